What follows belongs to an exercise in optimizing a design on an open flow for small area, a short achievable clock period and few clock cycles per item; a production flow would make more cautious choices. The RTL was checked by simulation tests, not by an equivalence proof against the original design. The runs stand in the order in which they began. Some may have run side by side, so a run need not build on the results above it, and the first need not be the original design. Not every run is shown, and edits may drop behaviour that the tests do not exercise. Power and IR drop assume default switching activity.

[flow/config.mk]
export PLATFORM = sky130hd
export DESIGN_NAME = exp_golomb_bit_reader_top
export DESIGN_NICKNAME = exp_golomb_bit_reader_top
export VERILOG_FILES = /design/flow/design.v
export SDC_FILE = /design/flow/constraint.sdc
export NUM_CORES = 4
export LEC_CHECK = 0
export CAP_MARGIN = 20
export CORE_MARGIN = 2
export CORE_UTILIZATION = 30
export PLACE_DENSITY = 0.5
export SLEW_MARGIN = 20
[flow/constraint.sdc]
create_clock -name core_clock -period 5.0 [get_ports {i_clk}]
set_input_delay 1.0000 -clock core_clock [delete_from_list [all_inputs] [get_ports {i_clk}]]
set_output_delay 1.0000 -clock core_clock [all_outputs]
set_load 0.01 [all_outputs]
[flow/design.v]
package egbr_pkg;
    localparam int BUFFER_WORDS_DEF     = 3;
    localparam int MAX_PREFIX_ZEROS_DEF = 15;
    localparam int QUEUE_DEPTH          = 2;
    localparam int QPTR_W               = $clog2(QUEUE_DEPTH);
    localparam int QCNT_W               = $clog2(QUEUE_DEPTH + 1);
    localparam int MAX_COUNT            = 32;
    localparam logic [2:0] KIND_LOAD = 3'd0;
    localparam logic [2:0] KIND_GET  = 3'd1;
    localparam logic [2:0] KIND_SHOW = 3'd2;
    localparam logic [2:0] KIND_UE   = 3'd3;
    localparam logic [2:0] KIND_SE   = 3'd4;
    localparam logic [1:0] ST_OK    = 2'd0;
    localparam logic [1:0] ST_UNDER = 2'd1;
    localparam logic [1:0] ST_LONG  = 2'd2;
    localparam logic [1:0] ST_FULL  = 2'd3;
    typedef enum logic [2:0] {
        OP_NONE,
        OP_LOAD,
        OP_GET,
        OP_SHOW,
        OP_UE,
        OP_SE
    } t_op;
    typedef struct packed {
        logic [2:0]  kind;
        logic [31:0] stream_word;
        logic [5:0]  bit_count;
    } t_in_word;
    typedef struct packed {
        logic signed [32:0] value;
        logic [1:0]         status;
        logic [6:0]         bits_available;
    } t_out_word;
    typedef struct packed {
        t_op         op;
        logic [31:0] stream_word;
        logic [5:0]  count;
    } t_op_word;
    localparam int OP_WORD_W = 3 + 32 + 6;
    typedef struct packed {
        logic     valid;
        t_op_word entry;
    } t_q_head;
endpackage
module egbr_front
(
    input  logic     i_clk,
    input  logic     i_rst_n,
    input  logic     i_in_valid,
    input  egbr_pkg::t_in_word i_in_word,
    output logic     o_in_stall,
    input  logic     i_q_full,
    output logic     o_push,
    output egbr_pkg::t_op_word o_push_word
);
    assign o_in_stall = i_q_full;
    assign o_push     = i_in_valid && !i_q_full;
    always_comb begin
        o_push_word.stream_word = i_in_word.stream_word;
        o_push_word.count       = (i_in_word.bit_count > 6'(egbr_pkg::MAX_COUNT)) ?
                                  6'(egbr_pkg::MAX_COUNT) : i_in_word.bit_count;
        unique case (i_in_word.kind)
            egbr_pkg::KIND_LOAD: o_push_word.op = egbr_pkg::OP_LOAD;
            egbr_pkg::KIND_GET:  o_push_word.op = egbr_pkg::OP_GET;
            egbr_pkg::KIND_SHOW: o_push_word.op = egbr_pkg::OP_SHOW;
            egbr_pkg::KIND_UE:   o_push_word.op = egbr_pkg::OP_UE;
            egbr_pkg::KIND_SE:   o_push_word.op = egbr_pkg::OP_SE;
            default:   o_push_word.op = egbr_pkg::OP_NONE;
        endcase
    end
endmodule
module egbr_queue
(
    input  logic     i_clk,
    input  logic     i_rst_n,
    input  logic     i_push,
    input  egbr_pkg::t_op_word i_push_word,
    input  logic     i_pop,
    output logic     o_full,
    output egbr_pkg::t_q_head  o_head
);
    logic [egbr_pkg::OP_WORD_W-1:0] r_mem [0:egbr_pkg::QUEUE_DEPTH-1];
    logic [egbr_pkg::QPTR_W-1:0]   r_wr_ptr;
    logic [egbr_pkg::QPTR_W-1:0]   r_rd_ptr;
    logic [egbr_pkg::QCNT_W-1:0]   r_count;
    assign o_full       = (r_count == egbr_pkg::QCNT_W'(egbr_pkg::QUEUE_DEPTH));
    assign o_head.valid = (r_count != '0);
    assign o_head.entry = r_mem[r_rd_ptr];
    always_ff @(posedge i_clk) begin
        if (!i_rst_n) begin
            r_wr_ptr <= '0;
            r_rd_ptr <= '0;
            r_count  <= '0;
        end else begin
            if (i_push) r_wr_ptr <= r_wr_ptr + 1'b1;
            if (i_pop)  r_rd_ptr <= r_rd_ptr + 1'b1;
            priority if (i_push && !i_pop) r_count <= r_count + 1'b1;
            else if (!i_push && i_pop)     r_count <= r_count - 1'b1;
            else                           r_count <= r_count;
        end
    end
    always_ff @(posedge i_clk) begin
        if (i_push) r_mem[r_wr_ptr] <= i_push_word;
    end
endmodule
module egbr_back
#(
    parameter int BUFFER_WORDS     = egbr_pkg::BUFFER_WORDS_DEF,
    parameter int MAX_PREFIX_ZEROS = egbr_pkg::MAX_PREFIX_ZEROS_DEF
) (
    input  logic      i_clk,
    input  logic      i_rst_n,
    input  egbr_pkg::t_q_head   i_head,
    output logic      o_pop,
    output logic      o_out_valid,
    output egbr_pkg::t_out_word o_out_word,
    input  logic      i_out_stall
);
    localparam int BUF_W   = BUFFER_WORDS * 32;
    localparam int CNT_W   = $clog2(BUF_W + 1);
    localparam int Z_W     = $clog2(MAX_PREFIX_ZEROS + 2);
    localparam int PREFIX  = MAX_PREFIX_ZEROS + 1;
    logic [BUF_W-1:0] r_buf, n_buf;
    logic [CNT_W-1:0] r_held, n_held;
    logic             r_out_valid;
    egbr_pkg::t_out_word        r_out, n_out;
    logic [31:0]      top32;
    logic [Z_W-1:0]   zeros;
    logic [5:0]       code_len;
    logic [31:0]      code;
    logic [31:0]      peek;
    logic [31:0]      mag;
    assign top32 = r_buf[BUF_W-1 -: 32];
    assign o_pop = i_head.valid && (!r_out_valid || !i_out_stall);
    always_comb begin
        zeros = Z_W'(PREFIX);
        for (int i = MAX_PREFIX_ZEROS; i >= 0; i--) begin
            if (top32[31-i]) zeros = Z_W'(i);
        end
    end
    assign code_len = 6'({zeros, 1'b1});
    assign code     = top32 >> (6'd31 - 6'({zeros, 1'b0}));
    assign mag      = code >> 1;
    assign peek     = (i_head.entry.count == '0) ? '0 :
                      top32 >> (6'(egbr_pkg::MAX_COUNT) - i_head.entry.count);
    always_comb begin
        n_buf      = r_buf;
        n_held     = r_held;
        n_out.value  = '0;
        n_out.status = egbr_pkg::ST_OK;
        unique case (i_head.entry.op)
            egbr_pkg::OP_LOAD: begin
                if (({1'b0, r_held} + (CNT_W+1)'(32)) > (CNT_W+1)'(BUF_W)) begin
                    n_out.status = egbr_pkg::ST_FULL;
                end else begin
                    n_buf  = r_buf | ({i_head.entry.stream_word, {(BUF_W-32){1'b0}}}
                                      >> r_held);
                    n_held = r_held + CNT_W'(32);
                end
            end
            egbr_pkg::OP_GET, egbr_pkg::OP_SHOW: begin
                if (CNT_W'(i_head.entry.count) > r_held) begin
                    n_out.status = egbr_pkg::ST_UNDER;
                end else begin
                    n_out.value = 33'({1'b0, peek});
                    if (i_head.entry.op == egbr_pkg::OP_GET) begin
                        n_buf  = r_buf << i_head.entry.count;
                        n_held = r_held - CNT_W'(i_head.entry.count);
                    end
                end
            end
            egbr_pkg::OP_UE, egbr_pkg::OP_SE: begin
                priority if (zeros == Z_W'(PREFIX)) begin
                    n_out.status = (r_held >= CNT_W'(PREFIX)) ? egbr_pkg::ST_LONG : egbr_pkg::ST_UNDER;
                end else if (CNT_W'(code_len) > r_held) begin
                    n_out.status = egbr_pkg::ST_UNDER;
                end else begin
                    n_buf  = r_buf << code_len;
                    n_held = r_held - CNT_W'(code_len);
                    if (i_head.entry.op == egbr_pkg::OP_UE) begin
                        n_out.value = 33'({1'b0, code - 32'h1});
                    end else if (code[0] == 1'b1) begin
                        n_out.value = -$signed(33'({1'b0, mag}));
                    end else begin
                        n_out.value = 33'({1'b0, mag});
                    end
                end
            end
            default: ;
        endcase
        n_out.bits_available = 7'(n_held);
    end
    always_ff @(posedge i_clk) begin
        if (!i_rst_n) begin
            r_buf  <= '0;
            r_held <= '0;
        end else if (o_pop) begin
            r_buf  <= n_buf;
            r_held <= n_held;
        end
    end
    always_ff @(posedge i_clk) begin
        if (!i_rst_n) begin
            r_out_valid <= 1'b0;
        end else if (!r_out_valid || !i_out_stall) begin
            r_out_valid <= o_pop;
        end
    end
    always_ff @(posedge i_clk) begin
        if (o_pop) r_out <= n_out;
    end
    assign o_out_valid = r_out_valid;
    assign o_out_word  = r_out;
endmodule
module exp_golomb_bit_reader_top
#(
    parameter int BUFFER_WORDS     = egbr_pkg::BUFFER_WORDS_DEF,
    parameter int MAX_PREFIX_ZEROS = egbr_pkg::MAX_PREFIX_ZEROS_DEF
) (
    input  logic      i_clk,
    input  logic      i_rst_n,
    input  logic        i_in_valid,
    input  logic [40:0] i_in_word,     
    output logic        o_in_stall,
    output logic        o_out_valid,
    output logic [41:0] o_out_word,    
    input  logic        i_out_stall
);
    egbr_pkg::t_in_word  in_word;
    egbr_pkg::t_out_word out_word;
    assign in_word    = egbr_pkg::t_in_word'(i_in_word);
    assign o_out_word = out_word;
    logic     q_full;
    logic     push;
    egbr_pkg::t_op_word push_word;
    logic     pop;
    egbr_pkg::t_q_head  q_head;
    egbr_front u_front (
        .i_clk       (i_clk),
        .i_rst_n     (i_rst_n),
        .i_in_valid  (i_in_valid),
        .i_in_word   (in_word),
        .o_in_stall  (o_in_stall),
        .i_q_full    (q_full),
        .o_push      (push),
        .o_push_word (push_word)
    );
    egbr_queue u_queue (
        .i_clk       (i_clk),
        .i_rst_n     (i_rst_n),
        .i_push      (push),
        .i_push_word (push_word),
        .i_pop       (pop),
        .o_full      (q_full),
        .o_head      (q_head)
    );
    egbr_back #(
        .BUFFER_WORDS     (BUFFER_WORDS),
        .MAX_PREFIX_ZEROS (MAX_PREFIX_ZEROS)
    ) u_back (
        .i_clk       (i_clk),
        .i_rst_n     (i_rst_n),
        .i_head      (q_head),
        .o_pop       (pop),
        .o_out_valid (o_out_valid),
        .o_out_word  (out_word),
        .i_out_stall (i_out_stall)
    );
endmodule
[flow/run.sh]
#!/bin/bash
# synth_recipe.tcl (not shown) runs the flow's synth.tcl, then flattens the netlist and writes it again
# the make line also repeats each setting of config.mk as NAME=value (left out here)
make -C /OpenROAD-flow-scripts/flow DESIGN_CONFIG=/design/flow/config.mk WORK_HOME=/design/flow/orfs CLKGATE_MAP_FILE= SYNTH_SCRIPT=/design/flow/synth_recipe.tcl finish
==> results of run 1 <==
[flip-flops by register name (all words and copies together) (netlist names), named ones only]
register and cells:
u_queue.r_mem 82, u_queue.r_rd_ptr 1, u_queue.r_wr_ptr 1, u_back.r_out 42
u_back.r_held 7, u_queue.r_count 2, u_back.r_out_valid 1, u_back.r_buf 96
[per-layer routing]
layer  up-vias  GRT usage [%]
met4         2           13.7
met2      1199           47.1
met5         -              0
met3       249           4.79
li1      10418              -
met1     11554           38.0
[cells by family after synthesis]
family	synth area share, %
XOR/XNOR	1.58
flip-flops	26.7
adder cells (fa/ha/maj)	1.26
AO/OA/AOI/OAI	24.3
multiplexers	23.8
AND/OR/NAND/NOR	17.2
buffers and inverters	5.20
[synth_stat cells (all sizes together), types with 14 or more instances]
| library cell | n |
|---|---|
| o211ai | 24 |
| mux4 | 33 |
| nand2 | 423 |
| mux2 | 50 |
| o22ai | 25 |
| a22oi | 23 |
| nor2 | 274 |
| and3 | 19 |
| o221ai | 35 |
| a221oi | 56 |
| o21ai | 223 |
| mux2i | 394 |
| a31oi | 33 |
| and2 | 14 |
| xnor2 | 25 |
| a21oi | 221 |
| xor2 | 15 |
| a211oi | 26 |
| nand3 | 70 |
| buf | 98 |
| nor4 | 15 |
| nor3 | 38 |
| clkbuf | 136 |
| ha | 19 |
| inv | 40 |
| dfxtp | 109 |
| edfxtp | 124 |
[through the flow]
stage	std cells	utilization (%)	hold slack [ns]	setup slack, ns
after CTS	3782	35.0	0.495	0.0189
after global placement	3728	33.8	0.482	-0.0497
after floorplan	2764	-	0.475	0.729
after detailed placement	3729	33.8	0.474	-0.152
final	3788	35.1	0.496	0.299
after global routing	3787	35.1	0.532	0.0130
[worst max-delay path by stage]
stage / startpoint / endpoint / slack [ns]
2_1_floorplan: u_back.r_buf[95] / u_back.r_buf[71] / 0.73
3_3_place_gp: u_back.r_buf[89] / u_back.r_buf[70] / -0.05
3_5_place_dp: u_back.r_buf[90] / u_back.r_buf[70] / -0.15
4_1_cts: u_back.r_buf[90] / u_back.r_buf[70] / 0.02
5_1_grt: u_back.r_buf[89] / u_back.r_out[39] / 0.01
6_report: register / u_back.r_buf[70] / 0.30
[area by class of cell]
cell class	instances	share of cell area [%]
multi-input cells	2253	59.3
flip-flops and latches	233	23.1
repair buffers	245	8.74
well taps	959	4.68
clock buffers	32	2.88
inverters	44	0.669
clock inverters	21	0.640
diodes	1	0.00976
[timing repair]
item | CTS | global route
pin swaps | 0 | 1
hold buffers | 0 | 0
gates cloned | 0 | 0
resized for setup | 1 | 6
endpoints found under the setup margin | 1 | 47
setup buffers | 0 | 5
[worst reg2reg max path, cell delays in order (launching register included)]
cell	delay, ns
dfxtp_2	0.44
nor2_1	0.34
a22o_1	0.52
buf_4	0.29
nor2_1	0.16
nor2_4	0.17
buf_4	0.41
mux2_2	0.43
o21ai_0	0.32
mux2i_1	0.15
mux2i_1	0.62
nor2_1	0.14
a2111oi_2	0.54
==> run_results.csv, run 1 <==
group,metric,value,unit
worst_setup_path,worstPathCellList,"nor2_1 > a22o_1 > buf_4 > nor2_1 > nor2_4 > buf_4 > mux2_2 > o21ai_0 > mux2i_1 > mux2i_1 > nor2_1 > a2111oi_2",
worst_setup_path,worst-path-stages,12,
grt,grt-ovfl-total,0,
place,portBuffers,88,
cts,cts_sinks,233,
place,dpl_cell_area,24700,um2
cells_and_area,final_area,25600,um2
cells_and_area,fill_cells,7613,
worst_setup_path,critPathBufInv,2,
cells_and_area,drive_gt1_share,12.5,%
cts,cts_root_buf,"clkbuf_16",
worst_setup_path,critPathMaxFanout,27,
worst_setup_path,path_class,"reg -> reg",
sta,max_freq,0.213,GHz
yosys,synth_cell_types,91,
worst_setup_path,reg2regPathDepth,12,
routing,num_vias,23422,
sta,period_share,94.0,%
routing,wirelength,113,mm
cells_and_area,area_growth,15.9,%
routing,drc_errors,0,
yosys,synthTopCellsByArea,"mux2i_1, edfxtp_1, dfxtp_1, nand2_1, a21oi_1",
die,die_h,276,um
worst_setup_path,cpPeakStageDelay,0.62,ns
grt,track_usage,29.2,%
worst_setup_path,r2r_end,"u_back.r_buf[70]",
yosys,synth_top_area_share,17.7,%
hold_path,hold_path_class,"reg -> reg",
hold_path,min_to,"u_back.r_out_valid",
routing,drt_iter0_drc,2854,
grt,antenna_found_initial,3,
worst_setup_path,crit_arrival,5.14,ns
sta,hold_viol_final,0,
yosys,ys_seq_area_share,26.7,%
yosys,synth.largest_area_cell,"mux2i_1",
sta,rsz0062_at_grt,"no",
grt,grt_max_degree,115,
yosys,synth_edf_count,124,
cells_and_area,layout_commonest_cell,"nand2_1",
cells_and_area,multi_input_area,15200,um2
grt,grt_pass1_wl,163,mm
worst_setup_path,crit_slowest_cell,"mux2i_1",
yosys,ys_warn_count,3,
place,place.gp.congestion,1.02,
worst_setup_path,start_kind,"register",
yosys,syn_area_per_cell,8.00,um2
die,start_util,30.3,%
routing,wl_met2,51.5,mm
yosys,mappedNetlistNets,2830,
cts,clkTransAtPathRegs,0.06,ns
sta,finalMaxSlewViolations,0,
yosys,synth_cells,2764,
worst_setup_path,critical_path.endpoint_type,"register",
sta,fin_crit,4.70,ns
sta,tns,0,ns
cells_and_area,mostFrequentLayoutCells,"nand2_1, mux2i_1, nor2_1",
cells_and_area,ff_latch_area,5910,um2
cts,numCtsBuffers,29,
cts,cts.htree.levels,1,
sta,worst_pin_slew,1.08,ns
routing,top_layer,"met5",
yosys,synth_ff_type,"edfxtp_1",
die,rows,99,
yosys,synth_seq_cells,233,
sta,slew_headroom,27.6,%
cts,clk_latency,0.61,ns
flow_run,cap_violations,0,
die,core-area,73000,um2
die,ioPinCount,89,
yosys,syn_area,22100,um2
routing,dr.pass1.iters,6,
sta,finalSetupViolCount,0,
cts,clk_path_buf_depth,3,
sta,fin_skew,0.0226,ns
routing,wl_met3,8.58,mm
die,die_w,276,um
hold_path,worstHoldStart,"u_back.r_out_valid",
worst_setup_path,critPathRequiredTime,5.44,ns
routing,drt-met1-wl,47.2,mm
place,detailed_place_hpwl,87.2,mm
routing,antenna_left,0,
grt,first_global_vias,22732,
worst_setup_path,crit_path_frequent_cell,"nor2_1",
die,dieArea,75900,um2
cells_and_area,nNetsFinal,2872,
worst_setup_path,critPathTopFamily,"compound AO/OA/AOI/OAI gates",
yosys,postSynth.asyncResetShare,0,%
routing,via_per_inst,6.18,
worst_setup_path,r2r_setup_slack,0.30,ns
outcome,status,"timing/DRC/antenna clean",
cts,cts_tree,"done",
hold_path,hold_depth,2,
routing,avgRoutedWirePerCell,30.0,um
Testbench counts, summed over its fixed seeds: cycles 12,016, items 12,000.
Power of run 1 is not shown: default switching activity piles up to over one toggle a cycle in this logic, so the estimate is an artifact.
==> run 2: changes to the inputs <==
==> flow/design.v (replaced) <==
package egbr_pkg;
    localparam int BUFFER_WORDS_DEF     = 3;
    localparam int MAX_PREFIX_ZEROS_DEF = 15;
    localparam int QUEUE_DEPTH          = 2;
    localparam int QPTR_W               = $clog2(QUEUE_DEPTH);
    localparam int QCNT_W               = $clog2(QUEUE_DEPTH + 1);
    localparam int MAX_COUNT            = 32;
    localparam logic [2:0] KIND_LOAD = 3'd0;
    localparam logic [2:0] KIND_GET  = 3'd1;
    localparam logic [2:0] KIND_SHOW = 3'd2;
    localparam logic [2:0] KIND_UE   = 3'd3;
    localparam logic [2:0] KIND_SE   = 3'd4;
    localparam logic [1:0] ST_OK    = 2'd0;
    localparam logic [1:0] ST_UNDER = 2'd1;
    localparam logic [1:0] ST_LONG  = 2'd2;
    localparam logic [1:0] ST_FULL  = 2'd3;
    typedef enum logic [2:0] {
        OP_NONE,
        OP_LOAD,
        OP_GET,
        OP_SHOW,
        OP_UE,
        OP_SE
    } t_op;
    typedef struct packed {
        logic [2:0]  kind;
        logic [31:0] stream_word;
        logic [5:0]  bit_count;
    } t_in_word;
    typedef struct packed {
        logic signed [32:0] value;
        logic [1:0]         status;
        logic [6:0]         bits_available;
    } t_out_word;
    typedef struct packed {
        t_op         op;
        logic [31:0] stream_word;
        logic [5:0]  count;
    } t_op_word;
    localparam int OP_WORD_W = 3 + 32 + 6;
    typedef struct packed {
        logic     valid;
        t_op_word entry;
    } t_q_head;
endpackage
module exp_golomb_bit_reader_top
#(
    parameter int BUFFER_WORDS     = egbr_pkg::BUFFER_WORDS_DEF,
    parameter int MAX_PREFIX_ZEROS = egbr_pkg::MAX_PREFIX_ZEROS_DEF
) (
    input  logic      i_clk,
    input  logic      i_rst_n,
    input  logic        i_in_valid,
    input  logic [40:0] i_in_word,     
    output logic        o_in_stall,
    output logic        o_out_valid,
    output logic [41:0] o_out_word,    
    input  logic        i_out_stall
);
    localparam logic [1:0] M_ZERO = 2'd0;
    localparam logic [1:0] M_RAW  = 2'd1;
    localparam logic [1:0] M_UE   = 2'd2;
    localparam logic [1:0] M_SE   = 2'd3;
    logic [31:0] r_w0, r_w1, r_w2;
    logic [4:0]  r_ofs;          
    logic [1:0]  r_nw;           
    logic        r_out_valid;
    logic [31:0] r_raw;
    logic [1:0]  r_mode;
    logic [1:0]  r_status;
    logic [2:0]  kind;
    logic [31:0] data;
    logic [5:0]  count;
    assign kind  = i_in_word[40:38];
    assign data  = i_in_word[37:6];
    assign count = i_in_word[5] ? 6'd32 : i_in_word[5:0];
    logic is_load, is_get, is_rd, is_ue, is_exp;
    assign is_load = (kind == egbr_pkg::KIND_LOAD);
    assign is_get  = (kind == egbr_pkg::KIND_GET);
    assign is_rd   = (kind == egbr_pkg::KIND_GET) || (kind == egbr_pkg::KIND_SHOW);
    assign is_ue   = (kind == egbr_pkg::KIND_UE);
    assign is_exp  = (kind == egbr_pkg::KIND_UE) || (kind == egbr_pkg::KIND_SE);
    logic stall, take;
    assign stall      = r_out_valid && i_out_stall;
    assign take       = i_in_valid && !stall;
    assign o_in_stall = stall;
    logic [63:0] cat_sh;
    logic [31:0] top32;
    assign cat_sh = {r_w0, r_w1} << r_ofs;
    assign top32  = cat_sh[63:32];
    logic [4:0] zeros;
    always_comb begin
        zeros = 5'd16;
        for (int i = 15; i >= 0; i--) begin
            if (top32[31-i]) zeros = 5'(i);
        end
    end
    logic       long_code;
    logic [5:0] nbits;
    logic [5:0] sum;
    logic       under;
    logic       held16;
    assign long_code = zeros[4];
    assign nbits     = is_exp ? {1'b0, zeros[3:0], 1'b1} : count;
    assign sum       = {1'b0, r_ofs} + nbits;
    always_comb begin
        unique case (r_nw)
            2'd0:    under = (nbits != 6'd0);
            2'd1:    under = sum[5] && (sum[4:0] != 5'd0);
            default: under = 1'b0;
        endcase
    end
    assign held16 = r_nw[1] || (r_nw[0] && (r_ofs <= 5'd16));
    logic [1:0] status;
    logic [1:0] mode;
    logic       consume;
    logic       load_ok;
    always_comb begin
        status  = egbr_pkg::ST_OK;
        mode    = M_ZERO;
        consume = 1'b0;
        load_ok = 1'b0;
        if (is_load) begin
            if (r_nw == 2'd3) status = egbr_pkg::ST_FULL;
            else              load_ok = 1'b1;
        end else if (is_rd) begin
            if (under) begin
                status = egbr_pkg::ST_UNDER;
            end else begin
                mode    = (count == 6'd0) ? M_ZERO : M_RAW;
                consume = is_get;
            end
        end else if (is_exp) begin
            if (long_code) begin
                status = held16 ? egbr_pkg::ST_LONG : egbr_pkg::ST_UNDER;
            end else if (under) begin
                status = egbr_pkg::ST_UNDER;
            end else begin
                mode    = is_ue ? M_UE : M_SE;
                consume = 1'b1;
            end
        end
    end
    logic [4:0]  rsh;
    logic [31:0] raw;
    assign rsh = is_exp ? {~zeros[3:0], 1'b1} : 5'(6'd32 - count);
    assign raw = top32 >> rsh;
    logic shift_words;
    assign shift_words = take && consume && sum[5];
    always_ff @(posedge i_clk) begin
        if (!i_rst_n) begin
            r_ofs <= '0;
            r_nw  <= '0;
        end else if (take) begin
            if (consume) r_ofs <= sum[4:0];
            if (load_ok)          r_nw <= r_nw + 2'd1;
            else if (shift_words) r_nw <= r_nw - 2'd1;
        end
    end
    always_ff @(posedge i_clk) begin
        if (take && load_ok && r_nw == 2'd0) r_w0 <= data;
        else if (shift_words)                r_w0 <= r_w1;
    end
    always_ff @(posedge i_clk) begin
        if (take && load_ok && r_nw == 2'd1) r_w1 <= data;
        else if (shift_words)                r_w1 <= r_w2;
    end
    always_ff @(posedge i_clk) begin
        if (take && load_ok && r_nw == 2'd2) r_w2 <= data;
    end
    always_ff @(posedge i_clk) begin
        if (!i_rst_n)   r_out_valid <= 1'b0;
        else if (!stall) r_out_valid <= i_in_valid;
    end
    always_ff @(posedge i_clk) begin
        if (take) begin
            r_raw    <= raw;
            r_mode   <= mode;
            r_status <= status;
        end
    end
    logic [32:0] value;
    logic [32:0] mag;
    assign mag = {2'b0, r_raw[31:1]};
    always_comb begin
        unique case (r_mode)
            M_ZERO:  value = '0;
            M_RAW:   value = {1'b0, r_raw};
            M_UE:    value = {1'b0, r_raw - 32'd1};
            default: value = r_raw[0] ? -mag : mag;
        endcase
    end
    assign o_out_valid = r_out_valid;
    assign o_out_word  = {value, r_status, 7'({r_nw, 5'b0}) - 7'(r_ofs)};
endmodule
==> run_results.csv, run 2 <==
group,metric,value,unit
routing,drt-met1-wl,21.0,mm
place,detailed_place_hpwl,38.7,mm
pwr,ir_worst_vdd,0.273,mV
routing,num_vias,12470,
cells_and_area,fill_cells,4487,
grt,grt-ovfl-total,0,
routing,avgRoutedWirePerCell,22.4,um
cts,ctsHoldBuffers,0,
sta,worst_pin_slew,0.941,ns
cells_and_area,area_growth,32.5,%
routing,wl_met2,24.5,mm
die,ioPinCount,89,
hold_path,hold_depth,1,
worst_setup_path,crit_arrival,5.26,ns
yosys,synth_top_area_share,29.0,%
worst_setup_path,cpPeakStageDelay,0.56,ns
routing,antenna_left,0,
yosys,synth_cells,1385,
die,die_w,218,um
yosys,syn_area,13700,um2
worst_setup_path,worst-path-stages,19,
routing,drt_iter0_drc,1058,
pwr,p_leak,6.72,nW
sta,hold_ws,0.537,ns
pwr,power.total,3.74,mW
routing,top_layer,"met4",
place,portBuffers,88,
yosys,synthTopCellsByCount,"mux2i_1, edfxtp_1, nand2_1, mux2_2, nor2_1",
cells_and_area,nNetsFinal,1707,
yosys,ys_warn_count,1,
yosys,synth_seq_cells,140,
worst_setup_path,start_kind,"register",
pwr,power_density,206,nW/um2
hold_path,min_to,"r_w1[31]",
sta,slew_headroom,37.3,%
routing,via_per_inst,5.52,
cts,cts_sinks,140,
hold_path,hold_path_class,"reg -> reg",
sta,tns,-5.10,ns
worst_setup_path,critical_path.endpoint_type,"register",
die,die_h,218,um
cts,clk_path_buf_depth,2,
yosys,mappedNetlistNets,1445,
grt,first_global_vias,12511,
sta,rsz0062_at_grt,"yes",
worst_setup_path,critPathMaxFanout,8,
worst_setup_path,critPathRequiredTime,5.15,ns
grt,antenna_found_initial,0,
cells_and_area,layout_commonest_cell,"buf_4",
routing,wl_met3,2.41,mm
outcome,so_faults,"setup timing",
die,start_util,30.3,%
cts,numCtsBuffers,17,
sta,finalMaxSlewViolations,0,
place,place.gp.congestion,0.949,
cells_and_area,antenna_cells,0,
yosys,synth.largest_area_cell,"edfxtp_1",
sta,fin_crit,5.11,ns
cells_and_area,final_cells,2260,
yosys,postSynth.asyncResetShare,0,%
cts,cts.htree.levels,4,
worst_setup_path,critPathTopFamily,"compound AO/OA/AOI/OAI gates",
place,placed_cells,2189,
cells_and_area,final_area,18100,um2
cts,clk_latency,0.46,ns
outcome,status,"complete, but fails checks",
grt,grt_max_degree,58,
cts,clkTransAtPathRegs,0.07,ns
grt,track_usage,21.2,%
cts,cts_tree,"done",
yosys,ys_seq_area_share,30.2,%
sta,finalSetupViolCount,68,
worst_setup_path,r2r_end,"r_w1[14]",
worst_setup_path,reg2regPathDepth,19,
sta,period_share,102,%
cells_and_area,post-route-util,40.1,%
yosys,synth_edf_count,132,
cells_and_area,drive_gt1_share,36.4,%
worst_setup_path,critPathBufInv,3,
place,dpl_cell_area,16600,um2
worst_setup_path,r2r_setup_slack,-0.11,ns
yosys,synth_cell_types,84,
yosys,synth_most_common_cell,"mux2i_1",
worst_setup_path,reg2reg_from,"r_w0[1]",
die,core-area,45200,um2
sta,fin_skew,0.0235,ns
sta,hold_viol_final,0,
grt,grt_pass1_wl,76.5,mm
yosys,synthTopCellsByArea,"edfxtp_1, mux2_2, mux2i_1, mux4_2, nand2_1",
routing,dr.pass1.iters,7,
hold_path,worstHoldStart,"r_w2[31]",
worst_setup_path,crit_slowest_cell,"mux4_2",
routing,wirelength,50.7,mm
routing,drc_errors,0,
worst_setup_path,path_class,"reg -> reg",
sta,worst_slack,-0.110,ns
place,pre_cts_ws,-0.446,ns
cts,cts_root_buf,"clkbuf_16",
worst_setup_path,worstPathCellList,"buf_6 > mux2_4 > mux4_2 > a22o_4 > a211oi_4 > nand2_2 > a211oi_4 > o221ai_4 > buf_6 > fa_2 > xor2_2 > or4_4 > o21ai_2 > o2bb2ai_2 > nor2_1 > o21a_1 > nand2b_4 > buf_12 > nand2_8",
die,rows,78,
yosys,syn_area_per_cell,9.88,um2
cells_and_area,mostFrequentLayoutCells,"buf_4, mux2i_1, edfxtp_1",
sta,max_freq,0.196,GHz
die,dieArea,47300,um2
flow_run,cap_violations,0,
yosys,synth_ff_type,"edfxtp_1",
[run 2: cell types whose count changed in the layout (fill, tap and decap cells not counted), moves of 26 or more]
| cell | change |
|---|---|
| nor2_1 | -167 |
| a21oi_1 | -184 |
| mux2i_1 | -260 |
| o221ai_1 | -26 |
| nand2_1 | -299 |
| dfxtp_1 | -101 |
| buf_4 | +92 |
| a221oi_1 | -48 |
| nand3_1 | -48 |
| o21ai_0 | -156 |
| mux2_2 | +70 |
[run 2: metal layers]
| metal | vias up | track usage [%] |
|---|---|---|
| met2 | 402 | 35.6 |
| met1 | 6086 | 26.1 |
| met3 | 122 | 3.12 |
| met4 | 0 | 11.8 |
| met5 | - | 0 |
| li1 | 5860 | - |
[run 2: timing repair]
item / 4_1_cts / 5_1_grt
gates cloned: 9 / 0
setup buffers: 15 / 18
pin swaps: 14 / 24
resized for setup: 96 / 89
setup endpoints to repair: 93 / 91
[run 2: worst register-to-register path, stage by stage (launching register included)]
cell and delay (ns):
edfxtp_1 0.51, buf_6 0.18, mux2_4 0.28, mux4_2 0.56
a22o_4 0.27, a211oi_4 0.28, nand2_2 0.12, a211oi_4 0.31
o221ai_4 0.16, buf_6 0.14, fa_2 0.36, xor2_2 0.16
or4_4 0.49, o21ai_2 0.16, o2bb2ai_2 0.08, nor2_1 0.08
o21a_1 0.19, nand2b_4 0.13, buf_12 0.19, nand2_8 0.15
[run 2: cell type report]
type	count	area [um2]	share of cell area [%]
repair buffers	345	2960	16.4
clock buffers	17	425	2.35
clock inverters	15	180	0.994
inverters	22	82.6	0.456
flip-flops and latches	140	4140	22.8
well taps	600	751	4.14
multi-input cells	1121	9590	52.9
[run 2: report_power, final]
group / switching (mW) / total, mW / internal [mW] / leakage [nW]
registers: 0.0662 / 1.40 / 1.33 / 1.29
clock network: 0.594 / 1.35 / 0.755 / 0.298
logic: 0.526 / 0.987 / 0.461 / 5.13
total: 1.19 / 3.74 / 2.55 / 6.72
[run 2: how the worst max path moves through the flow]
stage	start	end	slack (ns)
5_1_grt	r_ofs[1]	r_nw[1]	-0.29
2_1_floorplan	r_ofs[1]	r_nw[1]	0.003
6_report	r_w0[1]	r_w1[14]	-0.11
3_3_place_gp	r_ofs[1]	r_ofs[3]	-0.32
4_1_cts	r_ofs[1]	r_w1[14]	-0.11
3_5_place_dp	r_ofs[3]	r_ofs[3]	-0.45
[run 2: cells by family after synthesis]
group / after synthesis / share of synthesized area [%]
AND/OR/NAND/NOR: 402 / 14.1
multiplexers: 317 / 29.2
AO/OA/AOI/OAI: 314 / 16.0
flip-flops: 140 / 30.1
buffers and inverters: 130 / 4.81
XOR/XNOR: 67 / 4.29
adder cells (fa/ha/maj): 15 / 1.43
Testbench counts for the RTL of run 2, summed over its fixed seeds: cycles 12,008, items 12,000.
==> run 3: changes to the inputs <==
--- a/flow/design.v
+++ b/flow/design.v
@@ -62,10 +62,12 @@
     localparam logic [1:0] M_UE   = 2'd2;
     localparam logic [1:0] M_SE   = 2'd3;
     logic [31:0] r_w0, r_w1, r_w2;
+    logic [2:0]  r_rsel;         
     logic [4:0]  r_ofs;          
     logic [1:0]  r_nw;           
     logic        r_out_valid;
-    logic [31:0] r_raw;
+    logic [31:0] r_part;         
+    logic [2:0]  r_rsh;          
     logic [1:0]  r_mode;
     logic [1:0]  r_status;
     logic [2:0]  kind;
@@ -84,110 +86,157 @@
     assign stall      = r_out_valid && i_out_stall;
     assign take       = i_in_valid && !stall;
     assign o_in_stall = stall;
-    logic [63:0] cat_sh;
+    logic [31:0] first, second;
+    assign first  = ({32{r_rsel[0]}} & r_w0) | ({32{r_rsel[1]}} & r_w1) | ({32{r_rsel[2]}} & r_w2);
+    assign second = ({32{r_rsel[0]}} & r_w1) | ({32{r_rsel[1]}} & r_w2) | ({32{r_rsel[2]}} & r_w0);
+    logic [62:0] a0;
+    logic [46:0] a1;
+    logic [38:0] a2;
+    logic [34:0] a3;
+    logic [32:0] a4;
     logic [31:0] top32;
-    assign cat_sh = {r_w0, r_w1} << r_ofs;
-    assign top32  = cat_sh[63:32];
+    assign a0    = {first, second[31:1]};
+    assign a1    = r_ofs[4] ? a0[46:0] : a0[62:16];
+    assign a2    = r_ofs[3] ? a1[38:0] : a1[46:8];
+    assign a3    = r_ofs[2] ? a2[34:0] : a2[38:4];
+    assign a4    = r_ofs[1] ? a3[32:0] : a3[34:2];
+    assign top32 = r_ofs[0] ? a4[31:0] : a4[32:1];
+    logic [15:0] top16;
+    assign top16 = top32[31:16];
+    logic [15:0] first_one;
+    logic        long_code;
+    always_comb begin
+        for (int k = 0; k < 16; k++)
+            first_one[k] = top16[15-k] && ((top16 & ~(16'hFFFF >> k)) == 16'd0);
+    end
+    assign long_code = (top16 == 16'd0);
+    logic [6:0] exp_pick;
+    always_comb begin
+        logic [5:0] s;
+        exp_pick = '0;
+        for (int k = 0; k < 16; k++) begin
+            s = {1'b0, r_ofs} + 6'(2*k + 1);
+            exp_pick = exp_pick | ({7{first_one[k]}} & {s[5] && (s[4:0] != 5'd0), s[5], s[4:0]});
+        end
+    end
+    logic       exp_over, exp_wrap;
+    logic [4:0] exp_ofs;
+    assign {exp_over, exp_wrap, exp_ofs} = exp_pick;
     logic [4:0] zeros;
     always_comb begin
         zeros = 5'd16;
-        for (int i = 15; i >= 0; i--) begin
-            if (top32[31-i]) zeros = 5'(i);
-        end
-    end
-    logic       long_code;
-    logic [5:0] nbits;
-    logic [5:0] sum;
-    logic       under;
-    logic       held16;
-    assign long_code = zeros[4];
-    assign nbits     = is_exp ? {1'b0, zeros[3:0], 1'b1} : count;
-    assign sum       = {1'b0, r_ofs} + nbits;
-    always_comb begin
-        unique case (r_nw)
-            2'd0:    under = (nbits != 6'd0);
-            2'd1:    under = sum[5] && (sum[4:0] != 5'd0);
-            default: under = 1'b0;
-        endcase
-    end
+        for (int i = 0; i < 16; i++) begin
+            if (top16[i]) zeros = 5'(15 - i);
+        end
+    end
+    logic [5:0] sum_rd;
+    logic       rd_wrap, rd_over;
+    assign sum_rd  = {1'b0, r_ofs} + count;
+    assign rd_wrap = sum_rd[5];
+    assign rd_over = sum_rd[5] && (sum_rd[4:0] != 5'd0);
+    logic held16;
     assign held16 = r_nw[1] || (r_nw[0] && (r_ofs <= 5'd16));
     logic [1:0] status;
     logic [1:0] mode;
     logic       consume;
+    logic       wrap;
     logic       load_ok;
     always_comb begin
         status  = egbr_pkg::ST_OK;
         mode    = M_ZERO;
         consume = 1'b0;
         load_ok = 1'b0;
+        wrap    = 1'b0;
         if (is_load) begin
             if (r_nw == 2'd3) status = egbr_pkg::ST_FULL;
             else              load_ok = 1'b1;
         end else if (is_rd) begin
-            if (under) begin
+            if ((r_nw == 2'd0 && count != 6'd0) || (r_nw == 2'd1 && rd_over)) begin
                 status = egbr_pkg::ST_UNDER;
             end else begin
                 mode    = (count == 6'd0) ? M_ZERO : M_RAW;
                 consume = is_get;
+                wrap    = rd_wrap;
             end
         end else if (is_exp) begin
             if (long_code) begin
                 status = held16 ? egbr_pkg::ST_LONG : egbr_pkg::ST_UNDER;
-            end else if (under) begin
+            end else if (r_nw == 2'd0 || (r_nw == 2'd1 && exp_over)) begin
                 status = egbr_pkg::ST_UNDER;
             end else begin
                 mode    = is_ue ? M_UE : M_SE;
                 consume = 1'b1;
+                wrap    = exp_wrap;
             end
         end
     end
+    logic [4:0] ofs_next;
+    assign ofs_next = is_exp ? exp_ofs : sum_rd[4:0];
     logic [4:0]  rsh;
-    logic [31:0] raw;
-    assign rsh = is_exp ? {~zeros[3:0], 1'b1} : 5'(6'd32 - count);
-    assign raw = top32 >> rsh;
-    logic shift_words;
-    assign shift_words = take && consume && sum[5];
+    logic [31:0] p1, part;
+    assign rsh  = is_exp ? {~zeros[3:0], 1'b1} : 5'(6'd32 - count);
+    assign p1   = rsh[4] ? {16'b0, top32[31:16]} : top32;
+    assign part = rsh[3] ? {8'b0, p1[31:8]} : p1;
+    logic [2:0] wsel;
+    always_comb begin
+        unique case (r_nw)
+            2'd0:    wsel = r_rsel;
+            2'd1:    wsel = {r_rsel[1:0], r_rsel[2]};
+            default: wsel = {r_rsel[0], r_rsel[2:1]};
+        endcase
+    end
     always_ff @(posedge i_clk) begin
         if (!i_rst_n) begin
-            r_ofs <= '0;
-            r_nw  <= '0;
+            r_rsel <= 3'b001;
+            r_ofs  <= '0;
+            r_nw   <= '0;
         end else if (take) begin
-            if (consume) r_ofs <= sum[4:0];
-            if (load_ok)          r_nw <= r_nw + 2'd1;
-            else if (shift_words) r_nw <= r_nw - 2'd1;
-        end
-    end
-    always_ff @(posedge i_clk) begin
-        if (take && load_ok && r_nw == 2'd0) r_w0 <= data;
-        else if (shift_words)                r_w0 <= r_w1;
-    end
-    always_ff @(posedge i_clk) begin
-        if (take && load_ok && r_nw == 2'd1) r_w1 <= data;
-        else if (shift_words)                r_w1 <= r_w2;
-    end
-    always_ff @(posedge i_clk) begin
-        if (take && load_ok && r_nw == 2'd2) r_w2 <= data;
-    end
-    always_ff @(posedge i_clk) begin
-        if (!i_rst_n)   r_out_valid <= 1'b0;
+            if (consume) r_ofs <= ofs_next;
+            if (consume && wrap) r_rsel <= {r_rsel[1:0], r_rsel[2]};
+            if (load_ok)               r_nw <= r_nw + 2'd1;
+            else if (consume && wrap)  r_nw <= r_nw - 2'd1;
+        end
+    end
+    always_ff @(posedge i_clk) begin
+        if (take && load_ok && wsel[0]) r_w0 <= data;
+    end
+    always_ff @(posedge i_clk) begin
+        if (take && load_ok && wsel[1]) r_w1 <= data;
+    end
+    always_ff @(posedge i_clk) begin
+        if (take && load_ok && wsel[2]) r_w2 <= data;
+    end
+    always_ff @(posedge i_clk) begin
+        if (!i_rst_n)    r_out_valid <= 1'b0;
         else if (!stall) r_out_valid <= i_in_valid;
     end
     always_ff @(posedge i_clk) begin
         if (take) begin
-            r_raw    <= raw;
+            r_part   <= part;
+            r_rsh    <= rsh[2:0];
             r_mode   <= mode;
             r_status <= status;
         end
     end
+    logic [31:0] q1, q2, code;
+    assign q1   = r_rsh[2] ? {4'b0, r_part[31:4]} : r_part;
+    assign q2   = r_rsh[1] ? {2'b0, q1[31:2]} : q1;
+    assign code = r_rsh[0] ? {1'b0, q2[31:1]} : q2;
+    logic [15:0] any_below;      
+    always_comb begin
+        for (int i = 0; i < 16; i++) any_below[i] = |(code[15:0] & 16'((32'd1 << i) - 32'd1));
+    end
     logic [32:0] value;
-    logic [32:0] mag;
-    assign mag = {2'b0, r_raw[31:1]};
     always_comb begin
         unique case (r_mode)
             M_ZERO:  value = '0;
-            M_RAW:   value = {1'b0, r_raw};
-            M_UE:    value = {1'b0, r_raw - 32'd1};
-            default: value = r_raw[0] ? -mag : mag;
+            M_RAW:   value = {1'b0, code};
+            M_UE:    value = {17'b0, code[15:0] ^ ~any_below};
+            default: begin
+                for (int i = 0; i < 15; i++)
+                    value[i] = code[i+1] ^ (code[0] && ((code[15:0] & 16'((32'd2 << i) - 32'd2)) != '0));
+                value[32:15] = {18{code[0] && (code[15:1] != 15'd0)}};
+            end
         endcase
     end
     assign o_out_valid = r_out_valid;
--- a/flow/config.mk
+++ b/flow/config.mk
@@ -5,8 +5,9 @@
 export SDC_FILE = /design/flow/constraint.sdc
 export NUM_CORES = 4
 export LEC_CHECK = 0
+export ABC_AREA = 1
 export CAP_MARGIN = 20
 export CORE_MARGIN = 2
-export CORE_UTILIZATION = 30
-export PLACE_DENSITY = 0.5
+export CORE_UTILIZATION = 45
+export PLACE_DENSITY = 0.65
 export SLEW_MARGIN = 20
==> run_results.csv, run 3 <==
group,metric,value,unit
grt,track_usage,27.2,%
sta,fin_crit,4.71,ns
yosys,synth_ff_type,"edfxtp_1",
cells_and_area,antenna_cells,0,
cts,clk_path_buf_depth,2,
sta,fin_skew,0.0155,ns
cts,cts_tree,"done",
sta,tns,0,ns
yosys,synth_cell_types,54,
sta,hold_viol_final,0,
routing,antenna_left,0,
cells_and_area,final_cells,2292,
worst_setup_path,critical_path.endpoint_type,"output port",
worst_setup_path,start_kind,"register",
sta,max_freq,0.212,GHz
hold_path,hold_depth,2,
routing,drt_iter0_drc,1238,
cells_and_area,area_growth,14.4,%
worst_setup_path,crit_path_frequent_cell,"inv_2",
sta,worst_pin_slew,0.798,ns
pwr,ir_worst_vdd,0.200,mV
die,die_w,171,um
cells_and_area,fill_cells,2754,
cts,clk_latency,0.44,ns
routing,via_per_inst,5.58,
pwr,power.total,4.20,mW
routing,num_vias,12782,
cells_and_area,mostFrequentLayoutCells,"nand2_1, nand3_1, edfxtp_1",
worst_setup_path,crit_slowest_cell,"clkdlybuf4s50_1",
yosys,synth_cells,1854,
die,ioPinCount,89,
yosys,synthTopCellsByCount,"nand2_1, nand3_1, o21ai_0, edfxtp_1, nor2_1",
die,rows,61,
yosys,syn_area,12600,um2
sta,slew_headroom,46.6,%
pwr,power_density,292,nW/um2
die,dieArea,29300,um2
yosys,synth_most_common_cell,"nand2_1",
cells_and_area,post-route-util,52.1,%
hold_path,worstHoldStart,"r_out_valid",
cts,cts_sinks,146,
yosys,synth_seq_cells,146,
hold_path,hold_path_class,"reg -> reg",
worst_setup_path,crit_arrival,3.71,ns
sta,period_share,94.3,%
sta,hold_ws,0.494,ns
outcome,status,"timing/DRC/antenna clean",
cts,numCtsBuffers,17,
worst_setup_path,reg2reg_from,"r_rsel[1]",
grt,first_global_vias,11788,
yosys,synth_edf_count,135,
cells_and_area,nNetsFinal,1965,
routing,avgRoutedWirePerCell,17.0,um
cts,cts.htree.levels,4,
cells_and_area,layout_commonest_cell,"nand2_1",
worst_setup_path,worstPathCellList,"buf_4 > nand2_1 > nand2_1 > o21ai_2 > inv_2 > o21ai_4 > inv_2 > nor2_1 > inv_1 > nor2_2 > inv_2 > nor2_2 > inv_2 > nor2_4 > inv_2 > nor2_4 > nand3_2 > nor3_4 > nor3_2 > clkinvlp_2 > buf_4 > o21ai_1 > clkdlybuf4s50_1",
yosys,postSynth.asyncResetShare,0,%
cts,cts_root_buf,"clkbuf_16",
hold_path,min_to,"r_out_valid",
grt,grt_pass1_wl,62.3,mm
flow_run,cap_violations,0,
routing,drc_errors,0,
grt,antenna_found_initial,0,
routing,dr.pass1.iters,6,
sta,finalMaxSlewViolations,0,
yosys,ys_warn_count,1,
yosys,mappedNetlistNets,1918,
yosys,ys_seq_area_share,34.0,%
die,core-area,27600,um2
cells_and_area,drive_gt1_share,9.98,%
worst_setup_path,path_class,"reg -> out",
worst_setup_path,cpPeakStageDelay,0.48,ns
worst_setup_path,critPathRequiredTime,4.00,ns
place,portBuffers,88,
worst_setup_path,reg2regPathDepth,22,
worst_setup_path,r2r_end,"r_part[5]",
place,placed_cells,2254,
routing,wirelength,39.1,mm
yosys,syn_area_per_cell,6.79,um2
worst_setup_path,critPathMaxFanout,10,
sta,finalSetupViolCount,0,
yosys,synthTopCellsByArea,"edfxtp_1, nand2_1, nand3_1, o21ai_0, nor2_1",
cts,clkTransAtPathRegs,0.07,ns
pwr,p_leak,6.23,nW
yosys,synth.largest_area_cell,"edfxtp_1",
place,place.gp.congestion,0.968,
die,start_util,45.5,%
die,die_h,171,um
grt,grt_max_degree,55,
place,detailed_place_hpwl,29.4,mm
yosys,synth_top_area_share,32.2,%
worst_setup_path,r2r_setup_slack,0.92,ns
grt,grt-ovfl-total,0,
[run 3: cell types whose count changed after synthesis, moves of 21 or more]
cell / before / now
nor2_1: 107 / 135
mux2i_1: 137 / 12
nand4_1: 1 / 32
nand3_1: 23 / 219
clkbuf_1: 49 / 28
o22ai_1: 31 / 7
mux2_2: 125 / 0
o21ai_0: 68 / 136
nand2_1: 126 / 622
inv_1: 19 / 128
xnor2_1: 33 / 4
nor2b_1: 21 / 0
mux4_2: 52 / 0
nand2_2: 0 / 29
[run 3: layer usage]
| layer | GRT usage (%) | routed length, um | part of all wire, % |
|---|---|---|---|
| met1 | 37.7 | 17800 | 45 |
| met2 | 44.9 | 18200 | 47 |
| met3 | 3.41 | 2370 | 6.1 |
| met4 | 7.00 | 722 | 1.8 |
| met5 | 0 | 0 | 0 |
[run 3: area by class of cell]
class                   instances  area (um2)  area share [%]
repair buffers                123        1180            8.20
flip-flops and latches        146        4280            29.7
inverters                     152         574            3.99
clock inverters                15         160            1.11
repair inverters                2        10.0          0.0695
well taps                     378         473            3.29
multi-input cells            1459        7290            50.7
clock buffers                  17         425            2.96
[run 3: metrics by stage]
step	cell area [um2]	setup WS, ns
2_1_floorplan	12600	0.512
3_3_place_gp	13700	0.443
3_5_place_dp	13700	0.301
4_1_cts	14300	0.150
5_1_grt	14400	-0.0106
6_report	14400	0.286
[run 3: logic make-up after synthesis]
logic type               Yosys count  synth area share (%)
AO/OA/AOI/OAI                    291                  13.1
XOR/XNOR                          26                  1.81
adder cells (fa/ha/maj)           19                  1.95
buffers and inverters            249                  8.89
flip-flops                       146                  34.0
multiplexers                      12                 0.955
AND/OR/NAND/NOR                 1111                  39.4
[run 3: worst max-delay path by stage]
stage,startpoint,endpoint,slack (ns),cells after the start
floorplan,i_out_stall,r_w1[0],0.51,5
global placement,r_rsh[2],o_out_word[24],0.44,20
detailed placement,r_rsh[2],o_out_word[28],0.30,19
CTS,r_rsh[2],o_out_word[28],0.15,21
global route,r_rsh[2],o_out_word[30],-0.01,23
finish,r_rsh[2],o_out_word[36],0.29,23
[run 3: report_power, final]
part	switching (mW)	internal, mW	leakage [nW]
Combinational	0.969	0.505	4.60
Clock	0.615	0.669	0.283
Sequential	0.0379	1.41	1.34
Total	1.62	2.58	6.23
[run 3: worst max-delay path, delay by kind of cell (launching register included)]
kind	cells	cell delay, ns
and+or+nand+nor	10	1.22
DFF	1	0.41
AOI/OAI and AO/OA	3	0.38
buffers and inverters	10	1.27
[run 3: timing repair]
| action | in CTS | in global routing |
|---|---|---|
| setup endpoints to repair | 18 | 20 |
| gates resized for setup | 1 | 28 |
| cloned | 0 | 2 |
| pin swaps | 0 | 1 |
| setup buffers | 1 | 3 |
| hold buffers | 0 | 0 |
| endpoints found under the hold margin | 0 | 0 |
Testbench counts for the RTL of run 3, summed over its fixed seeds: cycles 12,008, items 12,000.
==> run 4: changes to the inputs <==
--- a/flow/config.mk
+++ b/flow/config.mk
@@ -10,4 +10,5 @@
 export CORE_MARGIN = 2
 export CORE_UTILIZATION = 45
 export PLACE_DENSITY = 0.65
+export SETUP_SLACK_MARGIN = 1.2
 export SLEW_MARGIN = 20
==> run_results.csv, run 4 <==
group,metric,value,unit
routing,antenna_left,0,
yosys,synth_top_area_share,32.2,%
sta,fin_crit,4.36,ns
worst_setup_path,critPathMaxFanout,6,
hold_path,hold_path_class,"reg -> reg",
yosys,syn_area_per_cell,6.79,um2
worst_setup_path,crit_slowest_cell,"edfxtp_1",
cells_and_area,area_growth,19.8,%
routing,wirelength,41.7,mm
cells_and_area,layout_commonest_cell,"nand2_1",
sta,worst_pin_slew,0.794,ns
die,die_h,171,um
sta,fin_skew,0.0156,ns
sta,period_share,87.1,%
sta,slew_headroom,46.9,%
yosys,ys_warn_count,1,
cts,clkTransAtPathRegs,0.07,ns
die,core-area,27600,um2
die,dieArea,29300,um2
die,die_w,171,um
cells_and_area,post-route-util,54.6,%
yosys,synth_most_common_cell,"nand2_1",
yosys,synth_seq_cells,146,
cts,numCtsBuffers,17,
cts,clk_latency,0.45,ns
grt,antenna_found_initial,0,
worst_setup_path,critPathRequiredTime,4.00,ns
routing,avgRoutedWirePerCell,17.8,um
flow_run,cap_violations,0,
sta,hold_viol_final,0,
cells_and_area,multi_input_area,7540,um2
sta,worst_slack,0.644,ns
cts,cts_sinks,146,
routing,drc_errors,0,
yosys,synth_edf_count,135,
routing,drt_iter0_drc,1475,
cells_and_area,ff_latch_area,4290,um2
worst_setup_path,cpPeakStageDelay,0.41,ns
sta,rsz0062_at_grt,"yes",
yosys,syn_area,12600,um2
routing,dr.pass1.iters,6,
sta,max_freq,0.230,GHz
yosys,synth.largest_area_cell,"edfxtp_1",
routing,via_per_inst,5.64,
pwr,ir_worst_vdd,0.152,mV
grt,grt_pass1_wl,64.4,mm
worst_setup_path,start_kind,"register",
sta,finalSetupViolCount,0,
cells_and_area,final_cells,2338,
place,pre_cts_ws,0.454,ns
yosys,mappedNetlistNets,1918,
sta,finalMaxSlewViolations,0,
die,ioPinCount,89,
cts,ctsHoldBuffers,0,
grt,grt-ovfl-total,0,
worst_setup_path,path_class,"reg -> out",
cells_and_area,drive_gt1_share,15.9,%
yosys,ys_seq_area_share,34.0,%
place,portBuffers,88,
grt,first_global_vias,12160,
worst_setup_path,crit_arrival,3.36,ns
cells_and_area,antenna_cells,0,
pwr,p_leak,6.61,nW
cts,cts_root_buf,"clkbuf_16",
die,start_util,45.5,%
outcome,status,"timing/DRC/antenna clean",
worst_setup_path,critical_path.endpoint_type,"output port",
grt,grt_max_degree,47,
yosys,synth_cell_types,54,
yosys,synthTopCellsByArea,"edfxtp_1, nand2_1, nand3_1, o21ai_0, nor2_1",
place,detailed_place_hpwl,29.9,mm
place,placed_cells,2260,
grt,track_usage,28.1,%
cells_and_area,mostFrequentLayoutCells,"nand2_1, nand3_1, edfxtp_1",
cts,cts_tree,"done",
place,place.gp.congestion,0.945,
die,rows,61,
sta,tns,0,ns
cts,cts.htree.levels,4,
yosys,synth_ff_type,"edfxtp_1",
worst_setup_path,crit_path_frequent_cell,"inv_2",
routing,num_vias,13198,
yosys,synthTopCellsByCount,"nand2_1, nand3_1, o21ai_0, edfxtp_1, nor2_1",
yosys,postSynth.asyncResetShare,0,%
cts,clk_path_buf_depth,2,
cells_and_area,fill_cells,2676,
yosys,synth_cells,1854,
pwr,power_density,289,nW/um2
cells_and_area,nNetsFinal,2011,
==> run 4: changes by cell type in the layout (fill, tap and decap cells not counted), sizes merged <==
cell,previous run,this run
dlymetal6s2s,3,1
clkinv,5,11
clkdlybuf4s50,85,57
clkbuf,17,21
buf,35,101
bufbuf,0,1
dlygate4sd2,0,5
clkinvlp,5,3
inv,159,155
==> run 4: cell families (layout without fill, tap and decap cells) <==
kind of cell    Yosys count  after routing  synth area share [%]
xor+xnor                 26             26                  1.81
mux                      12             12                 0.955
simple gates           1111           1111                  39.4
buf+inv                 249            355                  8.89
fa+ha+maj                19             19                  1.95
flops                   146            146                  34.0
compound gates          291            291                  13.1
==> run 4: timing repair <==
action                     4_1_cts  5_1_grt
cloned                           3        2
gates resized for setup        141       96
setup endpoints to repair       62       65
setup buffers                   23       18
pin swaps                       15       22
==> run 4: cell type report <==
class,instances,area share [%]
clock buffer,17,2.82
clock inverter,15,1.22
timing repair inverter,2,0.0830
tap,378,3.14
sequential,146,28.5
inverter,152,3.98
multi-input combinational,1459,50.0
timing repair buffer,169,10.3
==> run 4: routing by layer <==
| layer | wire (um) | vias to the layer above | part of all wire, % | GRT usage, % |
|---|---|---|---|---|
| met1 | 18100 | 6234 | 43 | 37.7 |
| met5 | 0 | - | 0 | 0 |
| met4 | 640 | 0 | 1.5 | 6.85 |
| met2 | 20100 | 480 | 48 | 48.1 |
| li1 | - | 6432 | - | - |
| met3 | 2870 | 52 | 6.9 | 4.00 |
==> run 4: stage by stage <==
stage	hold slack, ns	power [mW]	cell area (um2)
5_1_grt	0.510	4.60	15100
3_5_place_dp	0.475	2.91	13800
3_3_place_gp	0.474	2.90	13800
6_report	0.493	4.36	15100
2_1_floorplan	0.498	2.47	12700
4_1_cts	0.493	4.26	14700
==> run 4: path summary, 6_finish.rpt <==
path / startpoint / endpoint / slack, ns / cells after the start
setup / recovery: r_rsh[2] / o_out_word[24] / 0.64 / 25
setup reg to reg: r_ofs[2] / r_nw[0] / 1.46 / 21
hold / removal: r_out_valid / r_out_valid / 0.49 / 2
hold reg to reg: r_out_valid / r_out_valid / 0.49 / 2
==> run 4: where the power goes <==
group,internal (mW),total [mW],switching (mW)
logic,0.564,1.61,1.04
registers,1.41,1.45,0.0413
clock network,0.676,1.31,0.633
total,2.65,4.36,1.72
==> run 4: critical path, delay by kind of cell, from the launching register on <==
kind | cells | cell delay (ns)
XOR/XNOR | 1 | 0.13
AND/OR/NAND/NOR | 11 | 1.04
flip-flops | 1 | 0.41
AO/OA/AOI/OAI | 3 | 0.42
buffers and inverters | 10 | 0.93
==> run 5: changes to the inputs <==
--- a/flow/design.v
+++ b/flow/design.v
@@ -65,11 +65,13 @@
     logic [2:0]  r_rsel;         
     logic [4:0]  r_ofs;          
     logic [1:0]  r_nw;           
-    logic        r_out_valid;
+    logic        r_mid_valid;
     logic [31:0] r_part;         
     logic [2:0]  r_rsh;          
     logic [1:0]  r_mode;
     logic [1:0]  r_status;
+    logic        r_out_valid;
+    logic [41:0] r_out;
     logic [2:0]  kind;
     logic [31:0] data;
     logic [5:0]  count;
@@ -83,7 +85,7 @@
     assign is_ue   = (kind == egbr_pkg::KIND_UE);
     assign is_exp  = (kind == egbr_pkg::KIND_UE) || (kind == egbr_pkg::KIND_SE);
     logic stall, take;
-    assign stall      = r_out_valid && i_out_stall;
+    assign stall      = r_mid_valid && r_out_valid && i_out_stall;
     assign take       = i_in_valid && !stall;
     assign o_in_stall = stall;
     logic [31:0] first, second;
@@ -207,8 +209,8 @@
         if (take && load_ok && wsel[2]) r_w2 <= data;
     end
     always_ff @(posedge i_clk) begin
-        if (!i_rst_n)    r_out_valid <= 1'b0;
-        else if (!stall) r_out_valid <= i_in_valid;
+        if (!i_rst_n)    r_mid_valid <= 1'b0;
+        else if (!stall) r_mid_valid <= i_in_valid;
     end
     always_ff @(posedge i_clk) begin
         if (take) begin
@@ -239,6 +241,15 @@
             end
         endcase
     end
+    logic adv;
+    assign adv = !(r_out_valid && i_out_stall);
+    always_ff @(posedge i_clk) begin
+        if (!i_rst_n)  r_out_valid <= 1'b0;
+        else if (adv)  r_out_valid <= r_mid_valid;
+    end
+    always_ff @(posedge i_clk) begin
+        if (adv && r_mid_valid) r_out <= {value, r_status, 7'({r_nw, 5'b0}) - 7'(r_ofs)};
+    end
     assign o_out_valid = r_out_valid;
-    assign o_out_word  = {value, r_status, 7'({r_nw, 5'b0}) - 7'(r_ofs)};
+    assign o_out_word  = r_out;
 endmodule
==> run_results.csv, run 5 <==
group,metric,value,unit
outcome,status,"timing/DRC/antenna clean",
cts,cts.htree.levels,4,
sta,worst_slack,1.41,ns
grt,first_global_vias,12604,
worst_setup_path,critPathRequiredTime,5.22,ns
routing,via_per_inst,5.68,
yosys,syn_area_per_cell,7.26,um2
place,detailed_place_hpwl,31.2,mm
routing,drc_errors,0,
cells_and_area,mostFrequentLayoutCells,"nand2_1, nand3_1, edfxtp_1",
yosys,synth_top_area_share,37.7,%
cts,numCtsBuffers,17,
grt,grt-ovfl-total,0,
worst_setup_path,r2r_setup_slack,1.41,ns
cts,cts_tree,"done",
worst_setup_path,r2r_end,"r_mode[0]",
sta,fin_skew,0.0161,ns
place,pre_cts_ws,0.575,ns
yosys,mappedNetlistNets,2005,
hold_path,hold_depth,0,
yosys,synthTopCellsByArea,"edfxtp_1, nand2_1, nand3_1, o21ai_0, nor2_1",
hold_path,min_to,"r_out[8]",
sta,period_share,71.7,%
grt,track_usage,25.4,%
sta,max_freq,0.279,GHz
worst_setup_path,reg2regPathDepth,22,
pwr,p_leak,6.71,nW
sta,finalSetupViolCount,0,
hold_path,hold_path_class,"reg -> reg",
sta,worst_pin_slew,0.725,ns
yosys,synth_edf_count,177,
routing,dr.pass1.iters,6,
routing,antenna_left,0,
worst_setup_path,crit_arrival,3.80,ns
routing,avgRoutedWirePerCell,17.7,um
cells_and_area,largest_reg_flops,42,
pwr,power_density,304,nW/um2
pwr,ir_worst_vdd,0.271,mV
sta,hold_viol_final,0,
worst_setup_path,critical_path.endpoint_type,"register",
cells_and_area,regMostFlops,"r_out",
die,die_w,181,um
routing,wirelength,42.5,mm
yosys,synth_cell_types,60,
die,rows,64,
yosys,synth.largest_area_cell,"edfxtp_1",
cts,clk_path_buf_depth,2,
die,dieArea,32700,um2
routing,drt_iter0_drc,1425,
flow_run,cap_violations,0,
worst_setup_path,critPathMaxFanout,29,
sta,slew_headroom,51.3,%
yosys,postSynth.asyncResetShare,0,%
yosys,synth_seq_cells,189,
yosys,ys_seq_area_share,39.4,%
grt,use_met1,33.7,%
die,start_util,45.9,%
sta,tns,0,ns
cts,clk_latency,0.47,ns
worst_setup_path,start_kind,"register",
die,ioPinCount,89,
sta,rsz0062_at_grt,"yes",
cts,clkTransAtPathRegs,0.07,ns
cells_and_area,area_growth,13.5,%
cells_and_area,antenna_cells,0,
grt,gr-usage-met3,3.93,%
yosys,synth_ff_type,"edfxtp_1",
cts,ctsHoldBuffers,0,
sta,fin_crit,3.59,ns
yosys,synth_cells,1941,
grt,met2_usage,42.2,%
hold_path,worstHoldStart,"r_status[1]",
die,core-area,30700,um2
cts,cts_root_buf,"clkbuf_16",
grt,antenna_found_initial,0,
sta,hold_ws,0.423,ns
die,die_h,181,um
cells_and_area,drive_gt1_share,9.55,%
worst_setup_path,path_class,"reg -> reg",
place,place.gp.congestion,0.976,
yosys,synth_most_common_cell,"nand2_1",
grt,grt_pass1_wl,66.4,mm
place,portBuffers,88,
yosys,synthTopCellsByCount,"nand2_1, nand3_1, edfxtp_1, nor2_1, o21ai_0",
routing,num_vias,13604,
yosys,syn_area,14100,um2
sta,finalMaxSlewViolations,0,
cts,cts_sinks,189,
yosys,ys_warn_count,1,
grt,grt.busiest_layer,"met2",
worst_setup_path,reg2reg_from,"r_rsel[0]",
cells_and_area,nNetsFinal,2051,
cells_and_area,layout_commonest_cell,"nand2_1",
grt,grt_max_degree,58,
## run 5: timing repair
| action | in CTS | in global routing |
|---|---|---|
| endpoints found under the setup margin | 43 | 49 |
| gates cloned | 1 | 2 |
| gates resized for setup | 7 | 22 |
| setup buffers | 0 | 9 |
## run 5: where the power goes
part | internal [mW] | total (mW) | leakage (nW) | switching (mW)
logic | 0.500 | 1.57 | 4.66 | 1.07
clock network | 0.747 | 1.39 | 0.283 | 0.644
registers | 1.85 | 1.89 | 1.76 | 0.0425
## run 5: cells by family (layout without fill, tap and decap cells)
group / after synthesis / count (layout) / synth area share [%]
multiplexers: 3 / 3 / 0.213
flip-flops: 189 / 189 / 39.4
AO/OA/AOI/OAI: 287 / 287 / 11.7
AND/OR/NAND/NOR: 1165 / 1165 / 37.0
adder cells (fa/ha/maj): 19 / 19 / 1.74
XOR/XNOR: 25 / 25 / 1.55
buffers and inverters: 253 / 312 / 8.36
## run 5: final cells by class
cell class                 instances  area, um2
sequential                       189       5570
multi-input combinational       1499       7440
clock inverter                    14        161
fill                            3042      14700
inverter                         152        592
timing repair buffer             126       1280
tap                              396        495
timing repair inverter             2       15.0
clock buffer                      18        429
## run 5: routing by layer
layer  wire length [um]  share of wire (%)
met1              18300                 43
met3               2810                6.6
met2              20000                 47
met5                  0                  0
met4               1290                3.0
## run 5: per-stage QoR
stage	power, mW	util [%]	cell area [um2]	instances
global placement	3.43	49.4	15200	2351
CTS	4.84	51.4	15800	2384
global route	5.12	52.1	16000	2396
finish	4.85	52.1	16000	2396
detailed placement	3.45	49.4	15200	2351
floorplan	3.02	-	14100	1941
## run 5: critical path, stage by stage, from the launching register on
cell and delay (ns):
dfxtp_4 0.42, buf_12 0.19, nand2_2 0.07, nand3_1 0.22, nand2_1 0.15, nand2_1 0.07
nand2_1 0.08, nand3_1 0.13, nand3_2 0.13, nand2_1 0.08, nand2_1 0.06, nand2_1 0.18
nand3_2 0.19, nor2_1 0.05, nor2_1 0.16, nand2_1 0.08, nor2_1 0.10, nand2_1 0.07
nor2_1 0.17, nand3_1 0.12, nand2_2 0.12, nand3_1 0.09, a21oi_1 0.37
## run 5: how the worst max path moves through the flow
stage,startpoint,slack (ns),cells past startpoint,to
floorplan,r_ofs[0],1.34,27,r_nw[0]
global placement,i_in_word[5],0.69,18,r_nw[0]
detailed placement,i_in_word[5],0.58,18,r_nw[1]
CTS,r_rsel[2],1.21,21,r_part[25]
global route,r_rsh[2],1.19,16,r_out[24]
finish,r_rsel[0],1.41,22,r_mode[0]
Testbench counts for the RTL of run 5, summed over its fixed seeds: cycles 12,016, items 12,000.
==> run 6: changes to the inputs <==
--- a/flow/config.mk
+++ b/flow/config.mk
@@ -10,5 +10,5 @@
 export CORE_MARGIN = 2
 export CORE_UTILIZATION = 45
 export PLACE_DENSITY = 0.65
-export SETUP_SLACK_MARGIN = 1.2
+export SETUP_SLACK_MARGIN = 1.8
 export SLEW_MARGIN = 20
==> run_results.csv, run 6 <==
group,metric,value,unit
outcome,status,"timing/DRC/antenna clean",
cells_and_area,nNetsFinal,2158,
yosys,synth_top_area_share,37.7,%
grt,grt.busiest_layer,"met2",
pwr,p_leak,7.57,nW
yosys,ys_seq_area_share,39.4,%
sta,period_share,65.4,%
sta,hold_ws,0.427,ns
grt,antenna_found_initial,0,
yosys,synth.largest_area_cell,"edfxtp_1",
cells_and_area,largest_reg_flops,42,
pwr,intPower,3.24,mW
cells_and_area,layout_commonest_cell,"nand2_1",
die,ioPinCount,89,
routing,wirelength,47.4,mm
worst_setup_path,r2r_setup_slack,1.73,ns
yosys,syn_area_per_cell,7.26,um2
yosys,synthTopCellsByArea,"edfxtp_1, nand2_1, nand3_1, o21ai_0, nor2_1",
place,detailed_place_hpwl,31.8,mm
grt,met2_usage,44.6,%
die,die_w,181,um
die,rows,64,
routing,avgRoutedWirePerCell,18.9,um
yosys,synthTopCellsByCount,"nand2_1, nand3_1, edfxtp_1, nor2_1, o21ai_0",
grt,grt-ovfl-total,0,
cts,clk_path_buf_depth,2,
pwr,switching_share,38.1,%
die,dieArea,32700,um2
worst_setup_path,critical_path.endpoint_type,"register",
cts,cts_root_buf,"clkbuf_16",
yosys,synth_cell_types,60,
pwr,p_seq_share,36.2,%
yosys,syn_area,14100,um2
grt,use_met1,36.2,%
worst_setup_path,path_class,"reg -> reg",
routing,antenna_left,0,
grt,first_global_vias,13231,
yosys,ys_warn_count,1,
die,start_util,45.9,%
pwr,ir_worst_vdd,0.284,mV
routing,num_vias,14359,
yosys,synth_most_common_cell,"nand2_1",
pwr,comb_power_share,38.5,%
cts,cts_sinks,189,
routing,via_per_inst,5.74,
sta,worst_pin_slew,0.728,ns
cts,cts_tree,"done",
worst_setup_path,critPathMaxFanout,7,
grt,grt_max_degree,47,
yosys,synth_ff_type,"edfxtp_1",
routing,drc_errors,0,
sta,fin_skew,0.0122,ns
cells_and_area,ff_latch_area,5580,um2
sta,slew_headroom,50.1,%
sta,finalMaxSlewViolations,0,
worst_setup_path,critPathRequiredTime,5.39,ns
routing,dr.pass1.iters,8,
flow_run,cap_violations,0,
hold_path,hold_path_class,"reg -> reg",
cells_and_area,fill_cells,2797,
cts,clkTransAtPathRegs,0.08,ns
sta,hold_viol_final,0,
grt,track_usage,27.3,%
routing,drt_iter0_drc,1486,
sta,max_freq,0.306,GHz
pwr,p_switching,1.99,mW
cells_and_area,area_growth,28.7,%
yosys,synth_edf_count,177,
sta,fin_crit,3.27,ns
worst_setup_path,crit_arrival,3.66,ns
yosys,synth_cells,1941,
cells_and_area,post-route-util,59.1,%
cells_and_area,multi_input_area,8340,um2
cts,clk_latency,0.47,ns
sta,tns,0,ns
grt,gr-usage-met3,3.81,%
die,core-area,30700,um2
pwr,power_density,289,nW/um2
cts,numCtsBuffers,17,
place,portBuffers,88,
cts,cts.htree.levels,4,
yosys,postSynth.asyncResetShare,0,%
worst_setup_path,start_kind,"register",
place,place.gp.congestion,1.01,
sta,rsz0062_at_grt,"yes",
cells_and_area,drive_gt1_share,21.7,%
grt,grt_pass1_wl,70.8,mm
yosys,synth_seq_cells,189,
cts,ctsHoldBuffers,0,
yosys,mappedNetlistNets,2005,
cells_and_area,antenna_cells,0,
cells_and_area,mostFrequentLayoutCells,"nand2_1, nand3_1, edfxtp_1",
pwr,power_frac_clock,25.3,%
die,die_h,181,um
sta,finalSetupViolCount,0,
cells_and_area,regMostFlops,"r_out",
run 6: area by class of cell:
| class | count | area share [%] |
|---|---|---|
| Clock inverter | 13 | 0.697 |
| Inverter | 152 | 3.85 |
| Tap cell | 396 | 2.73 |
| Timing Repair inverter | 8 | 0.304 |
| Timing Repair Buffer | 224 | 13.2 |
| Clock buffer | 19 | 2.39 |
| Multi-Input combinational cell | 1502 | 46.0 |
| Sequential cell | 189 | 30.8 |
run 6: power groups by stage:
stage          Sequential (mW)  Clock, mW  Combinational, mW
6_report                  1.89       1.33               2.01
3_5_place_dp              1.93          0               1.53
2_1_floorplan             1.93          0               1.10
5_1_grt                   1.90       1.40               2.19
4_1_cts                   1.89       1.34               1.68
3_3_place_gp              1.93          0               1.52
run 6: logic make-up after synthesis:
kind of cell,Yosys count,synth area share (%)
adders and majority gates,19,1.74
buffers and inverters,253,8.36
and+or+nand+nor,1165,37.0
xor gates and xnor gates,25,1.55
muxes,3,0.213
DFF,189,39.4
AOI/OAI and AO/OA,287,11.7
run 6: worst paths after layout:
kind,from,end,depth (start not counted)
worst max-delay path,r_rsel[0],r_rsel[1],23
worst min-delay path,r_status[0],r_out[7],0
worst max register to register,r_rsel[0],r_rsel[1],23
worst min register to register,r_status[0],r_out[7],0
run 6: worst max-delay path, stage by stage (launching register included):
cell and delay (ns):
dfxtp_4 0.46, clkbuf_16 0.21, nand2_1 0.07, nand4_1 0.17, nand3_1 0.14, nand2_1 0.10, nand2_1 0.06, nand3_1 0.14
nand2_1 0.11, o21ai_4 0.24, nor2_4 0.09, nand2_4 0.12, nor2_8 0.07, nand4_1 0.07, nand2_1 0.06, nor2_2 0.17
nand3_2 0.11, nand2_4 0.09, nand3_4 0.10, nand2_8 0.14, nand3_4 0.14, nand2_2 0.11, nand2_2 0.06, nor2_4 0.15
run 6: stage by stage:
step,instances,setup slack (ns),power [mW],cell area (um2)
floorplan,1941,1.78,3.03,14300
global placement,2353,0.582,3.45,15300
detailed placement,2353,0.602,3.46,15300
CTS,2439,1.76,4.91,16800
global route,2503,1.58,5.49,18100
finish,2503,1.73,5.23,18100
run 6: metal layers:
metal	share of wire, %	vias to the layer above
met4	3.9	0
met2	47	592
met1	42	6790
met5	0	-
met3	6.8	114
li1	-	6863
run 6: timing repair:
item	CTS	global route
resized for setup	116	200
cloned	12	13
setup buffers	42	51
setup endpoints to repair	72	133
pin swaps	28	78
==> run 7: changes to the inputs <==
--- a/flow/design.v
+++ b/flow/design.v
@@ -65,13 +65,11 @@
     logic [2:0]  r_rsel;         
     logic [4:0]  r_ofs;          
     logic [1:0]  r_nw;           
-    logic        r_mid_valid;
+    logic        r_out_valid;
     logic [31:0] r_part;         
     logic [2:0]  r_rsh;          
     logic [1:0]  r_mode;
     logic [1:0]  r_status;
-    logic        r_out_valid;
-    logic [41:0] r_out;
     logic [2:0]  kind;
     logic [31:0] data;
     logic [5:0]  count;
@@ -85,7 +83,7 @@
     assign is_ue   = (kind == egbr_pkg::KIND_UE);
     assign is_exp  = (kind == egbr_pkg::KIND_UE) || (kind == egbr_pkg::KIND_SE);
     logic stall, take;
-    assign stall      = r_mid_valid && r_out_valid && i_out_stall;
+    assign stall      = r_out_valid && i_out_stall;
     assign take       = i_in_valid && !stall;
     assign o_in_stall = stall;
     logic [31:0] first, second;
@@ -209,8 +207,8 @@
         if (take && load_ok && wsel[2]) r_w2 <= data;
     end
     always_ff @(posedge i_clk) begin
-        if (!i_rst_n)    r_mid_valid <= 1'b0;
-        else if (!stall) r_mid_valid <= i_in_valid;
+        if (!i_rst_n)    r_out_valid <= 1'b0;
+        else if (!stall) r_out_valid <= i_in_valid;
     end
     always_ff @(posedge i_clk) begin
         if (take) begin
@@ -224,9 +222,13 @@
     assign q1   = r_rsh[2] ? {4'b0, r_part[31:4]} : r_part;
     assign q2   = r_rsh[1] ? {2'b0, q1[31:2]} : q1;
     assign code = r_rsh[0] ? {1'b0, q2[31:1]} : q2;
-    logic [15:0] any_below;      
-    always_comb begin
-        for (int i = 0; i < 16; i++) any_below[i] = |(code[15:0] & 16'((32'd1 << i) - 32'd1));
+    logic [15:0] any_below;
+    logic [15:0] any_above0;
+    assign any_below[0]  = 1'b0;
+    assign any_above0[0] = 1'b0;
+    for (genvar i = 1; i < 16; i++) begin : g_or
+        egbr_or #(.W(i)) u_below (.i_x(code[i-1:0]), .o_y(any_below[i]));
+        egbr_or #(.W(i)) u_above (.i_x(code[i:1]),   .o_y(any_above0[i]));
     end
     logic [32:0] value;
     always_comb begin
@@ -235,21 +237,17 @@
             M_RAW:   value = {1'b0, code};
             M_UE:    value = {17'b0, code[15:0] ^ ~any_below};
             default: begin
-                for (int i = 0; i < 15; i++)
-                    value[i] = code[i+1] ^ (code[0] && ((code[15:0] & 16'((32'd2 << i) - 32'd2)) != '0));
-                value[32:15] = {18{code[0] && (code[15:1] != 15'd0)}};
+                for (int i = 0; i < 15; i++) value[i] = code[i+1] ^ (code[0] && any_above0[i]);
+                value[32:15] = {18{code[0] && any_above0[15]}};
             end
         endcase
     end
-    logic adv;
-    assign adv = !(r_out_valid && i_out_stall);
-    always_ff @(posedge i_clk) begin
-        if (!i_rst_n)  r_out_valid <= 1'b0;
-        else if (adv)  r_out_valid <= r_mid_valid;
-    end
-    always_ff @(posedge i_clk) begin
-        if (adv && r_mid_valid) r_out <= {value, r_status, 7'({r_nw, 5'b0}) - 7'(r_ofs)};
-    end
     assign o_out_valid = r_out_valid;
-    assign o_out_word  = r_out;
+    assign o_out_word  = {value, r_status, 7'({r_nw, 5'b0}) - 7'(r_ofs)};
 endmodule
+module egbr_or #(parameter int W = 1) (
+    input  logic [W-1:0] i_x,
+    output logic         o_y
+);
+    assign o_y = |i_x;
+endmodule
--- a/flow/config.mk
+++ b/flow/config.mk
@@ -9,6 +9,9 @@
 export CAP_MARGIN = 20
 export CORE_MARGIN = 2
 export CORE_UTILIZATION = 45
+export CTS_BUF_LIST = sky130_fd_sc_hd__clkbuf_4 sky130_fd_sc_hd__clkbuf_8
 export PLACE_DENSITY = 0.65
-export SETUP_SLACK_MARGIN = 1.8
+export SETUP_SLACK_MARGIN = 1.2
 export SLEW_MARGIN = 20
+export SYNTH_HIERARCHICAL = 1
+export SYNTH_MINIMUM_KEEP_SIZE = 0
==> run_results.csv, run 7 <==
group,metric,value,unit
outcome,status,"timing/DRC/antenna clean",
yosys,synthTopCellsByCount,"nand2_1, nor2_1, nand3_1, inv_1, o21ai_0",
die,dieArea,31400,um2
worst_setup_path,start_kind,"register",
die,ioPinCount,89,
routing,drc_errors,0,
yosys,synth_ff_type,"edfxtp_1",
sta,fin_skew,0.0214,ns
pwr,ir_worst_vdd,0.165,mV
yosys,synth_comb_area_leader,"simple AND/OR/NAND/NOR gates",
yosys,synth_mux_area_share,0.148,%
worst_setup_path,r2r_end,"r_part[3]",
pwr,power_frac_clock,22.8,%
die,start_util,45.6,%
die,die_w,177,um
yosys,synth_cell_types,59,
yosys,mappedNetlistNets,2200,
sta,finalMaxSlewViolations,0,
worst_setup_path,path_class,"reg -> out",
place,placed_cells,2555,
grt,grt-ovfl-total,0,
cts,ctsHoldBuffers,0,
worst_setup_path,critical_path.endpoint_type,"output port",
yosys,ys_warn_count,7,
grt,track_usage,29.3,%
pwr,intPower,2.56,mW
flow_run,cap_violations,0,
die,rows,63,
cells_and_area,final_cells,2669,
grt,grt_max_degree,57,
routing,dr.pass1.iters,9,
sta,fin_crit,4.06,ns
hold_path,worstHoldStart,"r_out_valid",
worst_setup_path,reg2regPathDepth,18,
sta,rsz0062_at_grt,"yes",
yosys,yosys.area_share.adder,1.35,%
cts,cts_sinks,146,
yosys,yosys.area_share.simple,43.6,%
worst_setup_path,crit_arrival,3.06,ns
pwr,power_density,270,nW/um2
yosys,synth_edf_count,135,
cells_and_area,layout_commonest_cell,"nand2_1",
place,place.gp.congestion,0.979,
cells_and_area,drive_gt1_share,13.6,%
sta,period_share,81.3,%
yosys,syn_area,13500,um2
cells_and_area,nNetsFinal,2325,
cells_and_area,area_growth,20.1,%
cts,numCtsBuffers,17,
place,dpl_cell_area,14700,um2
worst_setup_path,reg2reg_from,"r_rsel[0]",
yosys,synth_cells,2141,
yosys,synth_most_common_cell,"nand2_1",
sta,worst_pin_slew,0.639,ns
cts,clk_latency,0.47,ns
yosys,postSynth.asyncResetShare,0,%
routing,drt_iter0_drc,1439,
yosys,synth_seq_cells,146,
pwr,p_seq_share,33.0,%
sta,hold_viol_final,0,
yosys,synth_top_area_share,30.0,%
sta,max_freq,0.246,GHz
place,detailed_place_hpwl,33.0,mm
routing,num_vias,15096,
worst_setup_path,critPathMaxFanout,7,
routing,via_per_inst,5.66,
pwr,comb_power_share,44.2,%
cells_and_area,mostFrequentLayoutCells,"nand2_1, nor2_1, nand3_1",
cells_and_area,fill_cells,2959,
worst_setup_path,r2r_setup_slack,1.43,ns
cts,cts_tree,"done",
routing,antenna_left,0,
place,portBuffers,88,
cts,clk_path_buf_depth,2,
yosys,synth_compound_gate_area_share,12.7,%
sta,tns,0,ns
cts,cts_root_buf,"clkbuf_8",
cts,cts.htree.levels,4,
routing,avgRoutedWirePerCell,17.9,um
pwr,power.total,4.38,mW
die,die_h,177,um
cts,clkTransAtPathRegs,0.09,ns
cells_and_area,multi_input_area,8270,um2
pwr,switching_share,41.5,%
yosys,ys_seq_area_share,31.7,%
hold_path,hold_depth,2,
pwr,p_switching,1.82,mW
die,core-area,29600,um2
grt,grt_pass1_wl,71.9,mm
sta,hold_ws,0.492,ns
hold_path,hold_path_class,"reg -> reg",
routing,wirelength,47.6,mm
worst_setup_path,critPathRequiredTime,4.00,ns
cells_and_area,final_area,16200,um2
grt,antenna_found_initial,1,
yosys,synth.largest_area_cell,"edfxtp_1",
yosys,synthTopCellsByArea,"edfxtp_1, nand2_1, nand3_1, nor2_1, o21ai_0",
cells_and_area,antenna_cells,0,
sta,finalSetupViolCount,0,
grt,first_global_vias,13584,
cells_and_area,ff_latch_area,4290,um2
yosys,synth_xor_area_share,1.23,%
yosys,syn_area_per_cell,6.30,um2
sta,slew_headroom,57.2,%
pwr,p_leak,7.26,nW
hold_path,min_to,"r_out_valid",
[run 7: cell types whose count changed in the layout (fill, tap and decap cells not counted), sizes merged, moves of 6 or more]
cell,change
a21oi,+15
a221o,+11
buf,-11
clkdlybuf4s50,-28
dlygate4sd2,+21
edfxtp,-42
inv,+26
nand2,+67
nand3,+8
nor2,+124
o22ai,-6
or2,+7
[run 7: layer usage]
| layer | share of wire, % | GRT usage [%] | routed length [um] | vias to the layer above |
|---|---|---|---|---|
| li1 | - | - | - | 7349 |
| met1 | 42 | 39.5 | 20200 | 6919 |
| met2 | 46 | 46.5 | 21700 | 730 |
| met3 | 9.5 | 6.29 | 4550 | 96 |
| met4 | 2.5 | 9.68 | 1210 | 2 |
| met5 | 0.027 | 0 | 13 | - |
[run 7: cell type report]
type	count	area share, %
Multi-Input combinational cell	1712	51.0
Sequential cell	146	26.5
Timing Repair Buffer	204	12.2
Inverter	178	4.41
Tap cell	390	3.01
Clock buffer	17	1.44
Clock inverter	15	1.13
Timing Repair inverter	7	0.324
[run 7: metrics by stage]
stage / util, % / setup slack, ns
2_1_floorplan: - / 1.24
3_3_place_gp: 49.6 / 0.634
3_5_place_dp: 49.6 / 0.553
4_1_cts: 53.1 / 0.992
5_1_grt: 54.8 / 0.786
6_report: 54.8 / 0.937
[run 7: cell families (layout without fill, tap and decap cells)]
kind of cell / after synthesis / in the layout
AOI/OAI and AO/OA: 301 / 302
xor gates and xnor gates: 19 / 19
adders and majority gates: 14 / 14
buffers and inverters: 284 / 421
DFF: 146 / 146
muxes: 2 / 2
and+or+nand+nor: 1375 / 1375
[run 7: how the worst max path moves through the flow]
stage                     end      from  slack (ns)  cells after the start
6_report       o_out_word[18]  r_rsh[1]        0.94                     16
5_1_grt        o_out_word[20]  r_rsh[2]        0.79                     17
2_1_floorplan  o_out_word[25]  r_rsh[2]        1.24                     16
4_1_cts        o_out_word[36]  r_rsh[2]        0.99                     16
3_5_place_dp   o_out_word[36]  r_rsh[1]        0.55                     15
3_3_place_gp   o_out_word[36]  r_rsh[1]        0.63                     15
[run 7: power by group through the flow]
stage | registers, mW | clock network [mW] | logic (mW)
after floorplan | 1.45 | 0 | 1.12
after global placement | 1.47 | 0 | 1.62
after detailed placement | 1.48 | 0 | 1.63
after CTS | 1.45 | 1.01 | 1.81
after global routing | 1.45 | 1.06 | 2.13
final | 1.44 | 0.997 | 1.94
[run 7: worst max-delay path, stage by stage, from the launching register on]
cell,delay (ns)
edfxtp_1,0.38
buf_12,0.14
clkinvlp_4,0.17
buf_4,0.19
o21ai_2,0.13
nand2_1,0.09
nand2_2,0.12
clkinvlp_4,0.14
buf_6,0.16
or2_1,0.22
nor2_1,0.10
nand2_1,0.06
nand2_1,0.09
a21oi_1,0.06
o21ai_0,0.14
nand2_1,0.11
dlygate4sd2_1,0.30
[run 7: repair_timing]
| action | CTS | global route |
|---|---|---|
| setup endpoints to repair | 76 | 82 |
| hold endpoints to repair | 0 | 0 |
| setup buffers | 39 | 32 |
| cloned | 8 | 3 |
| resized for setup | 155 | 75 |
| pin swaps | 19 | 8 |
Testbench counts for the RTL of run 7, summed over its fixed seeds: cycles 12,008, items 12,000.
==> run 8: changes to the inputs <==
--- a/flow/design.v
+++ b/flow/design.v
@@ -65,11 +65,13 @@
     logic [2:0]  r_rsel;         
     logic [4:0]  r_ofs;          
     logic [1:0]  r_nw;           
-    logic        r_out_valid;
+    logic        r_mid_valid;
     logic [31:0] r_part;         
     logic [2:0]  r_rsh;          
     logic [1:0]  r_mode;
     logic [1:0]  r_status;
+    logic        r_out_valid;
+    logic [41:0] r_out;
     logic [2:0]  kind;
     logic [31:0] data;
     logic [5:0]  count;
@@ -83,7 +85,7 @@
     assign is_ue   = (kind == egbr_pkg::KIND_UE);
     assign is_exp  = (kind == egbr_pkg::KIND_UE) || (kind == egbr_pkg::KIND_SE);
     logic stall, take;
-    assign stall      = r_out_valid && i_out_stall;
+    assign stall      = r_mid_valid && r_out_valid && i_out_stall;
     assign take       = i_in_valid && !stall;
     assign o_in_stall = stall;
     logic [31:0] first, second;
@@ -207,8 +209,8 @@
         if (take && load_ok && wsel[2]) r_w2 <= data;
     end
     always_ff @(posedge i_clk) begin
-        if (!i_rst_n)    r_out_valid <= 1'b0;
-        else if (!stall) r_out_valid <= i_in_valid;
+        if (!i_rst_n)    r_mid_valid <= 1'b0;
+        else if (!stall) r_mid_valid <= i_in_valid;
     end
     always_ff @(posedge i_clk) begin
         if (take) begin
@@ -242,8 +244,17 @@
             end
         endcase
     end
+    logic adv;
+    assign adv = !(r_out_valid && i_out_stall);
+    always_ff @(posedge i_clk) begin
+        if (!i_rst_n)  r_out_valid <= 1'b0;
+        else if (adv)  r_out_valid <= r_mid_valid;
+    end
+    always_ff @(posedge i_clk) begin
+        if (adv && r_mid_valid) r_out <= {value, r_status, 7'({r_nw, 5'b0}) - 7'(r_ofs)};
+    end
     assign o_out_valid = r_out_valid;
-    assign o_out_word  = {value, r_status, 7'({r_nw, 5'b0}) - 7'(r_ofs)};
+    assign o_out_word  = r_out;
 endmodule
 module egbr_or #(parameter int W = 1) (
     input  logic [W-1:0] i_x,
==> run_results.csv, run 8 <==
group,metric,value,unit
grt,track_usage,26.6,%
sta,worst_pin_slew,1.07,ns
cells_and_area,layout_commonest_cell,"nand2_1",
yosys,synth_mux_area_share,1.16,%
sta,period_share,72.4,%
die,core-area,32400,um2
flow_run,cap_violations,0,
routing,num_vias,14555,
cells_and_area,drive_gt1_share,7.55,%
sta,hold_viol_final,0,
place,place.gp.congestion,1.03,
pwr,power_density,291,nW/um2
yosys,synthTopCellsByCount,"nand2_1, nor2_1, nand3_1, edfxtp_1, inv_1",
outcome,status,"timing/DRC/antenna clean",
routing,via_per_inst,5.54,
yosys,synth_top_area_share,36.2,%
hold_path,worstHoldStart,"r_status[0]",
worst_setup_path,crit_slowest_cell,"clkdlybuf4s50_1",
yosys,synth_ff_type,"edfxtp_1",
routing,drt_iter0_drc,1563,
yosys,postSynth.asyncResetShare,0,%
worst_setup_path,crit_path_frequent_cell,"nor2_1",
yosys,ys_seq_area_share,37.8,%
yosys,mappedNetlistNets,2179,
yosys,ys_warn_count,7,
worst_setup_path,critPathRequiredTime,5.41,ns
worst_setup_path,cpPeakStageDelay,0.56,ns
yosys,synth_edf_count,177,
yosys,synth_most_common_cell,"nand2_1",
worst_setup_path,crit_start,"i_in_word[5]",
worst_setup_path,reg2reg_from,"r_rsh[2]",
place,detailed_place_hpwl,33.0,mm
worst_setup_path,critPathMaxFanout,9,
grt,grt-ovfl-total,0,
sta,tns,0,ns
die,die_w,185,um
routing,dr.pass1.iters,8,
yosys,synthTopCellsByArea,"edfxtp_1, nand2_1, nand3_1, nor2_1, o21ai_0",
die,start_util,45.4,%
worst_setup_path,path_class,"in -> reg",
cts,clk_path_buf_depth,2,
sta,slew_headroom,28.4,%
cts,clkTransAtPathRegs,0.09,ns
yosys,yosys.area_share.simple,37.1,%
cells_and_area,area_growth,12.4,%
cts,clk_latency,0.52,ns
place,portBuffers,88,
pwr,p_leak,7.03,nW
die,dieArea,34100,um2
sta,finalSetupViolCount,0,
grt,grt_max_degree,68,
yosys,synth_comb_area_leader,"simple AND/OR/NAND/NOR gates",
grt,antenna_found_initial,0,
cts,cts_sinks,189,
yosys,syn_area_per_cell,6.93,um2
yosys,syn_area,14700,um2
cells_and_area,mostFrequentLayoutCells,"nand2_1, nor2_1, nand3_1",
die,die_h,185,um
cells_and_area,regMostFlops,"r_out",
cells_and_area,largest_reg_flops,42,
worst_setup_path,critPathBufInv,2,
cts,numCtsBuffers,17,
sta,fin_skew,0.0167,ns
sta,fin_crit,3.62,ns
worst_setup_path,critical_path.endpoint_type,"register",
yosys,synth_compound_gate_area_share,12.4,%
cells_and_area,post-route-util,51.0,%
worst_setup_path,start_kind,"input pin",
cts,cts_root_buf,"clkbuf_8",
routing,drc_errors,0,
worst_setup_path,crit_arrival,4.03,ns
yosys,synth.largest_area_cell,"edfxtp_1",
worst_setup_path,worstPathCellList,"clkdlybuf4s50_1 > nor2_1 > ha_1 > fa_1 > xor2_1 > nor3_1 > nand3_1 > nand3_1 > o21ai_0 > inv_1 > nor2_1 > nor2_1 > nand3_4 > nand2_1 > nand2_1 > nor2_1",
hold_path,hold_path_class,"reg -> reg",
routing,avgRoutedWirePerCell,17.1,um
yosys,synth_xor_area_share,1.67,%
yosys,yosys.area_share.adder,1.24,%
cells_and_area,nNetsFinal,2232,
cells_and_area,final_cells,2627,
cts,ctsHoldBuffers,0,
pwr,ir_worst_vdd,0.243,mV
cells_and_area,antenna_cells,0,
yosys,synth_cell_types,56,
grt,grt_pass1_wl,70.8,mm
yosys,synth_seq_cells,189,
worst_setup_path,critPathTopFamily,"simple AND/OR/NAND/NOR gates",
cts,cts.htree.levels,4,
sta,finalMaxSlewViolations,0,
sta,rsz0062_at_grt,"yes",
routing,antenna_left,0,
routing,wirelength,45.0,mm
sta,max_freq,0.276,GHz
cts,cts_tree,"done",
die,rows,66,
grt,first_global_vias,13574,
place,placed_cells,2584,
die,ioPinCount,89,
yosys,synth_cells,2120,
-- run 8: kinds of logic after synthesis --
| kind of cell | count (synthesis) |
|---|---|
| xor gates and xnor gates | 28 |
| muxes | 17 |
| and+or+nand+nor | 1275 |
| AOI/OAI and AO/OA | 306 |
| buffers and inverters | 291 |
| DFF | 189 |
| adders and majority gates | 14 |
-- run 8: worst paths after layout --
path,endpoint,slack (ns),cells after the start
max,r_rsel[2],1.38,16
min,r_out[7],0.43,0
max reg2reg,r_out[27],1.43,15
min reg2reg,r_out[7],0.43,0
-- run 8: timing repair --
item                       CTS  global route
setup endpoints to repair   32            57
setup buffers                0             8
gates resized for setup      4            29
cloned                       0             4
-- run 8: final cells by class --
class,count,area [um2]
fillers,3242,15800
multi-input cells,1640,7940
flip-flops and latches,189,5570
repair buffers,133,1280
inverters,189,739
well taps,442,553
clock buffers,18,241
clock inverters,13,181
repair inverters,3,17.5
-- run 8: per-stage QoR --
step	setup slack [ns]	hold slack, ns	cell area [um2]	power, mW
global placement	0.959	0.414	15900	3.64
CTS	1.22	0.430	16300	4.77
detailed placement	0.890	0.407	15900	3.66
floorplan	1.42	0.400	14700	3.17
global route	1.14	0.453	16500	5.11
finish	1.38	0.429	16500	4.80
-- run 8: metal layers --
layer	wire (um)	track usage (%)	vias up
li1	-	-	7168
met5	0	0	-
met2	21200	43.8	588
met3	3410	5.12	83
met4	1270	9.78	0
met1	19200	34.7	6716
-- run 8: power by group --
group          internal [mW]  leakage [nW]  switching, mW
Clock                  0.512         0.211          0.600
Combinational          0.562          5.06           1.23
Sequential              1.85          1.76         0.0491
Testbench counts for the RTL of run 8, summed over its fixed seeds: cycles 12,016, items 12,000.
==> run 9: changes to the inputs <==
--- a/flow/design.v
+++ b/flow/design.v
@@ -88,17 +88,20 @@
     assign stall      = r_mid_valid && r_out_valid && i_out_stall;
     assign take       = i_in_valid && !stall;
     assign o_in_stall = stall;
-    logic [31:0] first, second;
-    assign first  = ({32{r_rsel[0]}} & r_w0) | ({32{r_rsel[1]}} & r_w1) | ({32{r_rsel[2]}} & r_w2);
-    assign second = ({32{r_rsel[0]}} & r_w1) | ({32{r_rsel[1]}} & r_w2) | ({32{r_rsel[2]}} & r_w0);
-    logic [62:0] a0;
+    logic [5:0]  wsh;            
+    assign wsh = {r_rsel & {3{r_ofs[4]}}, r_rsel & {3{!r_ofs[4]}}};
+    logic [95:0] ring0, ring1, ring2;    
+    assign ring0 = {r_w0, r_w1, r_w2};
+    assign ring1 = {r_w1, r_w2, r_w0};
+    assign ring2 = {r_w2, r_w0, r_w1};
     logic [46:0] a1;
     logic [38:0] a2;
     logic [34:0] a3;
     logic [32:0] a4;
     logic [31:0] top32;
-    assign a0    = {first, second[31:1]};
-    assign a1    = r_ofs[4] ? a0[46:0] : a0[62:16];
+    assign a1    = ({47{wsh[0]}} & ring0[95:49]) | ({47{wsh[1]}} & ring1[95:49])
+                 | ({47{wsh[2]}} & ring2[95:49]) | ({47{wsh[3]}} & ring0[79:33])
+                 | ({47{wsh[4]}} & ring1[79:33]) | ({47{wsh[5]}} & ring2[79:33]);
     assign a2    = r_ofs[3] ? a1[38:0] : a1[46:8];
     assign a3    = r_ofs[2] ? a2[34:0] : a2[38:4];
     assign a4    = r_ofs[1] ? a3[32:0] : a3[34:2];
@@ -115,15 +118,17 @@
     logic [6:0] exp_pick;
     always_comb begin
         logic [5:0] s;
-        exp_pick = '0;
+        logic       bad;
+        exp_pick = {1'b0, 1'b0, r_ofs} & {7{long_code}};
         for (int k = 0; k < 16; k++) begin
-            s = {1'b0, r_ofs} + 6'(2*k + 1);
-            exp_pick = exp_pick | ({7{first_one[k]}} & {s[5] && (s[4:0] != 5'd0), s[5], s[4:0]});
-        end
-    end
-    logic       exp_over, exp_wrap;
+            s   = {1'b0, r_ofs} + 6'(2*k + 1);
+            bad = (r_nw == 2'd0) || (r_nw == 2'd1 && s[5] && (s[4:0] != 5'd0));
+            exp_pick = exp_pick | ({7{first_one[k]}} & {bad, !bad && s[5], bad ? r_ofs : s[4:0]});
+        end
+    end
+    logic       exp_bad, exp_wrap;
     logic [4:0] exp_ofs;
-    assign {exp_over, exp_wrap, exp_ofs} = exp_pick;
+    assign {exp_bad, exp_wrap, exp_ofs} = exp_pick;
     logic [4:0] zeros;
     always_comb begin
         zeros = 5'd16;
@@ -138,42 +143,44 @@
     assign rd_over = sum_rd[5] && (sum_rd[4:0] != 5'd0);
     logic held16;
     assign held16 = r_nw[1] || (r_nw[0] && (r_ofs <= 5'd16));
+    logic       rd_bad;
+    assign rd_bad = (r_nw == 2'd0 && count != 6'd0) || (r_nw == 2'd1 && rd_over);
     logic [1:0] status;
     logic [1:0] mode;
-    logic       consume;
+    logic       load_ok;
     logic       wrap;
-    logic       load_ok;
-    always_comb begin
-        status  = egbr_pkg::ST_OK;
-        mode    = M_ZERO;
-        consume = 1'b0;
-        load_ok = 1'b0;
-        wrap    = 1'b0;
+    logic [4:0] ofs_next;
+    always_comb begin
+        status   = egbr_pkg::ST_OK;
+        mode     = M_ZERO;
+        load_ok  = 1'b0;
+        wrap     = 1'b0;
+        ofs_next = r_ofs;
         if (is_load) begin
             if (r_nw == 2'd3) status = egbr_pkg::ST_FULL;
             else              load_ok = 1'b1;
         end else if (is_rd) begin
-            if ((r_nw == 2'd0 && count != 6'd0) || (r_nw == 2'd1 && rd_over)) begin
+            if (rd_bad) begin
                 status = egbr_pkg::ST_UNDER;
             end else begin
-                mode    = (count == 6'd0) ? M_ZERO : M_RAW;
-                consume = is_get;
-                wrap    = rd_wrap;
+                mode = (count == 6'd0) ? M_ZERO : M_RAW;
+                if (is_get) begin
+                    wrap     = rd_wrap;
+                    ofs_next = sum_rd[4:0];
+                end
             end
         end else if (is_exp) begin
+            wrap     = exp_wrap;
+            ofs_next = exp_ofs;
             if (long_code) begin
                 status = held16 ? egbr_pkg::ST_LONG : egbr_pkg::ST_UNDER;
-            end else if (r_nw == 2'd0 || (r_nw == 2'd1 && exp_over)) begin
+            end else if (exp_bad) begin
                 status = egbr_pkg::ST_UNDER;
             end else begin
-                mode    = is_ue ? M_UE : M_SE;
-                consume = 1'b1;
-                wrap    = exp_wrap;
+                mode = is_ue ? M_UE : M_SE;
             end
         end
     end
-    logic [4:0] ofs_next;
-    assign ofs_next = is_exp ? exp_ofs : sum_rd[4:0];
     logic [4:0]  rsh;
     logic [31:0] p1, part;
     assign rsh  = is_exp ? {~zeros[3:0], 1'b1} : 5'(6'd32 - count);
@@ -193,10 +200,10 @@
             r_ofs  <= '0;
             r_nw   <= '0;
         end else if (take) begin
-            if (consume) r_ofs <= ofs_next;
-            if (consume && wrap) r_rsel <= {r_rsel[1:0], r_rsel[2]};
-            if (load_ok)               r_nw <= r_nw + 2'd1;
-            else if (consume && wrap)  r_nw <= r_nw - 2'd1;
+            r_ofs <= ofs_next;
+            if (wrap) r_rsel <= {r_rsel[1:0], r_rsel[2]};
+            if (load_ok)    r_nw <= r_nw + 2'd1;
+            else if (wrap)  r_nw <= r_nw - 2'd1;
         end
     end
     always_ff @(posedge i_clk) begin
--- a/flow/config.mk
+++ b/flow/config.mk
@@ -9,9 +9,6 @@
 export CAP_MARGIN = 20
 export CORE_MARGIN = 2
 export CORE_UTILIZATION = 45
-export CTS_BUF_LIST = sky130_fd_sc_hd__clkbuf_4 sky130_fd_sc_hd__clkbuf_8
 export PLACE_DENSITY = 0.65
 export SETUP_SLACK_MARGIN = 1.2
 export SLEW_MARGIN = 20
-export SYNTH_HIERARCHICAL = 1
-export SYNTH_MINIMUM_KEEP_SIZE = 0
==> run_results.csv, run 9 <==
group,metric,value,unit
outcome,status,"timing/DRC/antenna clean",
yosys,synth_seq_cells,189,
pwr,power.total,4.99,mW
cells_and_area,antenna_cells,0,
cts,clk_latency,0.47,ns
routing,dr.pass1.iters,7,
yosys,synth_top_area_share,35.0,%
cells_and_area,fill_cells,3305,
place,detailed_place_hpwl,41.2,mm
hold_path,hold_path_class,"reg -> reg",
yosys,synth_cells,2275,
grt,track_usage,30.9,%
yosys,postSynth.asyncResetShare,0,%
worst_setup_path,critPathRequiredTime,5.35,ns
sta,max_freq,0.272,GHz
routing,wirelength,55.1,mm
grt,antenna_found_initial,0,
sta,slew_headroom,30.7,%
yosys,synth_cell_types,49,
yosys,synth_edf_count,177,
yosys,ys_warn_count,1,
cells_and_area,largest_reg_flops,42,
yosys,ys_seq_area_share,36.6,%
cells_and_area,mostFrequentLayoutCells,"nand2_1, nand3_1, nor2_1",
cts,clkTransAtPathRegs,0.09,ns
grt,first_global_vias,14993,
pwr,power_density,278,nW/um2
sta,fin_skew,0.0217,ns
cts,cts_root_buf,"clkbuf_16",
place,portBuffers,88,
cts,cts.htree.levels,4,
yosys,synth_most_common_cell,"nand2_1",
place,place.gp.congestion,1.07,
routing,avgRoutedWirePerCell,19.5,um
sta,worst_pin_slew,1.04,ns
worst_setup_path,path_class,"reg -> reg",
grt,grt_max_degree,55,
die,start_util,45.5,%
worst_setup_path,critPathMaxFanout,48,
yosys,synth.largest_area_cell,"edfxtp_1",
sta,rsz0062_at_grt,"yes",
sta,hold_ws,0.431,ns
sta,hold_viol_final,0,
flow_run,cap_violations,0,
cells_and_area,regMostFlops,"r_out",
die,rows,67,
routing,antenna_left,0,
worst_setup_path,crit_arrival,4.02,ns
sta,finalMaxSlewViolations,0,
yosys,synthTopCellsByArea,"edfxtp_1, nand2_1, nand3_1, nor2_1, inv_1",
sta,fin_crit,3.67,ns
routing,drt_iter0_drc,1742,
routing,via_per_inst,5.84,
sta,tns,0,ns
grt,grt_pass1_wl,84.8,mm
die,die_h,188,um
cts,cts_sinks,189,
yosys,syn_area,15200,um2
routing,drc_errors,0,
cts,numCtsBuffers,17,
sta,finalSetupViolCount,0,
grt,grt-ovfl-total,0,
worst_setup_path,start_kind,"register",
yosys,synth_ff_type,"edfxtp_1",
die,dieArea,35200,um2
pwr,ir_worst_vdd,0.263,mV
die,ioPinCount,89,
yosys,syn_area_per_cell,6.67,um2
sta,period_share,73.4,%
die,die_w,188,um
routing,num_vias,16516,
yosys,synthTopCellsByCount,"nand2_1, nand3_1, nor2_1, inv_1, edfxtp_1",
cells_and_area,drive_gt1_share,10.3,%
pwr,p_leak,7.84,nW
cts,cts_tree,"done",
cells_and_area,nNetsFinal,2431,
cells_and_area,area_growth,18.1,%
yosys,mappedNetlistNets,2339,
die,core-area,33400,um2
cts,clk_path_buf_depth,2,
cells_and_area,layout_commonest_cell,"nand2_1",
worst_setup_path,critical_path.endpoint_type,"register",
cts,ctsHoldBuffers,0,
[run 9: cell types whose count changed after synthesis, sizes merged, moves of 10 or more]
cell    delta
nand3    +153
inv       +23
mux2i     -16
nand2     -13
nor2      +13
o211ai    -11
a221oi    +10
[run 9: stage by stage]
step,std cells,worst slack [ns],util [%],cell area [um2]
final,2828,1.33,53.7,17900
after global routing,2828,1.17,53.7,17900
after CTS,2793,1.20,51.8,17300
after detailed placement,2748,0.374,49.5,16500
after global placement,2748,0.285,49.5,16500
after floorplan,2275,1.02,-,15200
[run 9: routing by layer]
metal	vias to the layer above	routed length (um)	GRT usage, %
met5	-	0	0
met4	0	2020	11.8
met1	7639	23200	41.9
met2	895	24800	49.0
met3	147	5060	5.65
li1	7835	-	-
[run 9: cell type report]
cell class,count,area [um2],area share (%)
timing repair inverter,3,20.0,0.112
tap,448,561,3.13
timing repair buffer,186,1730,9.66
multi-input combinational,1754,8630,48.2
inverter,216,856,4.78
sequential,189,5570,31.1
clock buffer,18,429,2.39
clock inverter,14,128,0.712
[run 9: where the power goes]
part / internal (mW) / leakage [nW] / switching (mW)
clock network: 0.657 / 0.277 / 0.692
registers: 1.85 / 1.76 / 0.0515
logic: 0.563 / 5.80 / 1.17
[run 9: final timing paths]
| check | start | end | slack [ns] | cells after the start |
|---|---|---|---|---|
| max | r_ofs[4] | r_nw[1] | 1.33 | 22 |
| min | r_status[1] | r_out[8] | 0.43 | 0 |
| max reg2reg | r_ofs[4] | r_nw[1] | 1.33 | 22 |
| min reg2reg | r_status[1] | r_out[8] | 0.43 | 0 |
[run 9: cells by family after synthesis]
family | share of synthesized area, %
simple gates | 39.5
compound gates | 11.5
fa+ha+maj | 1.62
mux | 0.0660
buf+inv | 8.97
xor+xnor | 1.67
flops | 36.6
[run 9: timing repair]
| action | CTS | global route |
|---|---|---|
| setup buffers | 12 | 32 |
| hold endpoints to repair | 0 | 0 |
| gates cloned | 1 | 3 |
| endpoints found under the setup margin | 52 | 65 |
| pin swaps | 2 | 10 |
| resized for setup | 30 | 98 |
[run 9: critical path, stage by stage, from the launching register on]
cell and delay [ns]:
dfxtp_4 0.44, buf_8 0.32, nor2_4 0.10, buf_12 0.16
nand2_1 0.05, nand2_1 0.05, nor2_1 0.10, nand2_1 0.09
nand2_1 0.07, nand3_1 0.16, nand3_1 0.21, nand2_4 0.11
nor2_2 0.16, nand2_2 0.16, nor3_4 0.20, buf_4 0.17
nand2_1 0.14, o21ai_1 0.17, nor2_1 0.08, nand3_1 0.15
nand2_4 0.13, a21oi_1 0.20, nor2_1 0.07
Testbench counts for the RTL of run 9, summed over its fixed seeds: cycles 12,016, items 12,000.
==> run 10: changes to the inputs <==
==> flow/flow/run.sh (new file) <==
#!/bin/bash
set -euo pipefail
export BUFFER_PORTS_ARGS="-buffer_cell sky130_fd_sc_hd__buf_2"
bash standard.sh > flow_make.log 2>&1
==> flow/standard.sh (new file) <==
#!/bin/bash
# synth_recipe.tcl (not shown) runs the flow's synth.tcl, then flattens the netlist and writes it again
# the make line also repeats each setting of config.mk as NAME=value (left out here)
make -C /OpenROAD-flow-scripts/flow DESIGN_CONFIG=/design/flow/config.mk WORK_HOME=/design/flow/orfs CLKGATE_MAP_FILE= SYNTH_SCRIPT=/design/flow/synth_recipe.tcl "${@:-finish}"
--- a/flow/config.mk
+++ b/flow/config.mk
@@ -9,6 +9,7 @@
 export CAP_MARGIN = 20
 export CORE_MARGIN = 2
 export CORE_UTILIZATION = 45
+export CTS_BUF_LIST = sky130_fd_sc_hd__clkbuf_4 sky130_fd_sc_hd__clkbuf_8
 export PLACE_DENSITY = 0.65
 export SETUP_SLACK_MARGIN = 1.2
 export SLEW_MARGIN = 20
removed: flow/run.sh
==> run_results.csv, run 10 <==
group,metric,value,unit
grt,grt_max_degree,66,
worst_setup_path,critPathTopFamily,"simple AND/OR/NAND/NOR gates",
place,place.gp.congestion,0.999,
die,die_h,188,um
cts,clk_latency,0.53,ns
outcome,status,"timing/DRC/antenna clean",
cells_and_area,mostFrequentLayoutCells,"nand2_1, nand3_1, nor2_1",
cells_and_area,regMostFlops,"r_out",
worst_setup_path,worst-path-stages,18,
grt,grt_pass1_wl,82.5,mm
worst_setup_path,critical_path.endpoint_type,"register",
yosys,ys_warn_count,1,
die,dieArea,35200,um2
cts,clk_path_buf_depth,2,
cells_and_area,fill_cells,3385,
yosys,syn_area,15200,um2
worst_setup_path,path_class,"reg -> reg",
die,start_util,45.5,%
die,rows,67,
grt,first_global_vias,14684,
routing,avgRoutedWirePerCell,19.6,um
yosys,synth_most_common_cell,"nand2_1",
worst_setup_path,start_kind,"register",
cells_and_area,post-route-util,51.7,%
routing,via_per_inst,5.86,
worst_setup_path,crit_start,"r_ofs[2]",
yosys,synth_cell_types,49,
worst_setup_path,reg2reg_from,"r_ofs[2]",
cells_and_area,antenna_cells,0,
worst_setup_path,cpPeakStageDelay,0.61,ns
worst_setup_path,crit_slowest_cell,"nor2_1",
yosys,synthTopCellsByArea,"edfxtp_1, nand2_1, nand3_1, nor2_1, inv_1",
yosys,synth_seq_cells,189,
cts,cts_root_buf,"clkbuf_8",
cts,cts.htree.levels,4,
place,dpl_cell_area,16100,um2
sta,hold_viol_final,0,
sta,rsz0062_at_grt,"yes",
routing,drc_errors,0,
pwr,p_leak,7.69,nW
pwr,ir_worst_vdd,0.201,mV
sta,fin_crit,3.74,ns
place,portBuffers,88,
cts,cts_sinks,189,
sta,finalMaxSlewViolations,0,
flow_run,cap_violations,0,
sta,max_freq,0.267,GHz
yosys,synthTopCellsByCount,"nand2_1, nand3_1, nor2_1, inv_1, edfxtp_1",
cts,cts_tree,"done",
cts,clkTransAtPathRegs,0.12,ns
sta,tns,0,ns
sta,worst_pin_slew,0.921,ns
worst_setup_path,critPathMaxFanout,44,
yosys,ys_seq_area_share,36.6,%
place,detailed_place_hpwl,40.0,mm
yosys,synth.largest_area_cell,"edfxtp_1",
die,ioPinCount,89,
worst_setup_path,crit_arrival,4.00,ns
cells_and_area,area_growth,13.8,%
routing,antenna_left,0,
hold_path,hold_path_class,"reg -> reg",
worst_setup_path,r2r_end,"r_status[0]",
sta,fin_skew,0.0232,ns
routing,drt_iter0_drc,1770,
hold_path,hold_depth,0,
grt,track_usage,30.1,%
yosys,synth_edf_count,177,
pwr,power_density,267,nW/um2
grt,antenna_found_initial,0,
worst_setup_path,critPathRequiredTime,5.26,ns
worst_setup_path,worstPathCellList,"buf_6 > nor2_1 > nand2_1 > nand2_1 > inv_2 > nand3_1 > nand3_1 > nand2_2 > inv_2 > nand2_2 > nor2_4 > buf_4 > nand3_1 > nor2_1 > nor3_1 > nand4_1 > nand3_1 > nand3_1",
worst_setup_path,crit_path_frequent_cell,"nand3_1",
yosys,synth_ff_type,"edfxtp_1",
cts,numCtsBuffers,17,
sta,finalSetupViolCount,0,
sta,period_share,74.8,%
worst_setup_path,r2r_setup_slack,1.26,ns
worst_setup_path,cp-endpoint,"r_status[0]",
cells_and_area,drive_gt1_share,13.5,%
die,core-area,33400,um2
yosys,postSynth.asyncResetShare,0,%
worst_setup_path,critPathBufInv,4,
cells_and_area,layout_commonest_cell,"nand2_1",
die,die_w,188,um
routing,num_vias,16522,
worst_setup_path,reg2regPathDepth,18,
routing,wirelength,55.3,mm
yosys,syn_area_per_cell,6.67,um2
cells_and_area,largest_reg_flops,42,
cells_and_area,final_area,17300,um2
yosys,synth_cells,2275,
routing,dr.pass1.iters,6,
yosys,mappedNetlistNets,2339,
grt,grt-ovfl-total,0,
yosys,synth_top_area_share,35.0,%
cells_and_area,nNetsFinal,2424,
sta,slew_headroom,38.6,%
-- run 10: power by group --
group          internal, mW  switching (mW)
logic                 0.506            1.18
registers              1.85          0.0470
clock network         0.411           0.615
-- run 10: how the worst min path moves through the flow --
stage / slack (ns) / from / endpoint
floorplan: 0.40 / r_status[0] / r_out[7]
finish: 0.43 / r_status[1] / r_out[8]
detailed placement: 0.42 / r_status[0] / r_out[7]
CTS: 0.44 / r_status[0] / r_out[7]
global placement: 0.42 / r_status[1] / r_out[8]
global route: 0.44 / r_status[0] / r_out[7]
-- run 10: metrics by stage --
stage | cells | power [mW] | hold slack (ns) | worst slack [ns]
detailed placement | 2747 | 3.47 | 0.417 | 0.693
CTS | 2795 | 4.53 | 0.439 | 1.20
global route | 2821 | 4.86 | 0.445 | 1.09
floorplan | 2275 | 3.00 | 0.400 | 1.02
finish | 2821 | 4.61 | 0.434 | 1.26
global placement | 2747 | 3.47 | 0.421 | 0.728
-- run 10: what timing repair did --
| item | 4_1_cts | 5_1_grt |
|---|---|---|
| setup buffers | 13 | 19 |
| gates cloned | 3 | 7 |
| hold buffers | 0 | 0 |
| pin swaps | 5 | 7 |
| setup endpoints to repair | 69 | 64 |
| resized for setup | 29 | 91 |
-- run 10: cell families (layout without fill, tap and decap cells) --
| logic type | Yosys count | in the layout | share of synthesized area (%) |
|---|---|---|---|
| adders and majority gates | 19 | 19 | 1.62 |
| and+or+nand+nor | 1412 | 1412 | 39.5 |
| DFF | 189 | 189 | 36.6 |
| xor gates and xnor gates | 29 | 29 | 1.67 |
| buffers and inverters | 332 | 430 | 8.97 |
| muxes | 1 | 1 | 0.0660 |
| AOI/OAI and AO/OA | 293 | 293 | 11.5 |
-- run 10: layout make-up --
cell class / count / area, um2 / share of cell area, %
timing repair buffer: 176 / 1280 / 7.42
tap: 448 / 561 / 3.25
clock inverter: 15 / 153 / 0.884
sequential: 189 / 5570 / 32.2
inverter: 216 / 853 / 4.94
clock buffer: 17 / 234 / 1.36
multi-input combinational: 1754 / 8580 / 49.7
timing repair inverter: 6 / 37.5 / 0.217
-- run 10: worst reg2reg max path: stages, from the launching register on --
cell     delay (ns)
dfxtp_1        0.37
buf_6          0.24
nor2_1         0.63
nand2_1        0.18
nand2_1        0.12
inv_2          0.04
nand3_1        0.10
nand3_1        0.12
nand2_2        0.24
inv_2          0.06
nand2_2        0.08
nor2_4         0.05
buf_4          0.17
nand3_1        0.20
nor2_1         0.12
nor3_1         0.26
nand4_1        0.25
nand3_1        0.14
nand3_1        0.10
-- run 10: per-layer routing --
layer  vias to the layer above  GRT usage, %  part of all wire (%)
met5                         -             0                     0
met4                         0          11.8                   3.9
met3                       151          5.47                   8.4
met2                       862          48.6                    46
met1                      7693          40.2                    42
li1                       7816             -                     -
==> run 11: changes to the inputs <==
==> flow/design.v: back to that of run 5 <==
==> run_results.csv, run 11 <==
group,metric,value,unit
outcome,status,"timing/DRC/antenna clean",
sta,finalSetupViolCount,0,
worst_setup_path,crit_arrival,3.86,ns
sta,hold_viol_final,0,
worst_setup_path,cpPeakStageDelay,0.44,ns
yosys,ys_seq_area_share,39.4,%
sta,finalMaxSlewViolations,0,
sta,max_freq,0.286,GHz
pwr,intPower,2.70,mW
sta,fin_skew,0.0223,ns
hold_path,hold_path_class,"reg -> reg",
pwr,power_density,287,nW/um2
pwr,p_switching,1.72,mW
cts,ctsHoldBuffers,0,
sta,worst_pin_slew,0.776,ns
cells_and_area,layout_commonest_cell,"nand2_1",
cells_and_area,final_area,15400,um2
grt,grt-ovfl-total,0,
yosys,syn_area,14100,um2
cts,clkTransAtPathRegs,0.10,ns
die,rows,64,
yosys,synthTopCellsByArea,"edfxtp_1, nand2_1, nand3_1, o21ai_0, nor2_1",
sta,tns,0,ns
sta,slew_headroom,47.8,%
die,die_h,181,um
routing,antenna_left,0,
cells_and_area,largest_reg_flops,42,
routing,via_per_inst,5.64,
worst_setup_path,crit_slowest_cell,"dfxtp_4",
cts,cts_root_buf,"clkbuf_8",
cells_and_area,nNetsFinal,2061,
pwr,switching_share,38.9,%
cells_and_area,drive_gt1_share,14.6,%
cts,clk_path_buf_depth,2,
grt,antenna_found_initial,0,
place,place.gp.congestion,1.00,
routing,num_vias,13572,
die,dieArea,32700,um2
cts,numCtsBuffers,17,
die,core-area,30700,um2
cts,cts_sinks,189,
yosys,synth_cells,1941,
yosys,synth_most_common_cell,"nand2_1",
die,start_util,45.9,%
routing,dr.pass1.iters,8,
pwr,comb_power_share,34.7,%
worst_setup_path,start_kind,"register",
pwr,power_frac_clock,22.5,%
grt,track_usage,25.2,%
place,dpl_cell_area,14700,um2
routing,drc_errors,0,
place,detailed_place_hpwl,31.3,mm
sta,fin_crit,3.50,ns
yosys,synth.largest_area_cell,"edfxtp_1",
cells_and_area,regMostFlops,"r_out",
cts,clk_latency,0.52,ns
routing,drt_iter0_drc,1223,
flow_run,cap_violations,0,
place,placed_cells,2354,
yosys,postSynth.asyncResetShare,0,%
pwr,p_leak,6.63,nW
cts,cts.htree.levels,4,
worst_setup_path,crit_path_frequent_cell,"nand2_1",
sta,period_share,69.9,%
yosys,synth_ff_type,"edfxtp_1",
place,portBuffers,88,
yosys,mappedNetlistNets,2005,
worst_setup_path,path_class,"reg -> reg",
cells_and_area,area_growth,9.07,%
die,ioPinCount,89,
yosys,synth_edf_count,177,
cts,cts_tree,"done",
yosys,synth_cell_types,60,
grt,first_global_vias,12564,
die,die_w,181,um
worst_setup_path,critical_path.endpoint_type,"register",
worst_setup_path,critPathMaxFanout,35,
grt,grt_pass1_wl,66.1,mm
cells_and_area,final_cells,2406,
pwr,p_seq_share,42.9,%
worst_setup_path,critPathRequiredTime,5.36,ns
cells_and_area,mostFrequentLayoutCells,"nand2_1, nand3_1, edfxtp_1",
cells_and_area,antenna_cells,0,
yosys,syn_area_per_cell,7.26,um2
routing,wirelength,42.1,mm
yosys,synthTopCellsByCount,"nand2_1, nand3_1, edfxtp_1, nor2_1, o21ai_0",
pwr,ir_worst_vdd,0.258,mV
yosys,synth_top_area_share,37.7,%
yosys,ys_warn_count,1,
worst_setup_path,r2r_setup_slack,1.50,ns
routing,avgRoutedWirePerCell,17.5,um
worst_setup_path,worstPathCellList,"buf_4 > nand2_2 > nand3_1 > nand2_1 > nand2_1 > nand2_1 > nand3_1 > nand2_1 > nand2_1 > nand3_2 > nand2_2 > nor2_4 > nand2_2 > o21ai_0 > nand2_1 > nand2_1 > o21a_1 > buf_6 > clkinvlp_4 > buf_4 > o21ai_0",
grt,grt_max_degree,53,
yosys,synth_seq_cells,189,
sta,rsz0062_at_grt,"yes",
==> run 11: final timing paths <==
kind,start,end,depth (start not counted)
max,r_rsel[0],r_part[10],21
min,r_status[1],r_out[8],0
max reg2reg,r_rsel[0],r_part[10],21
min reg2reg,r_status[1],r_out[8],0
==> run 11: stage by stage <==
step	worst slack, ns	power [mW]	hold slack, ns	utilization [%]
2_1_floorplan	1.34	3.02	0.400	-
3_3_place_gp	0.854	3.38	0.411	47.9
3_5_place_dp	0.791	3.39	0.420	47.9
4_1_cts	1.30	4.38	0.435	49.2
5_1_grt	1.19	4.69	0.438	50.1
6_report	1.50	4.41	0.439	50.1
==> run 11: per-layer routing <==
metal  track usage (%)  wire length (um)  vias up
li1                  -                 -     6654
met1              33.4             18400     6282
met2              41.6             19700      556
met3              4.54              2830       80
met4              8.71              1160        0
met5                 0                 0        -
==> run 11: layout make-up <==
cell class	instances	area, um2
clock inverters	11	97.6
inverters	152	598
repair buffers	135	860
clock buffers	21	270
repair inverters	2	15.0
well taps	396	495
multi-input cells	1500	7450
fillers	3037	15300
flip-flops and latches	189	5570
==> run 11: cell families after synthesis <==
| kind of cell | after synthesis | share of synthesized area, % |
|---|---|---|
| adders and majority gates | 19 | 1.74 |
| AOI/OAI and AO/OA | 287 | 11.7 |
| buffers and inverters | 253 | 8.36 |
| muxes | 3 | 0.213 |
| xor gates and xnor gates | 25 | 1.55 |
| and+or+nand+nor | 1165 | 37.0 |
| DFF | 189 | 39.4 |
==> run 11: power by group through the flow <==
stage                     sequential, mW  combinational [mW]  clock (mW)
after floorplan                     1.93                1.09           0
after global placement              1.93                1.45           0
after detailed placement            1.93                1.46           0
after CTS                           1.90                1.46        1.02
after global routing                1.90                1.71        1.08
final                               1.89                1.53       0.991
==> run 11: worst max-delay path: cells and delay by family, from the launching register on <==
| kind | cells | cell delay (ns) |
|---|---|---|
| AOI/OAI and AO/OA | 3 | 0.50 |
| and+or+nand+nor | 14 | 1.60 |
| DFF | 1 | 0.44 |
| buffers and inverters | 4 | 0.77 |
==> run 11: timing repair <==
action | 4_1_cts | 5_1_grt
gates cloned | 0 | 3
pin swaps | 0 | 1
gates resized for setup | 5 | 27
setup endpoints to repair | 27 | 63
setup buffers | 0 | 17
Testbench counts for the RTL of run 11, summed over its fixed seeds: cycles 12,016, items 12,000.
==> run 12: changes to the inputs <==
--- a/flow/config.mk
+++ b/flow/config.mk
@@ -11,5 +11,5 @@
 export CORE_UTILIZATION = 45
 export CTS_BUF_LIST = sky130_fd_sc_hd__clkbuf_4 sky130_fd_sc_hd__clkbuf_8
 export PLACE_DENSITY = 0.65
-export SETUP_SLACK_MARGIN = 1.2
+export SETUP_SLACK_MARGIN = 1.5
 export SLEW_MARGIN = 20
==> run_results.csv, run 12 <==
group,metric,value,unit
outcome,status,"timing/DRC/antenna clean",
routing,drt_iter0_drc,1326,
cts,clk_path_buf_depth,2,
die,rows,64,
yosys,synth_ff_type,"edfxtp_1",
die,dieArea,32700,um2
pwr,p_leak,6.93,nW
yosys,synth_top_area_share,37.7,%
routing,num_vias,13775,
routing,wirelength,43.3,mm
worst_setup_path,worstPathCellList,"clkinv_4 > buf_4 > buf_4 > o211ai_1 > o21ai_1 > nand2_1 > o21ai_4 > inv_2 > nor2_4 > inv_2 > nor2_4 > inv_2 > nor2_4 > nand2_2 > nor2_2 > inv_2 > nor2_4 > nand3_2 > inv_2 > nand3_4 > nor2_4 > nor3_2 > bufinv_8 > o21ai_0",
cts,cts_root_buf,"clkbuf_8",
routing,top_layer,"met4",
yosys,ys_warn_count,1,
yosys,syn_area_per_cell,7.26,um2
cells_and_area,mostFrequentLayoutCells,"nand2_1, nand3_1, edfxtp_1",
grt,track_usage,25.4,%
yosys,synth_most_common_cell,"nand2_1",
cts,cts_sinks,189,
worst_setup_path,critPathRequiredTime,5.26,ns
yosys,synthTopCellsByArea,"edfxtp_1, nand2_1, nand3_1, o21ai_0, nor2_1",
cells_and_area,regMostFlops,"r_out",
cts,numCtsBuffers,17,
place,portBuffers,88,
cts,ctsHoldBuffers,0,
routing,wl_met3,2.67,mm
sta,finalMaxSlewViolations,0,
yosys,mappedNetlistNets,2005,
routing,avgRoutedWirePerCell,17.8,um
cells_and_area,drive_gt1_share,17.4,%
sta,fin_crit,3.32,ns
hold_path,hold_path_class,"reg -> reg",
routing,drt-met1-wl,18.8,mm
yosys,synth_edf_count,177,
sta,fin_skew,0.0230,ns
routing,antenna_left,0,
die,core-area,30700,um2
cells_and_area,antenna_cells,0,
cts,cts.htree.levels,4,
worst_setup_path,start_kind,"register",
cells_and_area,area_growth,13.7,%
cells_and_area,nNetsFinal,2095,
worst_setup_path,critical_path.endpoint_type,"register",
cts,clkTransAtPathRegs,0.11,ns
cts,clk_latency,0.53,ns
yosys,synth_seq_cells,189,
worst_setup_path,path_class,"reg -> reg",
cells_and_area,post-route-util,52.2,%
sta,rsz0062_at_grt,"yes",
routing,dr.pass1.iters,10,
worst_setup_path,crit_slowest_cell,"edfxtp_1",
yosys,synthTopCellsByCount,"nand2_1, nand3_1, edfxtp_1, nor2_1, o21ai_0",
die,ioPinCount,89,
cells_and_area,final_cells,2440,
grt,grt-ovfl-total,0,
pwr,ir_worst_vdd,0.297,mV
yosys,postSynth.asyncResetShare,0,%
place,detailed_place_hpwl,31.0,mm
worst_setup_path,crit_arrival,3.57,ns
cells_and_area,multi_input_area,7670,um2
sta,tns,0,ns
routing,wl_met2,20.5,mm
sta,slew_headroom,49.3,%
routing,drc_errors,0,
yosys,synth_cell_types,60,
sta,worst_pin_slew,0.758,ns
routing,via_per_inst,5.65,
place,place.gp.congestion,0.983,
die,start_util,45.9,%
cells_and_area,layout_commonest_cell,"nand2_1",
yosys,ys_seq_area_share,39.4,%
sta,finalSetupViolCount,0,
sta,period_share,66.3,%
yosys,synth.largest_area_cell,"edfxtp_1",
cells_and_area,fill_cells,3038,
grt,antenna_found_initial,0,
cells_and_area,ff_latch_area,5580,um2
sta,hold_viol_final,0,
grt,first_global_vias,12598,
die,die_h,181,um
grt,grt_max_degree,69,
place,placed_cells,2350,
pwr,power_density,289,nW/um2
flow_run,cap_violations,0,
cells_and_area,largest_reg_flops,42,
grt,grt_pass1_wl,66.2,mm
sta,max_freq,0.302,GHz
yosys,syn_area,14100,um2
yosys,synth_cells,1941,
sta,worst_slack,1.68,ns
worst_setup_path,critPathMaxFanout,9,
worst_setup_path,cpPeakStageDelay,0.56,ns
die,die_w,181,um
cts,cts_tree,"done",
worst_setup_path,r2r_setup_slack,1.68,ns
place,pre_cts_ws,1.02,ns
## run 12: power by group
group | total [mW] | switching (mW) | internal [mW]
Sequential | 1.89 | 0.0452 | 1.85
Clock | 1.07 | 0.632 | 0.435
Combinational | 1.66 | 1.14 | 0.526
## run 12: cells by family (layout without fill, tap and decap cells)
| group | count (synthesis) | count (layout) | share of synthesized area [%] |
|---|---|---|---|
| buf+inv | 253 | 352 | 8.36 |
| flops | 189 | 189 | 39.4 |
| xor+xnor | 25 | 25 | 1.55 |
| compound gates | 287 | 287 | 11.7 |
| simple gates | 1165 | 1169 | 37.0 |
| fa+ha+maj | 19 | 19 | 1.74 |
| mux | 3 | 3 | 0.213 |
## run 12: critical path: cells and delay by family (launching register included)
kind | cells | cell delay, ns
AOI/OAI and AO/OA | 4 | 0.36
buffers and inverters | 9 | 0.96
DFF | 1 | 0.56
and+or+nand+nor | 11 | 1.16
## run 12: metrics by stage
step                total power, mW  hold WS, ns  cell area [um2]
floorplan                      3.02        0.400            14100
global placement               3.39        0.424            14700
detailed placement             3.40        0.407            14700
CTS                            4.46        0.444            15200
global route                   4.89        0.451            16000
finish                         4.62        0.442            16000
## run 12: what timing repair did
action	CTS	global route
resized for setup	14	88
cloned	2	11
setup endpoints to repair	66	67
setup buffers	0	45
pin swaps	0	19
## run 12: final timing paths
check / start / to / cells past startpoint
hold / removal: r_status[0] / r_out[7] / 0
hold reg to reg: r_status[0] / r_out[7] / 0
setup / recovery: r_rsh[2] / r_out[38] / 24
setup reg to reg: r_rsh[2] / r_out[38] / 24
## run 12: layout make-up
type                            count  area share, %
Inverter                          152           3.88
Timing Repair Buffer              163           7.41
Clock buffer                       18           1.55
Clock inverter                     14           1.09
Tap cell                          396           3.10
Sequential cell                   189           34.8
Multi-Input combinational cell   1503           47.9
Timing Repair inverter              5          0.188
## run 12: routing by layer
metal	up-vias	track usage, %
li1	6730	-
met1	6394	33.3
met2	564	42.5
met3	87	3.93
met4	0	9.06
met5	-	0
==> run 13: changes to the inputs <==
--- a/flow/config.mk
+++ b/flow/config.mk
@@ -9,7 +9,7 @@
 export CAP_MARGIN = 20
 export CORE_MARGIN = 2
 export CORE_UTILIZATION = 45
-export CTS_BUF_LIST = sky130_fd_sc_hd__clkbuf_4 sky130_fd_sc_hd__clkbuf_8
+export CTS_BUF_LIST = sky130_fd_sc_hd__clkbuf_8
 export PLACE_DENSITY = 0.65
-export SETUP_SLACK_MARGIN = 1.5
+export SETUP_SLACK_MARGIN = 1.8
 export SLEW_MARGIN = 20
==> run_results.csv, run 13 <==
group,metric,value,unit
sta,hold_ws,0.449,ns
yosys,synthTopCellsByCount,"nand2_1, nand3_1, edfxtp_1, nor2_1, o21ai_0",
pwr,intPower,3.04,mW
pwr,p_seq_share,38.0,%
die,ioPinCount,89,
routing,num_vias,14569,
worst_setup_path,r2r_setup_slack,1.75,ns
worst_setup_path,crit_arrival,3.66,ns
sta,fin_skew,0.0161,ns
grt,track_usage,27.2,%
cells_and_area,post-route-util,58.2,%
cells_and_area,mostFrequentLayoutCells,"nand2_1, nand3_1, edfxtp_1",
die,start_util,45.9,%
place,dpl_cell_area,14800,um2
worst_setup_path,critPathBufInv,4,
pwr,p_leak,7.65,nW
cells_and_area,antenna_cells,0,
cts,clk_latency,0.52,ns
cells_and_area,largest_reg_flops,42,
grt,antenna_found_initial,1,
yosys,synth_seq_cells,189,
die,dieArea,32700,um2
cts,numCtsBuffers,17,
routing,via_per_inst,5.78,
yosys,postSynth.asyncResetShare,0,%
yosys,synthTopCellsByArea,"edfxtp_1, nand2_1, nand3_1, o21ai_0, nor2_1",
place,place.gp.congestion,0.985,
yosys,synth_cell_types,60,
sta,hold_viol_final,0,
cells_and_area,final_cells,2519,
grt,grt_max_degree,47,
sta,worst_pin_slew,0.956,ns
sta,rsz0062_at_grt,"yes",
cts,cts_tree,"done",
sta,period_share,65.0,%
place,portBuffers,88,
worst_setup_path,path_class,"reg -> reg",
sta,finalSetupViolCount,0,
die,rows,64,
grt,first_global_vias,13046,
cells_and_area,area_growth,26.6,%
yosys,synth_edf_count,177,
sta,max_freq,0.308,GHz
cts,clk_path_buf_depth,2,
sta,fin_crit,3.25,ns
die,die_h,181,um
cts,cts.htree.levels,4,
yosys,synth_top_area_share,37.7,%
cells_and_area,drive_gt1_share,26.3,%
pwr,switching_share,39.2,%
grt,grt-ovfl-total,0,
yosys,syn_area_per_cell,7.26,um2
die,die_w,181,um
cts,clkTransAtPathRegs,0.10,ns
yosys,synth_cells,1941,
place,placed_cells,2350,
cells_and_area,regMostFlops,"r_out",
place,detailed_place_hpwl,31.4,mm
outcome,status,"timing/DRC/antenna clean",
routing,avgRoutedWirePerCell,19.2,um
sta,slew_headroom,36.2,%
yosys,synth.largest_area_cell,"edfxtp_1",
hold_path,hold_path_class,"reg -> reg",
cells_and_area,nNetsFinal,2175,
cells_and_area,layout_commonest_cell,"nand2_1",
yosys,synth_most_common_cell,"nand2_1",
flow_run,cap_violations,0,
routing,wirelength,48.4,mm
cells_and_area,final_area,17800,um2
routing,drc_errors,0,
yosys,ys_warn_count,1,
die,core-area,30700,um2
pwr,power.total,5.00,mW
cts,cts_sinks,189,
pwr,power_frac_clock,20.9,%
cts,cts_root_buf,"clkbuf_8",
yosys,synth_ff_type,"edfxtp_1",
pwr,ir_worst_vdd,0.238,mV
place,pre_cts_ws,0.977,ns
pwr,power_density,280,nW/um2
worst_setup_path,critical_path.endpoint_type,"register",
worst_setup_path,critPathRequiredTime,5.41,ns
worst_setup_path,critPathTopFamily,"simple AND/OR/NAND/NOR gates",
grt,grt_pass1_wl,70.1,mm
yosys,syn_area,14100,um2
pwr,comb_power_share,41.1,%
sta,worst_slack,1.75,ns
yosys,ys_seq_area_share,39.4,%
pwr,p_switching,1.96,mW
worst_setup_path,crit_slowest_cell,"dfxtp_4",
worst_setup_path,start_kind,"register",
worst_setup_path,crit_path_frequent_cell,"nand2_2",
worst_setup_path,cpPeakStageDelay,0.43,ns
sta,finalMaxSlewViolations,0,
sta,tns,0,ns
yosys,mappedNetlistNets,2005,
routing,antenna_left,0,
routing,dr.pass1.iters,6,
worst_setup_path,critPathMaxFanout,8,
routing,drt_iter0_drc,1456,
[run 13: repair_timing]
item | in CTS | in global routing
cloned | 11 | 17
setup buffers | 32 | 78
pin swaps | 12 | 54
resized for setup | 92 | 237
hold buffers | 0 | 0
endpoints found under the setup margin | 73 | 83
[run 13: path summary, 6_finish.rpt]
check | startpoint | end | cells after the start
min reg2reg | r_status[1] | r_out[8] | 0
max reg2reg | r_rsel[2] | r_ofs[3] | 25
max | r_rsel[2] | r_ofs[3] | 25
min | r_status[1] | r_out[8] | 0
[run 13: power by group through the flow]
stage	Clock [mW]	Sequential, mW	Combinational [mW]
after floorplan	0	1.93	1.10
after global placement	0	1.93	1.47
after detailed placement	0	1.93	1.48
after CTS	1.06	1.89	1.60
after global routing	1.12	1.91	2.22
final	1.05	1.90	2.05
[run 13: final cells by class]
cell class	count	area, um2
Fill cell	2824	12800
Clock buffer	17	234
Timing Repair inverter	10	73.8
Multi-Input combinational cell	1502	8400
Timing Repair Buffer	239	2170
Inverter	152	723
Sequential cell	189	5590
Clock inverter	14	149
Tap cell	396	495
[run 13: cells by family after synthesis]
logic type	share of synthesized area, %
AOI/OAI and AO/OA	11.7
xor gates and xnor gates	1.55
adders and majority gates	1.74
buffers and inverters	8.36
DFF	39.4
muxes	0.213
and+or+nand+nor	37.0
[run 13: routing by layer]
layer / track usage, % / vias up / part of all wire [%]
met1: 35.9 / 6783 / 41
met4: 11.9 / 0 / 3.8
met5: 0 / - / 0
met2: 43.7 / 750 / 47
met3: 4.96 / 124 / 8.2
li1: - / 6912 / -
[run 13: worst reg2reg max path, cell delays in order, from the launching register on]
cell and delay, ns:
dfxtp_4 0.43, buf_12 0.17, nand2_1 0.07, nand4_1 0.22, nand3_2 0.13, nand2_2 0.08
nand2_1 0.07, nand2_1 0.06, inv_2 0.07, nand3_2 0.08, nand2_4 0.15, nand2_8 0.10
nor2_8 0.19, buf_12 0.13, nand4_4 0.14, nor2_4 0.16, nand2_2 0.06, nand2_2 0.06
nor2_2 0.04, nand3_2 0.08, nand2_2 0.09, nand3_4 0.11, nand2_8 0.09, buf_4 0.16
a21oi_4 0.12, nor3_2 0.07
==> run 14: changes to the inputs <==
--- a/flow/config.mk
+++ b/flow/config.mk
@@ -11,5 +11,5 @@
 export CORE_UTILIZATION = 45
 export CTS_BUF_LIST = sky130_fd_sc_hd__clkbuf_8
 export PLACE_DENSITY = 0.65
-export SETUP_SLACK_MARGIN = 1.8
+export SETUP_SLACK_MARGIN = 1.5
 export SLEW_MARGIN = 20
==> run_results.csv, run 14 <==
group,metric,value,unit
yosys,synth_ff_type,"edfxtp_1",
cts,numCtsBuffers,17,
sta,period_share,66.3,%
sta,fin_crit,3.32,ns
worst_setup_path,critical_path.endpoint_type,"register",
yosys,synthTopCellsByArea,"edfxtp_1, nand2_1, nand3_1, o21ai_0, nor2_1",
place,portBuffers,88,
worst_setup_path,critPathMaxFanout,9,
cells_and_area,layout_commonest_cell,"nand2_1",
worst_setup_path,critPathBufInv,9,
routing,antenna_left,0,
die,die_w,181,um
cells_and_area,post-route-util,52.2,%
yosys,postSynth.asyncResetShare,0,%
yosys,synth_xor_area_share,1.55,%
die,dieArea,32700,um2
yosys,synth_seq_cells,189,
yosys,syn_area_per_cell,7.26,um2
sta,tns,0,ns
yosys,synth_compound_gate_area_share,11.7,%
routing,wirelength,43.3,mm
routing,avgRoutedWirePerCell,17.8,um
routing,via_per_inst,5.65,
yosys,synth.largest_area_cell,"edfxtp_1",
cells_and_area,nNetsFinal,2095,
sta,fin_skew,0.0230,ns
cells_and_area,mostFrequentLayoutCells,"nand2_1, nand3_1, edfxtp_1",
yosys,ys_warn_count,1,
die,start_util,45.9,%
worst_setup_path,critPathRequiredTime,5.26,ns
grt,first_global_vias,12598,
worst_setup_path,path_class,"reg -> reg",
routing,wl_met3,2.67,mm
grt,grt_pass1_wl,66.2,mm
cts,cts.htree.levels,4,
pwr,power_density,289,nW/um2
routing,drc_errors,0,
cells_and_area,regMostFlops,"r_out",
yosys,yosys.area_share.adder,1.74,%
yosys,synth_cells,1941,
cts,ctsHoldBuffers,0,
routing,drt_iter0_drc,1326,
cells_and_area,fill_cells,3038,
die,die_h,181,um
yosys,synthTopCellsByCount,"nand2_1, nand3_1, edfxtp_1, nor2_1, o21ai_0",
sta,finalSetupViolCount,0,
grt,grt-ovfl-total,0,
flow_run,cap_violations,0,
place,detailed_place_hpwl,31.0,mm
worst_setup_path,start_kind,"register",
cells_and_area,largest_reg_flops,42,
worst_setup_path,crit_arrival,3.57,ns
routing,dr.pass1.iters,10,
yosys,mappedNetlistNets,2005,
yosys,ys_seq_area_share,39.4,%
die,rows,64,
cts,cts_tree,"done",
grt,antenna_found_initial,0,
cts,clkTransAtPathRegs,0.11,ns
yosys,synth_edf_count,177,
worst_setup_path,cpPeakStageDelay,0.56,ns
sta,rsz0062_at_grt,"yes",
sta,slew_headroom,49.3,%
worst_setup_path,worstPathCellList,"clkinv_4 > buf_4 > buf_4 > o211ai_1 > o21ai_1 > nand2_1 > o21ai_4 > inv_2 > nor2_4 > inv_2 > nor2_4 > inv_2 > nor2_4 > nand2_2 > nor2_2 > inv_2 > nor2_4 > nand3_2 > inv_2 > nand3_4 > nor2_4 > nor3_2 > bufinv_8 > o21ai_0",
outcome,status,"timing/DRC/antenna clean",
yosys,synth_mux_area_share,0.213,%
die,core-area,30700,um2
sta,finalMaxSlewViolations,0,
grt,grt_max_degree,69,
yosys,synth_top_area_share,37.7,%
grt,track_usage,25.4,%
routing,drt-met1-wl,18.8,mm
die,ioPinCount,89,
yosys,synth_comb_area_leader,"simple AND/OR/NAND/NOR gates",
cells_and_area,antenna_cells,0,
yosys,synth_cell_types,60,
hold_path,hold_path_class,"reg -> reg",
worst_setup_path,crit_slowest_cell,"edfxtp_1",
sta,worst_pin_slew,0.758,ns
place,place.gp.congestion,0.983,
routing,top_layer,"met4",
sta,max_freq,0.302,GHz
cts,cts_sinks,189,
yosys,yosys.area_share.simple,37.0,%
routing,wl_met2,20.5,mm
worst_setup_path,critPathTopFamily,"simple AND/OR/NAND/NOR gates",
pwr,ir_worst_vdd,0.297,mV
cells_and_area,area_growth,13.7,%
cts,clk_path_buf_depth,2,
sta,hold_viol_final,0,
yosys,synth_most_common_cell,"nand2_1",
pwr,p_leak,6.93,nW
routing,num_vias,13775,
cells_and_area,drive_gt1_share,17.4,%
cts,cts_root_buf,"clkbuf_8",
cts,clk_latency,0.53,ns
yosys,syn_area,14100,um2
==> run 14: final timing paths <==
check	startpoint	slack, ns	endpoint	cells after the start
max	r_rsh[2]	1.68	r_out[38]	24
min	r_status[0]	0.44	r_out[7]	0
max reg2reg	r_rsh[2]	1.68	r_out[38]	24
min reg2reg	r_status[0]	0.44	r_out[7]	0
==> run 14: layout make-up <==
class                      instances  area [um2]  share of cell area, %
sequential                       189        5580                   34.8
timing repair buffer             163        1190                   7.41
tap                              396         495                   3.10
multi-input combinational       1503        7670                   47.9
inverter                         152         622                   3.88
clock inverter                    14         175                   1.09
clock buffer                      18         248                   1.55
timing repair inverter             5        30.0                  0.188
==> run 14: cells by family after synthesis <==
family / Yosys count
DFF: 189
muxes: 3
xor gates and xnor gates: 25
adders and majority gates: 19
buffers and inverters: 253
and+or+nand+nor: 1165
AOI/OAI and AO/OA: 287
==> run 14: what timing repair did <==
item	4_1_cts	5_1_grt
resized for setup	14	88
gates cloned	2	11
setup buffers	0	45
pin swaps	0	19
setup endpoints to repair	66	67
==> run 14: report_power, final <==
part | switching [mW] | total [mW] | internal, mW
combinational | 1.14 | 1.66 | 0.526
sequential | 0.0452 | 1.89 | 1.85
clock | 0.632 | 1.07 | 0.435
total | 1.82 | 4.62 | 2.81
==> run 14: metal layers <==
metal,GRT usage (%),vias to the layer above
met5,0,-
met4,9.06,0
met3,3.93,87
met2,42.5,564
met1,33.3,6394
li1,-,6730
==> run 14: through the flow <==
step                      setup WS, ns  total power [mW]  area, um2  hold slack (ns)  instances
after detailed placement          1.02              3.40      14700            0.407       2350
after global routing              1.45              4.89      16000            0.451       2440
final                             1.68              4.62      16000            0.442       2440
after CTS                         1.44              4.46      15200            0.444       2384
after global placement            1.01              3.39      14700            0.424       2350
after floorplan                   1.53              3.02      14100            0.400       1941
==> run 15: changes to the inputs <==
--- a/flow/config.mk
+++ b/flow/config.mk
@@ -5,7 +5,7 @@
 export SDC_FILE = /design/flow/constraint.sdc
 export NUM_CORES = 4
 export LEC_CHECK = 0
-export ABC_AREA = 1
+export ABC_AREA = 0
 export CAP_MARGIN = 20
 export CORE_MARGIN = 2
 export CORE_UTILIZATION = 45
==> run_results.csv, run 15 <==
group,metric,value,unit
pwr,intPower,2.72,mW
place,place.gp.congestion,1.00,
sta,finalSetupViolCount,0,
grt,first_global_vias,12709,
pwr,p_leak,7.00,nW
yosys,syn_area,13900,um2
die,die_h,180,um
pwr,switching_share,33.4,%
sta,hold_ws,0.430,ns
sta,finalMaxSlewViolations,0,
yosys,synthTopCellsByArea,"edfxtp_1, mux2i_1, nand2_1, a222oi_1, nor2_1",
sta,slew_headroom,31.9,%
place,portBuffers,88,
cells_and_area,nNetsFinal,1776,
place,detailed_place_hpwl,32.5,mm
worst_setup_path,critPathRequiredTime,5.41,ns
yosys,synth_edf_count,177,
yosys,synth_seq_cells,189,
cells_and_area,layout_commonest_cell,"buf_4",
cells_and_area,drive_gt1_share,35.0,%
pwr,comb_power_share,30.8,%
hold_path,hold_path_class,"reg -> reg",
yosys,synthTopCellsByCount,"edfxtp_1, nand2_1, nor2_1, o21ai_0, mux2i_1",
cells_and_area,mostFrequentLayoutCells,"buf_4, edfxtp_1, nand2_1",
cts,cts_root_buf,"clkbuf_8",
cts,cts_tree,"done",
cells_and_area,antenna_cells,0,
cts,ctsHoldBuffers,0,
die,core-area,30600,um2
place,placed_cells,1935,
worst_setup_path,critPathMaxFanout,11,
yosys,mappedNetlistNets,1528,
worst_setup_path,path_class,"reg -> reg",
sta,fin_crit,4.36,ns
sta,tns,0,ns
pwr,ir_worst_vdd,0.393,mV
worst_setup_path,crit_arrival,4.77,ns
grt,track_usage,28.0,%
sta,period_share,87.2,%
grt,antenna_found_initial,0,
yosys,postSynth.asyncResetShare,0,%
sta,worst_pin_slew,0.996,ns
cts,numCtsBuffers,17,
sta,hold_viol_final,0,
pwr,power_frac_clock,23.9,%
yosys,synth_most_common_cell,"edfxtp_1",
die,ioPinCount,89,
cts,cts.htree.levels,4,
die,start_util,45.6,%
cells_and_area,final_cells,2121,
cells_and_area,area_growth,30.0,%
outcome,status,"timing/DRC/antenna clean",
yosys,synth_top_area_share,38.1,%
cts,clkTransAtPathRegs,0.11,ns
grt,grt_pass1_wl,72.2,mm
yosys,synth_cells,1464,
cts,clk_path_buf_depth,2,
routing,avgRoutedWirePerCell,22.4,um
cts,clk_latency,0.52,ns
pwr,p_seq_share,45.3,%
die,rows,64,
routing,drc_errors,0,
cts,cts_sinks,189,
sta,max_freq,0.229,GHz
sta,rsz0062_at_grt,"yes",
yosys,syn_area_per_cell,9.53,um2
flow_run,cap_violations,0,
worst_setup_path,critical_path.endpoint_type,"register",
yosys,ys_warn_count,1,
worst_setup_path,start_kind,"register",
die,die_w,180,um
cells_and_area,largest_reg_flops,42,
die,dieArea,32400,um2
cells_and_area,fill_cells,2611,
sta,fin_skew,0.0181,ns
cells_and_area,regMostFlops,"r_out",
yosys,synth.largest_area_cell,"edfxtp_1",
yosys,synth_cell_types,94,
grt,grt-ovfl-total,0,
grt,grt_max_degree,72,
routing,drt_iter0_drc,1670,
routing,via_per_inst,6.44,
routing,wirelength,47.6,mm
routing,num_vias,13661,
pwr,power_density,226,nW/um2
routing,dr.pass1.iters,9,
yosys,ys_seq_area_share,39.8,%
yosys,synth_ff_type,"edfxtp_1",
routing,antenna_left,0,
pwr,p_switching,1.37,mW
## run 15: cell count changes after synthesis, sizes merged, moves of 39 or more
cell	before	now
nand3	243	38
mux2i	3	99
o21ai	152	106
a222oi	0	60
inv	147	26
nand2	698	174
clkbuf	32	71
## run 15: cell families after synthesis
group           Yosys count  share of synthesized area, %
flops                   189                          39.8
fa+ha+maj                19                          1.76
mux                     147                          12.8
xor+xnor                 38                          2.39
simple gates            468                          15.1
buf+inv                 144                          4.63
compound gates          459                          23.4
## run 15: power groups by stage
| stage | clock network, mW | registers, mW | logic (mW) |
|---|---|---|---|
| final | 0.978 | 1.85 | 1.26 |
| after global routing | 1.06 | 1.86 | 1.36 |
| after CTS | 0.996 | 1.85 | 1.14 |
| after detailed placement | 0 | 1.89 | 0.993 |
| after global placement | 0 | 1.89 | 0.981 |
| after floorplan | 0 | 1.89 | 0.717 |
## run 15: area by class of cell
class                   count  area (um2)  share of cell area (%)
multi-input cells        1136        8800                    48.5
flip-flops and latches    189        5570                    30.7
repair buffers            340        2790                    15.4
well taps                 396         495                    2.73
clock buffers              17         234                    1.29
clock inverters            15         135                   0.745
inverters                  28         113                   0.621
## run 15: what timing repair did
action                     in CTS  in global routing
setup endpoints to repair      71                 66
pin swaps                      53                 46
gates cloned                   10                  4
resized for setup             108                 86
setup buffers                 108                 32
## run 15: path summary, 6_finish.rpt
check	startpoint	endpoint	slack, ns	cells past startpoint
max	r_rsel[0]	r_ofs[4]	0.64	20
min	r_status[0]	r_out[7]	0.43	0
max reg2reg	r_rsel[0]	r_ofs[4]	0.64	20
min reg2reg	r_status[0]	r_out[7]	0.43	0
## run 15: through the flow
| step | area (um2) | worst slack, ns | power (mW) | utilization, % |
|---|---|---|---|---|
| 6_report | 18100 | 0.638 | 4.09 | 59.3 |
| 5_1_grt | 18100 | 0.561 | 4.28 | 59.3 |
| 4_1_cts | 17400 | 0.738 | 3.99 | 56.9 |
| 3_5_place_dp | 15500 | 0.250 | 2.89 | 50.5 |
| 3_3_place_gp | 15500 | 0.282 | 2.87 | 50.5 |
| 2_1_floorplan | 14300 | 0.632 | 2.61 | - |
## run 15: per-layer routing
layer	global-route usage, %	wire [um]
met3	3.92	3310
met1	37.2	19500
met5	0	0
met2	45.2	22300
met4	13.9	2430
## run 15: worst max-delay path: stages, from the launching register on
cell and delay [ns]:
dfxtp_4 0.37, buf_12 0.15, bufbuf_16 0.27, a222oi_1 0.32, buf_4 0.21, a22oi_2 0.08, o22ai_2 0.23, nor2_4 0.08
a22o_1 0.26, buf_4 0.14, buf_4 0.14, nor3b_2 0.30, buf_4 0.24, nand3_1 0.20, buf_4 0.22, o32a_1 0.28
o32ai_1 0.16, a211oi_1 0.14, o2111ai_2 0.11, nor3_2 0.09, o41ai_2 0.23
==> run 16: changes to the inputs <==
--- a/flow/config.mk
+++ b/flow/config.mk
@@ -5,11 +5,11 @@
 export SDC_FILE = /design/flow/constraint.sdc
 export NUM_CORES = 4
 export LEC_CHECK = 0
-export ABC_AREA = 0
-export CAP_MARGIN = 20
+export ABC_AREA = 1
+export CAP_MARGIN = 5
 export CORE_MARGIN = 2
 export CORE_UTILIZATION = 45
 export CTS_BUF_LIST = sky130_fd_sc_hd__clkbuf_8
 export PLACE_DENSITY = 0.65
 export SETUP_SLACK_MARGIN = 1.5
-export SLEW_MARGIN = 20
+export SLEW_MARGIN = 5
==> run_results.csv, run 16 <==
group,metric,value,unit
worst_setup_path,worst-path-stages,24,
sta,fin_skew,0.0230,ns
sta,hold_viol_final,0,
outcome,status,"timing/DRC/antenna clean",
worst_setup_path,critPathBufInv,9,
sta,period_share,66.3,%
cells_and_area,final_cells,2440,
worst_setup_path,critPathMaxFanout,9,
cells_and_area,layout_commonest_cell,"nand2_1",
place,portBuffers,88,
cells_and_area,post-route-util,52.2,%
cts,numCtsBuffers,17,
yosys,synthTopCellsByCount,"nand2_1, nand3_1, edfxtp_1, nor2_1, o21ai_0",
routing,antenna_left,0,
grt,grt-ovfl-total,0,
worst_setup_path,reg2reg_from,"r_rsh[2]",
grt,antenna_found_initial,0,
pwr,power_density,289,nW/um2
place,place.gp.congestion,0.983,
pwr,power.total,4.62,mW
sta,max_freq,0.302,GHz
cells_and_area,final_area,16000,um2
cts,ctsHoldBuffers,0,
yosys,synthTopCellsByArea,"edfxtp_1, nand2_1, nand3_1, o21ai_0, nor2_1",
yosys,ys_seq_area_share,39.4,%
routing,via_per_inst,5.65,
worst_setup_path,critPathTopFamily,"simple AND/OR/NAND/NOR gates",
die,die_w,181,um
cells_and_area,nNetsFinal,2095,
cts,cts_root_buf,"clkbuf_8",
yosys,mappedNetlistNets,2005,
yosys,synth_top_area_share,37.7,%
cells_and_area,antenna_cells,0,
cells_and_area,multi_input_area,7670,um2
sta,slew_headroom,49.3,%
place,pre_cts_ws,1.02,ns
worst_setup_path,start_kind,"register",
grt,grt_pass1_wl,66.2,mm
worst_setup_path,critical_path.endpoint_type,"register",
yosys,synth_cells,1941,
cells_and_area,regMostFlops,"r_out",
cells_and_area,fill_cells,3038,
sta,rsz0062_at_grt,"yes",
sta,finalSetupViolCount,0,
routing,wirelength,43.3,mm
worst_setup_path,cpPeakStageDelay,0.56,ns
sta,worst_pin_slew,0.758,ns
worst_setup_path,r2r_setup_slack,1.68,ns
cts,cts_sinks,189,
worst_setup_path,reg2regPathDepth,24,
pwr,p_leak,6.93,nW
worst_setup_path,crit_slowest_cell,"edfxtp_1",
grt,track_usage,25.4,%
routing,num_vias,13775,
die,rows,64,
yosys,syn_area_per_cell,7.26,um2
yosys,synth_cell_types,60,
grt,grt_max_degree,69,
sta,tns,0,ns
cts,clk_latency,0.53,ns
cts,clk_path_buf_depth,2,
worst_setup_path,r2r_end,"r_out[38]",
sta,finalMaxSlewViolations,0,
flow_run,cap_violations,0,
yosys,postSynth.asyncResetShare,0,%
routing,avgRoutedWirePerCell,17.8,um
sta,worst_slack,1.68,ns
worst_setup_path,worstPathCellList,"clkinv_4 > buf_4 > buf_4 > o211ai_1 > o21ai_1 > nand2_1 > o21ai_4 > inv_2 > nor2_4 > inv_2 > nor2_4 > inv_2 > nor2_4 > nand2_2 > nor2_2 > inv_2 > nor2_4 > nand3_2 > inv_2 > nand3_4 > nor2_4 > nor3_2 > bufinv_8 > o21ai_0",
pwr,ir_worst_vdd,0.297,mV
die,core-area,30700,um2
worst_setup_path,critPathRequiredTime,5.26,ns
place,dpl_cell_area,14700,um2
yosys,synth_most_common_cell,"nand2_1",
place,placed_cells,2350,
worst_setup_path,crit_arrival,3.57,ns
yosys,synth_ff_type,"edfxtp_1",
sta,fin_crit,3.32,ns
hold_path,hold_path_class,"reg -> reg",
grt,first_global_vias,12598,
yosys,synth.largest_area_cell,"edfxtp_1",
die,dieArea,32700,um2
routing,drc_errors,0,
die,die_h,181,um
place,detailed_place_hpwl,31.0,mm
cells_and_area,ff_latch_area,5580,um2
routing,dr.pass1.iters,10,
cells_and_area,area_growth,13.7,%
cts,clkTransAtPathRegs,0.11,ns
worst_setup_path,cp-endpoint,"r_out[38]",
worst_setup_path,path_class,"reg -> reg",
yosys,synth_seq_cells,189,
yosys,syn_area,14100,um2
cts,cts_tree,"done",
cells_and_area,drive_gt1_share,17.4,%
yosys,synth_edf_count,177,
die,ioPinCount,89,
routing,drt_iter0_drc,1326,
cells_and_area,largest_reg_flops,42,
die,start_util,45.9,%
yosys,ys_warn_count,1,
sta,hold_ws,0.442,ns
worst_setup_path,crit_start,"r_rsh[2]",
cells_and_area,mostFrequentLayoutCells,"nand2_1, nand3_1, edfxtp_1",
cts,cts.htree.levels,4,
==> run 16: cell count changes in the layout (fill, tap and decap cells not counted), sizes merged, moves of 60 or more <==
cell    delta
inv      +116
a222oi    -60
mux2i     -96
nand2    +524
nand3    +206
buf      -178
==> run 16: worst register-to-register path, delay by kind of cell, from the launching register on <==
kind | cells | cell delay [ns]
AOI/OAI and AO/OA | 4 | 0.36
and+or+nand+nor | 11 | 1.16
DFF | 1 | 0.56
buffers and inverters | 9 | 0.98
==> run 16: timing repair <==
item / in CTS / in global routing
setup buffers: 0 / 45
resized for setup: 14 / 88
cloned: 2 / 11
pin swaps: 0 / 19
setup endpoints to repair: 66 / 67
==> run 16: worst min-delay path by stage <==
stage,start,end,slack [ns],depth (start not counted)
6_report,r_status[0],r_out[7],0.44,0
3_3_place_gp,r_status[0],r_out[7],0.42,0
5_1_grt,r_status[1],r_out[8],0.45,0
2_1_floorplan,r_status[0],r_out[7],0.40,0
3_5_place_dp,r_status[0],r_out[7],0.41,0
4_1_cts,r_status[0],r_out[7],0.44,0
==> run 16: cell families after synthesis <==
group | count (synthesis) | share of synthesized area (%)
buffers and inverters | 253 | 8.36
AND/OR/NAND/NOR | 1165 | 37.0
multiplexers | 3 | 0.213
flip-flops | 189 | 39.4
XOR/XNOR | 25 | 1.55
adder cells (fa/ha/maj) | 19 | 1.74
AO/OA/AOI/OAI | 287 | 11.7
==> run 16: cell type report <==
cell class,instances,share of cell area [%]
clock buffer,18,1.55
clock inverter,14,1.09
inverter,152,3.88
multi-input combinational,1503,47.9
sequential,189,34.8
tap,396,3.10
timing repair buffer,163,7.41
timing repair inverter,5,0.188
==> run 16: layer usage <==
| metal | routed length [um] | vias up | track usage, % | share of wire [%] |
|---|---|---|---|---|
| li1 | - | 6730 | - | - |
| met1 | 18800 | 6394 | 33.3 | 43 |
| met2 | 20500 | 564 | 42.5 | 47 |
| met3 | 2670 | 87 | 3.93 | 6.2 |
| met4 | 1330 | 0 | 9.06 | 3.1 |
| met5 | 0 | - | 0 | 0 |
==> run 16: where the power goes <==
part | internal [mW] | total, mW | switching [mW]
Combinational | 0.526 | 1.66 | 1.14
Clock | 0.435 | 1.07 | 0.632
Sequential | 1.85 | 1.89 | 0.0452
Total | 2.81 | 4.62 | 1.82
==> run 17: changes to the inputs <==
--- a/flow/design.v
+++ b/flow/design.v
@@ -115,15 +115,17 @@
     logic [6:0] exp_pick;
     always_comb begin
         logic [5:0] s;
+        logic       ok;
         exp_pick = '0;
         for (int k = 0; k < 16; k++) begin
-            s = {1'b0, r_ofs} + 6'(2*k + 1);
-            exp_pick = exp_pick | ({7{first_one[k]}} & {s[5] && (s[4:0] != 5'd0), s[5], s[4:0]});
-        end
-    end
-    logic       exp_over, exp_wrap;
+            s  = {1'b0, r_ofs} + 6'(2*k + 1);
+            ok = (r_nw != 2'd0) && !(r_nw == 2'd1 && s[5] && (s[4:0] != 5'd0));
+            exp_pick = exp_pick | ({7{first_one[k]}} & {ok, ok && s[5], s[4:0]});
+        end
+    end
+    logic       exp_ok, exp_wrap;
     logic [4:0] exp_ofs;
-    assign {exp_over, exp_wrap, exp_ofs} = exp_pick;
+    assign {exp_ok, exp_wrap, exp_ofs} = exp_pick;
     logic [4:0] zeros;
     always_comb begin
         zeros = 5'd16;
@@ -138,40 +140,31 @@
     assign rd_over = sum_rd[5] && (sum_rd[4:0] != 5'd0);
     logic held16;
     assign held16 = r_nw[1] || (r_nw[0] && (r_ofs <= 5'd16));
+    logic rd_ok;
+    assign rd_ok = !((r_nw == 2'd0 && count != 6'd0) || (r_nw == 2'd1 && rd_over));
     logic [1:0] status;
     logic [1:0] mode;
+    logic       load_ok;
+    logic       wrap;
     logic       consume;
-    logic       wrap;
-    logic       load_ok;
     always_comb begin
         status  = egbr_pkg::ST_OK;
         mode    = M_ZERO;
-        consume = 1'b0;
         load_ok = 1'b0;
-        wrap    = 1'b0;
         if (is_load) begin
             if (r_nw == 2'd3) status = egbr_pkg::ST_FULL;
             else              load_ok = 1'b1;
         end else if (is_rd) begin
-            if ((r_nw == 2'd0 && count != 6'd0) || (r_nw == 2'd1 && rd_over)) begin
-                status = egbr_pkg::ST_UNDER;
-            end else begin
-                mode    = (count == 6'd0) ? M_ZERO : M_RAW;
-                consume = is_get;
-                wrap    = rd_wrap;
-            end
+            if (!rd_ok) status = egbr_pkg::ST_UNDER;
+            else        mode   = (count == 6'd0) ? M_ZERO : M_RAW;
         end else if (is_exp) begin
-            if (long_code) begin
-                status = held16 ? egbr_pkg::ST_LONG : egbr_pkg::ST_UNDER;
-            end else if (r_nw == 2'd0 || (r_nw == 2'd1 && exp_over)) begin
-                status = egbr_pkg::ST_UNDER;
-            end else begin
-                mode    = is_ue ? M_UE : M_SE;
-                consume = 1'b1;
-                wrap    = exp_wrap;
-            end
-        end
-    end
+            if (long_code)    status = held16 ? egbr_pkg::ST_LONG : egbr_pkg::ST_UNDER;
+            else if (!exp_ok) status = egbr_pkg::ST_UNDER;
+            else              mode   = is_ue ? M_UE : M_SE;
+        end
+    end
+    assign consume = is_exp ? exp_ok : (is_get && rd_ok);
+    assign wrap    = is_exp ? exp_wrap : (is_get && rd_ok && rd_wrap);
     logic [4:0] ofs_next;
     assign ofs_next = is_exp ? exp_ofs : sum_rd[4:0];
     logic [4:0]  rsh;
@@ -194,9 +187,9 @@
             r_nw   <= '0;
         end else if (take) begin
             if (consume) r_ofs <= ofs_next;
-            if (consume && wrap) r_rsel <= {r_rsel[1:0], r_rsel[2]};
-            if (load_ok)               r_nw <= r_nw + 2'd1;
-            else if (consume && wrap)  r_nw <= r_nw - 2'd1;
+            if (wrap) r_rsel <= {r_rsel[1:0], r_rsel[2]};
+            if (load_ok)    r_nw <= r_nw + 2'd1;
+            else if (wrap)  r_nw <= r_nw - 2'd1;
         end
     end
     always_ff @(posedge i_clk) begin
--- a/flow/config.mk
+++ b/flow/config.mk
@@ -6,10 +6,10 @@
 export NUM_CORES = 4
 export LEC_CHECK = 0
 export ABC_AREA = 1
-export CAP_MARGIN = 5
+export CAP_MARGIN = 20
 export CORE_MARGIN = 2
 export CORE_UTILIZATION = 45
 export CTS_BUF_LIST = sky130_fd_sc_hd__clkbuf_8
 export PLACE_DENSITY = 0.65
 export SETUP_SLACK_MARGIN = 1.5
-export SLEW_MARGIN = 5
+export SLEW_MARGIN = 20
==> run_results.csv, run 17 <==
group,metric,value,unit
outcome,status,"timing/DRC/antenna clean",
grt,grt_max_degree,69,
grt,grt_pass1_wl,67.4,mm
hold_path,hold_path_class,"reg -> reg",
yosys,mappedNetlistNets,2036,
cts,cts.htree.levels,4,
yosys,syn_area_per_cell,7.18,um2
pwr,power.total,4.63,mW
sta,hold_ws,0.451,ns
worst_setup_path,cpPeakStageDelay,0.42,ns
sta,worst_slack,1.62,ns
grt,track_usage,26.1,%
place,place.gp.congestion,0.979,
grt,antenna_found_initial,0,
routing,wirelength,44.3,mm
die,die_h,181,um
routing,drt_iter0_drc,1353,
worst_setup_path,critPathTopFamily,"simple AND/OR/NAND/NOR gates",
worst_setup_path,worstPathCellList,"buf_16 > nand2_1 > nand3_1 > nand2_1 > nand2_1 > nand2_1 > nand3_1 > nand3_1 > nand3_1 > nand2_2 > nand2_1 > inv_2 > nand2_1 > nor2_2 > nand3_1 > o21ai_0 > nor2_1 > nand3_1 > nand2_1 > nand3_1 > nand2_1 > nor2_1",
cts,clk_path_buf_depth,2,
routing,avgRoutedWirePerCell,18.2,um
yosys,syn_area,14200,um2
place,portBuffers,88,
cells_and_area,antenna_cells,0,
worst_setup_path,path_class,"reg -> reg",
yosys,ys_warn_count,1,
worst_setup_path,crit_path_frequent_cell,"nand2_1",
die,rows,64,
routing,num_vias,13927,
pwr,ir_worst_vdd,0.179,mV
routing,drc_errors,0,
cells_and_area,drive_gt1_share,13.5,%
yosys,synth_edf_count,177,
cts,cts_sinks,189,
worst_setup_path,crit_slowest_cell,"dfxtp_4",
sta,tns,0,ns
cells_and_area,mostFrequentLayoutCells,"nand2_1, nand3_1, edfxtp_1",
sta,worst_pin_slew,0.879,ns
yosys,synthTopCellsByCount,"nand2_1, nand3_1, edfxtp_1, nor2_1, inv_1",
die,core-area,30700,um2
yosys,postSynth.asyncResetShare,0,%
cells_and_area,final_cells,2429,
grt,grt-ovfl-total,0,
cts,ctsHoldBuffers,0,
worst_setup_path,critPathMaxFanout,26,
sta,rsz0062_at_grt,"yes",
flow_run,cap_violations,0,
place,detailed_place_hpwl,31.9,mm
yosys,synth_ff_type,"edfxtp_1",
cells_and_area,nNetsFinal,2085,
cts,cts_tree,"done",
die,start_util,46.0,%
place,placed_cells,2378,
yosys,synth_most_common_cell,"nand2_1",
worst_setup_path,critPathRequiredTime,5.41,ns
die,dieArea,32900,um2
worst_setup_path,start_kind,"register",
cts,clk_latency,0.51,ns
routing,via_per_inst,5.73,
grt,first_global_vias,12811,
sta,slew_headroom,41.2,%
worst_setup_path,critical_path.endpoint_type,"register",
sta,finalSetupViolCount,0,
cells_and_area,ff_latch_area,5570,um2
cells_and_area,largest_reg_flops,42,
pwr,p_leak,6.70,nW
yosys,synth_top_area_share,37.6,%
yosys,synth_cells,1972,
sta,max_freq,0.296,GHz
sta,fin_skew,0.0170,ns
yosys,synth_seq_cells,189,
die,ioPinCount,89,
cells_and_area,layout_commonest_cell,"nand2_1",
cts,numCtsBuffers,17,
cells_and_area,fill_cells,3127,
pwr,power_density,297,nW/um2
worst_setup_path,crit_arrival,3.79,ns
die,die_w,181,um
cts,cts_root_buf,"clkbuf_8",
cts,clkTransAtPathRegs,0.11,ns
cells_and_area,area_growth,10.1,%
sta,hold_viol_final,0,
place,pre_cts_ws,1.11,ns
sta,fin_crit,3.38,ns
worst_setup_path,r2r_setup_slack,1.62,ns
worst_setup_path,critPathBufInv,2,
yosys,synth.largest_area_cell,"edfxtp_1",
yosys,ys_seq_area_share,39.3,%
yosys,synth_cell_types,56,
cells_and_area,multi_input_area,7560,um2
yosys,synthTopCellsByArea,"edfxtp_1, nand2_1, nand3_1, nor2_1, inv_1",
routing,antenna_left,0,
routing,dr.pass1.iters,6,
cells_and_area,regMostFlops,"r_out",
sta,finalMaxSlewViolations,0,
sta,period_share,67.6,%
## run 17: where the power goes
| part | switching [mW] | leakage (nW) | total [mW] | internal [mW] |
|---|---|---|---|---|
| clock network | 0.587 | 0.203 | 1.04 | 0.453 |
| logic | 1.17 | 4.73 | 1.68 | 0.509 |
| registers | 0.0510 | 1.76 | 1.91 | 1.86 |
## run 17: cell families (layout without fill, tap and decap cells)
kind of cell,count (synthesis),after routing,share of synthesized area (%)
AND/OR/NAND/NOR,1201,1201,37.0
AO/OA/AOI/OAI,285,285,12.0
buffers and inverters,254,315,8.45
flip-flops,189,189,39.3
XOR/XNOR,22,22,1.36
adder cells (fa/ha/maj),19,19,1.73
multiplexers,2,2,0.141
## run 17: layout make-up
| type | count | share of cell area (%) |
|---|---|---|
| Inverter | 150 | 3.85 |
| Sequential cell | 189 | 35.7 |
| Tap cell | 396 | 3.18 |
| Clock inverter | 14 | 1.04 |
| Multi-Input combinational cell | 1529 | 48.5 |
| Timing Repair inverter | 1 | 0.0482 |
| Clock buffer | 17 | 1.50 |
| Timing Repair Buffer | 133 | 6.09 |
## run 17: metrics by stage
stage	utilization, %	area [um2]
4_1_cts	49.4	15200
3_5_place_dp	48.0	14800
3_3_place_gp	48.0	14800
2_1_floorplan	-	14200
6_report	50.7	15600
5_1_grt	50.7	15600
## run 17: layer usage
| metal | wire (um) | share of wire, % | vias up | track usage, % |
|---|---|---|---|---|
| met4 | 1340 | 3.0 | 0 | 9.20 |
| met5 | 0 | 0 | - | 0 |
| li1 | - | - | 6751 | - |
| met2 | 20500 | 46 | 566 | 43.4 |
| met3 | 3290 | 7.4 | 83 | 3.93 |
| met1 | 19200 | 43 | 6527 | 34.6 |
## run 17: path summary, 6_finish.rpt
path,cells after the start,to,startpoint
setup / recovery,22,r_ofs[4],r_rsel[1]
hold / removal,0,r_out[8],r_status[1]
setup reg to reg,22,r_ofs[4],r_rsel[1]
hold reg to reg,0,r_out[8],r_status[1]
## run 17: what timing repair did
item                                   CTS  global route
setup buffers                            1            13
endpoints found under the hold margin    0             0
setup endpoints to repair               44            39
gates cloned                             1             5
resized for setup                       13            37
pin swaps                                0             1
Testbench counts for the RTL of run 17, summed over its fixed seeds: cycles 12,016, items 12,000.
==> run 18: changes to the inputs <==
==> flow/design.v: back to that of run 5 <==
--- a/flow/config.mk
+++ b/flow/config.mk
@@ -8,8 +8,7 @@
 export ABC_AREA = 1
 export CAP_MARGIN = 20
 export CORE_MARGIN = 2
-export CORE_UTILIZATION = 45
-export CTS_BUF_LIST = sky130_fd_sc_hd__clkbuf_8
-export PLACE_DENSITY = 0.65
+export CORE_UTILIZATION = 60
+export PLACE_DENSITY = 0.8
 export SETUP_SLACK_MARGIN = 1.5
 export SLEW_MARGIN = 20
==> run_results.csv, run 18 <==
group,metric,value,unit
cells_and_area,largest_reg_flops,42,
worst_setup_path,critPathMaxFanout,14,
yosys,synth_top_area_share,37.7,%
cts,ctsHoldBuffers,0,
yosys,synth_ff_type,"edfxtp_1",
grt,grt-ovfl-total,0,
worst_setup_path,start_kind,"register",
worst_setup_path,cpPeakStageDelay,0.41,ns
worst_setup_path,critPathRequiredTime,5.35,ns
worst_setup_path,crit_path_frequent_cell,"nand3_1",
sta,period_share,67.5,%
sta,hold_viol_final,0,
cells_and_area,mostFrequentLayoutCells,"nand2_1, nand3_1, edfxtp_1",
cells_and_area,area_growth,14.0,%
yosys,ys_seq_area_share,39.4,%
yosys,synthTopCellsByArea,"edfxtp_1, nand2_1, nand3_1, o21ai_0, nor2_1",
cells_and_area,post-route-util,69.0,%
grt,grt_pass1_wl,66.6,mm
sta,finalMaxSlewViolations,0,
pwr,power_density,312,nW/um2
place,place.gp.congestion,1.06,
sta,max_freq,0.296,GHz
sta,tns,0,ns
sta,rsz0062_at_grt,"yes",
yosys,syn_area_per_cell,7.26,um2
cts,clk_path_buf_depth,2,
cts,clk_latency,0.46,ns
worst_setup_path,r2r_setup_slack,1.62,ns
yosys,synth.largest_area_cell,"edfxtp_1",
yosys,synth_cell_types,60,
sta,fin_skew,0.0192,ns
cts,cts_sinks,189,
die,ioPinCount,89,
pwr,p_leak,6.94,nW
sta,slew_headroom,35.9,%
cts,numCtsBuffers,17,
sta,fin_crit,3.38,ns
routing,drc_errors,0,
cts,clkTransAtPathRegs,0.10,ns
cells_and_area,nNetsFinal,2075,
yosys,synth_most_common_cell,"nand2_1",
routing,num_vias,14225,
grt,grt_max_degree,52,
routing,via_per_inst,6.07,
yosys,synthTopCellsByCount,"nand2_1, nand3_1, edfxtp_1, nor2_1, o21ai_0",
yosys,syn_area,14100,um2
outcome,status,"timing/DRC/antenna clean",
sta,finalSetupViolCount,0,
flow_run,cap_violations,0,
cells_and_area,multi_input_area,7610,um2
worst_setup_path,crit_slowest_cell,"dfxtp_4",
grt,first_global_vias,12983,
yosys,synth_edf_count,177,
routing,avgRoutedWirePerCell,19.0,um
worst_setup_path,worstPathCellList,"buf_6 > a21oi_1 > nand3_1 > nand3_1 > nand3_1 > nand3_1 > nand3_1 > nand2_1 > nand2_2 > inv_1 > nand2_2 > nor2_4 > nand2_1 > o2bb2ai_1 > nor3_1 > nand3_1 > nand2_1 > clkinv_1 > nand3_2 > nor2_2 > nor2_4",
routing,wirelength,44.5,mm
cells_and_area,ff_latch_area,5580,um2
routing,antenna_left,0,
die,core-area,23300,um2
routing,dr.pass1.iters,10,
yosys,postSynth.asyncResetShare,0,%
grt,track_usage,34.7,%
die,rows,56,
yosys,mappedNetlistNets,2005,
cells_and_area,drive_gt1_share,16.6,%
place,detailed_place_hpwl,30.7,mm
cells_and_area,antenna_cells,0,
cells_and_area,fill_cells,1932,
hold_path,hold_path_class,"reg -> reg",
die,die_h,157,um
yosys,synth_cells,1941,
place,portBuffers,88,
worst_setup_path,path_class,"reg -> reg",
cts,cts_tree,"done",
yosys,ys_warn_count,1,
yosys,synth_seq_cells,189,
grt,antenna_found_initial,1,
cells_and_area,regMostFlops,"r_out",
die,die_w,157,um
pwr,ir_worst_vdd,0.242,mV
worst_setup_path,crit_arrival,3.73,ns
cts,cts_root_buf,"clkbuf_16",
worst_setup_path,critical_path.endpoint_type,"register",
die,dieArea,24700,um2
cts,cts.htree.levels,4,
cells_and_area,layout_commonest_cell,"nand2_1",
sta,worst_pin_slew,0.958,ns
routing,drt_iter0_drc,1848,
die,start_util,60.5,%
run 18: worst paths after layout:
path,startpoint,to,cells past startpoint
setup reg to reg,r_rsel[1],r_rsel[1],21
setup / recovery,r_rsel[1],r_rsel[1],21
hold / removal,r_status[1],r_out[8],0
hold reg to reg,r_status[1],r_out[8],0
run 18: power by group:
group | switching [mW] | total (mW) | internal [mW] | leakage [nW]
combinational | 1.14 | 1.64 | 0.508 | 4.87
clock | 0.773 | 1.48 | 0.705 | 0.308
sequential | 0.0459 | 1.89 | 1.85 | 1.76
total | 1.95 | 5.01 | 3.06 | 6.94
run 18: kinds of logic (layout without fill, tap and decap cells):
family                     Yosys count  count (layout)  share of synthesized area, %
AOI/OAI and AO/OA                  287             287                          11.7
xor gates and xnor gates            25              25                          1.55
adders and majority gates           19              19                          1.74
buffers and inverters              253             333                          8.36
DFF                                189             189                          39.4
muxes                                3               3                         0.213
and+or+nand+nor                   1165            1168                          37.0
run 18: critical path, delay by kind of cell, from the launching register on:
family	cells	cell delay (ns)
AND/OR/NAND/NOR	16	2.08
flip-flops	1	0.41
AO/OA/AOI/OAI	2	0.40
buffers and inverters	3	0.39
run 18: what timing repair did:
action | 4_1_cts | 5_1_grt
cloned | 1 | 9
resized for setup | 24 | 82
pin swaps | 0 | 6
setup endpoints to repair | 63 | 58
setup buffers | 3 | 22
run 18: per-stage QoR:
| step | total power, mW | instances | instance area (um2) | setup WS, ns | hold WS [ns] |
|---|---|---|---|---|---|
| after floorplan | 3.02 | 1941 | 14100 | 1.53 | 0.400 |
| after global placement | 3.38 | 2276 | 14600 | 1.01 | 0.407 |
| after detailed placement | 3.39 | 2276 | 14600 | 1.04 | 0.408 |
| after CTS | 4.86 | 2312 | 15400 | 1.44 | 0.429 |
| after global routing | 5.24 | 2343 | 16100 | 1.44 | 0.437 |
| final | 5.01 | 2343 | 16100 | 1.62 | 0.427 |
run 18: per-layer routing:
layer / vias up / GRT usage, % / wire length, um
met1: 6530 / 46.2 / 17600
met4: 0 / 13.5 / 1890
met3: 174 / 5.86 / 4320
met5: - / 0 / 0
met2: 822 / 56.8 / 20700
li1: 6699 / - / -
run 18: layout make-up:
class                           count  area share, %
Multi-Input combinational cell   1502           47.4
Inverter                          152           3.95
Clock buffer                       17           2.65
Timing Repair Buffer              146           7.29
Tap cell                          319           2.49
Timing Repair inverter              3          0.125
Clock inverter                     15           1.34
Sequential cell                   189           34.7
Testbench counts for the RTL of run 18, summed over its fixed seeds: cycles 12,016, items 12,000.
==> run 19: changes to the inputs <==
==> flow/design.v: back to that of run 17 <==
--- a/flow/config.mk
+++ b/flow/config.mk
@@ -8,7 +8,9 @@
 export ABC_AREA = 1
 export CAP_MARGIN = 20
 export CORE_MARGIN = 2
-export CORE_UTILIZATION = 60
-export PLACE_DENSITY = 0.8
+export CORE_UTILIZATION = 45
+export CTS_BUF_LIST = sky130_fd_sc_hd__clkbuf_8
+export PLACE_DENSITY = 0.65
 export SETUP_SLACK_MARGIN = 1.5
 export SLEW_MARGIN = 20
+export TNS_END_PERCENT = 20
==> run_results.csv, run 19 <==
group,metric,value,unit
grt,met2_usage,43.0,%
place,detailed_place_hpwl,31.4,mm
sta,tns,0,ns
sta,period_share,69.2,%
cts,cts.htree.levels,4,
sta,slew_headroom,41.9,%
cells_and_area,layout_commonest_cell,"nand2_1",
worst_setup_path,path_class,"reg -> reg",
routing,avgRoutedWirePerCell,17.6,um
cells_and_area,mostFrequentLayoutCells,"nand2_1, nand3_1, edfxtp_1",
worst_setup_path,critPathRequiredTime,5.33,ns
cells_and_area,largest_reg_flops,42,
outcome,status,"timing/DRC/antenna clean",
routing,dr.pass1.iters,8,
sta,finalMaxSlewViolations,0,
yosys,synthTopCellsByCount,"nand2_1, nand3_1, edfxtp_1, nor2_1, inv_1",
yosys,mappedNetlistNets,2036,
cts,clk_path_buf_depth,2,
worst_setup_path,reg2regPathDepth,14,
place,place.gp.congestion,1.01,
cells_and_area,post-route-util,50.2,%
worst_setup_path,crit_start,"r_ofs[4]",
worst_setup_path,start_kind,"register",
worst_setup_path,reg2reg_from,"r_ofs[4]",
worst_setup_path,crit_arrival,3.79,ns
die,rows,64,
cts,clkTransAtPathRegs,0.11,ns
worst_setup_path,crit_slowest_cell,"dfxtp_2",
worst_setup_path,crit_path_frequent_cell,"nand3_1",
cells_and_area,ff_latch_area,5570,um2
yosys,synth_top_area_share,37.6,%
sta,rsz0062_at_grt,"yes",
yosys,synth.largest_area_cell,"edfxtp_1",
yosys,synth_ff_type,"edfxtp_1",
yosys,syn_area,14200,um2
cts,numCtsBuffers,17,
routing,wirelength,42.6,mm
die,dieArea,32900,um2
die,ioPinCount,89,
worst_setup_path,critical_path.endpoint_type,"register",
pwr,p_leak,6.62,nW
grt,gr-usage-met3,4.45,%
grt,grt_max_degree,58,
die,core-area,30700,um2
cts,cts_root_buf,"clkbuf_8",
die,die_h,181,um
worst_setup_path,cpPeakStageDelay,0.51,ns
cells_and_area,fill_cells,3112,
yosys,synth_cells,1972,
pwr,power_density,296,nW/um2
yosys,ys_warn_count,1,
pwr,ir_worst_vdd,0.204,mV
sta,worst_pin_slew,0.869,ns
routing,drc_errors,0,
routing,antenna_left,0,
cells_and_area,nNetsFinal,2083,
cts,clk_latency,0.52,ns
cts,cts_tree,"done",
worst_setup_path,r2r_setup_slack,1.54,ns
grt,use_met1,33.9,%
sta,hold_viol_final,0,
die,die_w,181,um
place,placed_cells,2379,
sta,fin_crit,3.46,ns
grt,grt.busiest_layer,"met2",
worst_setup_path,r2r_end,"r_mode[0]",
sta,max_freq,0.289,GHz
place,portBuffers,88,
grt,grt_pass1_wl,67.0,mm
grt,first_global_vias,12774,
routing,drt_iter0_drc,1538,
cts,cts_sinks,189,
yosys,synth_cell_types,56,
yosys,synth_edf_count,177,
hold_path,worstHoldStart,"r_status[0]",
flow_run,cap_violations,0,
cells_and_area,multi_input_area,7530,um2
sta,fin_skew,0.0195,ns
cells_and_area,regMostFlops,"r_out",
worst_setup_path,worstPathCellList,"buf_12 > nand4_1 > nand3_1 > nand3_1 > nand3_1 > nand3_1 > nand2_2 > nand2_1 > inv_2 > nand2_1 > nor4_2 > nand3_1 > and3_1 > o21ai_1",
hold_path,min_to,"r_out[7]",
routing,num_vias,13881,
yosys,synth_most_common_cell,"nand2_1",
worst_setup_path,critPathMaxFanout,29,
yosys,ys_seq_area_share,39.3,%
yosys,synthTopCellsByArea,"edfxtp_1, nand2_1, nand3_1, nor2_1, inv_1",
cells_and_area,final_cells,2428,
die,start_util,46.0,%
cells_and_area,antenna_cells,0,
grt,track_usage,25.7,%
cells_and_area,area_growth,9.06,%
cts,ctsHoldBuffers,0,
cells_and_area,drive_gt1_share,13.1,%
yosys,synth_seq_cells,189,
hold_path,hold_path_class,"reg -> reg",
yosys,syn_area_per_cell,7.18,um2
grt,antenna_found_initial,0,
hold_path,hold_depth,0,
routing,via_per_inst,5.72,
sta,finalSetupViolCount,0,
yosys,postSynth.asyncResetShare,0,%
grt,grt-ovfl-total,0,
-- run 19: cell count changes in the layout (fill, tap and decap cells not counted), moves of 10 or more --
| cell | previous run | this run |
|---|---|---|
| o21ai_0 | 129 | 83 |
| nand3_1 | 214 | 257 |
| o21ai_1 | 14 | 50 |
| nor2_1 | 124 | 156 |
| clkbuf_16 | 21 | 1 |
| nand3_2 | 28 | 9 |
| clkbuf_8 | 1 | 17 |
| a31oi_1 | 14 | 28 |
| a21oi_1 | 60 | 49 |
| a221o_1 | 1 | 12 |
| buf_12 | 12 | 2 |
-- run 19: through the flow --
step	worst slack, ns	hold slack (ns)	instance area [um2]	total power [mW]
finish	1.54	0.438	15400	4.57
global route	1.40	0.452	15400	4.86
CTS	1.47	0.442	15200	4.53
detailed placement	1.00	0.415	14700	3.52
global placement	1.10	0.403	14700	3.50
floorplan	1.46	0.400	14200	3.13
-- run 19: final cells by class --
cell class	count	area share (%)
clock buffers	17	1.52
clock inverters	15	1.02
inverters	150	3.86
multi-input cells	1529	48.8
flip-flops and latches	189	36.1
well taps	396	3.21
repair buffers	131	5.46
repair inverters	1	0.0486
-- run 19: timing repair --
| item | in CTS | in global routing |
|---|---|---|
| gates resized for setup | 12 | 30 |
| pin swaps | 0 | 4 |
| hold endpoints to repair | 0 | 0 |
| cloned | 1 | 1 |
| endpoints found under the setup margin | 53 | 47 |
| setup buffers | 1 | 14 |
-- run 19: how the worst max path moves through the flow --
stage	to	slack (ns)	depth (start not counted)
2_1_floorplan	r_out[0]	1.46	1
3_3_place_gp	r_rsel[0]	1.10	18
3_5_place_dp	r_rsel[0]	1.00	18
4_1_cts	r_mode[0]	1.47	18
5_1_grt	r_out[24]	1.40	19
6_report	r_mode[0]	1.54	14
-- run 19: kinds of logic (layout without fill, tap and decap cells) --
kind of cell    Yosys count  in the layout  share of synthesized area (%)
compound gates          285            285                           12.0
flops                   189            189                           39.3
mux                       2              2                          0.141
buf+inv                 254            314                           8.45
fa+ha+maj                19             19                           1.73
xor+xnor                 22             22                           1.36
simple gates           1201           1201                           37.0
-- run 19: worst max-delay path, delay by kind of cell, from the launching register on --
kind                   cells  cell delay [ns]
AND/OR/NAND/NOR           11             2.12
flip-flops                 1             0.51
buffers and inverters      2             0.34
AO/OA/AOI/OAI              1             0.26
-- run 19: where the power goes --
part	internal [mW]	total, mW	switching [mW]	leakage (nW)
clock	0.371	1.00	0.633	0.197
combinational	0.500	1.66	1.15	4.66
sequential	1.86	1.91	0.0528	1.76
-- run 19: layer usage --
layer	routed length (um)	vias to the layer above
li1	-	6760
met1	18300	6470
met2	20200	578
met3	3080	73
met4	1080	0
met5	0	-
Testbench counts for the RTL of run 19, summed over its fixed seeds: cycles 12,016, items 12,000.
==> run 20: changes to the inputs <==
--- a/flow/config.mk
+++ b/flow/config.mk
@@ -11,6 +11,5 @@
 export CORE_UTILIZATION = 45
 export CTS_BUF_LIST = sky130_fd_sc_hd__clkbuf_8
 export PLACE_DENSITY = 0.65
-export SETUP_SLACK_MARGIN = 1.5
+export SETUP_SLACK_MARGIN = 1.65
 export SLEW_MARGIN = 20
-export TNS_END_PERCENT = 20
==> run_results.csv, run 20 <==
group,metric,value,unit
sta,period_share,65.5,%
grt,antenna_found_initial,0,
cts,cts.htree.levels,4,
worst_setup_path,start_kind,"register",
outcome,status,"timing/DRC/antenna clean",
pwr,power_density,297,nW/um2
sta,fin_skew,0.0196,ns
place,detailed_place_hpwl,32.0,mm
place,place.gp.congestion,1.00,
routing,dr.pass1.iters,6,
die,die_h,181,um
yosys,synth_ff_type,"edfxtp_1",
sta,hold_ws,0.427,ns
cts,clkTransAtPathRegs,0.10,ns
grt,grt_max_degree,52,
sta,fin_crit,3.28,ns
grt,gr-usage-met3,4.54,%
worst_setup_path,critPathRequiredTime,5.32,ns
cells_and_area,area_growth,12.6,%
sta,worst_pin_slew,0.839,ns
sta,hold_viol_final,0,
die,die_w,181,um
cells_and_area,mostFrequentLayoutCells,"nand2_1, nand3_1, edfxtp_1",
yosys,syn_area,14200,um2
routing,drc_errors,0,
worst_setup_path,critPathTopFamily,"simple AND/OR/NAND/NOR gates",
grt,grt.busiest_layer,"met2",
sta,tns,0,ns
grt,grt_pass1_wl,67.1,mm
yosys,synth.largest_area_cell,"edfxtp_1",
cts,ctsHoldBuffers,0,
cells_and_area,antenna_cells,0,
sta,finalMaxSlewViolations,0,
yosys,ys_seq_area_share,39.3,%
cts,cts_sinks,189,
routing,avgRoutedWirePerCell,18.1,um
sta,slew_headroom,43.9,%
yosys,synthTopCellsByArea,"edfxtp_1, nand2_1, nand3_1, nor2_1, inv_1",
yosys,postSynth.asyncResetShare,0,%
routing,antenna_left,0,
cts,numCtsBuffers,17,
pwr,power_frac_clock,22.5,%
pwr,p_leak,6.83,nW
routing,via_per_inst,5.70,
yosys,synth_edf_count,177,
hold_path,hold_path_class,"reg -> reg",
grt,first_global_vias,12733,
cells_and_area,drive_gt1_share,15.7,%
pwr,ir_worst_vdd,0.197,mV
sta,max_freq,0.305,GHz
sta,rsz0062_at_grt,"yes",
die,core-area,30700,um2
cts,cts_root_buf,"clkbuf_8",
die,start_util,46.0,%
worst_setup_path,path_class,"reg -> reg",
worst_setup_path,crit_slowest_cell,"dfxtp_1",
flow_run,cap_violations,0,
cells_and_area,largest_reg_flops,42,
die,dieArea,32900,um2
sta,finalSetupViolCount,0,
place,portBuffers,88,
yosys,synth_most_common_cell,"nand2_1",
cts,clk_latency,0.51,ns
worst_setup_path,critPathBufInv,2,
worst_setup_path,crit_arrival,3.59,ns
worst_setup_path,critical_path.endpoint_type,"register",
cts,cts_tree,"done",
grt,grt-ovfl-total,0,
pwr,power.total,4.73,mW
yosys,synthTopCellsByCount,"nand2_1, nand3_1, edfxtp_1, nor2_1, inv_1",
grt,use_met1,34.4,%
routing,num_vias,13974,
routing,drt_iter0_drc,1630,
die,ioPinCount,89,
yosys,synth_top_area_share,37.6,%
yosys,synth_cell_types,56,
cells_and_area,layout_commonest_cell,"nand2_1",
worst_setup_path,worstPathCellList,"inv_4 > ha_1 > inv_1 > nor2_1 > nor2_1 > nor3_2 > nand2_1 > a21oi_1 > nand3_1 > o21ai_0 > nand3b_1 > nor2_1 > nand2_1 > nor2_2 > and3_2 > o21ai_1",
pwr,p_switching,1.86,mW
yosys,mappedNetlistNets,2036,
cts,clk_path_buf_depth,2,
yosys,syn_area_per_cell,7.18,um2
pwr,intPower,2.87,mW
worst_setup_path,crit_path_frequent_cell,"nor2_1",
die,rows,64,
cells_and_area,nNetsFinal,2106,
grt,track_usage,25.9,%
routing,wirelength,44.3,mm
cells_and_area,regMostFlops,"r_out",
pwr,comb_power_share,37.1,%
yosys,synth_seq_cells,189,
yosys,synth_cells,1972,
worst_setup_path,critPathMaxFanout,25,
yosys,ys_warn_count,1,
worst_setup_path,cpPeakStageDelay,0.35,ns
grt,met2_usage,42.6,%
pwr,p_seq_share,40.4,%
pwr,switching_share,39.4,%
## run 20: cell counts after synthesis
No cell type changed its count.
## run 20: power groups by stage
stage / Clock (mW) / Combinational (mW) / Sequential [mW]
after floorplan: 0 / 1.19 / 1.94
after global placement: 0 / 1.57 / 1.95
after detailed placement: 0 / 1.58 / 1.95
after CTS: 1.08 / 1.60 / 1.91
after global routing: 1.15 / 1.95 / 1.92
final: 1.06 / 1.76 / 1.91
## run 20: cells by family after synthesis
logic type	share of synthesized area (%)
AO/OA/AOI/OAI	12.0
XOR/XNOR	1.36
adder cells (fa/ha/maj)	1.73
buffers and inverters	8.45
flip-flops	39.3
multiplexers	0.141
AND/OR/NAND/NOR	37.0
## run 20: area by class of cell
type,instances,area (um2)
clock buffer,17,234
clock inverter,15,181
fill,3079,14800
inverter,150,618
multi-input combinational,1532,7740
sequential,189,5570
tap,396,495
timing repair buffer,151,1080
timing repair inverter,1,8.76
## run 20: worst register-to-register path: cells and delay by family, from the launching register on
family                     cells  cell delay, ns
buffers and inverters          2            0.32
AOI/OAI and AO/OA              3            0.52
DFF                            1            0.35
adders and majority gates      1            0.31
and+or+nand+nor               10            1.62
## run 20: path summary, 6_finish.rpt
kind | startpoint | to | slack [ns] | cells past startpoint
worst max-delay path | r_ofs[0] | r_mode[0] | 1.72 | 16
worst min-delay path | r_status[1] | r_out[8] | 0.43 | 0
worst min register to register | r_status[1] | r_out[8] | 0.43 | 0
worst max register to register | r_ofs[0] | r_mode[0] | 1.72 | 16
## run 20: metrics by stage
step	instance area [um2]	setup slack, ns	util [%]	cells
floorplan	14200	1.66	-	1972
global placement	14800	1.15	48.0	2379
detailed placement	14800	1.10	48.0	2379
CTS	15300	1.59	49.7	2415
global route	15900	1.57	51.8	2451
finish	15900	1.72	51.8	2451
## run 20: per-layer routing
metal / up-vias / part of all wire [%]
met5: - / 0
met4: 0 / 3.0
met2: 528 / 47
met3: 86 / 6.9
li1: 6808 / -
met1: 6552 / 43
## run 20: repair_timing
item | 4_1_cts | 5_1_grt
gates cloned | 0 | 7
pin swaps | 1 | 14
resized for setup | 18 | 87
endpoints found under the setup margin | 48 | 63
setup buffers | 4 | 29
==> run 21: changes to the inputs <==
--- a/flow/config.mk
+++ b/flow/config.mk
@@ -8,8 +8,8 @@
 export ABC_AREA = 1
 export CAP_MARGIN = 20
 export CORE_MARGIN = 2
-export CORE_UTILIZATION = 45
+export CORE_UTILIZATION = 40
 export CTS_BUF_LIST = sky130_fd_sc_hd__clkbuf_8
-export PLACE_DENSITY = 0.65
-export SETUP_SLACK_MARGIN = 1.65
+export PLACE_DENSITY = 0.55
+export SETUP_SLACK_MARGIN = 1.5
 export SLEW_MARGIN = 20
==> run_results.csv, run 21 <==
group,metric,value,unit
cells_and_area,fill_cells,3629,
cts,cts.htree.levels,4,
sta,period_share,67.7,%
yosys,ys_seq_area_share,39.3,%
die,ioPinCount,89,
yosys,syn_area_per_cell,7.18,um2
sta,fin_skew,0.0122,ns
cells_and_area,area_growth,9.84,%
yosys,synth_top_area_share,37.6,%
die,die_h,192,um
hold_path,worstHoldStart,"r_status[0]",
grt,grt-ovfl-total,0,
cells_and_area,multi_input_area,7600,um2
worst_setup_path,reg2reg_from,"r_ofs[4]",
routing,num_vias,13651,
routing,drc_errors,0,
worst_setup_path,crit_start,"i_in_word[5]",
outcome,status,"timing/DRC/antenna clean",
sta,finalMaxSlewViolations,0,
cells_and_area,drive_gt1_share,13.6,%
worst_setup_path,reg2regPathDepth,22,
place,place.gp.congestion,0.959,
sta,fin_crit,3.39,ns
grt,grt_max_degree,68,
cts,clk_path_buf_depth,2,
cts,cts_tree,"done",
grt,grt_pass1_wl,69.1,mm
cells_and_area,ff_latch_area,5570,um2
worst_setup_path,critPathMaxFanout,6,
sta,slew_headroom,43.4,%
yosys,synth_cells,1972,
place,portBuffers,88,
cts,ctsHoldBuffers,0,
worst_setup_path,cp-endpoint,"r_rsel[1]",
worst_setup_path,path_class,"in -> reg",
routing,drt_iter0_drc,1281,
grt,antenna_found_initial,0,
sta,finalSetupViolCount,0,
cts,numCtsBuffers,17,
pwr,p_leak,6.63,nW
worst_setup_path,r2r_setup_slack,1.63,ns
cells_and_area,final_area,15500,um2
worst_setup_path,r2r_end,"r_rsel[1]",
cells_and_area,antenna_cells,0,
cts,cts_sinks,189,
routing,antenna_left,0,
sta,worst_pin_slew,0.845,ns
die,rows,68,
die,start_util,40.8,%
yosys,synthTopCellsByArea,"edfxtp_1, nand2_1, nand3_1, nor2_1, inv_1",
sta,hold_viol_final,0,
grt,first_global_vias,12915,
sta,worst_slack,1.61,ns
cts,clkTransAtPathRegs,0.11,ns
cells_and_area,post-route-util,44.8,%
sta,tns,0,ns
cts,clk_latency,0.51,ns
place,dpl_cell_area,14800,um2
hold_path,hold_path_class,"reg -> reg",
cells_and_area,largest_reg_flops,42,
cells_and_area,nNetsFinal,2083,
yosys,synth.largest_area_cell,"edfxtp_1",
cells_and_area,layout_commonest_cell,"nand2_1",
yosys,synth_seq_cells,189,
cts,cts_root_buf,"clkbuf_8",
yosys,mappedNetlistNets,2036,
cells_and_area,regMostFlops,"r_out",
routing,wirelength,44.6,mm
yosys,synth_cell_types,56,
worst_setup_path,critical_path.endpoint_type,"register",
sta,max_freq,0.295,GHz
sta,rsz0062_at_grt,"yes",
yosys,synth_ff_type,"edfxtp_1",
die,die_w,192,um
pwr,power.total,4.61,mW
die,dieArea,36900,um2
yosys,synth_most_common_cell,"nand2_1",
yosys,postSynth.asyncResetShare,0,%
routing,via_per_inst,5.49,
yosys,synthTopCellsByCount,"nand2_1, nand3_1, edfxtp_1, nor2_1, inv_1",
place,detailed_place_hpwl,33.9,mm
flow_run,cap_violations,0,
yosys,ys_warn_count,1,
worst_setup_path,crit_arrival,3.78,ns
cells_and_area,mostFrequentLayoutCells,"nand2_1, nand3_1, edfxtp_1",
place,pre_cts_ws,0.973,ns
yosys,synth_edf_count,177,
pwr,power_density,297,nW/um2
routing,dr.pass1.iters,6,
die,core-area,34700,um2
pwr,ir_worst_vdd,0.219,mV
routing,avgRoutedWirePerCell,17.9,um
worst_setup_path,start_kind,"input pin",
worst_setup_path,critPathRequiredTime,5.39,ns
grt,track_usage,24.4,%
yosys,syn_area,14200,um2
run 21: cell counts after synthesis:
Identical to the previous run, type by type.
run 21: worst min path at each step:
| stage | to | slack (ns) | depth (start not counted) |
|---|---|---|---|
| 2_1_floorplan | r_out[7] | 0.40 | 0 |
| 3_3_place_gp | r_out[7] | 0.41 | 0 |
| 3_5_place_dp | r_out[7] | 0.41 | 0 |
| 4_1_cts | r_out[7] | 0.43 | 0 |
| 5_1_grt | r_out[7] | 0.47 | 0 |
| 6_report | r_out[7] | 0.43 | 0 |
run 21: repair_timing:
item,in CTS,in global routing
endpoints found under the setup margin,35,60
resized for setup,12,37
setup buffers,2,13
pin swaps,0,3
cloned,0,1
run 21: cell type report:
class / count / share of cell area [%]
multi-input combinational: 1530 / 48.9
sequential: 189 / 35.8
timing repair buffer: 131 / 5.34
inverter: 150 / 3.77
tap: 455 / 3.66
clock buffer: 17 / 1.51
clock inverter: 15 / 1.01
run 21: cells by family (layout without fill, tap and decap cells):
| kind of cell | count (synthesis) | after routing | share of synthesized area, % |
|---|---|---|---|
| compound gates | 285 | 285 | 12.0 |
| xor+xnor | 22 | 22 | 1.36 |
| fa+ha+maj | 19 | 19 | 1.73 |
| buf+inv | 254 | 313 | 8.45 |
| flops | 189 | 189 | 39.3 |
| mux | 2 | 2 | 0.141 |
| simple gates | 1201 | 1202 | 37.0 |
run 21: stage by stage:
step | hold slack (ns) | cells
2_1_floorplan | 0.400 | 1972
3_3_place_gp | 0.415 | 2439
3_5_place_dp | 0.407 | 2439
4_1_cts | 0.432 | 2473
5_1_grt | 0.467 | 2487
6_report | 0.430 | 2487
run 21: where the power goes:
group | total (mW) | internal (mW) | switching, mW
Sequential | 1.91 | 1.86 | 0.0532
Clock | 1.02 | 0.373 | 0.649
Combinational | 1.68 | 0.505 | 1.17
Total | 4.61 | 2.73 | 1.88
run 21: layer usage:
layer	vias up	global-route usage, %	wire, um
met5	-	0	0
met4	0	6.64	855
met3	53	4.42	2890
met2	440	41.3	21200
met1	6404	31.9	19700
li1	6754	-	-
run 21: worst max-delay path: stages:
cell,delay (ns)
buf_2,0.13
nor2_1,0.25
ha_1,0.34
a21oi_1,0.14
nand2_1,0.10
a21oi_1,0.14
nor2_1,0.05
nor2_1,0.11
xor2_1,0.12
nand3_1,0.08
nand2_1,0.08
inv_1,0.09
nand3_1,0.08
a21oi_2,0.30
o21a_1,0.33
a21oi_1,0.11
nor2_1,0.30
==> run 22: changes to the inputs <==
--- a/flow/config.mk
+++ b/flow/config.mk
@@ -8,8 +8,8 @@
 export ABC_AREA = 1
 export CAP_MARGIN = 20
 export CORE_MARGIN = 2
-export CORE_UTILIZATION = 40
+export CORE_UTILIZATION = 45
 export CTS_BUF_LIST = sky130_fd_sc_hd__clkbuf_8
-export PLACE_DENSITY = 0.55
-export SETUP_SLACK_MARGIN = 1.5
+export PLACE_DENSITY = 0.65
+export SETUP_SLACK_MARGIN = 1.8
 export SLEW_MARGIN = 20
==> run_results.csv, run 22 <==
group,metric,value,unit
die,die_h,181,um
routing,num_vias,14467,
cells_and_area,largest_reg_flops,42,
pwr,ir_worst_vdd,0.199,mV
routing,wirelength,47.5,mm
cells_and_area,fill_cells,2981,
pwr,power_density,300,nW/um2
sta,hold_viol_final,0,
worst_setup_path,worst-path-stages,20,
worst_setup_path,cp-endpoint,"r_part[6]",
place,portBuffers,88,
worst_setup_path,critPathMaxFanout,15,
routing,wl_met3,3.78,mm
cells_and_area,final_area,16900,um2
sta,tns,0,ns
place,dpl_cell_area,14800,um2
die,start_util,46.0,%
cells_and_area,area_growth,19.2,%
worst_setup_path,start_kind,"register",
worst_setup_path,reg2regPathDepth,20,
yosys,synth_xor_area_share,1.36,%
flow_run,cap_violations,0,
hold_path,hold_depth,0,
routing,via_per_inst,5.81,
routing,top_layer,"met4",
sta,finalSetupViolCount,0,
die,rows,64,
yosys,synth.largest_area_cell,"edfxtp_1",
yosys,ys_warn_count,1,
cells_and_area,drive_gt1_share,22.3,%
yosys,synth_top_area_share,37.6,%
die,core-area,30700,um2
yosys,synth_compound_gate_area_share,12.0,%
routing,wl_met2,22.3,mm
cts,clkTransAtPathRegs,0.12,ns
worst_setup_path,crit_arrival,3.36,ns
worst_setup_path,r2r_end,"r_part[6]",
cts,ctsHoldBuffers,0,
cts,cts_root_buf,"clkbuf_8",
sta,finalMaxSlewViolations,0,
yosys,yosys.area_share.adder,1.73,%
sta,fin_crit,3.13,ns
die,dieArea,32900,um2
place,detailed_place_hpwl,33.1,mm
worst_setup_path,critPathTopFamily,"simple AND/OR/NAND/NOR gates",
sta,period_share,62.6,%
yosys,synth_cell_types,56,
hold_path,hold_path_class,"reg -> reg",
place,place.gp.congestion,0.984,
grt,grt_max_degree,46,
cells_and_area,regMostFlops,"r_out",
grt,first_global_vias,13169,
cts,clk_path_buf_depth,2,
worst_setup_path,critPathRequiredTime,5.23,ns
worst_setup_path,crit_start,"r_ofs[4]",
yosys,syn_area_per_cell,7.18,um2
cells_and_area,nNetsFinal,2146,
worst_setup_path,cpPeakStageDelay,0.43,ns
routing,drt_iter0_drc,1579,
grt,grt-ovfl-total,0,
cts,cts_tree,"done",
yosys,synth_most_common_cell,"nand2_1",
pwr,power.total,5.06,mW
cells_and_area,antenna_cells,0,
die,die_w,181,um
yosys,synth_mux_area_share,0.141,%
cts,numCtsBuffers,17,
worst_setup_path,critPathBufInv,5,
worst_setup_path,worstPathCellList,"clkinvlp_4 > buf_6 > buf_4 > nand2_1 > nand2_1 > nand2_1 > nand3_1 > nand2_1 > nand2_1 > nand3_1 > nand2_2 > nor2_2 > nand2_2 > nor2_2 > inv_1 > nand3_4 > buf_12 > nand2_8 > o211ai_1 > o21ai_1",
routing,dr.pass1.iters,8,
cells_and_area,mostFrequentLayoutCells,"nand2_1, nand3_1, edfxtp_1",
yosys,mappedNetlistNets,2036,
sta,rsz0062_at_grt,"yes",
outcome,status,"timing/DRC/antenna clean",
yosys,synthTopCellsByArea,"edfxtp_1, nand2_1, nand3_1, nor2_1, inv_1",
yosys,syn_area,14200,um2
sta,max_freq,0.319,GHz
sta,fin_skew,0.0265,ns
yosys,ys_seq_area_share,39.3,%
routing,antenna_left,0,
worst_setup_path,crit_slowest_cell,"dfxtp_4",
worst_setup_path,r2r_setup_slack,1.87,ns
grt,grt_pass1_wl,70.6,mm
yosys,postSynth.asyncResetShare,0,%
cts,clk_latency,0.52,ns
pwr,p_leak,7.21,nW
routing,drt-met1-wl,20.1,mm
yosys,synth_ff_type,"edfxtp_1",
cts,cts_sinks,189,
grt,antenna_found_initial,0,
worst_setup_path,reg2reg_from,"r_ofs[4]",
yosys,yosys.area_share.simple,37.0,%
cts,cts.htree.levels,4,
die,ioPinCount,89,
yosys,synth_cells,1972,
cells_and_area,layout_commonest_cell,"nand2_1",
routing,drc_errors,0,
yosys,synth_edf_count,177,
yosys,synth_comb_area_leader,"simple AND/OR/NAND/NOR gates",
worst_setup_path,path_class,"reg -> reg",
grt,track_usage,27.5,%
sta,worst_pin_slew,0.955,ns
routing,avgRoutedWirePerCell,19.1,um
worst_setup_path,critical_path.endpoint_type,"register",
worst_setup_path,crit_path_frequent_cell,"nand2_1",
yosys,synth_seq_cells,189,
yosys,synthTopCellsByCount,"nand2_1, nand3_1, edfxtp_1, nor2_1, inv_1",
sta,slew_headroom,35.7,%
==> run 22: where the power goes <==
| group | total, mW | leakage, nW | internal, mW | switching [mW] |
|---|---|---|---|---|
| Sequential | 1.91 | 1.77 | 1.86 | 0.0549 |
| Combinational | 1.95 | 5.21 | 0.637 | 1.31 |
| Clock | 1.20 | 0.236 | 0.531 | 0.670 |
==> run 22: worst min-delay path by stage <==
stage                      from       end  slack [ns]
floorplan           r_status[0]  r_out[7]        0.40
global placement    r_status[0]  r_out[7]        0.41
detailed placement  r_status[0]  r_out[7]        0.41
CTS                 r_status[0]  r_out[7]        0.46
global route        r_status[0]  r_out[7]        0.47
finish              r_status[0]  r_out[7]        0.46
==> run 22: per-stage QoR <==
stage	utilization [%]	hold WS, ns	setup WS [ns]	instances
after floorplan	-	0.400	1.78	1972
final	54.9	0.459	1.87	2491
after CTS	50.7	0.458	1.78	2435
after detailed placement	48.1	0.411	1.06	2383
after global routing	54.9	0.468	1.73	2491
after global placement	48.1	0.405	1.11	2383
==> run 22: kinds of logic (layout without fill, tap and decap cells) <==
group | Yosys count | in the layout
compound gates | 285 | 285
xor+xnor | 22 | 22
fa+ha+maj | 19 | 19
buf+inv | 254 | 373
flops | 189 | 189
mux | 2 | 2
simple gates | 1201 | 1205
==> run 22: what timing repair did <==
action                                  4_1_cts  5_1_grt
setup buffers                                17       48
cloned                                        3        8
pin swaps                                     6       68
endpoints found under the setup margin       71       68
resized for setup                            46      195
==> run 22: layout make-up <==
class	instances	area (um2)	area share, %
inverters	150	623	3.69
well taps	396	495	2.94
repair buffers	190	1460	8.67
clock inverters	15	238	1.41
repair inverters	1	3.75	0.0222
clock buffers	17	234	1.39
multi-input cells	1533	8240	48.8
flip-flops and latches	189	5580	33.1
==> run 22: worst reg2reg max path, cell delays in order (launching register included) <==
cell and delay [ns]:
dfxtp_4 0.43, clkinvlp_4 0.14, buf_6 0.17, buf_4 0.15, nand2_1 0.08, nand2_1 0.06, nand2_1 0.10, nand3_1 0.13
nand2_1 0.14, nand2_1 0.09, nand3_1 0.10, nand2_2 0.11, nor2_2 0.16, nand2_2 0.08, nor2_2 0.12, inv_1 0.07
nand3_4 0.12, buf_12 0.13, nand2_8 0.09, o211ai_1 0.24, o21ai_1 0.13
==> run 22: per-layer routing <==
metal | vias to the layer above | global-route usage, %
li1 | 6897 | -
met1 | 6814 | 36.7
met2 | 647 | 45.5
met3 | 109 | 4.23
met4 | 0 | 9.40
met5 | - | 0
==> run 23: changes to the inputs <==
--- a/flow/config.mk
+++ b/flow/config.mk
@@ -8,8 +8,8 @@
 export ABC_AREA = 1
 export CAP_MARGIN = 20
 export CORE_MARGIN = 2
-export CORE_UTILIZATION = 45
+export CORE_UTILIZATION = 40
 export CTS_BUF_LIST = sky130_fd_sc_hd__clkbuf_8
-export PLACE_DENSITY = 0.65
-export SETUP_SLACK_MARGIN = 1.8
+export PLACE_DENSITY = 0.55
+export SETUP_SLACK_MARGIN = 1.65
 export SLEW_MARGIN = 20
==> run_results.csv, run 23 <==
group,metric,value,unit
sta,slew_headroom,43.4,%
place,dpl_cell_area,14800,um2
yosys,synth_ff_type,"edfxtp_1",
cts,cts_tree,"done",
cts,numCtsBuffers,17,
cells_and_area,final_area,16300,um2
hold_path,hold_path_class,"reg -> reg",
sta,max_freq,0.308,GHz
outcome,status,"timing/DRC/antenna clean",
yosys,ys_warn_count,1,
cells_and_area,layout_commonest_cell,"nand2_1",
yosys,synth_seq_cells,189,
hold_path,worstHoldStart,"r_status[1]",
grt,grt_pass1_wl,69.1,mm
place,portBuffers,88,
sta,fin_skew,0.0212,ns
routing,drc_errors,0,
grt,first_global_vias,12794,
worst_setup_path,critPathTopFamily,"simple AND/OR/NAND/NOR gates",
grt,antenna_found_initial,0,
place,placed_cells,2440,
grt,grt-ovfl-total,0,
worst_setup_path,reg2reg_from,"r_ofs[4]",
yosys,synthTopCellsByCount,"nand2_1, nand3_1, edfxtp_1, nor2_1, inv_1",
yosys,synth_top_area_share,37.6,%
worst_setup_path,path_class,"reg -> reg",
worst_setup_path,worstPathCellList,"clkinvlp_4 > buf_12 > buf_12 > buf_4 > nand2_1 > nand2_1 > inv_1 > nand2_1 > nand3_1 > nand3_1 > nand3_1 > nand2_1 > nor2_2 > nand2_1 > nor2_2 > inv_1 > nand3_4 > nand2_4 > o21ai_1 > o21ai_1",
cts,clkTransAtPathRegs,0.11,ns
worst_setup_path,crit_path_frequent_cell,"nand2_1",
yosys,synth_edf_count,177,
worst_setup_path,critPathBufInv,6,
cells_and_area,ff_latch_area,5570,um2
routing,antenna_left,0,
cells_and_area,drive_gt1_share,17.7,%
routing,drt_iter0_drc,1445,
yosys,syn_area_per_cell,7.18,um2
yosys,ys_seq_area_share,39.3,%
cts,cts.htree.levels,4,
cells_and_area,mostFrequentLayoutCells,"nand2_1, nand3_1, edfxtp_1",
pwr,power_density,296,nW/um2
worst_setup_path,start_kind,"register",
yosys,yosys.area_share.simple,37.0,%
yosys,syn_area,14200,um2
worst_setup_path,r2r_setup_slack,1.75,ns
hold_path,min_to,"r_out[8]",
place,detailed_place_hpwl,33.6,mm
yosys,synthTopCellsByArea,"edfxtp_1, nand2_1, nand3_1, nor2_1, inv_1",
yosys,synth_cell_types,56,
cells_and_area,antenna_cells,0,
routing,avgRoutedWirePerCell,18.4,um
cells_and_area,regMostFlops,"r_out",
place,pre_cts_ws,1.03,ns
sta,finalMaxSlewViolations,0,
cts,clk_path_buf_depth,2,
die,die_h,192,um
sta,worst_pin_slew,0.846,ns
cts,ctsHoldBuffers,0,
yosys,synth.largest_area_cell,"edfxtp_1",
die,core-area,34700,um2
worst_setup_path,reg2regPathDepth,20,
sta,finalSetupViolCount,0,
die,dieArea,36900,um2
place,place.gp.congestion,0.955,
yosys,synth_mux_area_share,0.141,%
cts,cts_sinks,189,
cells_and_area,area_growth,14.9,%
yosys,synth_most_common_cell,"nand2_1",
worst_setup_path,cpPeakStageDelay,0.43,ns
hold_path,hold_depth,0,
sta,fin_crit,3.25,ns
yosys,mappedNetlistNets,2036,
routing,via_per_inst,5.58,
yosys,postSynth.asyncResetShare,0,%
cells_and_area,final_cells,2532,
yosys,synth_compound_gate_area_share,12.0,%
cells_and_area,multi_input_area,7830,um2
sta,period_share,64.9,%
cells_and_area,post-route-util,46.9,%
cells_and_area,fill_cells,3511,
die,ioPinCount,89,
worst_setup_path,critical_path.endpoint_type,"register",
yosys,synth_xor_area_share,1.36,%
sta,worst_slack,1.75,ns
routing,wirelength,46.7,mm
yosys,synth_cells,1972,
die,start_util,40.8,%
cells_and_area,largest_reg_flops,42,
pwr,ir_worst_vdd,0.226,mV
die,rows,68,
routing,num_vias,14117,
worst_setup_path,crit_slowest_cell,"dfxtp_4",
cts,cts_root_buf,"clkbuf_8",
yosys,yosys.area_share.adder,1.73,%
yosys,synth_comb_area_leader,"simple AND/OR/NAND/NOR gates",
pwr,p_leak,6.98,nW
grt,track_usage,24.6,%
sta,rsz0062_at_grt,"yes",
worst_setup_path,r2r_end,"r_part[2]",
cells_and_area,nNetsFinal,2128,
grt,grt_max_degree,55,
routing,dr.pass1.iters,6,
worst_setup_path,critPathMaxFanout,15,
cts,clk_latency,0.53,ns
die,die_w,192,um
sta,hold_viol_final,0,
worst_setup_path,crit_arrival,3.53,ns
flow_run,cap_violations,0,
sta,tns,0,ns
worst_setup_path,critPathRequiredTime,5.28,ns
## run 23: per-stage QoR
step                total power [mW]  hold slack, ns
global placement                3.55           0.406
global route                    5.10           0.448
detailed placement              3.55           0.407
floorplan                       3.13           0.400
CTS                             4.65           0.432
finish                          4.81           0.430
## run 23: where the power goes
| group | switching [mW] | internal [mW] |
|---|---|---|
| Combinational | 1.24 | 0.575 |
| Sequential | 0.0509 | 1.86 |
| Clock | 0.661 | 0.423 |
| Total | 1.95 | 2.85 |
## run 23: worst max path at each step
stage | from | to | slack, ns | cells after the start
2_1_floorplan | i_in_word[0] | r_nw[0] | 1.66 | 19
3_3_place_gp | i_in_word[5] | r_rsel[2] | 1.01 | 18
3_5_place_dp | i_in_word[5] | r_rsel[2] | 1.03 | 18
4_1_cts | r_ofs[4] | r_part[4] | 1.62 | 19
5_1_grt | r_rsel[0] | r_part[4] | 1.59 | 19
6_report | r_ofs[4] | r_part[2] | 1.75 | 20
## run 23: what timing repair did
item | in CTS | in global routing
cloned | 0 | 8
setup buffers | 4 | 48
pin swaps | 1 | 22
gates resized for setup | 22 | 110
endpoints found under the setup margin | 51 | 67
## run 23: area by class of cell
cell class              count  share of cell area (%)
inverters                 150                    3.78
clock buffers              17                    1.44
clock inverters            15                    1.08
repair buffers            173                    7.80
multi-input cells        1532                    48.1
repair inverters            1                  0.0308
flip-flops and latches    189                    34.3
well taps                 455                    3.50
## run 23: per-layer routing
| metal | global-route usage [%] | wire length [um] | vias up |
|---|---|---|---|
| li1 | - | - | 6849 |
| met1 | 31.9 | 19700 | 6660 |
| met2 | 42.1 | 22900 | 525 |
| met3 | 4.06 | 3120 | 83 |
| met4 | 7.13 | 1020 | 0 |
| met5 | 0 | 0 | - |
## run 23: cell families after synthesis
family / Yosys count
AO/OA/AOI/OAI: 285
multiplexers: 2
XOR/XNOR: 22
AND/OR/NAND/NOR: 1201
flip-flops: 189
buffers and inverters: 254
adder cells (fa/ha/maj): 19
==> run 24: changes to the inputs <==
--- a/flow/config.mk
+++ b/flow/config.mk
@@ -8,8 +8,8 @@
 export ABC_AREA = 1
 export CAP_MARGIN = 20
 export CORE_MARGIN = 2
-export CORE_UTILIZATION = 40
+export CORE_UTILIZATION = 35
 export CTS_BUF_LIST = sky130_fd_sc_hd__clkbuf_8
-export PLACE_DENSITY = 0.55
-export SETUP_SLACK_MARGIN = 1.65
+export PLACE_DENSITY = 0.5
+export SETUP_SLACK_MARGIN = 1.5
 export SLEW_MARGIN = 20
==> run_results.csv, run 24 <==
group,metric,value,unit
cells_and_area,area_growth,12.6,%
die,die_h,205,um
worst_setup_path,r2r_end,"r_status[0]",
yosys,synth_most_common_cell,"nand2_1",
sta,tns,0,ns
yosys,synth_edf_count,177,
yosys,synth_cell_types,56,
hold_path,worstHoldStart,"r_status[1]",
pwr,power.total,4.73,mW
sta,finalMaxSlewViolations,0,
routing,avgRoutedWirePerCell,18.5,um
die,die_w,205,um
hold_path,hold_depth,0,
cts,clkTransAtPathRegs,0.11,ns
yosys,synthTopCellsByCount,"nand2_1, nand3_1, edfxtp_1, nor2_1, inv_1",
yosys,syn_area,14200,um2
worst_setup_path,crit_start,"r_rsel[2]",
sta,finalSetupViolCount,0,
cells_and_area,ff_latch_area,5570,um2
sta,max_freq,0.298,GHz
cells_and_area,largest_reg_flops,42,
cts,cts_tree,"done",
die,dieArea,42100,um2
grt,antenna_found_initial,0,
place,detailed_place_hpwl,35.2,mm
grt,first_global_vias,12672,
grt,grt_max_degree,58,
cts,clk_path_buf_depth,2,
routing,wirelength,47.5,mm
cts,ctsHoldBuffers,0,
routing,antenna_left,0,
cells_and_area,mostFrequentLayoutCells,"nand2_1, nand3_1, edfxtp_1",
cells_and_area,final_cells,2573,
place,place.gp.congestion,0.917,
cells_and_area,fill_cells,4272,
worst_setup_path,r2r_setup_slack,1.65,ns
routing,num_vias,13639,
cells_and_area,nNetsFinal,2099,
cts,cts_root_buf,"clkbuf_8",
worst_setup_path,crit_path_frequent_cell,"nand3_1",
routing,via_per_inst,5.30,
place,portBuffers,88,
worst_setup_path,crit_slowest_cell,"dfxtp_4",
hold_path,min_to,"r_out[8]",
yosys,ys_seq_area_share,39.3,%
worst_setup_path,reg2regPathDepth,19,
cells_and_area,layout_commonest_cell,"nand2_1",
sta,rsz0062_at_grt,"yes",
worst_setup_path,critical_path.endpoint_type,"register",
yosys,syn_area_per_cell,7.18,um2
cells_and_area,regMostFlops,"r_out",
die,rows,73,
worst_setup_path,critPathRequiredTime,5.29,ns
pwr,power_density,297,nW/um2
grt,grt-ovfl-total,0,
cts,numCtsBuffers,17,
pwr,p_leak,6.76,nW
die,core-area,39800,um2
routing,drc_errors,0,
yosys,postSynth.asyncResetShare,0,%
worst_setup_path,cpPeakStageDelay,0.42,ns
sta,fin_skew,0.0205,ns
sta,worst_pin_slew,0.826,ns
yosys,mappedNetlistNets,2036,
sta,hold_viol_final,0,
sta,slew_headroom,44.7,%
yosys,synth_cells,1972,
worst_setup_path,critPathTopFamily,"simple AND/OR/NAND/NOR gates",
cells_and_area,multi_input_area,7690,um2
place,placed_cells,2511,
worst_setup_path,path_class,"reg -> reg",
flow_run,cap_violations,0,
hold_path,hold_path_class,"reg -> reg",
routing,dr.pass1.iters,5,
place,dpl_cell_area,14900,um2
worst_setup_path,reg2reg_from,"r_rsel[2]",
cells_and_area,drive_gt1_share,15.4,%
worst_setup_path,start_kind,"register",
yosys,synth_seq_cells,189,
cells_and_area,antenna_cells,0,
yosys,ys_warn_count,1,
cts,cts_sinks,189,
sta,hold_ws,0.438,ns
yosys,synth.largest_area_cell,"edfxtp_1",
cells_and_area,final_area,15900,um2
outcome,status,"timing/DRC/antenna clean",
yosys,synth_top_area_share,37.6,%
worst_setup_path,worstPathCellList,"buf_4 > buf_12 > nand2_1 > nand3_1 > nand2_1 > nand2_1 > inv_1 > nand3_1 > nand3_1 > nand3_1 > nand2_2 > nand2_1 > inv_2 > nand2_2 > nor4_4 > nand3_1 > and3_2 > nand3_1 > nand3_1",
sta,period_share,67.0,%
yosys,synthTopCellsByArea,"edfxtp_1, nand2_1, nand3_1, nor2_1, inv_1",
cts,clk_latency,0.54,ns
worst_setup_path,critPathBufInv,4,
die,start_util,35.5,%
yosys,synth_ff_type,"edfxtp_1",
cts,cts.htree.levels,4,
grt,track_usage,22.4,%
grt,grt_pass1_wl,71.7,mm
sta,fin_crit,3.35,ns
worst_setup_path,crit_arrival,3.64,ns
routing,drt_iter0_drc,1065,
pwr,ir_worst_vdd,0.200,mV
die,ioPinCount,89,
worst_setup_path,critPathMaxFanout,30,
run 24: worst reg2reg max path, stage by stage, from the launching register on:
cell	delay [ns]
dfxtp_4	0.42
buf_4	0.16
buf_12	0.15
nand2_1	0.10
nand3_1	0.13
nand2_1	0.10
nand2_1	0.06
inv_1	0.08
nand3_1	0.10
nand3_1	0.18
nand3_1	0.11
nand2_2	0.16
nand2_1	0.14
inv_2	0.13
nand2_2	0.10
nor4_4	0.30
nand3_1	0.23
and3_2	0.30
nand3_1	0.07
nand3_1	0.07
run 24: final cells by class:
cell class	instances	share of cell area, %
clock buffers	17	1.47
clock inverters	15	1.18
inverters	150	3.75
multi-input cells	1530	48.2
flip-flops and latches	189	35.0
well taps	525	4.12
repair buffers	147	6.31
run 24: kinds of logic after synthesis:
family,share of synthesized area (%)
xor+xnor,1.36
mux,0.141
buf+inv,8.45
compound gates,12.0
fa+ha+maj,1.73
simple gates,37.0
flops,39.3
run 24: metal layers:
layer | track usage, % | up-vias | share of wire [%]
li1 | - | 6798 | -
met5 | 0 | - | 0
met1 | 31.2 | 6415 | 47
met2 | 36.1 | 378 | 46
met3 | 3.28 | 48 | 4.6
met4 | 6.37 | 0 | 1.9
run 24: worst max-delay path by stage:
| stage | to | slack (ns) | depth (start not counted) |
|---|---|---|---|
| 6_report | r_status[0] | 1.65 | 19 |
| 5_1_grt | r_part[3] | 1.48 | 20 |
| 4_1_cts | r_part[3] | 1.49 | 18 |
| 3_5_place_dp | r_rsel[1] | 1.02 | 17 |
| 3_3_place_gp | r_rsel[1] | 1.05 | 18 |
| 2_1_floorplan | r_w0[0] | 1.56 | 7 |
run 24: power breakdown:
part | total [mW] | internal (mW) | switching (mW) | leakage (nW)
clock network | 1.08 | 0.429 | 0.653 | 0.212
registers | 1.91 | 1.86 | 0.0573 | 1.77
logic | 1.73 | 0.530 | 1.20 | 4.79
total | 4.73 | 2.82 | 1.91 | 6.76
run 24: through the flow:
stage	setup slack, ns	util, %
floorplan	1.56	-
global placement	1.05	37.5
detailed placement	1.02	37.5
CTS	1.49	38.7
global route	1.48	40.0
finish	1.65	40.0
run 24: what timing repair did:
item	4_1_cts	5_1_grt
setup endpoints to repair	42	60
resized for setup	10	77
setup buffers	3	25
gates cloned	0	2
pin swaps	1	9
==> run 25: changes to the inputs <==
--- a/flow/config.mk
+++ b/flow/config.mk
@@ -8,8 +8,8 @@
 export ABC_AREA = 1
 export CAP_MARGIN = 20
 export CORE_MARGIN = 2
-export CORE_UTILIZATION = 35
+export CORE_UTILIZATION = 40
 export CTS_BUF_LIST = sky130_fd_sc_hd__clkbuf_8
-export PLACE_DENSITY = 0.5
-export SETUP_SLACK_MARGIN = 1.5
+export PLACE_DENSITY = 0.55
+export SETUP_SLACK_MARGIN = 1.4
 export SLEW_MARGIN = 20
==> run_results.csv, run 25 <==
group,metric,value,unit
yosys,synth_edf_count,177,
sta,max_freq,0.298,GHz
routing,num_vias,13809,
yosys,synth_cells,1972,
cells_and_area,post-route-util,44.8,%
worst_setup_path,start_kind,"register",
worst_setup_path,critPathMaxFanout,39,
yosys,ys_warn_count,1,
pwr,p_switching,1.88,mW
die,rows,68,
worst_setup_path,reg2regPathDepth,15,
cells_and_area,largest_reg_flops,42,
die,start_util,40.8,%
sta,rsz0062_at_grt,"no",
pwr,power_frac_clock,23.0,%
flow_run,cap_violations,0,
pwr,intPower,2.78,mW
die,core-area,34700,um2
worst_setup_path,crit_arrival,3.62,ns
yosys,synth_most_common_cell,"nand2_1",
grt,first_global_vias,12708,
hold_path,worstHoldStart,"r_status[1]",
die,ioPinCount,89,
place,portBuffers,88,
place,placed_cells,2440,
yosys,mappedNetlistNets,2036,
outcome,status,"timing/DRC/antenna clean",
worst_setup_path,worstPathCellList,"buf_12 > nand4_1 > nand3_1 > nand3_1 > nand3_1 > nand3_1 > nand2_2 > nand2_1 > inv_2 > nand2_1 > nor4_4 > nand3_1 > and3_2 > nand3_1 > nand3_1",
routing,wirelength,45.3,mm
sta,fin_skew,0.0160,ns
place,detailed_place_hpwl,33.8,mm
cts,cts_tree,"done",
cells_and_area,layout_commonest_cell,"nand2_1",
cells_and_area,fill_cells,3588,
worst_setup_path,cpPeakStageDelay,0.47,ns
cells_and_area,nNetsFinal,2082,
routing,drt_iter0_drc,1125,
routing,avgRoutedWirePerCell,18.2,um
worst_setup_path,critPathBufInv,2,
worst_setup_path,critical_path.endpoint_type,"register",
cts,cts.htree.levels,4,
cts,clk_latency,0.51,ns
yosys,syn_area,14200,um2
grt,grt_pass1_wl,69.1,mm
worst_setup_path,critPathTopFamily,"simple AND/OR/NAND/NOR gates",
hold_path,min_to,"r_out[8]",
yosys,ys_seq_area_share,39.3,%
yosys,synthTopCellsByCount,"nand2_1, nand3_1, edfxtp_1, nor2_1, inv_1",
grt,track_usage,24.4,%
cells_and_area,regMostFlops,"r_out",
yosys,postSynth.asyncResetShare,0,%
routing,via_per_inst,5.55,
yosys,syn_area_per_cell,7.18,um2
sta,tns,0,ns
yosys,synth.largest_area_cell,"edfxtp_1",
yosys,synthTopCellsByArea,"edfxtp_1, nand2_1, nand3_1, nor2_1, inv_1",
yosys,synth_seq_cells,189,
worst_setup_path,crit_slowest_cell,"dfxtp_4",
hold_path,hold_depth,0,
yosys,synth_top_area_share,37.6,%
routing,dr.pass1.iters,6,
pwr,comb_power_share,36.1,%
cts,cts_root_buf,"clkbuf_8",
die,dieArea,36900,um2
cells_and_area,area_growth,9.90,%
sta,hold_viol_final,0,
cells_and_area,final_cells,2486,
sta,slew_headroom,42.5,%
cells_and_area,drive_gt1_share,13.1,%
cells_and_area,antenna_cells,0,
sta,hold_ws,0.427,ns
worst_setup_path,path_class,"reg -> reg",
place,place.gp.congestion,0.963,
sta,finalMaxSlewViolations,0,
pwr,p_seq_share,40.9,%
grt,grt_max_degree,68,
cts,clkTransAtPathRegs,0.11,ns
cts,clk_path_buf_depth,2,
cells_and_area,ff_latch_area,5570,um2
sta,finalSetupViolCount,0,
sta,period_share,67.2,%
cells_and_area,mostFrequentLayoutCells,"nand2_1, nand3_1, edfxtp_1",
cells_and_area,multi_input_area,7550,um2
worst_setup_path,reg2reg_from,"r_ofs[4]",
pwr,power.total,4.66,mW
pwr,power_density,300,nW/um2
routing,drc_errors,0,
worst_setup_path,r2r_setup_slack,1.64,ns
sta,fin_crit,3.36,ns
pwr,ir_worst_vdd,0.206,mV
pwr,switching_share,40.3,%
grt,antenna_found_initial,0,
cts,cts_sinks,189,
worst_setup_path,critPathRequiredTime,5.26,ns
grt,grt-ovfl-total,0,
yosys,synth_ff_type,"edfxtp_1",
worst_setup_path,r2r_end,"r_status[0]",
pwr,p_leak,6.66,nW
worst_setup_path,crit_path_frequent_cell,"nand3_1",
hold_path,hold_path_class,"reg -> reg",
sta,worst_pin_slew,0.862,ns
die,die_w,192,um
yosys,synth_cell_types,56,
cts,ctsHoldBuffers,0,
routing,antenna_left,0,
cts,numCtsBuffers,17,
die,die_h,192,um
[run 25: cell count changes in the layout (fill, tap and decap cells not counted), moves of 4 or more]
cell | before | now
buf_6 | 7 | 1
nand2_1 | 664 | 673
nand2_2 | 25 | 17
nor2_1 | 149 | 156
nor2_4 | 18 | 13
nand3_1 | 248 | 256
buf_4 | 43 | 34
inv_6 | 6 | 2
nand3_2 | 17 | 10
[run 25: metal layers]
| metal | up-vias | global-route usage (%) | part of all wire (%) |
|---|---|---|---|
| li1 | 6754 | - | - |
| met3 | 69 | 3.51 | 6.5 |
| met2 | 487 | 41.0 | 47 |
| met1 | 6499 | 32.2 | 44 |
| met4 | 0 | 7.90 | 2.6 |
| met5 | - | 0 | 0 |
[run 25: logic make-up (layout without fill, tap and decap cells)]
group / Yosys count / after routing / synth area share (%)
AO/OA/AOI/OAI: 285 / 285 / 12.0
XOR/XNOR: 22 / 22 / 1.36
adder cells (fa/ha/maj): 19 / 19 / 1.73
buffers and inverters: 254 / 312 / 8.45
flip-flops: 189 / 189 / 39.3
multiplexers: 2 / 2 / 0.141
AND/OR/NAND/NOR: 1201 / 1202 / 37.0
[run 25: per-stage QoR]
step	area (um2)	setup WS [ns]
finish	15600	1.64
global route	15600	1.40
CTS	15300	1.40
detailed placement	14900	1.13
global placement	14900	1.15
floorplan	14200	1.46
[run 25: what timing repair did]
action / in CTS / in global routing
pin swaps: 0 / 2
setup endpoints to repair: 13 / 46
cloned: 0 / 4
setup buffers: 0 / 10
gates resized for setup: 4 / 30
[run 25: power by group through the flow]
stage	Sequential, mW	Combinational [mW]	Clock (mW)
floorplan	1.94	1.19	0
global placement	1.95	1.61	0
detailed placement	1.95	1.61	0
CTS	1.91	1.62	1.10
global route	1.92	1.88	1.16
finish	1.91	1.68	1.07
[run 25: how the worst max path moves through the flow]
stage,from,endpoint,slack [ns],cells after the start
floorplan,i_out_stall,r_out[0],1.46,1
global placement,i_in_word[5],r_rsel[2],1.15,18
detailed placement,i_in_word[5],r_nw[0],1.13,20
CTS,r_ofs[4],r_mode[0],1.40,19
global route,r_rsel[1],r_status[0],1.40,20
finish,r_ofs[4],r_status[0],1.64,15
[run 25: cell type report]
cell class	instances	share of cell area, %
Sequential cell	189	35.8
Multi-Input combinational cell	1530	48.6
Clock inverter	15	1.09
Clock buffer	17	1.50
Timing Repair Buffer	130	5.59
Tap cell	455	3.66
Inverter	150	3.77
==> run 26: changes to the inputs <==
--- a/flow/config.mk
+++ b/flow/config.mk
@@ -11,5 +11,5 @@
 export CORE_UTILIZATION = 40
 export CTS_BUF_LIST = sky130_fd_sc_hd__clkbuf_8
 export PLACE_DENSITY = 0.55
-export SETUP_SLACK_MARGIN = 1.4
+export SETUP_SLACK_MARGIN = 1.3
 export SLEW_MARGIN = 20
==> run_results.csv, run 26 <==
group,metric,value,unit
pwr,ir_worst_vdd,0.208,mV
worst_setup_path,start_kind,"register",
cells_and_area,mostFrequentLayoutCells,"nand2_1, nand3_1, edfxtp_1",
yosys,synth_ff_type,"edfxtp_1",
yosys,synth_mux_area_share,0.141,%
sta,hold_viol_final,0,
cells_and_area,ff_latch_area,5570,um2
worst_setup_path,critPathMaxFanout,27,
cells_and_area,layout_commonest_cell,"nand2_1",
sta,period_share,69.2,%
yosys,synth_comb_area_leader,"simple AND/OR/NAND/NOR gates",
yosys,synthTopCellsByCount,"nand2_1, nand3_1, edfxtp_1, nor2_1, inv_1",
die,die_w,192,um
die,die_h,192,um
die,rows,68,
routing,wirelength,44.4,mm
sta,worst_slack,1.54,ns
cts,clk_latency,0.52,ns
yosys,mappedNetlistNets,2036,
cts,numCtsBuffers,17,
sta,rsz0062_at_grt,"no",
flow_run,cap_violations,0,
yosys,synth.largest_area_cell,"edfxtp_1",
cts,cts_root_buf,"clkbuf_8",
place,dpl_cell_area,14900,um2
yosys,synth_cells,1972,
die,ioPinCount,89,
sta,max_freq,0.289,GHz
routing,dr.pass1.iters,7,
worst_setup_path,critical_path.endpoint_type,"register",
yosys,synthTopCellsByArea,"edfxtp_1, nand2_1, nand3_1, nor2_1, inv_1",
routing,via_per_inst,5.50,
sta,fin_crit,3.46,ns
sta,worst_pin_slew,0.858,ns
grt,antenna_found_initial,0,
yosys,synth_compound_gate_area_share,12.0,%
cts,ctsHoldBuffers,0,
yosys,postSynth.asyncResetShare,0,%
yosys,yosys.area_share.simple,37.0,%
pwr,power_density,301,nW/um2
grt,first_global_vias,12708,
place,place.gp.congestion,0.963,
yosys,syn_area,14200,um2
grt,track_usage,24.4,%
worst_setup_path,critPathRequiredTime,5.27,ns
cells_and_area,final_area,15400,um2
cells_and_area,area_growth,9.03,%
sta,finalMaxSlewViolations,0,
die,core-area,34700,um2
yosys,yosys.area_share.adder,1.73,%
hold_path,hold_path_class,"reg -> reg",
yosys,ys_seq_area_share,39.3,%
yosys,synth_xor_area_share,1.36,%
cells_and_area,multi_input_area,7510,um2
yosys,synth_seq_cells,189,
cells_and_area,regMostFlops,"r_out",
routing,num_vias,13641,
cts,clk_path_buf_depth,2,
yosys,synth_most_common_cell,"nand2_1",
cells_and_area,drive_gt1_share,12.8,%
routing,antenna_left,0,
sta,slew_headroom,42.8,%
cts,clkTransAtPathRegs,0.11,ns
place,portBuffers,88,
cells_and_area,nNetsFinal,2078,
cells_and_area,largest_reg_flops,42,
yosys,syn_area_per_cell,7.18,um2
yosys,synth_top_area_share,37.6,%
cts,cts.htree.levels,4,
place,pre_cts_ws,1.13,ns
place,detailed_place_hpwl,33.8,mm
grt,grt_pass1_wl,69.1,mm
worst_setup_path,crit_arrival,3.73,ns
routing,drt_iter0_drc,1088,
sta,finalSetupViolCount,0,
worst_setup_path,path_class,"reg -> reg",
grt,grt-ovfl-total,0,
grt,grt_max_degree,68,
sta,fin_skew,0.0177,ns
die,dieArea,36900,um2
die,start_util,40.8,%
yosys,synth_cell_types,56,
pwr,p_leak,6.61,nW
cts,cts_tree,"done",
outcome,status,"timing/DRC/antenna clean",
routing,drc_errors,0,
yosys,synth_edf_count,177,
cells_and_area,antenna_cells,0,
sta,tns,0,ns
yosys,ys_warn_count,1,
cts,cts_sinks,189,
cells_and_area,fill_cells,3608,
routing,avgRoutedWirePerCell,17.9,um
run 26: cell types whose count changed in the layout (fill, tap and decap cells not counted), sizes merged:
cell and change:
clkbuf -2, inv +1, clkinv -1, buf -2
run 26: final cells by class:
| cell class | count | share of cell area, % |
|---|---|---|
| Inverter | 150 | 3.75 |
| Tap cell | 455 | 3.69 |
| Timing Repair Buffer | 126 | 5.19 |
| Clock buffer | 17 | 1.52 |
| Multi-Input combinational cell | 1530 | 48.7 |
| Clock inverter | 15 | 1.10 |
| Sequential cell | 189 | 36.1 |
run 26: logic make-up (layout without fill, tap and decap cells):
family	count (synthesis)	in the layout
compound gates	285	285
xor+xnor	22	22
fa+ha+maj	19	19
buf+inv	254	308
flops	189	189
mux	2	2
simple gates	1201	1202
run 26: worst paths after layout:
| path | from | end | slack [ns] | cells after the start |
|---|---|---|---|---|
| worst max register to register | r_ofs[4] | r_status[0] | 1.54 | 16 |
| worst min register to register | r_status[1] | r_out[8] | 0.43 | 0 |
| worst max-delay path | r_ofs[4] | r_status[0] | 1.54 | 16 |
| worst min-delay path | r_status[1] | r_out[8] | 0.43 | 0 |
run 26: per-layer routing:
metal | vias up | part of all wire [%] | GRT usage [%]
met1 | 6374 | 44 | 32.2
li1 | 6742 | - | -
met5 | - | 0 | 0
met4 | 0 | 2.8 | 7.90
met2 | 457 | 47 | 41.0
met3 | 68 | 6.1 | 3.51
run 26: what timing repair did:
item,CTS,global route
gates resized for setup,2,19
cloned,0,2
endpoints found under the setup margin,4,47
setup buffers,0,8
pin swaps,0,2
run 26: through the flow:
stage               hold slack (ns)  utilization (%)  power (mW)  instances
finish                        0.427             44.5        4.64       2482
global placement              0.405             42.8        3.55       2440
floorplan                     0.400                -        3.13       1972
detailed placement            0.406             42.8        3.56       2440
global route                  0.451             44.5        4.94       2482
CTS                           0.430             44.0        4.62       2472
run 26: worst max-delay path, cell delays in order (launching register included):
cell	delay, ns
dfxtp_4	0.42
inv_1	0.09
buf_4	0.33
nand4_1	0.25
nand3_1	0.17
nand3_1	0.13
nand3_1	0.18
nand3_1	0.08
nand2_1	0.13
nand2_1	0.10
inv_1	0.08
nand2_1	0.10
nor4_2	0.39
nand3_1	0.26
and3_2	0.33
nand3_1	0.08
nand3_1	0.07
run 26: where the power goes:
part           switching [mW]  internal [mW]  total [mW]
clock                   0.650          0.423        1.07
combinational            1.17          0.496        1.66
sequential             0.0510           1.86        1.91
==> run 27: changes to the inputs <==
--- a/flow/config.mk
+++ b/flow/config.mk
@@ -10,6 +10,6 @@
 export CORE_MARGIN = 2
 export CORE_UTILIZATION = 40
 export CTS_BUF_LIST = sky130_fd_sc_hd__clkbuf_8
-export PLACE_DENSITY = 0.55
-export SETUP_SLACK_MARGIN = 1.3
+export PLACE_DENSITY = 0.6
+export SETUP_SLACK_MARGIN = 1.4
 export SLEW_MARGIN = 20
==> run_results.csv, run 27 <==
group,metric,value,unit
outcome,status,"timing/DRC/antenna clean",
cts,cts_tree,"done",
sta,hold_ws,0.436,ns
yosys,synth_ff_type,"edfxtp_1",
grt,grt_max_degree,69,
sta,fin_crit,3.42,ns
cells_and_area,post-route-util,44.8,%
worst_setup_path,crit_path_frequent_cell,"nand2_1",
cells_and_area,drive_gt1_share,13.4,%
sta,tns,0,ns
cells_and_area,antenna_cells,0,
yosys,postSynth.asyncResetShare,0,%
worst_setup_path,critPathRequiredTime,5.33,ns
worst_setup_path,crit_arrival,3.75,ns
sta,max_freq,0.292,GHz
yosys,syn_area,14200,um2
cells_and_area,nNetsFinal,2082,
cts,numCtsBuffers,17,
cells_and_area,regMostFlops,"r_out",
cells_and_area,ff_latch_area,5570,um2
worst_setup_path,crit_slowest_cell,"dfxtp_4",
grt,first_global_vias,12582,
pwr,ir_worst_vdd,0.210,mV
yosys,ys_seq_area_share,39.3,%
cells_and_area,largest_reg_flops,42,
routing,drt_iter0_drc,1202,
hold_path,worstHoldStart,"r_status[0]",
hold_path,hold_path_class,"reg -> reg",
grt,antenna_found_initial,0,
routing,num_vias,13601,
yosys,synthTopCellsByArea,"edfxtp_1, nand2_1, nand3_1, nor2_1, inv_1",
routing,via_per_inst,5.47,
yosys,synth_cells,1972,
cts,cts_root_buf,"clkbuf_8",
yosys,synth_seq_cells,189,
place,pre_cts_ws,1.12,ns
place,portBuffers,88,
place,place.gp.congestion,0.954,
worst_setup_path,worstPathCellList,"buf_12 > nand2_1 > nand3_1 > nand2_1 > nand2_1 > nand2_1 > nand3_1 > nand3_1 > nand3_1 > nand2_1 > nand2_1 > inv_2 > nand2_1 > nor4_4 > nand3_1 > and3_2 > o21ai_1",
sta,period_share,68.4,%
routing,wirelength,43.9,mm
cells_and_area,mostFrequentLayoutCells,"nand2_1, nand3_1, edfxtp_1",
cells_and_area,multi_input_area,7570,um2
yosys,synth_cell_types,56,
cells_and_area,layout_commonest_cell,"nand2_1",
routing,dr.pass1.iters,6,
worst_setup_path,reg2regPathDepth,17,
die,die_w,192,um
sta,rsz0062_at_grt,"yes",
cts,clk_latency,0.53,ns
yosys,ys_warn_count,1,
grt,grt-ovfl-total,0,
hold_path,hold_depth,0,
yosys,synthTopCellsByCount,"nand2_1, nand3_1, edfxtp_1, nor2_1, inv_1",
die,core-area,34700,um2
routing,drc_errors,0,
die,die_h,192,um
die,start_util,40.8,%
sta,fin_skew,0.0196,ns
worst_setup_path,start_kind,"register",
yosys,synth.largest_area_cell,"edfxtp_1",
cells_and_area,fill_cells,3594,
place,dpl_cell_area,14800,um2
yosys,mappedNetlistNets,2036,
yosys,synth_edf_count,177,
cts,clk_path_buf_depth,2,
cts,cts.htree.levels,4,
grt,grt_pass1_wl,67.6,mm
cts,cts_sinks,189,
worst_setup_path,critical_path.endpoint_type,"register",
place,detailed_place_hpwl,32.4,mm
sta,finalSetupViolCount,0,
cts,ctsHoldBuffers,0,
pwr,power_density,299,nW/um2
worst_setup_path,cpPeakStageDelay,0.43,ns
cells_and_area,area_growth,9.76,%
pwr,p_leak,6.64,nW
sta,worst_pin_slew,0.833,ns
die,dieArea,36900,um2
yosys,synth_most_common_cell,"nand2_1",
routing,antenna_left,0,
cells_and_area,final_area,15500,um2
yosys,synth_top_area_share,37.6,%
die,ioPinCount,89,
worst_setup_path,reg2reg_from,"r_rsel[0]",
die,rows,68,
grt,track_usage,23.8,%
sta,hold_viol_final,0,
flow_run,cap_violations,0,
sta,slew_headroom,44.2,%
worst_setup_path,crit_start,"r_rsel[0]",
cts,clkTransAtPathRegs,0.10,ns
worst_setup_path,critPathMaxFanout,44,
routing,avgRoutedWirePerCell,17.6,um
sta,worst_slack,1.58,ns
sta,finalMaxSlewViolations,0,
yosys,syn_area_per_cell,7.18,um2
worst_setup_path,path_class,"reg -> reg",
## run 27: layout make-up
class / instances / area share, %
clock buffers: 17 / 1.51
clock inverters: 15 / 1.10
inverters: 150 / 3.81
multi-input cells: 1530 / 48.7
flip-flops and latches: 189 / 35.9
well taps: 455 / 3.66
repair buffers: 128 / 5.25
repair inverters: 2 / 0.0805
## run 27: worst max-delay path, delay by kind of cell, from the launching register on
kind                   cells  cell delay (ns)
AOI/OAI and AO/OA          1             0.24
DFF                        1             0.43
buffers and inverters      2             0.31
and+or+nand+nor           14             2.23
## run 27: metal layers
| metal | up-vias | wire (um) | track usage, % |
|---|---|---|---|
| met3 | 81 | 2800 | 3.96 |
| met5 | - | 0 | 0 |
| li1 | 6751 | - | - |
| met4 | 0 | 1350 | 9.48 |
| met1 | 6275 | 19500 | 31.7 |
| met2 | 494 | 20200 | 38.5 |
## run 27: per-stage QoR
stage | power (mW) | instances
final | 4.64 | 2486
after global routing | 4.93 | 2486
after CTS | 4.60 | 2470
after detailed placement | 3.54 | 2436
after global placement | 3.53 | 2436
after floorplan | 3.13 | 1972
## run 27: logic make-up after synthesis
logic type / after synthesis / synth area share, %
adder cells (fa/ha/maj): 19 / 1.73
XOR/XNOR: 22 / 1.36
buffers and inverters: 254 / 8.45
flip-flops: 189 / 39.3
multiplexers: 2 / 0.141
AND/OR/NAND/NOR: 1201 / 37.0
AO/OA/AOI/OAI: 285 / 12.0
## run 27: timing repair
item | 4_1_cts | 5_1_grt
resized for setup | 9 | 35
pin swaps | 0 | 3
gates cloned | 1 | 3
setup buffers | 1 | 13
endpoints found under the hold margin | 0 | 0
setup endpoints to repair | 34 | 62
## run 27: path summary, 6_finish.rpt
| path | slack (ns) | endpoint |
|---|---|---|
| max reg2reg | 1.58 | r_mode[0] |
| min reg2reg | 0.44 | r_out[7] |
| max | 1.58 | r_mode[0] |
| min | 0.44 | r_out[7] |
## run 27: power breakdown
group          total (mW)  switching [mW]  internal, mW  leakage [nW]
sequential           1.91          0.0546          1.86          1.77
clock                1.06           0.637         0.420         0.210
combinational        1.67            1.17         0.504          4.66
total                4.64            1.86          2.78          6.64
==> run 28: changes to the inputs <==
--- a/flow/design.v
+++ b/flow/design.v
@@ -126,12 +126,10 @@
     logic       exp_ok, exp_wrap;
     logic [4:0] exp_ofs;
     assign {exp_ok, exp_wrap, exp_ofs} = exp_pick;
-    logic [4:0] zeros;
-    always_comb begin
-        zeros = 5'd16;
-        for (int i = 0; i < 16; i++) begin
-            if (top16[i]) zeros = 5'(15 - i);
-        end
+    logic [3:0] zeros;
+    always_comb begin
+        zeros = '0;
+        for (int k = 0; k < 16; k++) zeros = zeros | ({4{first_one[k]}} & 4'(k));
     end
     logic [5:0] sum_rd;
     logic       rd_wrap, rd_over;
@@ -169,7 +167,7 @@
     assign ofs_next = is_exp ? exp_ofs : sum_rd[4:0];
     logic [4:0]  rsh;
     logic [31:0] p1, part;
-    assign rsh  = is_exp ? {~zeros[3:0], 1'b1} : 5'(6'd32 - count);
+    assign rsh  = is_exp ? {~zeros, 1'b1} : 5'(6'd32 - count);
     assign p1   = rsh[4] ? {16'b0, top32[31:16]} : top32;
     assign part = rsh[3] ? {8'b0, p1[31:8]} : p1;
     logic [2:0] wsel;
--- a/flow/config.mk
+++ b/flow/config.mk
@@ -10,6 +10,6 @@
 export CORE_MARGIN = 2
 export CORE_UTILIZATION = 40
 export CTS_BUF_LIST = sky130_fd_sc_hd__clkbuf_8
-export PLACE_DENSITY = 0.6
+export PLACE_DENSITY = 0.55
 export SETUP_SLACK_MARGIN = 1.4
 export SLEW_MARGIN = 20
==> run_results.csv, run 28 <==
group,metric,value,unit
worst_setup_path,worstPathCellList,"buf_16 > nand2_1 > nand3_1 > nand2_1 > nand3_1 > nand3_1 > nand3_1 > nand3_2 > nand2_4 > inv_2 > nand2_1 > nor2_4 > nand2_1 > a21oi_2 > nor2_2 > nand4_4 > buf_8 > nand4_1 > nand3_1 > nand2_1",
die,ioPinCount,89,
cts,clk_path_buf_depth,2,
cts,cts_tree,"done",
yosys,ys_warn_count,1,
sta,fin_skew,0.0222,ns
grt,antenna_found_initial,1,
yosys,synth_most_common_cell,"nand2_1",
cells_and_area,post-route-util,46.0,%
cts,cts_root_buf,"clkbuf_8",
yosys,syn_area,14100,um2
grt,first_global_vias,12920,
yosys,synth_cell_types,60,
cts,cts.htree.levels,4,
cells_and_area,regMostFlops,"r_out",
routing,dr.pass1.iters,7,
routing,drt_iter0_drc,1222,
sta,fin_crit,3.42,ns
cells_and_area,drive_gt1_share,14.3,%
die,dieArea,36700,um2
sta,max_freq,0.292,GHz
worst_setup_path,crit_arrival,3.70,ns
yosys,ys_seq_area_share,39.5,%
pwr,ir_worst_vdd,0.204,mV
place,portBuffers,88,
die,start_util,40.7,%
yosys,mappedNetlistNets,2053,
flow_run,cap_violations,0,
cells_and_area,layout_commonest_cell,"nand2_1",
worst_setup_path,start_kind,"register",
yosys,synth.largest_area_cell,"edfxtp_1",
pwr,power_density,306,nW/um2
sta,worst_pin_slew,1.09,ns
cts,numCtsBuffers,17,
cells_and_area,antenna_cells,0,
worst_setup_path,critical_path.endpoint_type,"register",
sta,tns,0,ns
hold_path,hold_path_class,"reg -> reg",
die,core-area,34600,um2
sta,hold_ws,0.430,ns
yosys,postSynth.asyncResetShare,0,%
grt,grt-ovfl-total,0,
yosys,syn_area_per_cell,7.08,um2
die,die_w,192,um
routing,num_vias,14019,
cells_and_area,ff_latch_area,5570,um2
routing,via_per_inst,5.54,
routing,wirelength,47.4,mm
cells_and_area,fill_cells,3536,
cells_and_area,nNetsFinal,2127,
place,detailed_place_hpwl,34.6,mm
worst_setup_path,critPathRequiredTime,5.28,ns
cells_and_area,largest_reg_flops,42,
cts,clk_latency,0.53,ns
die,die_h,192,um
grt,track_usage,25.8,%
yosys,synth_seq_cells,189,
yosys,synth_edf_count,177,
sta,period_share,68.4,%
yosys,synthTopCellsByCount,"nand2_1, nand3_1, edfxtp_1, nor2_1, inv_1",
sta,finalMaxSlewViolations,0,
cells_and_area,multi_input_area,7590,um2
worst_setup_path,crit_slowest_cell,"dfxtp_4",
cells_and_area,area_growth,13.1,%
cells_and_area,final_cells,2531,
sta,rsz0062_at_grt,"yes",
outcome,status,"timing/DRC/antenna clean",
grt,grt_pass1_wl,72.2,mm
cells_and_area,mostFrequentLayoutCells,"nand2_1, nand3_1, edfxtp_1",
cts,cts_sinks,189,
worst_setup_path,path_class,"reg -> reg",
yosys,synthTopCellsByArea,"edfxtp_1, nand2_1, nand3_1, nor2_1, o21ai_0",
pwr,p_leak,7.01,nW
worst_setup_path,cpPeakStageDelay,0.42,ns
yosys,synth_top_area_share,37.8,%
cts,clkTransAtPathRegs,0.11,ns
routing,avgRoutedWirePerCell,18.7,um
die,rows,68,
grt,grt_max_degree,50,
routing,drc_errors,0,
sta,slew_headroom,26.5,%
sta,finalSetupViolCount,0,
worst_setup_path,critPathMaxFanout,25,
place,place.gp.congestion,1.01,
sta,hold_viol_final,0,
yosys,synth_cells,1989,
place,placed_cells,2465,
yosys,synth_ff_type,"edfxtp_1",
routing,antenna_left,0,
run 28: path summary, 6_finish.rpt:
check / cells after the start / start / to / slack, ns
worst min register to register: 0 / r_status[0] / r_out[7] / 0.43
worst max register to register: 20 / r_rsel[0] / r_part[10] / 1.58
worst max-delay path: 20 / r_rsel[0] / r_part[10] / 1.58
worst min-delay path: 0 / r_status[0] / r_out[7] / 0.43
run 28: cell type report:
| type | count | area share [%] |
|---|---|---|
| inverters | 151 | 3.80 |
| well taps | 455 | 3.58 |
| repair inverters | 4 | 0.157 |
| repair buffers | 153 | 6.88 |
| multi-input cells | 1547 | 47.7 |
| clock buffers | 17 | 1.47 |
| flip-flops and latches | 189 | 35.0 |
| clock inverters | 15 | 1.42 |
run 28: repair_timing:
item / 4_1_cts / 5_1_grt
pin swaps: 0 / 8
endpoints found under the setup margin: 69 / 66
gates cloned: 2 / 5
gates resized for setup: 15 / 74
hold buffers: 0 / 0
setup buffers: 2 / 25
run 28: cells by family (layout without fill, tap and decap cells):
logic type | after synthesis | after routing | synth area share [%]
AND/OR/NAND/NOR | 1256 | 1256 | 38.2
AO/OA/AOI/OAI | 240 | 240 | 10.2
flip-flops | 189 | 189 | 39.5
buffers and inverters | 253 | 340 | 8.35
XOR/XNOR | 26 | 26 | 1.62
adder cells (fa/ha/maj) | 19 | 19 | 1.74
multiplexers | 6 | 6 | 0.427
run 28: metal layers:
layer,up-vias,global-route usage [%],share of wire [%]
met2,533,42.3,47
met3,79,4.90,7.0
li1,6819,-,-
met4,2,10.0,3.3
met5,-,0,0.027
met1,6586,33.6,43
run 28: critical path: cells and delay by family, from the launching register on:
family                 cells  cell delay, ns
and+or+nand+nor           16            2.08
DFF                        1            0.42
buffers and inverters      3            0.48
AOI/OAI and AO/OA          1            0.19
run 28: report_power, final:
| part | total [mW] | internal (mW) | switching (mW) | leakage, nW |
|---|---|---|---|---|
| Combinational | 1.81 | 0.573 | 1.24 | 5.02 |
| Sequential | 1.91 | 1.86 | 0.0555 | 1.76 |
| Clock | 1.15 | 0.480 | 0.670 | 0.219 |
| Total | 4.88 | 2.91 | 1.97 | 7.01 |
run 28: per-stage QoR:
stage | setup slack, ns | cell area (um2) | power, mW
finish | 1.58 | 15900 | 4.88
global placement | 0.880 | 14800 | 3.59
global route | 1.36 | 15900 | 5.18
CTS | 1.42 | 15400 | 4.75
floorplan | 1.46 | 14100 | 3.11
detailed placement | 0.779 | 14800 | 3.59
Testbench counts for the RTL of run 28, summed over its fixed seeds: cycles 12,016, items 12,000.
==> run 29: changes to the inputs <==
--- a/flow/config.mk
+++ b/flow/config.mk
@@ -11,5 +11,5 @@
 export CORE_UTILIZATION = 40
 export CTS_BUF_LIST = sky130_fd_sc_hd__clkbuf_8
 export PLACE_DENSITY = 0.55
-export SETUP_SLACK_MARGIN = 1.4
+export SETUP_SLACK_MARGIN = 1.5
 export SLEW_MARGIN = 20
==> run_results.csv, run 29 <==
group,metric,value,unit
die,start_util,40.7,%
cells_and_area,drive_gt1_share,18.1,%
worst_setup_path,critPathRequiredTime,5.29,ns
cells_and_area,area_growth,17.1,%
die,die_w,192,um
cells_and_area,nNetsFinal,2157,
place,portBuffers,88,
cells_and_area,final_cells,2561,
routing,drc_errors,0,
yosys,synthTopCellsByCount,"nand2_1, nand3_1, edfxtp_1, nor2_1, inv_1",
die,dieArea,36700,um2
routing,drt_iter0_drc,1345,
worst_setup_path,crit_arrival,3.65,ns
routing,antenna_left,0,
grt,grt-ovfl-total,0,
sta,max_freq,0.298,GHz
pwr,comb_power_share,39.3,%
cts,clkTransAtPathRegs,0.13,ns
grt,first_global_vias,12639,
pwr,switching_share,41.1,%
yosys,synth.largest_area_cell,"edfxtp_1",
cts,numCtsBuffers,17,
pwr,ir_worst_vdd,0.275,mV
place,dpl_cell_area,14800,um2
outcome,status,"timing/DRC/antenna clean",
yosys,ys_seq_area_share,39.5,%
yosys,synthTopCellsByArea,"edfxtp_1, nand2_1, nand3_1, nor2_1, o21ai_0",
cts,cts_tree,"done",
grt,antenna_found_initial,0,
flow_run,cap_violations,0,
sta,worst_pin_slew,0.944,ns
yosys,ys_warn_count,1,
routing,wirelength,48.3,mm
die,die_h,192,um
worst_setup_path,critical_path.endpoint_type,"register",
routing,avgRoutedWirePerCell,18.9,um
cells_and_area,final_area,16500,um2
pwr,power_density,295,nW/um2
yosys,postSynth.asyncResetShare,0,%
cells_and_area,fill_cells,3542,
grt,use_met1,33.8,%
yosys,synth_most_common_cell,"nand2_1",
pwr,p_switching,2.00,mW
sta,fin_skew,0.0286,ns
sta,period_share,67.2,%
cells_and_area,largest_reg_flops,42,
cells_and_area,post-route-util,47.6,%
die,core-area,34600,um2
worst_setup_path,critPathMaxFanout,32,
grt,gr-usage-met3,4.57,%
sta,hold_viol_final,0,
yosys,mappedNetlistNets,2053,
sta,fin_crit,3.36,ns
routing,dr.pass1.iters,6,
cts,cts.htree.levels,4,
yosys,synth_cells,1989,
cells_and_area,antenna_cells,0,
cells_and_area,layout_commonest_cell,"nand2_1",
place,place.gp.congestion,1.01,
grt,grt_pass1_wl,70.5,mm
cells_and_area,regMostFlops,"r_out",
cells_and_area,mostFrequentLayoutCells,"nand2_1, nand3_1, edfxtp_1",
worst_setup_path,start_kind,"register",
yosys,synth_seq_cells,189,
pwr,p_leak,7.31,nW
pwr,p_seq_share,39.4,%
sta,finalMaxSlewViolations,0,
grt,track_usage,25.0,%
yosys,syn_area,14100,um2
die,rows,68,
sta,hold_ws,0.445,ns
yosys,synth_top_area_share,37.8,%
yosys,synth_cell_types,60,
pwr,power_frac_clock,21.3,%
grt,met2_usage,40.3,%
sta,finalSetupViolCount,0,
place,placed_cells,2457,
routing,num_vias,14151,
cts,ctsHoldBuffers,0,
cts,cts_root_buf,"clkbuf_8",
yosys,synth_ff_type,"edfxtp_1",
yosys,synth_edf_count,177,
cts,clk_latency,0.53,ns
yosys,syn_area_per_cell,7.08,um2
pwr,intPower,2.87,mW
hold_path,hold_path_class,"reg -> reg",
cts,clk_path_buf_depth,2,
cts,cts_sinks,189,
routing,via_per_inst,5.53,
sta,tns,0,ns
place,detailed_place_hpwl,33.7,mm
grt,grt_max_degree,69,
worst_setup_path,path_class,"reg -> reg",
die,ioPinCount,89,
sta,slew_headroom,36.9,%
grt,grt.busiest_layer,"met2",
sta,rsz0062_at_grt,"yes",
[run 29: cells by family after synthesis]
group	count (synthesis)	synth area share (%)
multiplexers	6	0.427
XOR/XNOR	26	1.62
buffers and inverters	253	8.35
flip-flops	189	39.5
AND/OR/NAND/NOR	1256	38.2
AO/OA/AOI/OAI	240	10.2
adder cells (fa/ha/maj)	19	1.74
[run 29: path summary, 6_finish.rpt]
path,slack (ns),startpoint,endpoint,cells past startpoint
hold reg to reg,0.45,r_status[1],r_out[8],0
setup / recovery,1.64,r_ofs[4],r_part[1],18
hold / removal,0.45,r_status[1],r_out[8],0
setup reg to reg,1.64,r_ofs[4],r_part[1],18
[run 29: layout make-up]
type / instances / area [um2] / share of cell area (%)
Multi-Input combinational cell: 1549 / 7900 / 47.9
Sequential cell: 189 / 5570 / 33.8
Timing Repair Buffer: 183 / 1430 / 8.69
Inverter: 151 / 604 / 3.67
Tap cell: 455 / 569 / 3.45
Clock buffer: 17 / 234 / 1.42
Clock inverter: 15 / 156 / 0.949
Timing Repair inverter: 2 / 15.0 / 0.0911
[run 29: what timing repair did]
action,4_1_cts,5_1_grt
setup buffers,8,50
gates cloned,2,12
setup endpoints to repair,66,66
pin swaps,1,33
gates resized for setup,24,127
[run 29: metrics by stage]
stage               setup slack (ns)  total power [mW]
floorplan                       1.55              3.11
global placement               0.877              3.58
detailed placement             0.923              3.57
CTS                             1.50              4.65
global route                    1.42              5.17
finish                          1.64              4.86
[run 29: worst max-delay path: stages (launching register included)]
cell and delay, ns:
dfxtp_4 0.46, buf_12 0.21, nand4_1 0.22, nand3_2 0.17, nand3_1 0.13, nand3_2 0.11, nand3_1 0.12, nand2_2 0.15
nand2_4 0.10, nor2_8 0.14, nand2_2 0.09, nor2_4 0.14, buf_4 0.14, nand2_4 0.08, nand4_4 0.25, buf_12 0.16
nand4_1 0.17, nand3_2 0.19, nand2_1 0.06
[run 29: per-layer routing]
metal  vias to the layer above  part of all wire, %
met5                         -                    0
met4                         0                  2.6
met3                        77                  6.4
met2                       486                   47
met1                      6695                   44
li1                       6893                    -
[run 29: power groups by stage]
stage,clock network (mW),logic [mW],registers (mW)
2_1_floorplan,0,1.17,1.94
3_3_place_gp,0,1.63,1.95
3_5_place_dp,0,1.62,1.95
4_1_cts,1.07,1.67,1.91
5_1_grt,1.13,2.11,1.93
6_report,1.04,1.91,1.92
==> run 30: changes to the inputs <==
--- a/flow/design.v
+++ b/flow/design.v
@@ -126,10 +126,12 @@
     logic       exp_ok, exp_wrap;
     logic [4:0] exp_ofs;
     assign {exp_ok, exp_wrap, exp_ofs} = exp_pick;
-    logic [3:0] zeros;
-    always_comb begin
-        zeros = '0;
-        for (int k = 0; k < 16; k++) zeros = zeros | ({4{first_one[k]}} & 4'(k));
+    logic [4:0] zeros;
+    always_comb begin
+        zeros = 5'd16;
+        for (int i = 0; i < 16; i++) begin
+            if (top16[i]) zeros = 5'(15 - i);
+        end
     end
     logic [5:0] sum_rd;
     logic       rd_wrap, rd_over;
@@ -167,7 +169,7 @@
     assign ofs_next = is_exp ? exp_ofs : sum_rd[4:0];
     logic [4:0]  rsh;
     logic [31:0] p1, part;
-    assign rsh  = is_exp ? {~zeros, 1'b1} : 5'(6'd32 - count);
+    assign rsh  = is_exp ? {~zeros[3:0], 1'b1} : 5'(6'd32 - count);
     assign p1   = rsh[4] ? {16'b0, top32[31:16]} : top32;
     assign part = rsh[3] ? {8'b0, p1[31:8]} : p1;
     logic [2:0] wsel;
--- a/flow/config.mk
+++ b/flow/config.mk
@@ -10,6 +10,6 @@
 export CORE_MARGIN = 2
 export CORE_UTILIZATION = 40
 export CTS_BUF_LIST = sky130_fd_sc_hd__clkbuf_8
-export PLACE_DENSITY = 0.55
-export SETUP_SLACK_MARGIN = 1.5
+export PLACE_DENSITY = 0.5
+export SETUP_SLACK_MARGIN = 1.4
 export SLEW_MARGIN = 20
==> run_results.csv, run 30 <==
group,metric,value,unit
routing,num_vias,13638,
routing,dr.pass1.iters,5,
yosys,synthTopCellsByArea,"edfxtp_1, nand2_1, nand3_1, nor2_1, inv_1",
cts,cts_root_buf,"clkbuf_8",
worst_setup_path,critPathRequiredTime,5.30,ns
sta,rsz0062_at_grt,"yes",
worst_setup_path,start_kind,"register",
sta,slew_headroom,39.6,%
cells_and_area,regMostFlops,"r_out",
cts,clkTransAtPathRegs,0.12,ns
cells_and_area,area_growth,9.25,%
sta,finalMaxSlewViolations,0,
yosys,synth_cells,1972,
sta,hold_viol_final,0,
place,place.gp.congestion,0.946,
yosys,synth_cell_types,56,
cts,clk_path_buf_depth,2,
place,pre_cts_ws,0.965,ns
die,rows,68,
worst_setup_path,critPathBufInv,3,
place,portBuffers,88,
cells_and_area,largest_reg_flops,42,
place,detailed_place_hpwl,35.1,mm
sta,worst_slack,1.58,ns
pwr,switching_share,40.1,%
pwr,p_switching,1.89,mW
die,core-area,34700,um2
grt,grt_pass1_wl,70.7,mm
cells_and_area,fill_cells,3640,
die,die_h,192,um
routing,wirelength,46.5,mm
yosys,synth_seq_cells,189,
pwr,p_leak,6.59,nW
grt,track_usage,25.1,%
worst_setup_path,crit_slowest_cell,"nor3_1",
cells_and_area,layout_commonest_cell,"nand2_1",
worst_setup_path,critPathMaxFanout,8,
cts,cts_tree,"done",
yosys,synth_edf_count,177,
cts,clk_latency,0.53,ns
routing,via_per_inst,5.50,
yosys,syn_area,14200,um2
sta,fin_skew,0.0241,ns
die,start_util,40.8,%
pwr,intPower,2.82,mW
die,die_w,192,um
routing,antenna_left,0,
outcome,status,"timing/DRC/antenna clean",
sta,finalSetupViolCount,0,
worst_setup_path,critical_path.endpoint_type,"register",
yosys,synth_top_area_share,37.6,%
yosys,synth.largest_area_cell,"edfxtp_1",
routing,avgRoutedWirePerCell,18.7,um
routing,drt_iter0_drc,1073,
pwr,power_density,305,nW/um2
pwr,ir_worst_vdd,0.207,mV
sta,worst_pin_slew,0.903,ns
yosys,ys_seq_area_share,39.3,%
sta,fin_crit,3.42,ns
cts,cts.htree.levels,4,
grt,first_global_vias,12500,
cells_and_area,mostFrequentLayoutCells,"nand2_1, nand3_1, edfxtp_1",
worst_setup_path,critPathTopFamily,"simple AND/OR/NAND/NOR gates",
cts,numCtsBuffers,17,
sta,period_share,68.4,%
yosys,postSynth.asyncResetShare,0,%
sta,max_freq,0.292,GHz
worst_setup_path,crit_arrival,3.72,ns
yosys,mappedNetlistNets,2036,
pwr,power_frac_clock,23.7,%
yosys,ys_warn_count,1,
sta,tns,0,ns
routing,drc_errors,0,
pwr,p_seq_share,40.6,%
cells_and_area,drive_gt1_share,12.8,%
grt,grt-ovfl-total,0,
yosys,synthTopCellsByCount,"nand2_1, nand3_1, edfxtp_1, nor2_1, inv_1",
cells_and_area,nNetsFinal,2075,
worst_setup_path,path_class,"reg -> reg",
grt,grt_max_degree,69,
yosys,synth_ff_type,"edfxtp_1",
die,ioPinCount,89,
worst_setup_path,cpPeakStageDelay,0.64,ns
flow_run,cap_violations,0,
yosys,syn_area_per_cell,7.18,um2
cts,cts_sinks,189,
yosys,synth_most_common_cell,"nand2_1",
die,dieArea,36900,um2
cts,ctsHoldBuffers,0,
hold_path,hold_path_class,"reg -> reg",
worst_setup_path,worstPathCellList,"inv_1 > ha_1 > inv_1 > nor2_2 > nor3_1 > nand3_1 > a21oi_1 > nand4_1 > nand2_1 > inv_1 > nand2_1 > nor2_2 > and3_1 > nand3_1 > nand3_1",
pwr,comb_power_share,35.8,%
grt,antenna_found_initial,2,
==> run 30: final cells by class <==
cell class	instances	area (um2)	share of cell area, %
repair inverters	1	7.51	0.0486
multi-input cells	1529	7490	48.5
clock buffers	17	234	1.51
inverters	150	583	3.77
diodes	2	5.00	0.0324
clock inverters	15	196	1.27
repair buffers	123	807	5.22
flip-flops and latches	189	5570	36.0
well taps	455	569	3.68
==> run 30: power by group through the flow <==
stage / logic (mW) / clock network [mW] / registers [mW]
floorplan: 1.19 / 0 / 1.94
global placement: 1.62 / 0 / 1.95
detailed placement: 1.63 / 0 / 1.95
CTS: 1.64 / 1.15 / 1.91
global route: 1.88 / 1.22 / 1.92
finish: 1.68 / 1.12 / 1.91
==> run 30: timing repair <==
item,in CTS,in global routing
endpoints found under the setup margin,34,46
hold endpoints to repair,0,0
setup buffers,0,7
cloned,0,2
resized for setup,7,30
pin swaps,0,1
==> run 30: cell families after synthesis <==
kind of cell,Yosys count,synth area share [%]
flip-flops,189,39.3
AO/OA/AOI/OAI,285,12.0
adder cells (fa/ha/maj),19,1.73
buffers and inverters,254,8.45
AND/OR/NAND/NOR,1201,37.0
XOR/XNOR,22,1.36
multiplexers,2,0.141
==> run 30: metrics by stage <==
stage	std cells	total power [mW]	util (%)	hold WS, ns	cell area, um2
after floorplan	1972	3.13	-	0.400	14200
after global placement	2438	3.57	42.7	0.410	14800
after detailed placement	2438	3.58	42.7	0.422	14800
after CTS	2470	4.70	44.0	0.447	15300
after global routing	2481	5.01	44.5	0.447	15500
final	2481	4.71	44.5	0.442	15500
==> run 30: routing by layer <==
layer	vias up	share of wire, %	wire length (um)	track usage [%]
met5	-	0.026	12	0
met4	2	2.9	1350	7.28
met3	74	5.2	2440	4.20
met1	6392	44	20600	33.2
met2	427	48	22100	42.3
li1	6743	-	-	-
==> run 30: final timing paths <==
path               start           to  slack [ns]  depth (start not counted)
max             r_ofs[1]  r_status[0]        1.58                         15
min          r_status[1]     r_out[8]        0.44                          0
max reg2reg     r_ofs[1]  r_status[0]        1.58                         15
min reg2reg  r_status[1]     r_out[8]        0.44                          0
Testbench counts for the RTL of run 30, summed over its fixed seeds: cycles 12,016, items 12,000.
==> run 31: changes to the inputs <==
--- a/flow/config.mk
+++ b/flow/config.mk
@@ -10,6 +10,6 @@
 export CORE_MARGIN = 2
 export CORE_UTILIZATION = 40
 export CTS_BUF_LIST = sky130_fd_sc_hd__clkbuf_8
-export PLACE_DENSITY = 0.5
-export SETUP_SLACK_MARGIN = 1.4
+export PLACE_DENSITY = 0.55
+export SETUP_SLACK_MARGIN = 1.45
 export SLEW_MARGIN = 20
==> run_results.csv, run 31 <==
group,metric,value,unit
outcome,status,"timing/DRC/antenna clean",
cts,clk_latency,0.51,ns
cells_and_area,multi_input_area,7610,um2
die,dieArea,36900,um2
place,portBuffers,88,
cells_and_area,mostFrequentLayoutCells,"nand2_1, nand3_1, edfxtp_1",
yosys,synth_cells,1972,
cts,clkTransAtPathRegs,0.11,ns
place,pre_cts_ws,1.13,ns
worst_setup_path,reg2reg_from,"r_ofs[4]",
yosys,ys_warn_count,1,
die,die_w,192,um
cells_and_area,nNetsFinal,2092,
die,die_h,192,um
cts,clk_path_buf_depth,2,
yosys,synth_ff_type,"edfxtp_1",
yosys,synthTopCellsByCount,"nand2_1, nand3_1, edfxtp_1, nor2_1, inv_1",
yosys,synth.largest_area_cell,"edfxtp_1",
cells_and_area,antenna_cells,0,
pwr,power_density,298,nW/um2
worst_setup_path,worstPathCellList,"buf_12 > nand4_1 > nand3_1 > nand3_1 > nand3_1 > nand3_1 > nand2_2 > nand2_1 > inv_2 > nand2_1 > nor4_4 > nand3_1 > and3_2 > nand3_1 > nand3_1",
cts,cts_sinks,189,
cells_and_area,regMostFlops,"r_out",
routing,drt_iter0_drc,1190,
routing,via_per_inst,5.54,
cells_and_area,largest_reg_flops,42,
sta,tns,0,ns
yosys,synth_top_area_share,37.6,%
yosys,synth_most_common_cell,"nand2_1",
cells_and_area,layout_commonest_cell,"nand2_1",
grt,first_global_vias,12713,
yosys,postSynth.asyncResetShare,0,%
worst_setup_path,crit_path_frequent_cell,"nand3_1",
worst_setup_path,cpPeakStageDelay,0.47,ns
worst_setup_path,critPathRequiredTime,5.26,ns
worst_setup_path,critical_path.endpoint_type,"register",
routing,antenna_left,0,
sta,worst_pin_slew,0.871,ns
cts,cts_root_buf,"clkbuf_8",
routing,drc_errors,0,
yosys,ys_seq_area_share,39.3,%
place,dpl_cell_area,14900,um2
cts,cts_tree,"done",
place,detailed_place_hpwl,33.8,mm
sta,slew_headroom,42.0,%
hold_path,hold_path_class,"reg -> reg",
worst_setup_path,crit_arrival,3.61,ns
sta,max_freq,0.299,GHz
sta,finalSetupViolCount,0,
yosys,synthTopCellsByArea,"edfxtp_1, nand2_1, nand3_1, nor2_1, inv_1",
cts,numCtsBuffers,17,
grt,grt_pass1_wl,69.1,mm
grt,grt_max_degree,68,
cts,cts.htree.levels,4,
sta,fin_crit,3.35,ns
sta,period_share,67.0,%
yosys,mappedNetlistNets,2036,
routing,avgRoutedWirePerCell,18.4,um
yosys,syn_area,14200,um2
routing,dr.pass1.iters,6,
worst_setup_path,start_kind,"register",
flow_run,cap_violations,0,
sta,fin_skew,0.0175,ns
die,ioPinCount,89,
routing,wirelength,45.8,mm
sta,hold_ws,0.427,ns
grt,grt-ovfl-total,0,
cells_and_area,post-route-util,45.2,%
worst_setup_path,critPathMaxFanout,39,
pwr,p_leak,6.73,nW
yosys,synth_cell_types,56,
sta,hold_viol_final,0,
cells_and_area,fill_cells,3581,
yosys,synth_edf_count,177,
sta,finalMaxSlewViolations,0,
die,start_util,40.8,%
die,core-area,34700,um2
grt,track_usage,24.4,%
worst_setup_path,crit_start,"r_ofs[4]",
sta,worst_slack,1.65,ns
sta,rsz0062_at_grt,"no",
pwr,ir_worst_vdd,0.207,mV
cells_and_area,area_growth,10.9,%
cells_and_area,drive_gt1_share,13.9,%
worst_setup_path,crit_slowest_cell,"dfxtp_4",
routing,num_vias,13826,
yosys,syn_area_per_cell,7.18,um2
cells_and_area,final_area,15700,um2
place,place.gp.congestion,0.963,
die,rows,68,
cells_and_area,ff_latch_area,5570,um2
hold_path,worstHoldStart,"r_status[1]",
grt,antenna_found_initial,0,
worst_setup_path,path_class,"reg -> reg",
yosys,synth_seq_cells,189,
run 31: changes by cell type in the layout (fill, tap and decap cells not counted), moves of 3 or more:
cell and change:
nor2_4 +3, buf_6 -4, inv_4 -3, clkbuf_16 +3, o21ai_1 -4, nand3_1 -3, inv_8 +4, buf_4 +17
run 31: cell type report:
| type | instances | share of cell area (%) |
|---|---|---|
| repair buffers | 139 | 6.07 |
| clock buffers | 17 | 1.49 |
| flip-flops and latches | 189 | 35.5 |
| multi-input cells | 1531 | 48.5 |
| inverters | 150 | 3.78 |
| clock inverters | 15 | 1.08 |
| well taps | 455 | 3.63 |
run 31: layer usage:
| layer | up-vias | share of wire (%) | GRT usage, % |
|---|---|---|---|
| met3 | 67 | 6.7 | 3.51 |
| met4 | 0 | 2.6 | 7.93 |
| met5 | - | 0 | 0 |
| met1 | 6488 | 44 | 32.2 |
| met2 | 490 | 47 | 40.9 |
| li1 | 6781 | - | - |
run 31: report_power, final:
part	internal, mW	switching [mW]	total [mW]
sequential	1.86	0.0537	1.91
combinational	0.512	1.19	1.70
clock	0.423	0.651	1.07
run 31: timing repair:
item                                    CTS  global route
gates resized for setup                   6            42
endpoints found under the setup margin   25            58
gates cloned                              0             6
hold buffers                              0             0
setup buffers                             0            18
pin swaps                                 0             5
endpoints found under the hold margin     0             0
run 31: stage by stage:
stage          total power, mW  std cells
2_1_floorplan             3.13       1972
6_report                  4.68       2496
4_1_cts                   4.62       2472
3_3_place_gp              3.55       2440
5_1_grt                   4.98       2496
3_5_place_dp              3.56       2440
run 31: worst max-delay path: cells and delay by family (launching register included):
kind          cells  cell delay (ns)
flops             1             0.47
simple gates     13             2.26
buf+inv           2             0.33
run 31: final timing paths:
check / to / slack, ns / cells past startpoint
setup / recovery: r_status[0] / 1.65 / 15
hold / removal: r_out[8] / 0.43 / 0
setup reg to reg: r_status[0] / 1.65 / 15
hold reg to reg: r_out[8] / 0.43 / 0
run 31: logic make-up (layout without fill, tap and decap cells):
family,Yosys count,after routing,share of synthesized area [%]
buffers and inverters,254,321,8.45
DFF,189,189,39.3
xor gates and xnor gates,22,22,1.36
and+or+nand+nor,1201,1203,37.0
muxes,2,2,0.141
AOI/OAI and AO/OA,285,285,12.0
adders and majority gates,19,19,1.73

re-timing with driven ports:
The results above use ideal ports. As a check the final layouts listed here were re-extracted and re-timed, cells and wires unchanged.
Step 1 assumes that a clkbuf_16 drives the clock port and a buf_2 every other input.
Step 2 times the ports against the registers' clock, not the clock port: input delays grow and output delays shrink by t, the midpoint of the rising clock arrivals with the driver on.
Slacks: ideal / step 1 / step 2; pairs: ideal / step 1.
run	shift t [ns]	setup slack, ns	worst hold slack (ns)	worst setup path at the end	slew at the worst register clock pin (ns)
run 1	0.661	0.299 / 0.299 / 0.299	0.496 / 0.496 / 0.496	register to register	0.07 / 0.07
run 2	0.503	-0.110 / -0.110 / -0.152	0.537 / 0.537 / 0.537	input to register	0.08 / 0.08
run 3	0.480	0.286 / 0.237 / 0.718	0.494 / 0.494 / 0.494	register to output	0.08 / 0.08
run 4	0.484	0.644 / 0.597 / 1.075	0.493 / 0.493 / 0.493	input to register	0.08 / 0.08
run 5	0.510	1.414 / 1.414 / 1.037	0.423 / 0.423 / 0.423	input to register	0.08 / 0.08
run 6	0.514	1.731 / 1.731 / 1.344	0.427 / 0.427 / 0.427	input to register	0.08 / 0.08
run 7	0.506	0.937 / 0.888 / 0.972	0.492 / 0.492 / 0.492	input to register	0.10 / 0.10
run 8	0.556	1.381 / 1.402 / 0.846	0.429 / 0.429 / 0.429	input to register	0.11 / 0.11
run 9	0.516	1.329 / 1.329 / 0.952	0.431 / 0.431 / 0.431	input to register	0.09 / 0.09
run 10	0.570	1.258 / 1.258 / 1.157	0.434 / 0.434 / 0.434	input to register	0.12 / 0.12
run 11	0.560	1.503 / 1.503 / 1.103	0.439 / 0.439 / 0.439	input to register	0.11 / 0.11
run 12	0.562	1.684 / 1.684 / 1.286	0.442 / 0.442 / 0.442	input to register	0.12 / 0.12
run 13	0.566	1.752 / 1.752 / 1.377	0.449 / 0.449 / 0.449	input to register	0.11 / 0.11
run 14	0.562	1.684 / 1.684 / 1.286	0.442 / 0.442 / 0.442	input to register	0.12 / 0.12
run 15	0.552	0.638 / 0.638 / 0.368	0.430 / 0.430 / 0.430	input to register	0.11 / 0.11
run 16	0.562	1.684 / 1.684 / 1.286	0.442 / 0.442 / 0.442	input to register	0.12 / 0.12
run 17	0.548	1.622 / 1.622 / 1.247	0.451 / 0.451 / 0.451	input to register	0.11 / 0.11
run 18	0.498	1.623 / 1.623 / 1.248	0.427 / 0.427 / 0.427	input to register	0.10 / 0.10
run 19	0.556	1.541 / 1.541 / 1.220	0.438 / 0.438 / 0.438	input to register	0.11 / 0.11
run 20	0.552	1.724 / 1.724 / 1.419	0.427 / 0.427 / 0.427	input to register	0.11 / 0.11
run 21	0.555	1.613 / 1.632 / 1.089	0.430 / 0.430 / 0.430	input to register	0.11 / 0.11
run 22	0.550	1.870 / 1.870 / 1.455	0.459 / 0.459 / 0.459	input to register	0.12 / 0.12
run 23	0.572	1.753 / 1.753 / 1.305	0.430 / 0.430 / 0.430	input to register	0.12 / 0.12
run 24	0.581	1.648 / 1.648 / 1.274	0.438 / 0.438 / 0.438	input to register	0.11 / 0.11
run 25	0.558	1.640 / 1.640 / 1.263	0.427 / 0.427 / 0.427	input to register	0.11 / 0.11
run 26	0.562	1.539 / 1.539 / 1.124	0.427 / 0.427 / 0.427	input to register	0.11 / 0.11
run 27	0.566	1.580 / 1.580 / 1.284	0.436 / 0.436 / 0.436	input to register	0.11 / 0.11
run 28	0.571	1.579 / 1.579 / 1.094	0.430 / 0.430 / 0.430	input to register	0.12 / 0.12
run 29	0.565	1.641 / 1.641 / 1.289	0.445 / 0.445 / 0.445	input to register	0.13 / 0.13
run 30	0.567	1.578 / 1.578 / 1.106	0.442 / 0.442 / 0.442	input to register	0.12 / 0.12
run 31	0.557	1.651 / 1.651 / 1.257	0.427 / 0.427 / 0.427	input to register	0.11 / 0.11
For run 8, which loses most, drivers alone change the setup slack by +0.021 ns; drivers and shift together by -0.535 ns.
